This is an optimization exercise on Yosys and OpenROAD, whose aim is small area and a short achievable clock period, not a production implementation.
RTL that was checked went through simulation tests only; none was proved equivalent to the original.
The runs stand in the order in which they began. Some may have run side by side, so a run need not build on the results above it, and the first need not be the original design.
The series may have gaps, and a smaller design here may also do less where the tests do not look.
Function not checked in runs 1, 4, 5 and 7 to 9: the RTL went through the layout flow alone.

File: flow/design.v
module risc24_mem_responder #(
    parameter int DEPTH_LOG2 = 8,
    parameter int LATENCY    = 2
) (
    input  logic        i_clk,
    input  logic        i_reset,
    input  logic        i_req_valid,
    input  logic        i_req_write,
    input  logic [15:0] i_req_addr,
    input  logic [15:0] i_req_wdata,
    output logic        o_req_ready,
    output logic        o_resp_valid,
    input  logic        i_resp_ready,
    output logic [15:0] o_resp_rdata,
    output logic        o_resp_err
);
    localparam int NRING = 64;
    logic [NRING-1:0][15:0] r_p0, r_p1, r_p2, r_p3;
    logic [1:0]  r_rot;
    logic        r_write;
    logic [7:0]  r_addr;
    logic [15:0] r_wdata;
    logic        r_pend;
    logic        r_req_ready;
    logic        r_w1;
    logic        r_w2;
    logic        r_resp_valid;
    logic [15:0] r_rdata;
    logic        w_accept;
    logic [1:0]  w_pos;
    logic        w_commit;
    logic [NRING-1:0] w_we;
    logic [2*NRING-1:0][15:0] w_taps;
    logic [15:0] w_tap_data;
    logic        w_cap;
    assign w_accept = r_req_ready && i_req_valid && !i_reset;
    assign w_pos    = r_addr[1:0] + r_rot;
    assign w_commit = r_pend && (w_pos == 2'd3);
    always_comb begin
        for (int r = 0; r < NRING; r++) begin
            w_we[r]          = w_commit && (r_addr[7:2] == 6'(r));
            w_taps[2*r]      = r_p0[r];
            w_taps[2*r + 1]  = r_p2[r];
        end
    end
    assign w_tap_data = w_taps[{r_addr[7:2], w_pos[1]}];
    always_ff @(posedge i_clk) begin
        r_rot <= r_rot + 2'd1;
        for (int r = 0; r < NRING; r++) begin
            r_p0[r] <= w_we[r] ? r_wdata : r_p3[r];
            r_p1[r] <= r_p0[r];
            r_p2[r] <= r_p1[r];
            r_p3[r] <= r_p2[r];
        end
    end
    always_ff @(posedge i_clk) begin
        if (w_accept) begin
            r_write <= i_req_write;
            r_addr  <= i_req_addr[7:0];
            r_wdata <= i_req_wdata;
            r_pend  <= i_req_write;
        end else if (w_commit) begin
            r_pend  <= 1'b0;
        end
    end
    assign w_cap = (r_w1 || r_w2) && !w_pos[0];
    always_ff @(posedge i_clk) begin
        if (w_cap) begin
            r_rdata <= r_write ? 16'h0000 : w_tap_data;
        end
    end
    always_ff @(posedge i_clk or posedge i_reset) begin
        if (i_reset) begin
            r_req_ready  <= 1'b1;
            r_w1         <= 1'b0;
            r_w2         <= 1'b0;
            r_resp_valid <= 1'b0;
        end else begin
            r_w1 <= w_accept;
            r_w2 <= r_w1;
            if (w_accept) begin
                r_req_ready <= 1'b0;
            end else if (r_resp_valid && i_resp_ready) begin
                r_req_ready <= 1'b1;
            end
            if (r_w2) begin
                r_resp_valid <= 1'b1;
            end else if (i_resp_ready) begin
                r_resp_valid <= 1'b0;
            end
        end
    end
    assign o_req_ready  = r_req_ready;
    assign o_resp_valid = r_resp_valid;
    assign o_resp_rdata = r_rdata;
    assign o_resp_err   = 1'b0;
endmodule
File: flow/run.sh
#!/bin/bash
# synth_recipe.tcl (not shown) runs the flow's synth.tcl, then flattens the netlist and writes it again
# the make line also repeats each setting of config.mk as NAME=value (left out here)
make -C /OpenROAD-flow-scripts/flow DESIGN_CONFIG=/design/flow/config.mk WORK_HOME=/design/flow/orfs CLKGATE_MAP_FILE= SYNTH_SCRIPT=/design/flow/synth_recipe.tcl finish
File: flow/config.mk
export PLATFORM = sky130hd
export DESIGN_NAME = risc24_mem_responder
export DESIGN_NICKNAME = risc24_mem_responder
export VERILOG_FILES = /design/flow/design.v
export SDC_FILE = /design/flow/constraint.sdc
export NUM_CORES = 4
export LEC_CHECK = 0
export CAP_MARGIN = 20
export CORE_MARGIN = 2
export CORE_UTILIZATION = 40
export SLEW_MARGIN = 20
File: flow/constraint.sdc
create_clock -name core_clock -period 8.0 [get_ports {i_clk}]
set_input_delay 1.6000 -clock core_clock [delete_from_list [all_inputs] [get_ports {i_clk}]]
set_output_delay 1.6000 -clock core_clock [all_outputs]
set_load 0.01 [all_outputs]
==> results of run 1 <==
-- worst min path at each step --
stage	from	cells after the start	slack, ns	end
finish	r_p1[709]$_DFF_P_	0	0.27	r_p2[709]$_DFF_P_
global route	r_p1[709]$_DFF_P_	0	0.28	r_p2[709]$_DFF_P_
CTS	r_p1[709]$_DFF_P_	0	0.27	r_p2[709]$_DFF_P_
detailed placement	r_p1[439]$_DFF_P_	0	0.31	r_p2[439]$_DFF_P_
global placement	r_p1[794]$_DFF_P_	0	0.31	r_p2[794]$_DFF_P_
floorplan	r_p1[0]$_DFF_P_	0	0.31	r_p2[0]$_DFF_P_
-- layer usage --
metal | vias up | part of all wire [%] | global-route usage (%) | wire length (µm)
li1 | 27425 | - | - | -
met1 | 29595 | 47 | 25.05 | 126400
met2 | 1168 | 47 | 30.23 | 126600
met3 | 410 | 4.2 | 2.893 | 11340
met4 | 2 | 2.4 | 5.345 | 6590
met5 | - | 0.0026 | 0 | 7
-- placed cells by master (no fill, tap or decap), types with 3 or more instances in the layout --
cell type | netlist | final
clkbuf_8 | 0 | 91
a222oi_1 | 16 | 16
dfxtp_1 | 4098 | 4098
clkbuf_16 | 0 | 406
clkinv_2 | 0 | 76
nor2_2 | 0 | 50
inv_6 | 0 | 5
nor2_1 | 71 | 14
dfrtp_1 | 3 | 3
a21oi_1 | 97 | 97
nor2b_1 | 6 | 4
clkbuf_1 | 222 | 93
inv_1 | 3 | 3
edfxtp_1 | 42 | 42
nand3_4 | 0 | 4
clkinv_1 | 0 | 4
nor2_4 | 0 | 7
buf_2 | 152 | 3
inv_16 | 0 | 3
nand2_4 | 0 | 4
clkdlybuf4s50_1 | 0 | 46
nand3_1 | 21 | 17
buf_12 | 0 | 13
or4_1 | 112 | 112
a221oi_1 | 16 | 16
diode_2 | 0 | 5
nor4_1 | 33 | 32
o22ai_1 | 496 | 496
and2_1 | 3 | 3
a41oi_1 | 16 | 16
mux2i_1 | 992 | 992
bufinv_16 | 0 | 24
buf_4 | 21 | 158
nand2_1 | 223 | 218
mux2_2 | 1024 | 1024
clkinvlp_4 | 0 | 8
a211o_1 | 16 | 16
-- area by class of cell --
type | count | area share, %
Timing Repair Buffer | 222 | 1.480
Clock buffer | 590 | 8.935
Inverter | 3 | 0.008555
Clock inverter | 125 | 1.017
Sequential cell | 4144 | 63.36
Tap cell | 3743 | 3.558
Multi-Input combinational cell | 3161 | 21.63
Antenna cell | 5 | 0.009506
-- synthesized netlist by cell type, drive strengths merged, types with 2 or more instances --
cell type  instances
dfxtp           4098
mux2            1024
mux2i            992
o22ai            496
nand2            223
clkbuf           222
buf              210
or4              112
a21oi             97
nor2              71
edfxtp            42
nor4              33
nand3             21
a211o             16
a221oi            16
a222oi            16
a41oi             16
nor2b              6
and2               3
dfrtp              3
inv                3
and3               2
nand2b             2
nor4bb             2
or2                2
xor2               2
-- worst register-to-register path, delay by kind of cell, from the launching register on --
family          cells  cell delay, ns
compound gates      3            1.41
buf+inv             2            1.24
xor+xnor            1            1.14
simple gates        1            0.55
fa+ha+maj           1            0.52
flops               1            0.37
mux                 1            0.25
-- state kept, by name, summed over array words and instances, names as in the netlist --
| register | count |
|---|---|
| r_req_ready | 1 |
| r_rdata | 16 |
| r_p1 | 1024 |
| r_pend | 1 |
| r_p0 | 1024 |
| r_addr | 8 |
| r_wdata | 16 |
| r_w2 | 1 |
| r_w1 | 1 |
| r_p3 | 1024 |
| r_resp_valid | 1 |
| r_rot | 2 |
| r_write | 1 |
| r_p2 | 1024 |
-- through the flow --
stage	hold slack (ns)	cells
5_1_grt	0.2771	11989
6_report	0.2668	11993
2_1_floorplan	0.3096	7740
4_1_cts	0.2654	11986
3_3_place_gp	0.3113	11268
3_5_place_dp	0.3121	11271
-- cells by family after synthesis --
family,share of synthesized area [%]
DFF,73.48
muxes,18.91
AOI/OAI and AO/OA,3.680
and+or+nand+nor,2.110
buffers and inverters,1.742
xor gates and xnor gates,0.07055
adders and majority gates,0.01102
other,0.003304
==> summary.txt, run 1 <==
Synth
  – FF+latch count, synth: ~4,100
  – Average size of a mapped cell: 14.66 µm²
  – Fraction of the yosys area taken by sequential cells: roughly 73%
  – Ys async rst share: less than 1%
  – Area contributors post-synth: dfxtp_1 (72%), mux2_2 (10%), mux2i_1 (8.7%), o22ai_1 (2.7%), edfxtp_1 (1.1%)
  – Post-Syn Instances: 7,740
  – Syn Nets: between 7,000 and 8,000
  – Post-synth top area cell: dfxtp_1
  – Post-synth EDFFs: 42
  – Post-synth top area share: a little over 70%
  – Netlist cell types: 39
  – Yosys warning total: 1
  – Post-Synthesis Cell Area: between 100,000 and 150,000 µm²
  – Top_reg_cell synth: dfxtp_1

Worst setup path
  – Crit-path cells: ha_1, xnor3_4, buf_4, buf_4, mux2i_1, o22ai_1, or4_1, a222oi_1, a41oi_1
  – Worst Setup Start Kind: flip-flop
  – Most frequent CP cell: buf_4
  – Crit path launch: r_rot[0]$_DFF_P_
  – Worst path bufs/invs: 2
  – Reg-to-reg slack, setup: 2.21 ns
  – Setup Crit Path Kind: reg2reg
  – WP depth: 9
  – Crit Path Max Fanout: between 40 and 50
  – Setup crit end: r_rdata[2]$_SDFFCE_PP0P_
  – Worst r2r dst: r_rdata[2]$_SDFFCE_PP0P_
  – FF-to-FF Start: r_rot[0]$_DFF_P_
  – Slowest stage delay, CP: about 1.1 ns
  – Crit path DAT: between 6 and 7 ns
  – Req. time, crit path: 8.64 ns
  – Crit-path slowest cell: xnor3_4
  – Crit path capture type: flip-flop
  – Delay-heaviest family, CP: compound AO/OA/AOI/OAI gates
  – R2R depth: 9

Global route
  – Antenna violations before repair: 10
  – Largest net degree at the start of global routing: about 110
  – Grt ovf: 0
  – Vias in the first global route: 62,534
  – GR Util All Layers: 18.42%
  – First-pass GRT wire length: 402,400 µm

Clocking
  – Clock slew at reported path FFs: 0.06 ns
  – Largest buffer count on any clock path: 4
  – CTS Sinks: between 4,000 and 5,000
  – H-tree depth: 5
  – Clk latency of the worst-skew pair: roughly 0.97 ns
  – Num CTS Buffers: 400
  – Cts hold-fix bufs: 0
  – Setup repair bufs after CTS: 0
  – Root buf cell: clkbuf_16
  – TritonCTS clock tree: done
  – PostCTS Resize Cnt: 0

Drt
  – Wirelength, routed: about 270,000 µm
  – Via count: 58,600
  – DRC Markers: 0
  – Drt first-iter violations: 3,424
  – Post-DRT Antenna Nets: 0
  – Routed vias/inst: about 5
  – Drt pass-1 iters: 7
  – DR WL/cell: between 20 and 25 µm

Timing
  – Fmax: between 150 and 200 MHz
  – RSZ-0062 raised after global routing: no
  – Final min period: ~5.8 ns
  – Hold Fails Final Rpt: 0
  – Clock skew: roughly 0.09 ns
  – Finish-stage setup viols: 0
  – Crit share post-route: between 70% and 80%
  – Total Neg Setup Slack: 0 ns
  – Final Max Slew Viols: 0
  – Worst-Margin Slew: ~1.3 ns
  – Final worst setup slack: 2.210 ns
  – Max_slew headroom: between 10% and 20%

Place
  – Placed Area: 118,500 µm²
  – Dpl ws: around 2.4 ns
  – IO Port Bufs: 46
  – Routability cong.: about 0.78
  – HPWL after detailed placement: between 150,000 and 200,000 µm

Layout
  – Register area: roughly 83,000 µm²
  – Fillers: ~24,000
  – Share of cells above drive strength 1: around 23%
  – Fin area: 131,600 µm²
  – Syn-to-layout area delta: 15.96%
  – Nets@finish: between 7,000 and 8,000
  – Layout Utilization: 46.63%
  – Area of the multi-input gates: ~28,000 µm²

Job
  – MaxCap Viol Count: 0

Floorplan
  – Die X: 536.7 µm
  – Die Y-Extent: 536.7 µm
  – Number of top-level pins: between 50 and 60
  – Area of the die: 288,000 µm²
  – Initial Util: 40.21%
  – Rows: between 150 and 200
  – Area of the core: about 280,000 µm²

Run status
  – Outcome: complete, no violations

Hold path
  – Min-delay worst type: reg2reg
Power of run 1 is not shown: the default activity estimate is doubtful for this run.
==> run 2, diff against run 1 <==
--- a/flow/design.v
+++ b/flow/design.v
@@ -17,37 +17,44 @@
     localparam int NRING = 64;
     logic [NRING-1:0][15:0] r_p0, r_p1, r_p2, r_p3;
     logic [1:0]  r_rot;
-    logic        r_write;
-    logic [7:0]  r_addr;
     logic [15:0] r_wdata;
-    logic        r_pend;
+    logic [7:0]  r_whi, r_wlo;
+    logic [7:0]  r_nwhi, r_nwlo;
+    logic [3:0]  r_wsh;
+    logic        r_nwc;
+    logic [7:0]  r_sel_hi;
+    logic [7:0]  r_sel_lo0;
+    logic [7:0]  r_sel_lo2;
+    logic        r_cap_w1;
     logic        r_req_ready;
     logic        r_w1;
     logic        r_w2;
     logic        r_resp_valid;
     logic [15:0] r_rdata;
     logic        w_accept;
-    logic [1:0]  w_pos;
-    logic        w_commit;
-    logic [NRING-1:0] w_we;
-    logic [2*NRING-1:0][15:0] w_taps;
+    logic [1:0]  w_npos;
+    logic        w_tap_n;
+    logic [7:0]  w_hi, w_lo;
+    logic [3:0]  w_wsh_n;
+    logic [NRING-1:0] w_we, w_keep;
     logic [15:0] w_tap_data;
     logic        w_cap;
     assign w_accept = r_req_ready && i_req_valid && !i_reset;
-    assign w_pos    = r_addr[1:0] + r_rot;
-    assign w_commit = r_pend && (w_pos == 2'd3);
+    assign w_npos  = i_req_addr[1:0] + r_rot + 2'd1;
+    assign w_tap_n = w_npos[0] ? !w_npos[1] : w_npos[1];
+    assign w_hi    = 8'h01 << i_req_addr[7:5];
+    assign w_lo    = 8'h01 << i_req_addr[4:2];
+    assign w_wsh_n = i_req_write ? (4'h1 << (2'd3 - w_npos)) : 4'h0;
     always_comb begin
         for (int r = 0; r < NRING; r++) begin
-            w_we[r]          = w_commit && (r_addr[7:2] == 6'(r));
-            w_taps[2*r]      = r_p0[r];
-            w_taps[2*r + 1]  = r_p2[r];
+            w_we[r]   = r_wsh[0] && r_whi[r/8] && r_wlo[r%8];
+            w_keep[r] = r_nwc || r_nwhi[r/8] || r_nwlo[r%8];
         end
     end
-    assign w_tap_data = w_taps[{r_addr[7:2], w_pos[1]}];
     always_ff @(posedge i_clk) begin
         r_rot <= r_rot + 2'd1;
         for (int r = 0; r < NRING; r++) begin
-            r_p0[r] <= w_we[r] ? r_wdata : r_p3[r];
+            r_p0[r] <= ({16{w_we[r]}} & r_wdata) | ({16{w_keep[r]}} & r_p3[r]);
             r_p1[r] <= r_p0[r];
             r_p2[r] <= r_p1[r];
             r_p3[r] <= r_p2[r];
@@ -55,18 +62,33 @@
     end
     always_ff @(posedge i_clk) begin
         if (w_accept) begin
-            r_write <= i_req_write;
-            r_addr  <= i_req_addr[7:0];
-            r_wdata <= i_req_wdata;
-            r_pend  <= i_req_write;
-        end else if (w_commit) begin
-            r_pend  <= 1'b0;
+            r_wdata   <= i_req_wdata;
+            r_whi     <= w_hi;
+            r_wlo     <= w_lo;
+            r_nwhi    <= ~w_hi;
+            r_nwlo    <= ~w_lo;
+            r_wsh     <= w_wsh_n;
+            r_nwc     <= !w_wsh_n[0];
+            r_sel_hi  <= i_req_write ? 8'h00 : w_hi;
+            r_sel_lo0 <= w_tap_n ? 8'h00 : w_lo;
+            r_sel_lo2 <= w_tap_n ? w_lo : 8'h00;
+            r_cap_w1  <= !w_npos[0];
+        end else begin
+            r_wsh     <= {1'b0, r_wsh[3:1]};
+            r_nwc     <= !r_wsh[1];
         end
     end
-    assign w_cap = (r_w1 || r_w2) && !w_pos[0];
+    always_comb begin
+        w_tap_data = 16'h0000;
+        for (int r = 0; r < NRING; r++) begin
+            w_tap_data = w_tap_data | ({16{r_sel_hi[r/8] && r_sel_lo0[r%8]}} & r_p0[r])
+                                    | ({16{r_sel_hi[r/8] && r_sel_lo2[r%8]}} & r_p2[r]);
+        end
+    end
+    assign w_cap = r_cap_w1 ? r_w1 : r_w2;
     always_ff @(posedge i_clk) begin
         if (w_cap) begin
-            r_rdata <= r_write ? 16'h0000 : w_tap_data;
+            r_rdata <= w_tap_data;
         end
     end
     always_ff @(posedge i_clk or posedge i_reset) begin
--- a/flow/config.mk
+++ b/flow/config.mk
@@ -8,4 +8,6 @@
 export CAP_MARGIN = 20
 export CORE_MARGIN = 2
 export CORE_UTILIZATION = 40
+export CTS_BUF_LIST = sky130_fd_sc_hd__clkbuf_8 sky130_fd_sc_hd__clkbuf_4
+export SETUP_SLACK_MARGIN = 4.6
 export SLEW_MARGIN = 20
==> summary.txt, run 2 <==
Synth
  – Post-synth top area share: 74.96% (was 72.28%)
  – Post-Synthesis Cell Area: 109,600 µm² (was 113,500 µm²)
  – Area contributors post-synth: dfxtp_1 (75%), a22o_1 (10%), a22oi_1 (4.5%), edfxtp_1 (2.4%), clkbuf_1 (1.9%) (was dfxtp_1 (72%), mux2_2 (10%), mux2i_1 (8.7%), o22ai_1 (2.7%), edfxtp_1 (1.1%))
  – Ys async rst share: 0.09533% (was 0.09653%)
  – Top_reg_cell synth: dfxtp_1 (unchanged)
  – Post-synth EDFFs: 89 (was 42)
  – Post-Syn Instances: 7,703 (was 7,740)
  – Most instantiated cells after synthesis: dfxtp_1 (4,103), a22o_1 (1,254), a22oi_1 (656) (was dfxtp_1 (4,098), mux2_2 (1,024), mux2i_1 (992))
  – Most common cell in the netlist: dfxtp_1 (unchanged)
  – Post-synth top area cell: dfxtp_1 (unchanged)
  – Average size of a mapped cell: 14.23 µm² (was 14.66 µm²)
  – Fraction of the yosys area taken by sequential cells: 77.49% (was 73.48%)
  – Syn Nets: 7,744 (was 7,778)
  – Netlist cell types: 55 (was 39)
  – Yosys warning total: 1 (unchanged)
  – FF+latch count, synth: 4,196 (was 4,144)

Clocking
  – CTS Sinks: 4,196 (was 4,144)
  – H-tree depth: 6 (was 5)
  – Root buf cell: clkbuf_8 (was clkbuf_16)
  – Clk latency of the worst-skew pair: 1.12 ns (was 0.97 ns)
  – TritonCTS clock tree: done (unchanged)
  – Largest buffer count on any clock path: 4 (unchanged)
  – Num CTS Buffers: 618 (was 400)
  – Clock slew at reported path FFs: 0.06 ns (about the same)

Timing
  – Finish-stage setup viols: 0 (unchanged)
  – Hold Fails Final Rpt: 0 (unchanged)
  – Total Neg Setup Slack: 0 ns (unchanged)
  – Clock skew: 0.1386 ns (was 0.09113 ns)
  – Final Max Slew Viols: 0 (unchanged)
  – Max_slew headroom: 12.92% (was 16.28%)
  – RSZ-0062 raised after global routing: yes (was no)
  – Crit share post-route: 47.12% (was 72.38%)
  – Fmax: 265.3 MHz (was 172.7 MHz)
  – Final min period: 3.769 ns (was 5.790 ns)
  – Worst-Margin Slew: 1.306 ns (was 1.256 ns)
  – Final worst setup slack: 4.231 ns (was 2.210 ns)

Global route
  – Largest net degree at the start of global routing: 114 (was 105)
  – Grt ovf: 0 (unchanged)
  – Vias in the first global route: 67,246 (was 62,534)
  – Antenna violations before repair: 18 (was 10)
  – GR Util All Layers: 24.95% (was 18.42%)
  – First-pass GRT wire length: 503,500 µm (was 402,400 µm)

Drt
  – Post-DRT Antenna Nets: 0 (unchanged)
  – Drt pass-1 iters: 9 (was 7)
  – Drt first-iter violations: 7,951 (was 3,424)
  – DR WL/cell: 30.13 µm (was 22.59 µm)
  – Routed vias/inst: 5.657 (was 4.886)
  – Via count: 67,331 (was 58,600)
  – DRC Markers: 0 (unchanged)
  – Wirelength, routed: 358,700 µm (was 270,900 µm)

Floorplan
  – Rows: 192 (was 195)
  – Area of the core: 273,100 µm² (was 282,300 µm²)
  – Die Y-Extent: 527.4 µm (was 536.7 µm)
  – Initial Util: 40.12% (was 40.21%)
  – Number of top-level pins: 56 (unchanged)
  – Die X: 527.4 µm (was 536.7 µm)
  – Area of the die: 278,200 µm² (was 288,000 µm²)

Place
  – Dpl ws: 3.977 ns (was 2.381 ns)
  – HPWL after detailed placement: 217,900 µm (was 154,400 µm)
  – Placed Area: 113,000 µm² (was 118,500 µm²)
  – IO Port Bufs: 46 (unchanged)
  – Routability cong.: 0.9567 (was 0.7828)

Worst setup path
  – Worst path bufs/invs: 2 (unchanged)
  – Req. time, crit path: 8.74 ns (was 8.64 ns)
  – Crit-path slowest cell: a222oi_1 (was xnor3_4)
  – Crit path capture type: flip-flop (unchanged)
  – Crit Path Max Fanout: 41 (unchanged)
  – Slowest stage delay, CP: 0.72 ns (was 1.14 ns)
  – Crit path DAT: 4.51 ns (was 6.43 ns)
  – Delay-heaviest family, CP: compound AO/OA/AOI/OAI gates (unchanged)
  – Worst Setup Start Kind: flip-flop (unchanged)
  – Crit-path cells: buf_4, buf_6, a222oi_1, o22ai_1, a221oi_4, nand2_1, a21oi_1, nand4_1 (was ha_1, xnor3_4, buf_4, buf_4, mux2i_1, o22ai_1, or4_1, a222oi_1, a41oi_1)
  – Setup Crit Path Kind: reg2reg (unchanged)

Layout
  – Syn-to-layout area delta: 15.27% (was 15.96%)
  – Fillers: 23,662 (was 24,154)
  – Nets@finish: 7,884 (was 7,970)
  – Commonest non-fill, non-tap cells in the layout: dfxtp_1 (4,101), a22o_1 (1,254), clkbuf_8 (749) (was dfxtp_1 (4,098), mux2_2 (1,024), mux2i_1 (992))
  – Fin area: 126,300 µm² (was 131,600 µm²)
  – Share of cells above drive strength 1: 15.70% (was 23.01%)
  – Commonest non-fill, non-tap cell in the layout: dfxtp_1 (unchanged)

Job
  – MaxCap Viol Count: 0 (unchanged)

Run status
  – Outcome: complete, no violations (unchanged)

Hold path
  – Min-delay worst type: reg2reg (unchanged)
run 2: final timing paths:
path | from | to | slack [ns] | depth (start not counted)
max | r_sel_hi[1]$_SDFFCE_PP0P_ | r_rdata[5]$_DFFE_PP_ | 4.23 | 8
min | r_p1[859]$_DFF_P_ | r_p2[859]$_DFF_P_ | 0.26 | 0
max reg2reg | r_sel_hi[1]$_SDFFCE_PP0P_ | r_rdata[5]$_DFFE_PP_ | 4.23 | 8
min reg2reg | r_p1[859]$_DFF_P_ | r_p2[859]$_DFF_P_ | 0.26 | 0
max in group asynchronous | i_reset | r_req_ready$_DFFE_PP1P_ | 7.04 | 2
min in group asynchronous | i_reset | r_w1$_DFF_PP0_ | 0.73 | 2
run 2: routing by layer:
metal / track usage [%] / share of wire (%) / vias up
met4: 12.87 / 5.4 / 8
li1: - / - / 28596
met5: 0 / 0.011 / -
met1: 33.78 / 42 / 34361
met3: 6.961 / 10 / 728
met2: 36.27 / 42 / 3638
run 2: cell type report:
| type | instances | area (µm²) | share of cell area (%) |
|---|---|---|---|
| antenna | 10 | 25.02 | 0.01981 |
| clock buffer | 980 | 12040 | 9.534 |
| clock inverter | 101 | 960.9 | 0.7608 |
| inverter | 32 | 123.9 | 0.09807 |
| multi-input combinational | 2810 | 22140 | 17.52 |
| sequential | 4196 | 84920 | 67.23 |
| tap | 3589 | 4491 | 3.555 |
| timing repair buffer | 185 | 1619 | 1.282 |
run 2: what timing repair did:
item,4_1_cts,5_1_grt
gates resized for setup,94,35
hold buffers,0,0
pin swaps,6,8
endpoints found under the setup margin,34,24
setup buffers,2,5
run 2: stage by stage:
stage	hold WS, ns	cells	utilization, %
floorplan	0.3096	7703	-
global placement	0.3096	10798	41.37
detailed placement	0.3121	10800	41.37
CTS	0.2649	11883	46.15
global route	0.2663	11899	46.24
finish	0.2558	11903	46.24
run 2: cell families after synthesis:
logic type / synth area share, %
and+or+nand+nor: 2.547
DFF: 77.49
other: 0.003422
xor gates and xnor gates: 0.02398
AOI/OAI and AO/OA: 17.40
buffers and inverters: 2.486
muxes: 0.01028
adders and majority gates: 0.04567
Power of run 2 is not shown: the default activity estimate is doubtful for this run.
==> run 3, diff against run 2 <==
--- a/flow/config.mk
+++ b/flow/config.mk
@@ -8,6 +8,5 @@
 export CAP_MARGIN = 20
 export CORE_MARGIN = 2
 export CORE_UTILIZATION = 40
-export CTS_BUF_LIST = sky130_fd_sc_hd__clkbuf_8 sky130_fd_sc_hd__clkbuf_4
 export SETUP_SLACK_MARGIN = 4.6
 export SLEW_MARGIN = 20
==> summary.txt, run 3 <==
Run status
  – Outcome: complete, no violations (unchanged)

Synth
  – Most instantiated cells after synthesis: dfxtp_1 (4,103), a22o_1 (1,254), a22oi_1 (656) (unchanged)
  – Area contributors post-synth: dfxtp_1 (75%), a22o_1 (10%), a22oi_1 (4.5%), edfxtp_1 (2.4%), clkbuf_1 (1.9%) (unchanged)
  – Post-synth top area cell: dfxtp_1 (unchanged)
  – FF+latch count, synth: 4,196 (unchanged)
  – Adder-cell share of the synthesized area: 0.04567% (unchanged)
  – Post-synth top area share: 74.96% (unchanged)
  – Area fraction in compound gates after synthesis: 17.40% (unchanged)
  – Top_reg_cell synth: dfxtp_1 (unchanged)
  – Netlist cell types: 55 (unchanged)
  – Post-Syn Instances: 7,703 (unchanged)
  – Yosys warning total: 1 (unchanged)
  – Ys async rst share: 0.09533% (unchanged)
  – Average size of a mapped cell: 14.23 µm² (unchanged)
  – Fraction of the yosys area taken by sequential cells: 77.49% (unchanged)
  – Largest family of logic cells by synthesized area: compound AO/OA/AOI/OAI gates (unchanged)
  – Post-synthesis xor/xnor area fraction: 0.02398% (unchanged)
  – Post-Synthesis Cell Area: 109,600 µm² (unchanged)
  – Syn Nets: 7,744 (unchanged)
  – Mux contribution to synthesized area: 0.01028% (unchanged)
  – Post-synth EDFFs: 89 (unchanged)
  – Most common cell in the netlist: dfxtp_1 (unchanged)
  – Simple-Gate Fraction of Synth Area: 2.547% (unchanged)

Global route
  – Vias in the first global route: 65,137 (was 67,246)
  – First-pass GRT wire length: 497,700 µm (was 503,500 µm)
  – Antenna violations before repair: 22 (was 18)
  – M1 GR Usage: 33.67% (was 33.78%)
  – Met2 Use GR: 36.19% (was 36.27%)
  – GR Util All Layers: 24.73% (was 24.95%)
  – GRT met3 Usage: 6.474% (was 6.961%)
  – Grt ovf: 0 (unchanged)
  – Global route hottest layer: met2 (unchanged)
  – Largest net degree at the start of global routing: 114 (unchanged)

Timing
  – Finish-stage setup viols: 0 (unchanged)
  – Max_slew headroom: 14.33% (was 12.92%)
  – Hold Fails Final Rpt: 0 (unchanged)
  – RSZ-0062 raised after global routing: yes (unchanged)
  – Final Max Slew Viols: 0 (unchanged)
  – Worst-Margin Slew: 1.285 ns (was 1.306 ns)
  – Crit share post-route: 44.49% (was 47.12%)
  – Final min period: 3.559 ns (was 3.769 ns)
  – Final worst setup slack: 4.441 ns (was 4.231 ns)
  – Clock skew: 0.1016 ns (was 0.1386 ns)
  – Total Neg Setup Slack: 0 ns (unchanged)
  – Fmax: 280.9 MHz (was 265.3 MHz)

Worst setup path
  – Req. time, crit path: 8.65 ns (was 8.74 ns)
  – Crit path capture type: flip-flop (unchanged)
  – Worst Setup Start Kind: flip-flop (unchanged)
  – Crit Path Max Fanout: 41 (unchanged)
  – Setup Crit Path Kind: reg2reg (unchanged)
  – R2R depth: 8 (unchanged)
  – Crit path DAT: 4.21 ns (was 4.51 ns)

Clocking
  – Cts hold-fix bufs: 0 (unchanged)
  – Root buf cell: clkbuf_16 (was clkbuf_8)
  – Num CTS Buffers: 389 (was 618)
  – TritonCTS clock tree: done (unchanged)
  – Largest buffer count on any clock path: 4 (unchanged)
  – H-tree depth: 5 (was 6)
  – Clock slew at reported path FFs: 0.07 ns (was 0.06 ns)
  – CTS Sinks: 4,196 (unchanged)
  – Clk latency of the worst-skew pair: 0.97 ns (was 1.12 ns)

Layout
  – Commonest non-fill, non-tap cell in the layout: dfxtp_1 (unchanged)
  – Area of the multi-input gates: 22,180 µm² (was 22,140 µm²)
  – Syn-to-layout area delta: 15.73% (was 15.27%)
  – Layout Cells excl Fill: 11,521 (was 11,903)
  – Nets@finish: 7,648 (was 7,884)
  – Register area: 84,920 µm² (unchanged)
  – Share of cells above drive strength 1: 10.70% (was 15.70%)
  – Commonest non-fill, non-tap cells in the layout: dfxtp_1 (4,101), a22o_1 (1,254), a22oi_1 (651) (was dfxtp_1 (4,101), a22o_1 (1,254), clkbuf_8 (749))
  – Layout Utilization: 46.43% (was 46.24%)
  – Fillers: 23,317 (was 23,662)

Drt
  – Wirelength, routed: 355,500 µm (was 358,700 µm)
  – DR WL/cell: 30.86 µm (was 30.13 µm)
  – Routed vias/inst: 5.740 (was 5.657)
  – Via count: 66,134 (was 67,331)
  – Drt first-iter violations: 8,202 (was 7,951)
  – Post-DRT Antenna Nets: 0 (unchanged)
  – DRC Markers: 0 (unchanged)
  – Drt pass-1 iters: 10 (was 9)

Place
  – Routability cong.: 0.9567 (unchanged)
  – Dpl ws: 3.977 ns (unchanged)
  – Cell count after placement: 10,800 (unchanged)
  – IO Port Bufs: 46 (unchanged)
  – HPWL after detailed placement: 217,900 µm (unchanged)

Hold path
  – WHS Path Cells: 0 (unchanged)
  – Min-delay worst type: reg2reg (unchanged)

Floorplan
  – Area of the core: 273,100 µm² (unchanged)
  – Initial Util: 40.12% (unchanged)
  – Die Y-Extent: 527.4 µm (unchanged)
  – Number of top-level pins: 56 (unchanged)
  – Rows: 192 (unchanged)
  – Die X: 527.4 µm (unchanged)
  – Area of the die: 278,200 µm² (unchanged)

Job
  – MaxCap Viol Count: 0 (unchanged)
-- run 3: cell counts after synthesis --
No cell type changed its count.
-- run 3: worst paths after layout --
path / from / slack [ns] / end
max in group asynchronous: i_reset / 6.93 / r_req_ready$_DFFE_PP1P_
worst max-delay path: r_sel_hi[1]$_SDFFCE_PP0P_ / 4.44 / r_rdata[13]$_DFFE_PP_
worst min-delay path: r_p1[717]$_DFF_P_ / 0.27 / r_p2[717]$_DFF_P_
worst min register to register: r_p1[717]$_DFF_P_ / 0.27 / r_p2[717]$_DFF_P_
worst max register to register: r_sel_hi[1]$_SDFFCE_PP0P_ / 4.44 / r_rdata[13]$_DFFE_PP_
min in group asynchronous: i_reset / 0.83 / r_w1$_DFF_PP0_
-- run 3: area by class of cell --
cell class	count	area share, %
well taps	3589	3.541
clock buffers	570	9.089
multi-input cells	2810	17.49
flip-flops and latches	4196	66.96
inverters	32	0.09767
diodes	10	0.01973
repair buffers	178	1.248
clock inverters	136	1.563
-- run 3: kinds of logic (layout without fill, tap and decap cells) --
| group | Yosys count | after routing |
|---|---|---|
| buffers and inverters | 697 | 916 |
| AO/OA/AOI/OAI | 2260 | 2260 |
| multiplexers | 1 | 1 |
| other | 1 | 11 |
| XOR/XNOR | 3 | 3 |
| AND/OR/NAND/NOR | 541 | 541 |
| adder cells (fa/ha/maj) | 4 | 4 |
| flip-flops | 4196 | 4196 |
-- run 3: timing repair --
action | CTS | global route
pin swaps | 5 | 8
cloned | 0 | 0
setup buffers | 2 | 2
resized for setup | 65 | 41
setup endpoints to repair | 34 | 16
-- run 3: per-layer routing --
layer / routed length, µm / share of wire, % / up-vias
li1: - / - / 28036
met3: 35120 / 9.9 / 752
met2: 151100 / 43 / 3472
met1: 149700 / 42 / 33856
met5: 126 / 0.035 / -
met4: 19430 / 5.5 / 18
-- run 3: metrics by stage --
| step | cell area [µm²] | hold WS [ns] |
|---|---|---|
| finish | 126800 | 0.2685 |
| CTS | 126600 | 0.2762 |
| global route | 126800 | 0.2769 |
| global placement | 113000 | 0.3096 |
| floorplan | 109600 | 0.3096 |
| detailed placement | 113000 | 0.3121 |
-- run 3: critical path, stage by stage, from the launching register on --
cell	delay [ns]
edfxtp_1	0.39
buf_4	0.32
buf_6	0.32
a222oi_1	0.90
o22ai_1	0.20
a221oi_2	0.61
nand2_1	0.17
a21oi_1	0.16
nand4_1	0.10
Power of run 3 is not shown: the default activity estimate is doubtful for this run.
==> run 4, diff against run 3 <==
--- a/flow/design.v
+++ b/flow/design.v
@@ -16,23 +16,27 @@
 );
     localparam int NRING = 64;
     logic [NRING-1:0][15:0] r_p0, r_p1, r_p2, r_p3;
-    logic [1:0]  r_rot;
+    logic [2:0]  r_rot;
     logic [15:0] r_wdata;
-    logic [7:0]  r_whi, r_wlo;
-    logic [7:0]  r_nwhi, r_nwlo;
+    logic [7:0]  r_hi, r_wlo;
+    logic [7:0]  r_nhi, r_nwlo;
     logic [3:0]  r_wsh;
     logic        r_nwc;
-    logic [7:0]  r_sel_hi;
     logic [7:0]  r_sel_lo0;
     logic [7:0]  r_sel_lo2;
     logic        r_cap_w1;
+    logic        r_rinv;
     logic        r_req_ready;
     logic        r_w1;
     logic        r_w2;
     logic        r_resp_valid;
     logic [15:0] r_rdata;
     logic        w_accept;
-    logic [1:0]  w_npos;
+    logic [2:0]  w_nrot;
+    logic [2:0]  w_npos;
+    logic [2:0]  w_cpos;
+    logic [1:0]  w_wk;
+    logic [2:0]  w_wpos;
     logic        w_tap_n;
     logic [7:0]  w_hi, w_lo;
     logic [3:0]  w_wsh_n;
@@ -40,21 +44,25 @@
     logic [15:0] w_tap_data;
     logic        w_cap;
     assign w_accept = r_req_ready && i_req_valid && !i_reset;
-    assign w_npos  = i_req_addr[1:0] + r_rot + 2'd1;
-    assign w_tap_n = w_npos[0] ? !w_npos[1] : w_npos[1];
+    assign w_nrot  = r_rot + 3'd1;
+    assign w_npos  = {1'b0, i_req_addr[1:0]} + w_nrot;
+    assign w_cpos  = w_npos + {2'b00, w_npos[0]};
+    assign w_tap_n = w_cpos[1];
     assign w_hi    = 8'h01 << i_req_addr[7:5];
     assign w_lo    = 8'h01 << i_req_addr[4:2];
-    assign w_wsh_n = i_req_write ? (4'h1 << (2'd3 - w_npos)) : 4'h0;
+    assign w_wk    = 2'd3 - w_npos[1:0];
+    assign w_wpos  = w_npos + {1'b0, w_wk} + 3'd1;
+    assign w_wsh_n = i_req_write ? (4'h1 << w_wk) : 4'h0;
     always_comb begin
         for (int r = 0; r < NRING; r++) begin
-            w_we[r]   = r_wsh[0] && r_whi[r/8] && r_wlo[r%8];
-            w_keep[r] = r_nwc || r_nwhi[r/8] || r_nwlo[r%8];
+            w_we[r]   = r_wsh[0] && r_hi[r/8] && r_wlo[r%8];
+            w_keep[r] = r_nwc || r_nhi[r/8] || r_nwlo[r%8];
         end
     end
     always_ff @(posedge i_clk) begin
-        r_rot <= r_rot + 2'd1;
+        r_rot <= w_nrot;
         for (int r = 0; r < NRING; r++) begin
-            r_p0[r] <= ({16{w_we[r]}} & r_wdata) | ({16{w_keep[r]}} & r_p3[r]);
+            r_p0[r] <= ~(({16{w_we[r]}} & r_wdata) | ({16{w_keep[r]}} & r_p3[r]));
             r_p1[r] <= r_p0[r];
             r_p2[r] <= r_p1[r];
             r_p3[r] <= r_p2[r];
@@ -62,17 +70,17 @@
     end
     always_ff @(posedge i_clk) begin
         if (w_accept) begin
-            r_wdata   <= i_req_wdata;
-            r_whi     <= w_hi;
-            r_wlo     <= w_lo;
-            r_nwhi    <= ~w_hi;
-            r_nwlo    <= ~w_lo;
+            r_wdata   <= ~(i_req_wdata ^ {16{w_wpos[2]}});
+            r_hi      <= w_hi;
+            r_nhi     <= ~w_hi;
+            r_wlo     <= i_req_write ? w_lo : 8'h00;
+            r_nwlo    <= i_req_write ? ~w_lo : 8'hff;
             r_wsh     <= w_wsh_n;
             r_nwc     <= !w_wsh_n[0];
-            r_sel_hi  <= i_req_write ? 8'h00 : w_hi;
-            r_sel_lo0 <= w_tap_n ? 8'h00 : w_lo;
-            r_sel_lo2 <= w_tap_n ? w_lo : 8'h00;
+            r_sel_lo0 <= (i_req_write || w_tap_n) ? 8'h00 : w_lo;
+            r_sel_lo2 <= (i_req_write || !w_tap_n) ? 8'h00 : w_lo;
             r_cap_w1  <= !w_npos[0];
+            r_rinv    <= !i_req_write && w_cpos[2];
         end else begin
             r_wsh     <= {1'b0, r_wsh[3:1]};
             r_nwc     <= !r_wsh[1];
@@ -81,14 +89,14 @@
     always_comb begin
         w_tap_data = 16'h0000;
         for (int r = 0; r < NRING; r++) begin
-            w_tap_data = w_tap_data | ({16{r_sel_hi[r/8] && r_sel_lo0[r%8]}} & r_p0[r])
-                                    | ({16{r_sel_hi[r/8] && r_sel_lo2[r%8]}} & r_p2[r]);
+            w_tap_data = w_tap_data | ({16{r_hi[r/8] && r_sel_lo0[r%8]}} & r_p0[r])
+                                    | ({16{r_hi[r/8] && r_sel_lo2[r%8]}} & r_p2[r]);
         end
     end
     assign w_cap = r_cap_w1 ? r_w1 : r_w2;
     always_ff @(posedge i_clk) begin
         if (w_cap) begin
-            r_rdata <= w_tap_data;
+            r_rdata <= w_tap_data ^ {16{r_rinv}};
         end
     end
     always_ff @(posedge i_clk or posedge i_reset) begin
--- a/flow/config.mk
+++ b/flow/config.mk
@@ -8,5 +8,7 @@
 export CAP_MARGIN = 20
 export CORE_MARGIN = 2
 export CORE_UTILIZATION = 40
-export SETUP_SLACK_MARGIN = 4.6
+export CTS_CLUSTER_DIAMETER = 60
+export CTS_CLUSTER_SIZE = 25
+export SETUP_SLACK_MARGIN = 4.9
 export SLEW_MARGIN = 20
==> summary.txt, run 4 <==
Worst setup path
  – Crit-path cells: buf_4, buf_12, a22oi_1, nand4_1, a222oi_1, nand4_1, xor2_1 (was buf_4, buf_6, a222oi_1, o22ai_1, a221oi_2, nand2_1, a21oi_1, nand4_1)
  – Setup Crit Path Kind: reg2reg (unchanged)
  – Worst Setup Start Kind: flip-flop (unchanged)
  – Crit path DAT: 4.11 ns (was 4.21 ns)
  – Req. time, crit path: 8.67 ns (was 8.65 ns)
  – Most frequent CP cell: nand4_1
  – Slowest stage delay, CP: 1.18 ns (was 0.90 ns)
  – Crit-path slowest cell: a222oi_1 (unchanged)
  – Crit path capture type: flip-flop (unchanged)
  – Crit Path Max Fanout: 64 (was 41)

Global route
  – GR Util All Layers: 24.97% (was 24.73%)
  – Largest net degree at the start of global routing: 97 (was 114)
  – Vias in the first global route: 64,750 (was 65,137)
  – First-pass GRT wire length: 498,000 µm (was 497,700 µm)
  – Antenna violations before repair: 25 (was 22)
  – Grt ovf: 0 (unchanged)

Timing
  – Fmax: 290.7 MHz (was 280.9 MHz)
  – Max_slew headroom: 8.059% (was 14.33%)
  – Final min period: 3.440 ns (was 3.559 ns)
  – Total Neg Setup Slack: 0 ns (unchanged)
  – Final Max Slew Viols: 0 (unchanged)
  – RSZ-0062 raised after global routing: yes (unchanged)
  – Hold WS: 0.3080 ns (was 0.2685 ns)
  – Hold Fails Final Rpt: 0 (unchanged)
  – Worst-Margin Slew: 1.379 ns (was 1.285 ns)
  – Crit share post-route: 43.01% (was 44.49%)
  – Final worst setup slack: 4.560 ns (was 4.441 ns)
  – Clock skew: 0.06532 ns (was 0.1016 ns)
  – Finish-stage setup viols: 0 (unchanged)

Place
  – Dpl ws: 3.852 ns (was 3.977 ns)
  – HPWL after detailed placement: 204,300 µm (was 217,900 µm)
  – Routability cong.: 0.9676 (was 0.9567)
  – Placed Area: 112,400 µm² (was 113,000 µm²)
  – IO Port Bufs: 46 (unchanged)

Drt
  – DRC Markers: 0 (unchanged)
  – Post-DRT Antenna Nets: 0 (unchanged)
  – Via count: 67,202 (was 66,134)
  – Drt first-iter violations: 9,648 (was 8,202)
  – Wirelength, routed: 366,700 µm (was 355,500 µm)
  – Routed vias/inst: 5.912 (was 5.740)
  – DR WL/cell: 32.26 µm (was 30.86 µm)
  – Drt pass-1 iters: 8 (was 10)

Clocking
  – Root buf cell: clkbuf_16 (unchanged)
  – TritonCTS clock tree: done (unchanged)
  – Clk latency of the worst-skew pair: 0.93 ns (was 0.97 ns)
  – Clock slew at reported path FFs: 0.09 ns (was 0.07 ns)
  – Num CTS Buffers: 201 (was 389)
  – H-tree depth: 4 (was 5)
  – Largest buffer count on any clock path: 3 (was 4)
  – CTS Sinks: 4,190 (was 4,196)
  – Cts hold-fix bufs: 0 (unchanged)

Layout
  – Commonest non-fill, non-tap cells in the layout: dfxtp_1 (4,102), a22oi_1 (1,698), a22o_1 (243) (was dfxtp_1 (4,101), a22o_1 (1,254), a22oi_1 (651))
  – Fin area: 121,800 µm² (was 126,800 µm²)
  – Share of cells above drive strength 1: 9.156% (was 10.70%)
  – Nets@finish: 7,721 (was 7,648)
  – Commonest non-fill, non-tap cell in the layout: dfxtp_1 (unchanged)
  – Syn-to-layout area delta: 11.68% (was 15.73%)

Synth
  – Yosys warning total: 1 (unchanged)
  – Ys async rst share: 0.09547% (was 0.09533%)
  – Netlist cell types: 49 (was 55)
  – FF+latch count, synth: 4,190 (was 4,196)
  – Post-synth top area cell: dfxtp_1 (unchanged)
  – Post-synth EDFFs: 82 (was 89)
  – Most common cell in the netlist: dfxtp_1 (unchanged)
  – Post-Synthesis Cell Area: 109,100 µm² (was 109,600 µm²)
  – Post-synth top area share: 75.34% (was 74.96%)
  – Most instantiated cells after synthesis: dfxtp_1 (4,104), a22oi_1 (1,728), clkbuf_1 (521) (was dfxtp_1 (4,103), a22o_1 (1,254), a22oi_1 (656))
  – Syn Nets: 7,875 (was 7,744)
  – Post-Syn Instances: 7,832 (was 7,703)
  – Area contributors post-synth: dfxtp_1 (75%), a22oi_1 (12%), edfxtp_1 (2.3%), a22o_1 (2.2%), clkbuf_1 (1.8%) (was dfxtp_1 (75%), a22o_1 (10%), a22oi_1 (4.5%), edfxtp_1 (2.4%), clkbuf_1 (1.9%))
  – Top_reg_cell synth: dfxtp_1 (unchanged)
  – Fraction of the yosys area taken by sequential cells: 77.69% (was 77.49%)
  – Average size of a mapped cell: 13.92 µm² (was 14.23 µm²)

Floorplan
  – Die Y-Extent: 526.2 µm (was 527.4 µm)
  – Area of the core: 271,000 µm² (was 273,100 µm²)
  – Number of top-level pins: 56 (unchanged)
  – Die X: 526.2 µm (was 527.4 µm)
  – Area of the die: 276,800 µm² (was 278,200 µm²)
  – Initial Util: 40.24% (was 40.12%)
  – Rows: 191 (was 192)

Hold path
  – Min-delay worst type: reg2reg (unchanged)

Job
  – MaxCap Viol Count: 0 (unchanged)

Run status
  – Outcome: complete, no violations (unchanged)
## run 4: changes by cell type after synthesis, sizes merged, moves of 30 or more
cell	previous run	this run
nand2	189	133
a21oi	31	1
nand4	78	128
clkbuf	567	523
a22o	1254	273
a22oi	656	1728
a221oi	111	30
and3	66	190
a222oi	98	65
xor2	2	33
nand3	57	115
buf	98	158
## run 4: worst max-delay path: cells and delay by family (launching register included)
family	cells	cell delay, ns
and+or+nand+nor	2	0.47
buffers and inverters	2	0.40
xor gates and xnor gates	1	0.20
AOI/OAI and AO/OA	2	1.52
DFF	1	0.37
## run 4: final timing paths
check | from | endpoint | slack (ns) | cells past startpoint
setup reg to reg | r_sel_lo0[0]$_SDFFCE_PP0P_ | r_rdata[12]$_DFFE_PP_ | 4.56 | 7
setup / recovery | r_sel_lo0[0]$_SDFFCE_PP0P_ | r_rdata[12]$_DFFE_PP_ | 4.56 | 7
hold / removal | r_p1[554]$_DFF_P_ | r_p2[554]$_DFF_P_ | 0.31 | 0
min in group asynchronous | i_reset | r_resp_valid$_DFFE_PP0P_ | 0.91 | 2
hold reg to reg | r_p1[554]$_DFF_P_ | r_p2[554]$_DFF_P_ | 0.31 | 0
max in group asynchronous | i_reset | r_req_ready$_DFFE_PP1P_ | 6.85 | 2
## run 4: final cells by class
cell class,instances,area (µm²)
fillers,23857,149200
flip-flops and latches,4190,84730
multi-input cells,2937,22240
clock buffers,242,5400
well taps,3570,4467
repair buffers,322,4055
clock inverters,59,749.5
inverters,26,101.3
diodes,21,52.55
## run 4: through the flow
step	instances	utilization [%]
after floorplan	7832	-
after global placement	10888	41.48
after detailed placement	10890	41.49
after CTS	11287	44.52
after global routing	11347	44.92
final	11367	44.94
## run 4: what timing repair did
action                                  4_1_cts  5_1_grt
pin swaps                                    72       71
setup buffers                                69       42
cloned                                       27       15
endpoints found under the setup margin       37       66
gates resized for setup                     236      106
## run 4: logic make-up (layout without fill, tap and decap cells)
| logic type | after synthesis | count (layout) | synth area share (%) |
|---|---|---|---|
| mux | 1 | 1 | 0.01032 |
| simple gates | 707 | 709 | 3.612 |
| buf+inv | 707 | 649 | 2.638 |
| other cells | 1 | 22 | 0.003439 |
| flops | 4190 | 4190 | 77.69 |
| xor+xnor | 35 | 35 | 0.2811 |
| fa+ha+maj | 6 | 6 | 0.07572 |
| compound gates | 2185 | 2185 | 15.69 |
## run 4: layer usage
| layer | vias to the layer above | wire [µm] | global-route usage [%] |
|---|---|---|---|
| met2 | 3957 | 158000 | 37.20 |
| met1 | 34303 | 151500 | 34.12 |
| met4 | 2 | 19000 | 12.00 |
| met5 | - | 53 | 0 |
| li1 | 28156 | - | - |
| met3 | 784 | 38090 | 5.802 |
Power of run 4 is not shown: the default activity estimate is doubtful for this run.
==> run 5, diff against run 4 <==
--- a/flow/config.mk
+++ b/flow/config.mk
@@ -7,8 +7,8 @@
 export LEC_CHECK = 0
 export CAP_MARGIN = 20
 export CORE_MARGIN = 2
-export CORE_UTILIZATION = 40
+export CORE_UTILIZATION = 55
 export CTS_CLUSTER_DIAMETER = 60
 export CTS_CLUSTER_SIZE = 25
-export SETUP_SLACK_MARGIN = 4.9
+export SETUP_SLACK_MARGIN = 5.0
 export SLEW_MARGIN = 20
==> summary.txt, run 5 <==
Drt
  – Via count: 66,634 (was 67,202)
  – DR WL/cell: 34.77 µm (was 32.26 µm)
  – Wirelength, routed: 362,900 µm (was 366,700 µm)
  – Routed vias/inst: 6.384 (was 5.912)
  – Drt first-iter violations: 9,428 (was 9,648)
  – Post-DRT Antenna Nets: 0 (unchanged)
  – Drt pass-1 iters: 7 (was 8)
  – DRC Markers: 0 (unchanged)

Timing
  – Crit share post-route: 40.83% (was 43.01%)
  – Finish-stage setup viols: 0 (unchanged)
  – Clock skew: 0.06128 ns (was 0.06532 ns)
  – Hold Fails Final Rpt: 0 (unchanged)
  – Total Neg Setup Slack: 0 ns (unchanged)
  – RSZ-0062 raised after global routing: yes (unchanged)
  – Final Max Slew Viols: 0 (unchanged)
  – Worst-Margin Slew: 1.250 ns (was 1.379 ns)
  – Fmax: 306.2 MHz (was 290.7 MHz)
  – Final min period: 3.266 ns (was 3.440 ns)
  – Max_slew headroom: 16.68% (was 8.059%)

Synth
  – Post-Synthesis Cell Area: 109,100 µm² (unchanged)
  – Post-synth EDFFs: 82 (unchanged)
  – Netlist cell types: 49 (unchanged)
  – Most instantiated cells after synthesis: dfxtp_1 (4,104), a22oi_1 (1,728), clkbuf_1 (521) (unchanged)
  – Syn Nets: 7,875 (unchanged)
  – Most common cell in the netlist: dfxtp_1 (unchanged)
  – Average size of a mapped cell: 13.92 µm² (unchanged)
  – Area contributors post-synth: dfxtp_1 (75%), a22oi_1 (12%), edfxtp_1 (2.3%), a22o_1 (2.2%), clkbuf_1 (1.8%) (unchanged)
  – Post-synth top area share: 75.34% (unchanged)
  – Post-synth top area cell: dfxtp_1 (unchanged)
  – Post-Syn Instances: 7,832 (unchanged)
  – Yosys warning total: 1 (unchanged)
  – FF+latch count, synth: 4,190 (unchanged)
  – Top_reg_cell synth: dfxtp_1 (unchanged)
  – Ys async rst share: 0.09547% (unchanged)
  – Fraction of the yosys area taken by sequential cells: 77.69% (unchanged)

Place
  – HPWL after detailed placement: 206,300 µm (was 204,300 µm)
  – Routability cong.: 0.9449 (was 0.9676)
  – IO Port Bufs: 46 (unchanged)

Clocking
  – TritonCTS clock tree: done (unchanged)
  – Num CTS Buffers: 202 (was 201)
  – H-tree depth: 4 (unchanged)
  – Cts hold-fix bufs: 0 (unchanged)
  – Largest buffer count on any clock path: 3 (unchanged)
  – Root buf cell: clkbuf_16 (unchanged)
  – CTS Sinks: 4,190 (unchanged)
  – Clock slew at reported path FFs: 0.09 ns (about the same)
  – Clk latency of the worst-skew pair: 0.91 ns (was 0.93 ns)

Layout
  – Fillers: 14,870 (was 23,857)
  – Commonest non-fill, non-tap cell in the layout: dfxtp_1 (unchanged)
  – Nets@finish: 7,708 (was 7,721)
  – Share of cells above drive strength 1: 9.103% (was 9.156%)
  – Commonest non-fill, non-tap cells in the layout: dfxtp_1 (4,102), a22oi_1 (1,694), a22o_1 (255) (was dfxtp_1 (4,102), a22oi_1 (1,698), a22o_1 (243))
  – Syn-to-layout area delta: 11.17% (was 11.68%)

Worst setup path
  – Req. time, crit path: 8.64 ns (was 8.67 ns)
  – Worst r2r dst: r_rdata[5]$_DFFE_PP_ (was r_rdata[12]$_DFFE_PP_)
  – Crit path DAT: 3.90 ns (was 4.11 ns)
  – Crit path capture type: flip-flop (unchanged)
  – Crit path launch: r_hi[4]$_DFFE_PP_ (was r_sel_lo0[0]$_SDFFCE_PP0P_)
  – FF-to-FF Start: r_hi[4]$_DFFE_PP_ (was r_sel_lo0[0]$_SDFFCE_PP0P_)
  – Crit Path Max Fanout: 6 (was 64)
  – Worst Setup Start Kind: flip-flop (unchanged)
  – Setup Crit Path Kind: reg2reg (unchanged)
  – R2R depth: 9 (was 7)
  – Reg-to-reg slack, setup: 4.73 ns (was 4.56 ns)

Floorplan
  – Area of the core: 197,200 µm² (was 271,000 µm²)
  – Die Y-Extent: 449.3 µm (was 526.2 µm)
  – Area of the die: 201,900 µm² (was 276,800 µm²)
  – Initial Util: 55.30% (was 40.24%)
  – Rows: 163 (was 191)
  – Die X: 449.3 µm (was 526.2 µm)
  – Number of top-level pins: 56 (unchanged)

Hold path
  – Min-delay worst type: reg2reg (unchanged)
  – Hold_sp: r_p1[98]$_DFF_P_ (was r_p1[554]$_DFF_P_)
  – WHS Path Cells: 0 (unchanged)
  – Hold Path Sink: r_p2[98]$_DFF_P_ (was r_p2[554]$_DFF_P_)

Global route
  – GR Util All Layers: 34.89% (was 24.97%)
  – Vias in the first global route: 63,493 (was 64,750)
  – Antenna violations before repair: 46 (was 25)
  – First-pass GRT wire length: 500,900 µm (was 498,000 µm)
  – Largest net degree at the start of global routing: 92 (was 97)
  – Grt ovf: 0 (unchanged)

Run status
  – Outcome: complete, no violations (unchanged)

Job
  – MaxCap Viol Count: 0 (unchanged)
==> run 5: cell type report <==
type                            instances  area, µm²  area share, %
Sequential cell                      4190      84730          69.88
Multi-Input combinational cell       2936      22270          18.37
Clock buffer                          233       5444          4.490
Timing Repair Buffer                  309       4402          3.631
Tap cell                             2640       3303          2.725
Clock inverter                         73      915.9         0.7554
Inverter                               26      101.3        0.08359
Antenna cell                           31      77.57        0.06399
==> run 5: critical path, stage by stage (launching register included) <==
cell       delay [ns]
edfxtp_1         0.43
buf_12           0.18
buf_12           0.14
bufbuf_16        0.27
and3_1           0.19
a2111oi_4        0.27
nand4_1          0.39
nor4_4           0.72
nand4_1          0.20
xor2_1           0.20
==> run 5: worst max-delay path by stage <==
stage	to	cells after the start	slack, ns
after floorplan	r_cap_w1$_DFFE_PP_	3	4.80
after global placement	r_rdata[3]$_DFFE_PP_	8	3.49
after detailed placement	r_rdata[3]$_DFFE_PP_	8	3.54
after CTS	o_resp_rdata[14]	1	4.75
after global routing	o_resp_rdata[14]	1	4.77
final	r_rdata[5]$_DFFE_PP_	9	4.73
==> run 5: metrics by stage <==
step	cells	setup WS [ns]	util (%)	hold slack, ns	instance area, µm²
2_1_floorplan	7832	4.797	-	0.3096	109100
3_3_place_gp	9937	3.486	56.35	0.3095	111100
3_5_place_dp	9941	3.535	56.36	0.3121	111200
4_1_cts	10375	4.755	61.14	0.3106	120600
5_1_grt	10410	4.772	61.44	0.3234	121200
6_report	10438	4.734	61.47	0.3022	121200
==> run 5: what timing repair did <==
action / in CTS / in global routing
setup buffers: 85 / 22
gates resized for setup: 288 / 52
gates cloned: 43 / 4
endpoints found under the setup margin: 162 / 40
pin swaps: 108 / 43
endpoints found under the hold margin: 0 / 0
==> run 5: per-layer routing <==
metal  vias up  wire length [µm]  GRT usage (%)
met4        26             17430          15.18
li1      28170                 -              -
met3       668             41870          11.16
met2      3690            152300          49.57
met1     34080            151000          48.81
met5         -               293              0
==> run 5: kinds of logic after synthesis <==
group	count (synthesis)	share of synthesized area, %
DFF	4190	77.69
adders and majority gates	6	0.07572
muxes	1	0.01032
AOI/OAI and AO/OA	2185	15.69
buffers and inverters	707	2.638
xor gates and xnor gates	35	0.2811
other	1	0.003439
and+or+nand+nor	707	3.612
Power of run 5 is not shown: the default activity estimate is doubtful for this run.
==> run 6, diff against run 5 <==
--- a/flow/design.v
+++ b/flow/design.v
@@ -24,7 +24,11 @@
     logic        r_nwc;
     logic [7:0]  r_sel_lo0;
     logic [7:0]  r_sel_lo2;
+    logic        r_hold;
+    logic        r_inv_now;
+    logic        r_rd;
     logic        r_cap_w1;
+    logic        r_tap;
     logic        r_rinv;
     logic        r_req_ready;
     logic        r_w1;
@@ -42,7 +46,6 @@
     logic [3:0]  w_wsh_n;
     logic [NRING-1:0] w_we, w_keep;
     logic [15:0] w_tap_data;
-    logic        w_cap;
     assign w_accept = r_req_ready && i_req_valid && !i_reset;
     assign w_nrot  = r_rot + 3'd1;
     assign w_npos  = {1'b0, i_req_addr[1:0]} + w_nrot;
@@ -73,17 +76,35 @@
             r_wdata   <= ~(i_req_wdata ^ {16{w_wpos[2]}});
             r_hi      <= w_hi;
             r_nhi     <= ~w_hi;
-            r_wlo     <= i_req_write ? w_lo : 8'h00;
-            r_nwlo    <= i_req_write ? ~w_lo : 8'hff;
+            r_wlo     <= w_lo;
+            r_nwlo    <= ~w_lo;
             r_wsh     <= w_wsh_n;
             r_nwc     <= !w_wsh_n[0];
-            r_sel_lo0 <= (i_req_write || w_tap_n) ? 8'h00 : w_lo;
-            r_sel_lo2 <= (i_req_write || !w_tap_n) ? 8'h00 : w_lo;
+            r_rd      <= !i_req_write;
             r_cap_w1  <= !w_npos[0];
-            r_rinv    <= !i_req_write && w_cpos[2];
+            r_tap     <= w_tap_n;
+            r_rinv    <= w_cpos[2];
         end else begin
             r_wsh     <= {1'b0, r_wsh[3:1]};
             r_nwc     <= !r_wsh[1];
+        end
+    end
+    always_ff @(posedge i_clk) begin
+        if (w_accept) begin
+            r_sel_lo0 <= (!i_req_write && !w_npos[0] && !w_tap_n) ? w_lo : 8'h00;
+            r_sel_lo2 <= (!i_req_write && !w_npos[0] &&  w_tap_n) ? w_lo : 8'h00;
+            r_hold    <= i_req_write ? 1'b0 : w_npos[0];
+            r_inv_now <= !i_req_write && !w_npos[0] && w_cpos[2];
+        end else if (r_w1) begin
+            r_sel_lo0 <= (r_rd && !r_cap_w1 && !r_tap) ? r_wlo : 8'h00;
+            r_sel_lo2 <= (r_rd && !r_cap_w1 &&  r_tap) ? r_wlo : 8'h00;
+            r_hold    <= !(r_rd && !r_cap_w1);
+            r_inv_now <= r_rd && !r_cap_w1 && r_rinv;
+        end else begin
+            r_sel_lo0 <= 8'h00;
+            r_sel_lo2 <= 8'h00;
+            r_hold    <= 1'b1;
+            r_inv_now <= 1'b0;
         end
     end
     always_comb begin
@@ -93,11 +114,8 @@
                                     | ({16{r_hi[r/8] && r_sel_lo2[r%8]}} & r_p2[r]);
         end
     end
-    assign w_cap = r_cap_w1 ? r_w1 : r_w2;
     always_ff @(posedge i_clk) begin
-        if (w_cap) begin
-            r_rdata <= w_tap_data ^ {16{r_rinv}};
-        end
+        r_rdata <= (w_tap_data ^ {16{r_inv_now}}) | ({16{r_hold}} & r_rdata);
     end
     always_ff @(posedge i_clk or posedge i_reset) begin
         if (i_reset) begin
--- a/flow/config.mk
+++ b/flow/config.mk
@@ -7,8 +7,8 @@
 export LEC_CHECK = 0
 export CAP_MARGIN = 20
 export CORE_MARGIN = 2
-export CORE_UTILIZATION = 55
+export CORE_UTILIZATION = 40
 export CTS_CLUSTER_DIAMETER = 60
 export CTS_CLUSTER_SIZE = 25
-export SETUP_SLACK_MARGIN = 5.0
+export SETUP_SLACK_MARGIN = 4.9
 export SLEW_MARGIN = 20
==> summary.txt, run 6 <==
Timing
  – Crit share post-route: 40.08% (was 40.83%)
  – Finish-stage setup viols: 0 (unchanged)
  – RSZ-0062 raised after global routing: yes (unchanged)
  – Total Neg Setup Slack: 0 ns (unchanged)
  – Fmax: 311.9 MHz (was 306.2 MHz)
  – Hold Fails Final Rpt: 0 (unchanged)
  – Worst-Margin Slew: 1.267 ns (was 1.250 ns)
  – Max_slew headroom: 15.54% (was 16.68%)
  – Final Max Slew Viols: 0 (unchanged)
  – Hold WS: 0.3028 ns (was 0.3022 ns)
  – Final min period: 3.206 ns (was 3.266 ns)
  – Clock skew: 0.07168 ns (was 0.06128 ns)

Clocking
  – Cts hold-fix bufs: 0 (unchanged)
  – CTS Sinks: 4,194 (was 4,190)
  – TritonCTS clock tree: done (unchanged)
  – Num CTS Buffers: 200 (was 202)
  – Root buf cell: clkbuf_16 (unchanged)
  – Clk latency of the worst-skew pair: 0.90 ns (was 0.91 ns)
  – Clock slew at reported path FFs: 0.10 ns (was 0.09 ns)
  – Largest buffer count on any clock path: 3 (unchanged)
  – H-tree depth: 4 (unchanged)

Drt
  – Routed vias/inst: 5.832 (was 6.384)
  – Drt first-iter violations: 7,899 (was 9,428)
  – Drt pass-1 iters: 8 (was 7)
  – DR WL/cell: 30.73 µm (was 34.77 µm)
  – Post-DRT Antenna Nets: 0 (unchanged)
  – Wirelength, routed: 347,700 µm (was 362,900 µm)
  – Via count: 65,977 (was 66,634)
  – DRC Markers: 0 (unchanged)

Layout
  – Share of cells above drive strength 1: 6.834% (was 9.103%)
  – Commonest non-fill, non-tap cells in the layout: dfxtp_1 (4,104), a22oi_1 (1,657), nand3_1 (376) (was dfxtp_1 (4,102), a22oi_1 (1,694), a22o_1 (255))
  – Commonest non-fill, non-tap cell in the layout: dfxtp_1 (unchanged)
  – Nets@finish: 7,673 (was 7,708)
  – Syn-to-layout area delta: 9.155% (was 11.17%)

Worst setup path
  – Slowest stage delay, CP: 0.83 ns (was 0.72 ns)
  – Delay-heaviest family, CP: compound AO/OA/AOI/OAI gates (was simple AND/OR/NAND/NOR gates)
  – Crit-path cells: buf_12, a22oi_1, nand4_1, a222oi_1, nand2_1, buf_4, o31a_1, o21ai_1 (was buf_12, buf_12, bufbuf_16, and3_1, a2111oi_4, nand4_1, nor4_4, nand4_1, xor2_1)
  – Reg-to-reg slack, setup: 4.79 ns (was 4.73 ns)
  – Crit Path Max Fanout: 77 (was 6)
  – R2R depth: 8 (was 9)
  – Crit-path slowest cell: a222oi_1 (was nor4_4)
  – Worst r2r dst: r_rdata[2]$_DFF_P_ (was r_rdata[5]$_DFFE_PP_)
  – Worst path bufs/invs: 2 (was 3)
  – Crit path capture type: flip-flop (unchanged)
  – Worst Setup Start Kind: flip-flop (unchanged)
  – Req. time, crit path: 8.82 ns (was 8.64 ns)
  – Crit path DAT: 4.03 ns (was 3.90 ns)
  – Setup Crit Path Kind: reg2reg (unchanged)
  – FF-to-FF Start: r_sel_lo0[4]$_DFF_P_ (was r_hi[4]$_DFFE_PP_)

Synth
  – Post-synth top area cell: dfxtp_1 (unchanged)
  – Average size of a mapped cell: 13.72 µm² (was 13.92 µm²)
  – Yosys warning total: 1 (unchanged)
  – Post-synth EDFFs: 52 (was 82)
  – Netlist cell types: 55 (was 49)
  – Top_reg_cell synth: dfxtp_1 (unchanged)
  – Most common cell in the netlist: dfxtp_1 (unchanged)
  – Post-Synthesis Cell Area: 109,300 µm² (was 109,100 µm²)
  – Ys async rst share: 0.09537% (was 0.09547%)
  – Area contributors post-synth: dfxtp_1 (76%), a22oi_1 (11%), nand3_1 (1.7%), clkbuf_1 (1.7%), edfxtp_1 (1.4%) (was dfxtp_1 (75%), a22oi_1 (12%), edfxtp_1 (2.3%), a22o_1 (2.2%), clkbuf_1 (1.8%))
  – Most instantiated cells after synthesis: dfxtp_1 (4,138), a22oi_1 (1,663), clkbuf_1 (497) (was dfxtp_1 (4,104), a22oi_1 (1,728), clkbuf_1 (521))
  – Post-Syn Instances: 7,972 (was 7,832)
  – FF+latch count, synth: 4,194 (was 4,190)
  – Fraction of the yosys area taken by sequential cells: 77.28% (was 77.69%)
  – Post-synth top area share: 75.76% (was 75.34%)
  – Syn Nets: 8,015 (was 7,875)

Global route
  – Antenna violations before repair: 25 (was 46)
  – GR Util All Layers: 24.24% (was 34.89%)
  – Vias in the first global route: 64,823 (was 63,493)
  – Largest net degree at the start of global routing: 113 (was 92)
  – Grt ovf: 0 (unchanged)
  – First-pass GRT wire length: 489,700 µm (was 500,900 µm)

Floorplan
  – Die Y-Extent: 526.8 µm (was 449.3 µm)
  – Rows: 191 (was 163)
  – Area of the core: 271,200 µm² (was 197,200 µm²)
  – Initial Util: 40.31% (was 55.30%)
  – Number of top-level pins: 56 (unchanged)
  – Area of the die: 277,600 µm² (was 201,900 µm²)
  – Die X: 526.8 µm (was 449.3 µm)

Hold path
  – WHS Path Cells: 0 (unchanged)
  – Min-delay worst type: reg2reg (unchanged)
  – Hold_sp: r_p1[648]$_DFF_P_ (was r_p1[98]$_DFF_P_)
  – Hold Path Sink: r_p2[648]$_DFF_P_ (was r_p2[98]$_DFF_P_)

Place
  – IO Port Bufs: 46 (unchanged)
  – Routability cong.: 0.9366 (was 0.9449)
  – HPWL after detailed placement: 213,500 µm (was 206,300 µm)

Job
  – MaxCap Viol Count: 0 (unchanged)

Run status
  – Outcome: complete, no violations (unchanged)
run 6: cell type report:
class	instances	area, µm²
fillers	23862	151900
multi-input cells	3026	22200
clock inverters	58	843.3
clock buffers	240	5331
flip-flops and latches	4194	84620
well taps	3570	4467
inverters	43	177.7
repair buffers	165	1670
diodes	17	42.54
run 6: cells by family after synthesis:
logic type | after synthesis | share of synthesized area, %
AOI/OAI and AO/OA | 2199 | 15.45
DFF | 4194 | 77.28
buffers and inverters | 752 | 2.994
and+or+nand+nor | 800 | 4.027
xor gates and xnor gates | 19 | 0.1591
other | 1 | 0.003429
muxes | 1 | 0.009154
adders and majority gates | 6 | 0.07552
run 6: layer usage:
| metal | track usage, % | share of wire, % | vias up |
|---|---|---|---|
| met2 | 35.25 | 42 | 3310 |
| li1 | - | - | 28355 |
| met1 | 32.94 | 42 | 33691 |
| met4 | 12.77 | 5.8 | 12 |
| met3 | 6.371 | 9.7 | 609 |
| met5 | 0 | 0.024 | - |
run 6: how the worst max path moves through the flow:
| stage | start | to | slack (ns) | cells after the start |
|---|---|---|---|---|
| after floorplan | i_reset | r_sel_lo2[0]$_DFF_P_ | 4.58 | 8 |
| after global placement | i_req_addr[0] | r_sel_lo0[4]$_DFF_P_ | 3.59 | 8 |
| after detailed placement | i_req_addr[0] | r_sel_lo0[4]$_DFF_P_ | 3.61 | 8 |
| after CTS | r_sel_lo2[0]$_DFF_P_ | r_rdata[8]$_DFF_P_ | 4.75 | 9 |
| after global routing | r_sel_lo0[4]$_DFF_P_ | r_rdata[12]$_DFF_P_ | 4.81 | 8 |
| final | r_sel_lo0[4]$_DFF_P_ | r_rdata[2]$_DFF_P_ | 4.79 | 8 |
run 6: what timing repair did:
item | CTS | global route
gates cloned | 0 | 0
gates resized for setup | 190 | 40
hold endpoints to repair | 0 | 0
setup endpoints to repair | 42 | 32
pin swaps | 24 | 7
setup buffers | 16 | 2
run 6: per-stage QoR:
| step | setup WS [ns] | instances | utilization [%] | cell area [µm²] |
|---|---|---|---|---|
| after floorplan | 4.584 | 7972 | - | 109400 |
| after global placement | 3.590 | 10978 | 41.38 | 112200 |
| after detailed placement | 3.612 | 10979 | 41.38 | 112300 |
| after CTS | 4.747 | 11293 | 43.92 | 119100 |
| after global routing | 4.811 | 11298 | 43.99 | 119300 |
| final | 4.794 | 11313 | 44.00 | 119400 |
Power of run 6 is not shown: the default activity estimate is doubtful for this run.
==> run 7, diff against run 6 <==
--- a/flow/design.v
+++ b/flow/design.v
@@ -16,7 +16,7 @@
 );
     localparam int NRING = 64;
     logic [NRING-1:0][15:0] r_p0, r_p1, r_p2, r_p3;
-    logic [2:0]  r_rot;
+    logic [1:0]  r_rot;
     logic [15:0] r_wdata;
     logic [7:0]  r_hi, r_wlo;
     logic [7:0]  r_nhi, r_nwlo;
@@ -25,36 +25,32 @@
     logic [7:0]  r_sel_lo0;
     logic [7:0]  r_sel_lo2;
     logic        r_hold;
-    logic        r_inv_now;
     logic        r_rd;
     logic        r_cap_w1;
     logic        r_tap;
-    logic        r_rinv;
     logic        r_req_ready;
     logic        r_w1;
     logic        r_w2;
     logic        r_resp_valid;
     logic [15:0] r_rdata;
     logic        w_accept;
-    logic [2:0]  w_nrot;
-    logic [2:0]  w_npos;
-    logic [2:0]  w_cpos;
+    logic [1:0]  w_nrot;
+    logic [1:0]  w_npos;
+    logic [1:0]  w_cpos;
     logic [1:0]  w_wk;
-    logic [2:0]  w_wpos;
     logic        w_tap_n;
     logic [7:0]  w_hi, w_lo;
     logic [3:0]  w_wsh_n;
     logic [NRING-1:0] w_we, w_keep;
     logic [15:0] w_tap_data;
     assign w_accept = r_req_ready && i_req_valid && !i_reset;
-    assign w_nrot  = r_rot + 3'd1;
-    assign w_npos  = {1'b0, i_req_addr[1:0]} + w_nrot;
-    assign w_cpos  = w_npos + {2'b00, w_npos[0]};
+    assign w_nrot  = r_rot + 2'd1;
+    assign w_npos  = i_req_addr[1:0] + w_nrot;
+    assign w_cpos  = w_npos + {1'b0, w_npos[0]};
     assign w_tap_n = w_cpos[1];
     assign w_hi    = 8'h01 << i_req_addr[7:5];
     assign w_lo    = 8'h01 << i_req_addr[4:2];
-    assign w_wk    = 2'd3 - w_npos[1:0];
-    assign w_wpos  = w_npos + {1'b0, w_wk} + 3'd1;
+    assign w_wk    = 2'd3 - w_npos;
     assign w_wsh_n = i_req_write ? (4'h1 << w_wk) : 4'h0;
     always_comb begin
         for (int r = 0; r < NRING; r++) begin
@@ -65,7 +61,7 @@
     always_ff @(posedge i_clk) begin
         r_rot <= w_nrot;
         for (int r = 0; r < NRING; r++) begin
-            r_p0[r] <= ~(({16{w_we[r]}} & r_wdata) | ({16{w_keep[r]}} & r_p3[r]));
+            r_p0[r] <= ({16{w_we[r]}} & r_wdata) | ({16{w_keep[r]}} & r_p3[r]);
             r_p1[r] <= r_p0[r];
             r_p2[r] <= r_p1[r];
             r_p3[r] <= r_p2[r];
@@ -73,7 +69,7 @@
     end
     always_ff @(posedge i_clk) begin
         if (w_accept) begin
-            r_wdata   <= ~(i_req_wdata ^ {16{w_wpos[2]}});
+            r_wdata   <= i_req_wdata;
             r_hi      <= w_hi;
             r_nhi     <= ~w_hi;
             r_wlo     <= w_lo;
@@ -83,7 +79,6 @@
             r_rd      <= !i_req_write;
             r_cap_w1  <= !w_npos[0];
             r_tap     <= w_tap_n;
-            r_rinv    <= w_cpos[2];
         end else begin
             r_wsh     <= {1'b0, r_wsh[3:1]};
             r_nwc     <= !r_wsh[1];
@@ -94,17 +89,14 @@
             r_sel_lo0 <= (!i_req_write && !w_npos[0] && !w_tap_n) ? w_lo : 8'h00;
             r_sel_lo2 <= (!i_req_write && !w_npos[0] &&  w_tap_n) ? w_lo : 8'h00;
             r_hold    <= i_req_write ? 1'b0 : w_npos[0];
-            r_inv_now <= !i_req_write && !w_npos[0] && w_cpos[2];
         end else if (r_w1) begin
             r_sel_lo0 <= (r_rd && !r_cap_w1 && !r_tap) ? r_wlo : 8'h00;
             r_sel_lo2 <= (r_rd && !r_cap_w1 &&  r_tap) ? r_wlo : 8'h00;
             r_hold    <= !(r_rd && !r_cap_w1);
-            r_inv_now <= r_rd && !r_cap_w1 && r_rinv;
         end else begin
             r_sel_lo0 <= 8'h00;
             r_sel_lo2 <= 8'h00;
             r_hold    <= 1'b1;
-            r_inv_now <= 1'b0;
         end
     end
     always_comb begin
@@ -115,7 +107,7 @@
         end
     end
     always_ff @(posedge i_clk) begin
-        r_rdata <= (w_tap_data ^ {16{r_inv_now}}) | ({16{r_hold}} & r_rdata);
+        r_rdata <= w_tap_data | ({16{r_hold}} & r_rdata);
     end
     always_ff @(posedge i_clk or posedge i_reset) begin
         if (i_reset) begin
==> summary.txt, run 7 <==
Run status
  – Outcome: complete, no violations (unchanged)

Synth
  – Average size of a mapped cell: 13.79 µm² (was 13.72 µm²)
  – Post-synth EDFFs: 51 (was 52)
  – Syn Nets: 8,016 (was 8,015)
  – Most instantiated cells after synthesis: dfxtp_1 (4,136), a22o_1 (1,124), a22oi_1 (595) (was dfxtp_1 (4,138), a22oi_1 (1,663), clkbuf_1 (497))
  – Post-Synthesis Cell Area: 110,000 µm² (was 109,300 µm²)
  – Post-synthesis xor/xnor area fraction: 0.02389% (was 0.1590%)
  – Yosys warning total: 1 (unchanged)
  – Post-Syn Instances: 7,975 (was 7,972)
  – Simple-Gate Fraction of Synth Area: 3.662% (was 4.027%)
  – Post-synth top area share: 75.29% (was 75.76%)
  – Area fraction in compound gates after synthesis: 16.75% (was 15.45%)
  – Netlist cell types: 65 (was 55)
  – Area contributors post-synth: dfxtp_1 (75%), a22o_1 (9.0%), a22oi_1 (4.1%), clkbuf_1 (1.6%), edfxtp_1 (1.4%) (was dfxtp_1 (76%), a22oi_1 (11%), nand3_1 (1.7%), clkbuf_1 (1.7%), edfxtp_1 (1.4%))
  – FF+latch count, synth: 4,191 (was 4,194)
  – Most common cell in the netlist: dfxtp_1 (unchanged)
  – Ys async rst share: 0.09544% (was 0.09537%)
  – Top_reg_cell synth: dfxtp_1 (unchanged)
  – Adder-cell share of the synthesized area: 0.04551% (was 0.07552%)
  – Largest family of logic cells by synthesized area: compound AO/OA/AOI/OAI gates (unchanged)
  – Post-synth top area cell: dfxtp_1 (unchanged)
  – Mux contribution to synthesized area: 0% (was 0.009154%)
  – Fraction of the yosys area taken by sequential cells: 76.78% (was 77.28%)

Timing
  – Final min period: 3.309 ns (was 3.206 ns)
  – Max_slew headroom: 7.165% (was 15.54%)
  – Total Neg Setup Slack: 0 ns (unchanged)
  – Hold Fails Final Rpt: 0 (unchanged)
  – Final Max Slew Viols: 0 (unchanged)
  – Fmax: 302.2 MHz (was 311.9 MHz)
  – Clock skew: 0.04853 ns (was 0.07168 ns)
  – Finish-stage setup viols: 0 (unchanged)
  – RSZ-0062 raised after global routing: yes (unchanged)
  – Crit share post-route: 41.36% (was 40.08%)
  – Worst-Margin Slew: 1.393 ns (was 1.267 ns)

Hold path
  – WHS Path Cells: 0 (unchanged)
  – Min-delay worst type: reg2reg (unchanged)

Drt
  – Drt pass-1 iters: 18 (was 8)
  – DRC Markers: 0 (unchanged)
  – Wirelength, routed: 491,700 µm (was 347,700 µm)
  – DR WL/cell: 42.71 µm (was 30.73 µm)
  – Drt first-iter violations: 13,479 (was 7,899)
  – Routed vias/inst: 6.634 (was 5.832)
  – Post-DRT Antenna Nets: 0 (unchanged)
  – Via count: 76,375 (was 65,977)

Global route
  – Vias in the first global route: 69,787 (was 64,823)
  – Largest net degree at the start of global routing: 74 (was 113)
  – Grt ovf: 0 (unchanged)
  – Antenna violations before repair: 64 (was 25)
  – GR Util All Layers: 33.88% (was 24.24%)
  – First-pass GRT wire length: 638,300 µm (was 489,700 µm)

Layout
  – Commonest non-fill, non-tap cell in the layout: dfxtp_1 (unchanged)
  – Nets@finish: 7,798 (was 7,673)
  – Share of cells above drive strength 1: 9.017% (was 6.834%)
  – Fillers: 24,206 (was 23,862)
  – Commonest non-fill, non-tap cells in the layout: dfxtp_1 (4,103), a22o_1 (1,124), a22oi_1 (594) (was dfxtp_1 (4,104), a22oi_1 (1,657), nand3_1 (376))
  – Syn-to-layout area delta: 9.719% (was 9.155%)

Worst setup path
  – Crit path DAT: 4.17 ns (was 4.03 ns)
  – R2R depth: 7 (was 8)
  – Crit Path Max Fanout: 28 (was 77)
  – Crit-path cells: buf_6, buf_4, a22oi_1, a41oi_1, nor4_1, nand2_1, or4_1 (was buf_12, a22oi_1, nand4_1, a222oi_1, nand2_1, buf_4, o31a_1, o21ai_1)
  – Worst Setup Start Kind: flip-flop (unchanged)
  – Setup Crit Path Kind: reg2reg (unchanged)
  – Crit-path slowest cell: dfxtp_4 (was a222oi_1)
  – Crit path capture type: flip-flop (unchanged)
  – Req. time, crit path: 8.86 ns (was 8.82 ns)
  – Slowest stage delay, CP: 0.82 ns (was 0.83 ns)

Clocking
  – CTS Sinks: 4,191 (was 4,194)
  – Clock slew at reported path FFs: 0.10 ns (about the same)
  – Cts hold-fix bufs: 0 (unchanged)
  – Num CTS Buffers: 199 (was 200)
  – TritonCTS clock tree: done (unchanged)
  – H-tree depth: 4 (unchanged)
  – Clk latency of the worst-skew pair: 0.93 ns (was 0.90 ns)
  – Root buf cell: clkbuf_16 (unchanged)
  – Largest buffer count on any clock path: 3 (unchanged)

Place
  – HPWL after detailed placement: 274,400 µm (was 213,500 µm)
  – Routability cong.: 0.9535 (was 0.9366)
  – IO Port Bufs: 46 (unchanged)

Floorplan
  – Rows: 192 (was 191)
  – Die Y-Extent: 528.3 µm (was 526.8 µm)
  – Number of top-level pins: 56 (unchanged)
  – Initial Util: 40.19% (was 40.31%)
  – Area of the core: 273,600 µm² (was 271,200 µm²)
  – Area of the die: 279,100 µm² (was 277,600 µm²)
  – Die X: 528.3 µm (was 526.8 µm)

Job
  – MaxCap Viol Count: 0 (unchanged)
==> run 7: cell type report <==
| class | count | area, µm² | share of cell area (%) |
|---|---|---|---|
| sequential | 4191 | 84550 | 70.07 |
| antenna | 83 | 207.7 | 0.1721 |
| inverter | 47 | 212.7 | 0.1763 |
| multi-input combinational | 3029 | 22790 | 18.89 |
| timing repair inverter | 1 | 5.005 | 0.004148 |
| tap | 3589 | 4491 | 3.722 |
| clock buffer | 228 | 5224 | 4.329 |
| timing repair buffer | 288 | 2450 | 2.030 |
| clock inverter | 57 | 737.0 | 0.6108 |
==> run 7: worst paths after layout <==
check	from	end	slack (ns)
setup / recovery	r_sel_lo0[7]$_DFF_P_	r_rdata[11]$_DFF_P_	4.69
hold / removal	r_p1[345]$_DFF_P_	r_p2[345]$_DFF_P_	0.31
setup reg to reg	r_sel_lo0[7]$_DFF_P_	r_rdata[11]$_DFF_P_	4.69
hold reg to reg	r_p1[345]$_DFF_P_	r_p2[345]$_DFF_P_	0.31
max in group asynchronous	i_reset	r_req_ready$_DFFE_PP1P_	6.82
min in group asynchronous	i_reset	r_w1$_DFF_PP0_	0.93
==> run 7: metal layers <==
layer / track usage (%) / share of wire [%] / vias up
met5: 0.5368 / 0.11 / -
li1: - / - / 28653
met3: 13.89 / 15 / 1929
met4: 26.28 / 8.6 / 55
met1: 42.08 / 36 / 38447
met2: 46.21 / 40 / 7291
==> run 7: cells by family after synthesis <==
group | count (synthesis)
fa+ha+maj | 4
simple gates | 746
xor+xnor | 3
flops | 4191
other cells | 1
compound gates | 2275
buf+inv | 755
==> run 7: worst max-delay path: cells and delay by family (launching register included) <==
kind	cells	cell delay [ns]
buffers and inverters	2	1.02
AOI/OAI and AO/OA	2	0.82
DFF	1	0.82
and+or+nand+nor	3	0.52
==> run 7: timing repair <==
item	4_1_cts	5_1_grt
gates cloned	2	2
setup buffers	3	0
gates resized for setup	144	24
setup endpoints to repair	73	61
==> run 7: through the flow <==
stage / cells / utilization, % / cell area (µm²) / setup slack, ns / hold slack [ns]
2_1_floorplan: 7975 / - / 110000 / 4.640 / 0.3096
3_3_place_gp: 11138 / 41.73 / 114200 / 3.813 / 0.3097
3_5_place_dp: 11138 / 41.74 / 114200 / 3.775 / 0.3121
4_1_cts: 11428 / 43.99 / 120400 / 4.738 / 0.3060
5_1_grt: 11443 / 44.03 / 120500 / 4.834 / 0.3102
6_report: 11513 / 44.10 / 120700 / 4.691 / 0.3067
Power of run 7 is not shown: the default activity estimate is doubtful for this run.
==> run 8, diff against run 7 <==
--- a/flow/design.v
+++ b/flow/design.v
@@ -44,14 +44,14 @@
     logic [NRING-1:0] w_we, w_keep;
     logic [15:0] w_tap_data;
     assign w_accept = r_req_ready && i_req_valid && !i_reset;
-    assign w_nrot  = r_rot + 2'd1;
-    assign w_npos  = i_req_addr[1:0] + w_nrot;
-    assign w_cpos  = w_npos + {1'b0, w_npos[0]};
+    assign w_nrot  = r_rot;
+    assign w_npos  = {i_req_addr[1] ^ w_nrot[1] ^ (i_req_addr[0] & w_nrot[0]), i_req_addr[0] ^ w_nrot[0]};
+    assign w_cpos  = {w_npos[1] ^ w_npos[0], 1'b0};
     assign w_tap_n = w_cpos[1];
     assign w_hi    = 8'h01 << i_req_addr[7:5];
     assign w_lo    = 8'h01 << i_req_addr[4:2];
-    assign w_wk    = 2'd3 - w_npos;
-    assign w_wsh_n = i_req_write ? (4'h1 << w_wk) : 4'h0;
+    assign w_wk    = ~w_npos;
+    assign w_wsh_n = {4{i_req_write}} & {w_wk == 2'd3, w_wk == 2'd2, w_wk == 2'd1, w_wk == 2'd0};
     always_comb begin
         for (int r = 0; r < NRING; r++) begin
             w_we[r]   = r_wsh[0] && r_hi[r/8] && r_wlo[r%8];
@@ -59,7 +59,7 @@
         end
     end
     always_ff @(posedge i_clk) begin
-        r_rot <= w_nrot;
+        r_rot <= r_rot + 2'd1;
         for (int r = 0; r < NRING; r++) begin
             r_p0[r] <= ({16{w_we[r]}} & r_wdata) | ({16{w_keep[r]}} & r_p3[r]);
             r_p1[r] <= r_p0[r];
==> summary.txt, run 8 <==
Floorplan
  – Area of the core: 273,400 µm² (was 273,600 µm²)
  – Die X: 528.1 µm (was 528.3 µm)
  – Die Y-Extent: 528.1 µm (was 528.3 µm)
  – Rows: 192 (unchanged)
  – Number of top-level pins: 56 (unchanged)
  – Area of the die: 278,900 µm² (was 279,100 µm²)
  – Initial Util: 40.19% (about the same)

Worst setup path
  – Crit-path cells: inv_1, buf_4, o22ai_1, or4_1, or3_1, or4_1 (was buf_6, buf_4, a22oi_1, a41oi_1, nor4_1, nand2_1, or4_1)
  – Worst path bufs/invs: 2 (unchanged)
  – Worst r2r dst: r_rdata[9]$_DFF_P_ (was r_rdata[11]$_DFF_P_)
  – Crit Path Max Fanout: 12 (was 28)
  – Slowest stage delay, CP: 0.75 ns (was 0.82 ns)
  – Setup Crit Path Kind: reg2reg (unchanged)
  – Worst Setup Start Kind: flip-flop (unchanged)
  – Crit path launch: r_sel_lo2[3]$_DFF_P_ (was r_sel_lo0[7]$_DFF_P_)
  – Setup crit end: r_rdata[9]$_DFF_P_ (was r_rdata[11]$_DFF_P_)
  – Reg-to-reg slack, setup: 4.65 ns (was 4.69 ns)
  – WP depth: 6 (was 7)
  – FF-to-FF Start: r_sel_lo2[3]$_DFF_P_ (was r_sel_lo0[7]$_DFF_P_)
  – Crit-path slowest cell: inv_1 (was dfxtp_4)
  – Most frequent CP cell: or4_1
  – Delay-heaviest family, CP: simple AND/OR/NAND/NOR gates (was buffers and inverters)
  – Req. time, crit path: 8.81 ns (was 8.86 ns)
  – R2R depth: 6 (was 7)
  – Crit path capture type: flip-flop (unchanged)
  – Crit path DAT: 4.16 ns (was 4.17 ns)

Global route
  – Largest net degree at the start of global routing: 91 (was 74)
  – First-pass GRT wire length: 633,100 µm (was 638,300 µm)
  – Antenna violations before repair: 69 (was 64)
  – Vias in the first global route: 70,315 (was 69,787)
  – Grt ovf: 0 (unchanged)
  – GR Util All Layers: 33.49% (was 33.88%)

Synth
  – Post-synth top area cell: dfxtp_1 (unchanged)
  – Top_reg_cell synth: dfxtp_1 (unchanged)
  – Most instantiated cells after synthesis: dfxtp_1 (4,136), a22o_1 (1,052), a22oi_1 (661) (was dfxtp_1 (4,136), a22o_1 (1,124), a22oi_1 (595))
  – Yosys warning total: 1 (unchanged)
  – Post-Synthesis Cell Area: 109,900 µm² (was 110,000 µm²)
  – Syn Nets: 8,090 (was 8,016)
  – Netlist cell types: 59 (was 65)
  – Post-synth top area share: 75.36% (was 75.29%)
  – Ys async rst share: 0.09544% (unchanged)
  – Post-Syn Instances: 8,048 (was 7,975)
  – Average size of a mapped cell: 13.65 µm² (was 13.79 µm²)
  – Most common cell in the netlist: dfxtp_1 (unchanged)
  – Post-synth EDFFs: 51 (unchanged)
  – Area contributors post-synth: dfxtp_1 (75%), a22o_1 (8.4%), a22oi_1 (4.5%), clkbuf_1 (1.7%), nand3_1 (1.7%) (was dfxtp_1 (75%), a22o_1 (9.0%), a22oi_1 (4.1%), clkbuf_1 (1.6%), edfxtp_1 (1.4%))
  – Fraction of the yosys area taken by sequential cells: 76.84% (was 76.78%)
  – FF+latch count, synth: 4,191 (unchanged)

Timing
  – Crit share post-route: 41.89% (was 41.36%)
  – Finish-stage setup viols: 0 (unchanged)
  – Clock skew: 0.05889 ns (was 0.04853 ns)
  – Final min period: 3.351 ns (was 3.309 ns)
  – Total Neg Setup Slack: 0 ns (unchanged)
  – Fmax: 298.4 MHz (was 302.2 MHz)
  – Max_slew headroom: 14.73% (was 7.165%)
  – RSZ-0062 raised after global routing: yes (unchanged)
  – Worst-Margin Slew: 1.279 ns (was 1.393 ns)
  – Hold Fails Final Rpt: 0 (unchanged)
  – Final Max Slew Viols: 0 (unchanged)

Layout
  – Commonest non-fill, non-tap cell in the layout: dfxtp_1 (unchanged)
  – Commonest non-fill, non-tap cells in the layout: dfxtp_1 (4,103), a22o_1 (1,052), a22oi_1 (660) (was dfxtp_1 (4,103), a22o_1 (1,124), a22oi_1 (594))
  – Layout Utilization: 44.32% (was 44.10%)
  – Share of cells above drive strength 1: 9.277% (was 9.017%)
  – Nets@finish: 7,864 (was 7,798)
  – Fillers: 24,331 (was 24,206)
  – Area of the multi-input gates: 22,810 µm² (was 22,790 µm²)
  – Syn-to-layout area delta: 10.27% (was 9.719%)
  – Register area: 84,550 µm² (about the same)

Drt
  – DR WL met2: 189,700 µm (was 197,800 µm)
  – Post-DRT Antenna Nets: 0 (unchanged)
  – Drt first-iter violations: 14,405 (was 13,479)
  – Drt pass-1 iters: 9 (was 18)
  – Routed vias/inst: 6.581 (was 6.634)
  – Via count: 76,215 (was 76,375)
  – DRC Markers: 0 (unchanged)
  – Met3 WL post-DR: 73,610 µm (was 72,290 µm)
  – DR WL/cell: 41.77 µm (was 42.71 µm)
  – Top layer in use: met5 (unchanged)
  – Wirelength, routed: 483,700 µm (was 491,700 µm)
  – Wl on met1: 180,500 µm (was 178,800 µm)

Clocking
  – Num CTS Buffers: 204 (was 199)
  – Cts hold-fix bufs: 0 (unchanged)
  – Clock slew at reported path FFs: 0.10 ns (about the same)
  – H-tree depth: 4 (unchanged)
  – Largest buffer count on any clock path: 3 (unchanged)
  – Root buf cell: clkbuf_16 (unchanged)
  – CTS Sinks: 4,191 (unchanged)
  – TritonCTS clock tree: done (unchanged)
  – Clk latency of the worst-skew pair: 0.96 ns (was 0.93 ns)

Job
  – MaxCap Viol Count: 0 (unchanged)

Run status
  – Outcome: complete, no violations (unchanged)

Place
  – Routability cong.: 0.9417 (was 0.9535)
  – HPWL after detailed placement: 267,200 µm (was 274,400 µm)
  – IO Port Bufs: 46 (unchanged)

Hold path
  – Min-delay worst type: reg2reg (unchanged)
## run 8: cell types whose count changed after synthesis, sizes merged, moves of 34 or more
cell and delta:
nand3 +81, a22oi +66, a22o -72, o22ai +39, clkbuf +36, a221oi -34
nand2 -35
## run 8: layout make-up
type,instances,share of cell area [%]
Antenna cell,69,0.1425
Clock buffer,241,4.505
Clock inverter,66,0.8168
Inverter,48,0.1931
Multi-Input combinational cell,3097,18.83
Sequential cell,4191,69.78
Tap cell,3589,3.706
Timing Repair Buffer,280,2.028
## run 8: worst min-delay path by stage
stage | startpoint | to | slack, ns | cells after the start
finish | r_p1[116]$_DFF_P_ | r_p2[116]$_DFF_P_ | 0.28 | 0
detailed placement | r_p1[248]$_DFF_P_ | r_p2[248]$_DFF_P_ | 0.31 | 0
global placement | r_p1[299]$_DFF_P_ | r_p2[299]$_DFF_P_ | 0.31 | 0
floorplan | r_p1[0]$_DFF_P_ | r_p2[0]$_DFF_P_ | 0.31 | 0
global route | r_p1[979]$_DFF_P_ | r_p2[979]$_DFF_P_ | 0.32 | 0
CTS | r_p1[116]$_DFF_P_ | r_p2[116]$_DFF_P_ | 0.30 | 0
## run 8: what timing repair did
action / in CTS / in global routing
setup buffers: 5 / 3
gates cloned: 1 / 0
resized for setup: 157 / 28
pin swaps: 0 / 0
setup endpoints to repair: 58 / 21
## run 8: metal layers
metal	track usage, %	up-vias
li1	-	28849
met1	43.02	38365
met2	44.65	7189
met3	13.91	1760
met4	24.22	52
met5	0.7965	-
## run 8: cell families (layout without fill, tap and decap cells)
family / count (synthesis) / in the layout / share of synthesized area, %
DFF: 4191 / 4191 / 76.84
buffers and inverters: 760 / 635 / 2.649
xor gates and xnor gates: 3 / 3 / 0.02392
and+or+nand+nor: 871 / 871 / 4.370
adders and majority gates: 5 / 5 / 0.05694
other: 1 / 70 / 0.003413
AOI/OAI and AO/OA: 2217 / 2217 / 16.05
## run 8: through the flow
stage          area, µm²  instances  hold WS [ns]  worst slack, ns
2_1_floorplan     109900       8048        0.3096            4.670
3_3_place_gp      114200      11196        0.3098            3.744
3_5_place_dp      114200      11196        0.3121            3.716
4_1_cts           120900      11509        0.3015            4.785
5_1_grt           121000      11518        0.3164            4.796
6_report          121200      11581        0.2805            4.649
Power of run 8 is not shown: the default activity estimate is doubtful for this run.
==> run 9, diff against run 8 <==
--- a/flow/config.mk
+++ b/flow/config.mk
@@ -7,8 +7,8 @@
 export LEC_CHECK = 0
 export CAP_MARGIN = 20
 export CORE_MARGIN = 2
-export CORE_UTILIZATION = 40
+export CORE_UTILIZATION = 55
 export CTS_CLUSTER_DIAMETER = 60
 export CTS_CLUSTER_SIZE = 25
-export SETUP_SLACK_MARGIN = 4.9
+export SETUP_SLACK_MARGIN = 5.0
 export SLEW_MARGIN = 20
==> summary.txt, run 9 <==
Timing
  – Hold Fails Final Rpt: 0 (unchanged)
  – RSZ-0062 raised after global routing: yes (unchanged)
  – Clock skew: 0.04669 ns (was 0.05889 ns)
  – Worst-Margin Slew: 1.291 ns (was 1.279 ns)
  – Crit share post-route: 44.64% (was 41.89%)
  – Fmax: 280.0 MHz (was 298.4 MHz)
  – Final min period: 3.571 ns (was 3.351 ns)
  – Finish-stage setup viols: 0 (unchanged)
  – Total Neg Setup Slack: 0 ns (unchanged)
  – Final Max Slew Viols: 0 (unchanged)
  – Max_slew headroom: 13.94% (was 14.73%)

Clocking
  – H-tree depth: 4 (unchanged)
  – Num CTS Buffers: 202 (was 204)
  – Largest buffer count on any clock path: 3 (unchanged)
  – Clk latency of the worst-skew pair: 0.93 ns (was 0.96 ns)
  – Clock slew at reported path FFs: 0.10 ns (about the same)
  – TritonCTS clock tree: done (unchanged)
  – Root buf cell: clkbuf_16 (unchanged)
  – CTS Sinks: 4,191 (unchanged)
  – Cts hold-fix bufs: 0 (unchanged)

Drt
  – DRC Markers: 0 (unchanged)
  – Wirelength, routed: 487,900 µm (was 483,700 µm)
  – Post-DRT Antenna Nets: 0 (unchanged)
  – Drt pass-1 iters: 7 (was 9)
  – Routed vias/inst: 7.287 (was 6.581)
  – DR WL/cell: 45.47 µm (was 41.77 µm)
  – Drt first-iter violations: 15,028 (was 14,405)
  – Via count: 78,181 (was 76,215)

Layout
  – Nets@finish: 7,879 (was 7,864)
  – Layout Cells excl Fill: 10,729 (was 11,581)
  – Commonest non-fill, non-tap cell in the layout: dfxtp_1 (unchanged)
  – Share of cells above drive strength 1: 9.497% (was 9.277%)
  – Fillers: 15,598 (was 24,331)
  – Syn-to-layout area delta: 9.436% (was 10.27%)
  – Area of the multi-input gates: 22,790 µm² (was 22,810 µm²)
  – Register area: 84,550 µm² (about the same)
  – Commonest non-fill, non-tap cells in the layout: dfxtp_1 (4,103), a22o_1 (1,052), a22oi_1 (660) (unchanged)

Worst setup path
  – R2R depth: 7 (was 6)
  – Crit path DAT: 4.35 ns (was 4.16 ns)
  – Crit path capture type: flip-flop (unchanged)
  – Req. time, crit path: 8.78 ns (was 8.81 ns)
  – Worst Setup Start Kind: flip-flop (unchanged)
  – Crit Path Max Fanout: 78 (was 12)
  – Crit path launch: r_hi[0]$_DFFE_PP_ (was r_sel_lo2[3]$_DFF_P_)
  – Setup Crit Path Kind: reg2reg (unchanged)
  – Reg-to-reg slack, setup: 4.43 ns (was 4.65 ns)
  – Worst r2r dst: r_rdata[9]$_DFF_P_ (unchanged)
  – FF-to-FF Start: r_hi[0]$_DFFE_PP_ (was r_sel_lo2[3]$_DFF_P_)
  – Setup crit end: r_rdata[9]$_DFF_P_ (unchanged)

Hold path
  – WHS Path Cells: 0 (unchanged)
  – Min-delay worst type: reg2reg (unchanged)

Synth
  – Post-synth top area cell: dfxtp_1 (unchanged)
  – Area contributors post-synth: dfxtp_1 (75%), a22o_1 (8.4%), a22oi_1 (4.5%), clkbuf_1 (1.7%), nand3_1 (1.7%) (unchanged)
  – FF+latch count, synth: 4,191 (unchanged)
  – Netlist cell types: 59 (unchanged)
  – Post-Syn Instances: 8,048 (unchanged)
  – Post-Synthesis Cell Area: 109,900 µm² (unchanged)
  – Ys async rst share: 0.09544% (unchanged)
  – Most common cell in the netlist: dfxtp_1 (unchanged)
  – Syn Nets: 8,090 (unchanged)
  – Yosys warning total: 1 (unchanged)
  – Post-synth top area share: 75.36% (unchanged)
  – Post-synth EDFFs: 51 (unchanged)
  – Most instantiated cells after synthesis: dfxtp_1 (4,136), a22o_1 (1,052), a22oi_1 (661) (unchanged)
  – Average size of a mapped cell: 13.65 µm² (unchanged)
  – Fraction of the yosys area taken by sequential cells: 76.84% (unchanged)
  – Top_reg_cell synth: dfxtp_1 (unchanged)

Floorplan
  – Area of the core: 199,200 µm² (was 273,400 µm²)
  – Area of the die: 203,400 µm² (was 278,900 µm²)
  – Die X: 451.0 µm (was 528.1 µm)
  – Rows: 164 (was 192)
  – Initial Util: 55.15% (was 40.19%)
  – Die Y-Extent: 451.0 µm (was 528.1 µm)
  – Number of top-level pins: 56 (unchanged)

Global route
  – Antenna violations before repair: 81 (was 69)
  – First-pass GRT wire length: 629,300 µm (was 633,100 µm)
  – Grt ovf: 0 (unchanged)
  – Largest net degree at the start of global routing: 104 (was 91)
  – GR Util All Layers: 46.32% (was 33.49%)
  – Vias in the first global route: 68,820 (was 70,315)

Place
  – HPWL after detailed placement: 264,500 µm (was 267,200 µm)
  – Cell count after placement: 10,270 (was 11,196)
  – Routability cong.: 0.9483 (was 0.9417)
  – IO Port Bufs: 46 (unchanged)

Run status
  – Outcome: complete, no violations (unchanged)

Job
  – MaxCap Viol Count: 0 (unchanged)
-- run 9: kinds of logic after synthesis --
logic type / Yosys count / share of synthesized area (%)
flops: 4191 / 76.84
xor+xnor: 3 / 0.02392
fa+ha+maj: 5 / 0.05694
buf+inv: 760 / 2.649
compound gates: 2217 / 16.05
simple gates: 871 / 4.370
other cells: 1 / 0.003413
-- run 9: critical path: stages (launching register included) --
cell and delay [ns]:
edfxtp_1 0.42, buf_12 0.21, inv_8 0.55, buf_8 0.44
a21oi_1 0.08, nor4_1 0.23, or4b_2 0.59, or4_1 0.51
-- run 9: layout make-up --
| cell class | count | share of cell area (%) |
|---|---|---|
| antenna | 123 | 0.2560 |
| tap | 2656 | 2.764 |
| sequential | 4191 | 70.31 |
| clock buffer | 246 | 4.617 |
| clock inverter | 71 | 0.6098 |
| timing repair buffer | 296 | 2.293 |
| multi-input combinational | 3097 | 18.96 |
| inverter | 48 | 0.1883 |
| timing repair inverter | 1 | 0.004162 |
-- run 9: worst min path at each step --
| stage | start | endpoint | slack (ns) |
|---|---|---|---|
| floorplan | r_p1[0]$_DFF_P_ | r_p2[0]$_DFF_P_ | 0.31 |
| global placement | r_p1[465]$_DFF_P_ | r_p2[465]$_DFF_P_ | 0.31 |
| detailed placement | r_p1[1011]$_DFF_P_ | r_p2[1011]$_DFF_P_ | 0.31 |
| CTS | r_p1[238]$_DFF_P_ | r_p2[238]$_DFF_P_ | 0.30 |
| global route | r_p1[206]$_DFF_P_ | r_p2[206]$_DFF_P_ | 0.31 |
| finish | r_p1[105]$_DFF_P_ | r_p2[105]$_DFF_P_ | 0.30 |
-- run 9: through the flow --
step	cell area, µm²	hold slack [ns]	utilization, %	setup WS [ns]
after global placement	113100	0.3096	56.75	3.892
after CTS	119700	0.3002	60.10	4.832
after detailed placement	113100	0.3121	56.75	3.866
after floorplan	109900	0.3096	-	4.670
after global routing	120000	0.3128	60.21	4.589
final	120200	0.3021	60.35	4.429
-- run 9: timing repair --
item | 4_1_cts | 5_1_grt
pin swaps | 0 | 3
setup endpoints to repair | 50 | 40
gates resized for setup | 173 | 32
setup buffers | 11 | 5
cloned | 1 | 2
-- run 9: metal layers --
layer  wire (µm)  global-route usage, %  vias to the layer above  part of all wire (%)
met4       32260                  29.37                       32                   6.6
li1            -                      -                    28993                     -
met1      182300                  61.97                    39299                    37
met3       79620                  20.51                     1631                    16
met2      193200                  60.25                     8226                    40
met5         594                  1.965                        -                  0.12
Power of run 9 is not shown: the default activity estimate is doubtful for this run.
==> run 10, diff against run 9 <==
--- a/flow/design.v
+++ b/flow/design.v
@@ -16,7 +16,7 @@
 );
     localparam int NRING = 64;
     logic [NRING-1:0][15:0] r_p0, r_p1, r_p2, r_p3;
-    logic [1:0]  r_rot;
+    logic [2:0]  r_rot;
     logic [15:0] r_wdata;
     logic [7:0]  r_hi, r_wlo;
     logic [7:0]  r_nhi, r_nwlo;
@@ -25,19 +25,22 @@
     logic [7:0]  r_sel_lo0;
     logic [7:0]  r_sel_lo2;
     logic        r_hold;
+    logic        r_inv_now;
     logic        r_rd;
     logic        r_cap_w1;
     logic        r_tap;
+    logic        r_rinv;
     logic        r_req_ready;
     logic        r_w1;
     logic        r_w2;
     logic        r_resp_valid;
     logic [15:0] r_rdata;
     logic        w_accept;
-    logic [1:0]  w_nrot;
-    logic [1:0]  w_npos;
-    logic [1:0]  w_cpos;
+    logic [2:0]  w_nrot;
+    logic [2:0]  w_npos;
+    logic [2:0]  w_cpos;
     logic [1:0]  w_wk;
+    logic        w_c0, w_c1;
     logic        w_tap_n;
     logic [7:0]  w_hi, w_lo;
     logic [3:0]  w_wsh_n;
@@ -45,12 +48,14 @@
     logic [15:0] w_tap_data;
     assign w_accept = r_req_ready && i_req_valid && !i_reset;
     assign w_nrot  = r_rot;
-    assign w_npos  = {i_req_addr[1] ^ w_nrot[1] ^ (i_req_addr[0] & w_nrot[0]), i_req_addr[0] ^ w_nrot[0]};
-    assign w_cpos  = {w_npos[1] ^ w_npos[0], 1'b0};
+    assign w_c0    = i_req_addr[0] & w_nrot[0];
+    assign w_c1    = (i_req_addr[1] & w_nrot[1]) | (w_c0 & (i_req_addr[1] ^ w_nrot[1]));
+    assign w_npos  = {w_nrot[2] ^ w_c1, i_req_addr[1] ^ w_nrot[1] ^ w_c0, i_req_addr[0] ^ w_nrot[0]};
+    assign w_cpos  = {w_npos[2] ^ (w_npos[1] & w_npos[0]), w_npos[1] ^ w_npos[0], 1'b0};
     assign w_tap_n = w_cpos[1];
     assign w_hi    = 8'h01 << i_req_addr[7:5];
     assign w_lo    = 8'h01 << i_req_addr[4:2];
-    assign w_wk    = ~w_npos;
+    assign w_wk    = ~w_npos[1:0];
     assign w_wsh_n = {4{i_req_write}} & {w_wk == 2'd3, w_wk == 2'd2, w_wk == 2'd1, w_wk == 2'd0};
     always_comb begin
         for (int r = 0; r < NRING; r++) begin
@@ -59,9 +64,9 @@
         end
     end
     always_ff @(posedge i_clk) begin
-        r_rot <= r_rot + 2'd1;
+        r_rot <= r_rot + 3'd1;
         for (int r = 0; r < NRING; r++) begin
-            r_p0[r] <= ({16{w_we[r]}} & r_wdata) | ({16{w_keep[r]}} & r_p3[r]);
+            r_p0[r] <= ~(({16{w_we[r]}} & r_wdata) | ({16{w_keep[r]}} & r_p3[r]));
             r_p1[r] <= r_p0[r];
             r_p2[r] <= r_p1[r];
             r_p3[r] <= r_p2[r];
@@ -69,7 +74,7 @@
     end
     always_ff @(posedge i_clk) begin
         if (w_accept) begin
-            r_wdata   <= i_req_wdata;
+            r_wdata   <= i_req_wdata ^ {16{w_npos[2]}};
             r_hi      <= w_hi;
             r_nhi     <= ~w_hi;
             r_wlo     <= w_lo;
@@ -79,6 +84,7 @@
             r_rd      <= !i_req_write;
             r_cap_w1  <= !w_npos[0];
             r_tap     <= w_tap_n;
+            r_rinv    <= w_cpos[2];
         end else begin
             r_wsh     <= {1'b0, r_wsh[3:1]};
             r_nwc     <= !r_wsh[1];
@@ -89,14 +95,17 @@
             r_sel_lo0 <= (!i_req_write && !w_npos[0] && !w_tap_n) ? w_lo : 8'h00;
             r_sel_lo2 <= (!i_req_write && !w_npos[0] &&  w_tap_n) ? w_lo : 8'h00;
             r_hold    <= i_req_write ? 1'b0 : w_npos[0];
+            r_inv_now <= !i_req_write && !w_npos[0] && w_cpos[2];
         end else if (r_w1) begin
             r_sel_lo0 <= (r_rd && !r_cap_w1 && !r_tap) ? r_wlo : 8'h00;
             r_sel_lo2 <= (r_rd && !r_cap_w1 &&  r_tap) ? r_wlo : 8'h00;
             r_hold    <= !(r_rd && !r_cap_w1);
+            r_inv_now <= r_rd && !r_cap_w1 && r_rinv;
         end else begin
             r_sel_lo0 <= 8'h00;
             r_sel_lo2 <= 8'h00;
             r_hold    <= 1'b1;
+            r_inv_now <= 1'b0;
         end
     end
     always_comb begin
@@ -107,7 +116,7 @@
         end
     end
     always_ff @(posedge i_clk) begin
-        r_rdata <= w_tap_data | ({16{r_hold}} & r_rdata);
+        r_rdata <= (w_tap_data ^ {16{r_inv_now}}) | ({16{r_hold}} & r_rdata);
     end
     always_ff @(posedge i_clk or posedge i_reset) begin
         if (i_reset) begin
--- a/flow/config.mk
+++ b/flow/config.mk
@@ -7,8 +7,8 @@
 export LEC_CHECK = 0
 export CAP_MARGIN = 20
 export CORE_MARGIN = 2
-export CORE_UTILIZATION = 55
+export CORE_UTILIZATION = 40
 export CTS_CLUSTER_DIAMETER = 60
 export CTS_CLUSTER_SIZE = 25
-export SETUP_SLACK_MARGIN = 5.0
+export SETUP_SLACK_MARGIN = 4.9
 export SLEW_MARGIN = 20
==> summary.txt, run 10 <==
Layout
  – Nets@finish: 7,687 (was 7,879)
  – Syn-to-layout area delta: 9.406% (was 9.436%)
  – Layout Cells excl Fill: 11,340 (was 10,729)
  – Commonest non-fill, non-tap cell in the layout: dfxtp_1 (unchanged)
  – Share of cells above drive strength 1: 7.104% (was 9.497%)
  – Commonest non-fill, non-tap cells in the layout: dfxtp_1 (4,105), a22oi_1 (1,654), nand3_1 (371) (was dfxtp_1 (4,103), a22o_1 (1,052), a22oi_1 (660))
  – Fin area: 119,600 µm² (was 120,200 µm²)

Synth
  – Post-synth EDFFs: 52 (was 51)
  – FF+latch count, synth: 4,194 (was 4,191)
  – Netlist cell types: 55 (was 59)
  – Most common cell in the netlist: dfxtp_1 (unchanged)
  – Most instantiated cells after synthesis: dfxtp_1 (4,138), a22oi_1 (1,663), clkbuf_1 (496) (was dfxtp_1 (4,136), a22o_1 (1,052), a22oi_1 (661))
  – Ys async rst share: 0.09537% (was 0.09544%)
  – Post-synth top area cell: dfxtp_1 (unchanged)
  – Average size of a mapped cell: 13.71 µm² (was 13.65 µm²)
  – Area contributors post-synth: dfxtp_1 (76%), a22oi_1 (11%), nand3_1 (1.7%), clkbuf_1 (1.7%), edfxtp_1 (1.4%) (was dfxtp_1 (75%), a22o_1 (8.4%), a22oi_1 (4.5%), clkbuf_1 (1.7%), nand3_1 (1.7%))
  – Top_reg_cell synth: dfxtp_1 (unchanged)
  – Syn Nets: 8,020 (was 8,090)
  – Post-Syn Instances: 7,976 (was 8,048)
  – Post-synth top area share: 75.77% (was 75.36%)
  – Post-Synthesis Cell Area: 109,300 µm² (was 109,900 µm²)
  – Fraction of the yosys area taken by sequential cells: 77.29% (was 76.84%)
  – Yosys warning total: 1 (unchanged)

Worst setup path
  – Worst path bufs/invs: 1 (was 3)
  – Crit-path slowest cell: a22oi_2 (was or4b_2)
  – Req. time, crit path: 8.80 ns (was 8.78 ns)
  – Crit Path Max Fanout: 36 (was 78)
  – Worst Setup Start Kind: flip-flop (unchanged)
  – Crit path DAT: 4.05 ns (was 4.35 ns)
  – Crit-path cells: buf_4, a22oi_2, a41oi_1, a21oi_2, and4_1, a21oi_1, a211o_1 (was buf_12, inv_8, buf_8, a21oi_1, nor4_1, or4b_2, or4_1)
  – Crit path capture type: flip-flop (unchanged)
  – Setup Crit Path Kind: reg2reg (unchanged)
  – Slowest stage delay, CP: 0.54 ns (was 0.59 ns)
  – Delay-heaviest family, CP: compound AO/OA/AOI/OAI gates (was simple AND/OR/NAND/NOR gates)

Timing
  – Total Neg Setup Slack: 0 ns (unchanged)
  – Fmax: 307.5 MHz (was 280.0 MHz)
  – RSZ-0062 raised after global routing: yes (unchanged)
  – Crit share post-route: 40.65% (was 44.64%)
  – Finish-stage setup viols: 0 (unchanged)
  – Final Max Slew Viols: 0 (unchanged)
  – Clock skew: 0.06779 ns (was 0.04669 ns)
  – Worst-Margin Slew: 1.379 ns (was 1.291 ns)
  – Hold Fails Final Rpt: 0 (unchanged)
  – Max_slew headroom: 8.090% (was 13.94%)
  – Final min period: 3.252 ns (was 3.571 ns)

Global route
  – GR Util All Layers: 25.13% (was 46.32%)
  – First-pass GRT wire length: 502,800 µm (was 629,300 µm)
  – Antenna violations before repair: 26 (was 81)
  – Grt ovf: 0 (unchanged)
  – Largest net degree at the start of global routing: 135 (was 104)
  – Vias in the first global route: 64,889 (was 68,820)

Drt
  – DR WL met2: 152,900 µm (was 193,200 µm)
  – Wl on met1: 147,700 µm (was 182,300 µm)
  – Drt first-iter violations: 8,669 (was 15,028)
  – DR WL/cell: 31.85 µm (was 45.47 µm)
  – Met3 WL post-DR: 38,850 µm (was 79,620 µm)
  – Post-DRT Antenna Nets: 0 (unchanged)
  – Wirelength, routed: 361,100 µm (was 487,900 µm)
  – DRC Markers: 0 (unchanged)
  – Via count: 66,569 (was 78,181)
  – Drt pass-1 iters: 8 (was 7)
  – Routed vias/inst: 5.870 (was 7.287)
  – Top layer in use: met5 (unchanged)

Place
  – Routability cong.: 0.9705 (was 0.9483)
  – Placed Area: 112,400 µm² (was 113,100 µm²)
  – Cell count after placement: 10,992 (was 10,270)
  – IO Port Bufs: 46 (unchanged)
  – HPWL after detailed placement: 223,800 µm (was 264,500 µm)

Clocking
  – Cts hold-fix bufs: 0 (unchanged)
  – Clock slew at reported path FFs: 0.10 ns (about the same)
  – Largest buffer count on any clock path: 3 (unchanged)
  – CTS Sinks: 4,194 (was 4,191)
  – Root buf cell: clkbuf_16 (unchanged)
  – TritonCTS clock tree: done (unchanged)
  – Clk latency of the worst-skew pair: 0.91 ns (was 0.93 ns)
  – Num CTS Buffers: 204 (was 202)
  – H-tree depth: 4 (unchanged)

Hold path
  – Min-delay worst type: reg2reg (unchanged)

Floorplan
  – Area of the core: 271,200 µm² (was 199,200 µm²)
  – Rows: 191 (was 164)
  – Die X: 526.8 µm (was 451.0 µm)
  – Area of the die: 277,500 µm² (was 203,400 µm²)
  – Die Y-Extent: 526.8 µm (was 451.0 µm)
  – Number of top-level pins: 56 (unchanged)
  – Initial Util: 40.31% (was 55.15%)

Run status
  – Outcome: complete, no violations (unchanged)

Job
  – MaxCap Viol Count: 0 (unchanged)
## run 10: cell count changes in the layout (fill, tap and decap cells not counted), moves of 95 or more
| cell | previous run | this run |
|---|---|---|
| a21oi_1 | 129 | 18 |
| o22ai_1 | 158 | 43 |
| a22oi_1 | 660 | 1654 |
| diode_2 | 123 | 28 |
| buf_4 | 206 | 84 |
| a22o_1 | 1052 | 154 |
## run 10: cell type report
| type | instances | area (µm²) |
|---|---|---|
| flip-flops and latches | 4194 | 84620 |
| well taps | 3570 | 4467 |
| clock inverters | 68 | 967.2 |
| inverters | 40 | 163.9 |
| fillers | 23877 | 151600 |
| repair inverters | 1 | 7.507 |
| repair buffers | 167 | 1699 |
| diodes | 28 | 70.07 |
| clock buffers | 237 | 5548 |
| multi-input cells | 3035 | 22080 |
## run 10: worst paths after layout
path                                            from                       to  slack, ns  cells past startpoint
worst max-delay path            r_sel_lo2[7]$_DFF_P_      r_rdata[14]$_DFF_P_       4.75                      7
worst max register to register  r_sel_lo2[7]$_DFF_P_      r_rdata[14]$_DFF_P_       4.75                      7
min in group asynchronous                    i_reset           r_w2$_DFF_PP0_       0.94                      2
worst min-delay path               r_p1[800]$_DFF_P_        r_p2[800]$_DFF_P_       0.30                      0
max in group asynchronous                    i_reset  r_req_ready$_DFFE_PP1P_       6.82                      2
worst min register to register     r_p1[800]$_DFF_P_        r_p2[800]$_DFF_P_       0.30                      0
## run 10: per-stage QoR
stage | worst slack [ns] | hold WS, ns | util [%]
after detailed placement | 3.990 | 0.3121 | 41.44
after CTS | 4.829 | 0.3010 | 43.96
final | 4.748 | 0.3033 | 44.10
after global placement | 3.948 | 0.3095 | 41.42
after global routing | 4.846 | 0.3001 | 44.08
after floorplan | 4.600 | 0.3096 | -
## run 10: logic make-up after synthesis
kind of cell | count (synthesis) | share of synthesized area [%]
fa+ha+maj | 7 | 0.08697
xor+xnor | 19 | 0.1522
compound gates | 2199 | 15.44
mux | 1 | 0.009155
buf+inv | 747 | 2.963
flops | 4194 | 77.29
simple gates | 808 | 4.055
other cells | 1 | 0.003430
## run 10: timing repair
item / 4_1_cts / 5_1_grt
gates resized for setup: 152 / 43
setup endpoints to repair: 34 / 34
setup buffers: 4 / 9
pin swaps: 4 / 13
cloned: 1 / 1
## run 10: layer usage
layer / GRT usage, % / vias up
met5: 0 / -
met4: 13.58 / 10
met3: 7.367 / 680
met2: 36.68 / 3484
met1: 33.40 / 34025
li1: - / 28370
Power of run 10 is not shown: the default activity estimate is doubtful for this run.
==> run 11, diff against run 10 <==
--- a/flow/design.v
+++ b/flow/design.v
@@ -22,8 +22,8 @@
     logic [7:0]  r_nhi, r_nwlo;
     logic [3:0]  r_wsh;
     logic        r_nwc;
-    logic [7:0]  r_sel_lo0;
-    logic [7:0]  r_sel_lo2;
+    logic [NRING-1:0] r_sel0;
+    logic [NRING-1:0] r_sel2;
     logic        r_hold;
     logic        r_inv_now;
     logic        r_rd;
@@ -46,6 +46,7 @@
     logic [3:0]  w_wsh_n;
     logic [NRING-1:0] w_we, w_keep;
     logic [15:0] w_tap_data;
+    logic [7:0]  w_shi, w_slo0, w_slo2;
     assign w_accept = r_req_ready && i_req_valid && !i_reset;
     assign w_nrot  = r_rot;
     assign w_c0    = i_req_addr[0] & w_nrot[0];
@@ -90,20 +91,33 @@
             r_nwc     <= !r_wsh[1];
         end
     end
+    always_comb begin
+        if (w_accept) begin
+            w_shi  = w_hi;
+            w_slo0 = (!i_req_write && !w_npos[0] && !w_tap_n) ? w_lo : 8'h00;
+            w_slo2 = (!i_req_write && !w_npos[0] &&  w_tap_n) ? w_lo : 8'h00;
+        end else if (r_w1) begin
+            w_shi  = r_hi;
+            w_slo0 = (r_rd && !r_cap_w1 && !r_tap) ? r_wlo : 8'h00;
+            w_slo2 = (r_rd && !r_cap_w1 &&  r_tap) ? r_wlo : 8'h00;
+        end else begin
+            w_shi  = 8'h00;
+            w_slo0 = 8'h00;
+            w_slo2 = 8'h00;
+        end
+    end
     always_ff @(posedge i_clk) begin
+        for (int r = 0; r < NRING; r++) begin
+            r_sel0[r] <= w_shi[r/8] && w_slo0[r%8];
+            r_sel2[r] <= w_shi[r/8] && w_slo2[r%8];
+        end
         if (w_accept) begin
-            r_sel_lo0 <= (!i_req_write && !w_npos[0] && !w_tap_n) ? w_lo : 8'h00;
-            r_sel_lo2 <= (!i_req_write && !w_npos[0] &&  w_tap_n) ? w_lo : 8'h00;
             r_hold    <= i_req_write ? 1'b0 : w_npos[0];
             r_inv_now <= !i_req_write && !w_npos[0] && w_cpos[2];
         end else if (r_w1) begin
-            r_sel_lo0 <= (r_rd && !r_cap_w1 && !r_tap) ? r_wlo : 8'h00;
-            r_sel_lo2 <= (r_rd && !r_cap_w1 &&  r_tap) ? r_wlo : 8'h00;
             r_hold    <= !(r_rd && !r_cap_w1);
             r_inv_now <= r_rd && !r_cap_w1 && r_rinv;
         end else begin
-            r_sel_lo0 <= 8'h00;
-            r_sel_lo2 <= 8'h00;
             r_hold    <= 1'b1;
             r_inv_now <= 1'b0;
         end
@@ -111,8 +125,7 @@
     always_comb begin
         w_tap_data = 16'h0000;
         for (int r = 0; r < NRING; r++) begin
-            w_tap_data = w_tap_data | ({16{r_hi[r/8] && r_sel_lo0[r%8]}} & r_p0[r])
-                                    | ({16{r_hi[r/8] && r_sel_lo2[r%8]}} & r_p2[r]);
+            w_tap_data = w_tap_data | ({16{r_sel0[r]}} & r_p0[r]) | ({16{r_sel2[r]}} & r_p2[r]);
         end
     end
     always_ff @(posedge i_clk) begin
==> summary.txt, run 11 <==
Worst setup path
  – FF-to-FF Start: r_sel0[26]$_DFF_P_ (was r_sel_lo2[7]$_DFF_P_)
  – WP depth: 5 (was 7)
  – Crit Path Max Fanout: 16 (was 36)
  – Setup Crit Path Kind: reg2reg (unchanged)
  – Crit path DAT: 4.13 ns (was 4.05 ns)
  – Req. time, crit path: 8.82 ns (was 8.80 ns)
  – Crit path launch: r_sel0[26]$_DFF_P_ (was r_sel_lo2[7]$_DFF_P_)
  – Crit-path cells: a22oi_1, nand4_1, nor4_1, and3_1, mux2i_1 (was buf_4, a22oi_2, a41oi_1, a21oi_2, and4_1, a21oi_1, a211o_1)
  – Reg-to-reg slack, setup: 4.68 ns (was 4.75 ns)
  – Worst Setup Start Kind: flip-flop (unchanged)
  – Worst path bufs/invs: 0 (was 1)
  – Setup crit end: r_rdata[15]$_DFF_P_ (was r_rdata[14]$_DFF_P_)
  – Delay-heaviest family, CP: simple AND/OR/NAND/NOR gates (was compound AO/OA/AOI/OAI gates)
  – Worst r2r dst: r_rdata[15]$_DFF_P_ (was r_rdata[14]$_DFF_P_)
  – Crit-path slowest cell: a22oi_1 (was a22oi_2)
  – R2R depth: 5 (was 7)
  – Slowest stage delay, CP: 0.94 ns (was 0.54 ns)
  – Crit path capture type: flip-flop (unchanged)

Floorplan
  – Rows: 192 (was 191)
  – Area of the core: 273,400 µm² (was 271,200 µm²)
  – Initial Util: 40.21% (was 40.31%)
  – Number of top-level pins: 56 (unchanged)
  – Die X: 528.2 µm (was 526.8 µm)
  – Area of the die: 279,000 µm² (was 277,500 µm²)
  – Die Y-Extent: 528.2 µm (was 526.8 µm)

Clocking
  – H-tree depth: 4 (unchanged)
  – Num CTS Buffers: 209 (was 204)
  – Clock slew at reported path FFs: 0.09 ns (was 0.10 ns)
  – CTS Sinks: 4,306 (was 4,194)
  – Cts hold-fix bufs: 0 (unchanged)
  – Clk latency of the worst-skew pair: 0.92 ns (was 0.91 ns)
  – Largest buffer count on any clock path: 4 (was 3)
  – TritonCTS clock tree: done (unchanged)
  – Root buf cell: clkbuf_16 (unchanged)

Drt
  – Drt first-iter violations: 9,899 (was 8,669)
  – DRC Markers: 0 (unchanged)
  – Drt pass-1 iters: 8 (unchanged)
  – Routed vias/inst: 5.879 (was 5.870)
  – Wirelength, routed: 376,400 µm (was 361,100 µm)
  – Via count: 65,598 (was 66,569)
  – Post-DRT Antenna Nets: 0 (unchanged)
  – DR WL/cell: 33.73 µm (was 31.85 µm)

Timing
  – Finish-stage setup viols: 0 (unchanged)
  – Final min period: 3.317 ns (was 3.252 ns)
  – Total Neg Setup Slack: 0 ns (unchanged)
  – Crit share post-route: 41.46% (was 40.65%)
  – Hold Fails Final Rpt: 0 (unchanged)
  – Worst-Margin Slew: 1.219 ns (was 1.379 ns)
  – Fmax: 301.5 MHz (was 307.5 MHz)
  – Max_slew headroom: 18.74% (was 8.090%)
  – RSZ-0062 raised after global routing: yes (unchanged)
  – Final Max Slew Viols: 0 (unchanged)
  – Clock skew: 0.07126 ns (was 0.06779 ns)

Global route
  – Grt ovf: 0 (unchanged)
  – GR Util All Layers: 26.04% (was 25.13%)
  – Largest net degree at the start of global routing: 65 (was 135)
  – First-pass GRT wire length: 508,500 µm (was 502,800 µm)
  – Vias in the first global route: 61,116 (was 64,889)
  – Antenna violations before repair: 46 (was 26)

Synth
  – Yosys warning total: 1 (unchanged)
  – Post-Synthesis Cell Area: 109,900 µm² (was 109,300 µm²)
  – Syn Nets: 7,743 (was 8,020)
  – Area contributors post-synth: dfxtp_1 (77%), a22oi_1 (9.8%), a221oi_1 (2.4%), a22o_1 (2.4%), clkbuf_1 (1.9%) (was dfxtp_1 (76%), a22oi_1 (11%), nand3_1 (1.7%), clkbuf_1 (1.7%), edfxtp_1 (1.4%))
  – Ys async rst share: 0.09289% (was 0.09537%)
  – FF+latch count, synth: 4,306 (was 4,194)
  – Most common cell in the netlist: dfxtp_1 (unchanged)
  – Post-Syn Instances: 7,699 (was 7,976)
  – Average size of a mapped cell: 14.28 µm² (was 13.71 µm²)
  – Post-synth top area share: 77.40% (was 75.77%)
  – Post-synth EDFFs: 52 (unchanged)
  – Most instantiated cells after synthesis: dfxtp_1 (4,250), a22oi_1 (1,442), clkbuf_1 (548) (was dfxtp_1 (4,138), a22oi_1 (1,663), clkbuf_1 (496))
  – Top_reg_cell synth: dfxtp_1 (unchanged)
  – Post-synth top area cell: dfxtp_1 (unchanged)
  – Netlist cell types: 52 (was 55)
  – Fraction of the yosys area taken by sequential cells: 78.91% (was 77.29%)

Layout
  – Nets@finish: 7,532 (was 7,687)
  – Syn-to-layout area delta: 9.361% (was 9.406%)
  – Commonest non-fill, non-tap cells in the layout: dfxtp_1 (4,230), a22oi_1 (1,433), a22o_1 (303) (was dfxtp_1 (4,105), a22oi_1 (1,654), nand3_1 (371))
  – Share of cells above drive strength 1: 7.899% (was 7.104%)
  – Commonest non-fill, non-tap cell in the layout: dfxtp_1 (unchanged)

Hold path
  – WHS Path Cells: 0 (unchanged)
  – Min-delay worst type: reg2reg (unchanged)

Place
  – HPWL after detailed placement: 258,200 µm (was 223,800 µm)
  – IO Port Bufs: 46 (unchanged)
  – Routability cong.: 0.9864 (was 0.9705)

Job
  – MaxCap Viol Count: 0 (unchanged)

Run status
  – Outcome: complete, no violations (unchanged)
run 11: timing repair:
action | in CTS | in global routing
setup endpoints to repair | 209 | 41
gates cloned | 1 | 0
pin swaps | 12 | 2
setup buffers | 20 | 0
resized for setup | 124 | 31
run 11: worst min path at each step:
stage,from,to,slack [ns]
after detailed placement,r_p1[1022]$_DFF_P_,r_p2[1022]$_DFF_P_,0.31
after global placement,r_p1[286]$_DFF_P_,r_p2[286]$_DFF_P_,0.31
final,r_p1[957]$_DFF_P_,r_p2[957]$_DFF_P_,0.29
after global routing,r_p1[985]$_DFF_P_,r_p2[985]$_DFF_P_,0.30
after floorplan,r_p1[0]$_DFF_P_,r_p2[0]$_DFF_P_,0.31
after CTS,r_p1[985]$_DFF_P_,r_p2[985]$_DFF_P_,0.29
run 11: cell type report:
cell class / count / area [µm²]
inverter: 24 / 93.84
sequential: 4306 / 86780
clock inverter: 37 / 576.8
antenna: 24 / 60.06
clock buffer: 231 / 5458
multi-input combinational: 2710 / 20780
timing repair buffer: 237 / 1964
fill: 24127 / 153200
tap: 3589 / 4491
run 11: kinds of logic (layout without fill, tap and decap cells):
| logic type | Yosys count | after routing | share of synthesized area (%) |
|---|---|---|---|
| muxes | 16 | 16 | 0.1457 |
| adders and majority gates | 7 | 7 | 0.08651 |
| and+or+nand+nor | 557 | 558 | 2.804 |
| xor gates and xnor gates | 19 | 19 | 0.1582 |
| AOI/OAI and AO/OA | 2109 | 2109 | 15.18 |
| other | 1 | 25 | 0.003411 |
| buffers and inverters | 684 | 529 | 2.707 |
| DFF | 4306 | 4306 | 78.91 |
run 11: per-layer routing:
metal | up-vias | part of all wire, % | GRT usage [%]
met4 | 8 | 5.7 | 12.84
met3 | 668 | 12 | 7.925
met1 | 33399 | 41 | 36.29
met2 | 4052 | 41 | 36.42
met5 | - | 0.015 | 0
li1 | 27471 | - | -
run 11: stage by stage:
step / instances / utilization, % / cell area (µm²) / hold WS, ns / setup WS (ns)
after global placement: 10838 / 41.49 / 113400 / 0.3096 / 3.236
final: 11158 / 43.97 / 120200 / 0.2938 / 4.683
after global routing: 11149 / 43.96 / 120200 / 0.3049 / 4.775
after detailed placement: 10841 / 41.50 / 113500 / 0.3121 / 3.193
after floorplan: 7699 / - / 110000 / 0.3096 / 4.289
after CTS: 11130 / 43.89 / 120000 / 0.2891 / 4.735
Power of run 11 is not shown: the default activity estimate is doubtful for this run.
==> run 12, diff against run 11 <==
==> flow/design.v: back to that of run 10 <==
--- a/flow/config.mk
+++ b/flow/config.mk
@@ -10,5 +10,5 @@
 export CORE_UTILIZATION = 40
 export CTS_CLUSTER_DIAMETER = 60
 export CTS_CLUSTER_SIZE = 25
-export SETUP_SLACK_MARGIN = 4.9
+export SETUP_SLACK_MARGIN = 5.0
 export SLEW_MARGIN = 20
==> summary.txt, run 12 <==
Clocking
  – Clk latency of the worst-skew pair: 0.90 ns (was 0.92 ns)
  – H-tree depth: 4 (unchanged)
  – Largest buffer count on any clock path: 3 (was 4)
  – Cts hold-fix bufs: 0 (unchanged)
  – Num CTS Buffers: 202 (was 209)
  – Root buf cell: clkbuf_16 (unchanged)
  – CTS Sinks: 4,194 (was 4,306)
  – Clock slew at reported path FFs: 0.09 ns (about the same)
  – TritonCTS clock tree: done (unchanged)

Worst setup path
  – Req. time, crit path: 6.40 ns (was 8.82 ns)
  – Worst Setup Start Kind: flip-flop (unchanged)
  – Crit Path Max Fanout: 2 (was 16)
  – Crit path capture type: primary output (was flip-flop)
  – Worst path bufs/invs: 1 (was 0)
  – Slowest stage delay, CP: 0.56 ns (was 0.94 ns)
  – R2R depth: 8 (was 5)
  – Crit-path slowest cell: dfstp_2 (was a22oi_1)
  – Crit path DAT: 1.53 ns (was 4.13 ns)
  – Crit-path cells: buf_6 (was a22oi_1, nand4_1, nor4_1, and3_1, mux2i_1)
  – Setup Crit Path Kind: reg2out (was reg2reg)
  – Delay-heaviest family, CP: flip-flops (was simple AND/OR/NAND/NOR gates)
  – WP depth: 1 (was 5)

Synth
  – Yosys warning total: 1 (unchanged)
  – Post-synth top area cell: dfxtp_1 (unchanged)
  – Area contributors post-synth: dfxtp_1 (76%), a22oi_1 (11%), nand3_1 (1.7%), clkbuf_1 (1.7%), edfxtp_1 (1.4%) (was dfxtp_1 (77%), a22oi_1 (9.8%), a221oi_1 (2.4%), a22o_1 (2.4%), clkbuf_1 (1.9%))
  – Ys async rst share: 0.09537% (was 0.09289%)
  – Post-synth EDFFs: 52 (unchanged)
  – Post-Synthesis Cell Area: 109,300 µm² (was 109,900 µm²)
  – Post-Syn Instances: 7,976 (was 7,699)
  – Fraction of the yosys area taken by sequential cells: 77.29% (was 78.91%)
  – Syn Nets: 8,020 (was 7,743)
  – Average size of a mapped cell: 13.71 µm² (was 14.28 µm²)
  – Top_reg_cell synth: dfxtp_1 (unchanged)
  – Post-synth top area share: 75.77% (was 77.40%)
  – FF+latch count, synth: 4,194 (was 4,306)
  – Most instantiated cells after synthesis: dfxtp_1 (4,138), a22oi_1 (1,663), clkbuf_1 (496) (was dfxtp_1 (4,250), a22oi_1 (1,442), clkbuf_1 (548))
  – Most common cell in the netlist: dfxtp_1 (unchanged)
  – Netlist cell types: 55 (was 52)

Timing
  – Max_slew headroom: 7.989% (was 18.74%)
  – Clock skew: 0.08119 ns (was 0.07126 ns)
  – Hold Fails Final Rpt: 0 (unchanged)
  – Worst-Margin Slew: 1.380 ns (was 1.219 ns)
  – Final Max Slew Viols: 0 (unchanged)
  – Finish-stage setup viols: 0 (unchanged)
  – Final worst setup slack: 4.872 ns (was 4.683 ns)
  – Final min period: 3.128 ns (was 3.317 ns)
  – Hold WS: 0.2807 ns (was 0.2938 ns)
  – RSZ-0062 raised after global routing: yes (unchanged)
  – Total Neg Setup Slack: 0 ns (unchanged)
  – Fmax: 319.7 MHz (was 301.5 MHz)
  – Crit share post-route: 39.10% (was 41.46%)

Global route
  – First-pass GRT wire length: 501,500 µm (was 508,500 µm)
  – Vias in the first global route: 64,846 (was 61,116)
  – Largest net degree at the start of global routing: 128 (was 65)
  – Grt ovf: 0 (unchanged)
  – Antenna violations before repair: 31 (was 46)
  – GR Util All Layers: 25.03% (was 26.04%)

Floorplan
  – Area of the core: 271,200 µm² (was 273,400 µm²)
  – Die Y-Extent: 526.8 µm (was 528.2 µm)
  – Rows: 191 (was 192)
  – Die X: 526.8 µm (was 528.2 µm)
  – Area of the die: 277,500 µm² (was 279,000 µm²)
  – Initial Util: 40.31% (was 40.21%)
  – Number of top-level pins: 56 (unchanged)

Drt
  – Post-DRT Antenna Nets: 0 (unchanged)
  – Routed vias/inst: 5.942 (was 5.879)
  – Wirelength, routed: 369,400 µm (was 376,400 µm)
  – Drt first-iter violations: 9,393 (was 9,899)
  – Via count: 67,569 (was 65,598)
  – DRC Markers: 0 (unchanged)
  – Drt pass-1 iters: 7 (was 8)
  – DR WL/cell: 32.48 µm (was 33.73 µm)

Place
  – HPWL after detailed placement: 220,100 µm (was 258,200 µm)
  – Routability cong.: 0.9658 (was 0.9864)
  – IO Port Bufs: 46 (unchanged)
  – Dpl ws: 3.772 ns (was 3.193 ns)

Hold path
  – Min-delay worst type: reg2reg (unchanged)
  – WHS Path Cells: 0 (unchanged)

Layout
  – Commonest non-fill, non-tap cells in the layout: dfxtp_1 (4,104), a22oi_1 (1,642), nand3_1 (375) (was dfxtp_1 (4,230), a22oi_1 (1,433), a22o_1 (303))
  – Commonest non-fill, non-tap cell in the layout: dfxtp_1 (unchanged)
  – Share of cells above drive strength 1: 7.956% (was 7.899%)
  – Syn-to-layout area delta: 10.03% (was 9.361%)
  – Fillers: 23,921 (was 24,127)
  – Nets@finish: 7,737 (was 7,532)

Run status
  – Outcome: complete, no violations (unchanged)

Job
  – MaxCap Viol Count: 0 (unchanged)
-- run 12: cell types whose count changed in the layout (fill, tap and decap cells not counted), moves of 55 or more --
cell | previous run | this run
a221oi_1 | 266 | 44
a22o_1 | 303 | 152
a22oi_1 | 1433 | 1642
a41oi_1 | 0 | 55
buf_4 | 180 | 111
dfxtp_1 | 4230 | 4104
nand2_1 | 9 | 69
nand3_1 | 52 | 375
nor2_1 | 141 | 7
o22a_1 | 0 | 71
-- run 12: cell families (layout without fill, tap and decap cells) --
| family | Yosys count | after routing | synth area share (%) |
|---|---|---|---|
| DFF | 4194 | 4194 | 77.29 |
| AOI/OAI and AO/OA | 2199 | 2199 | 15.44 |
| and+or+nand+nor | 808 | 808 | 4.055 |
| buffers and inverters | 747 | 551 | 2.963 |
| xor gates and xnor gates | 19 | 19 | 0.1522 |
| adders and majority gates | 7 | 7 | 0.08697 |
| other | 1 | 23 | 0.003430 |
| muxes | 1 | 1 | 0.009155 |
-- run 12: path summary, 6_finish.rpt --
path | from | endpoint | slack, ns
worst min register to register | r_p1[218]$_DFF_P_ | r_p2[218]$_DFF_P_ | 0.28
max in group asynchronous | i_reset | r_req_ready$_DFFE_PP1P_ | 6.81
min in group asynchronous | i_reset | r_resp_valid$_DFFE_PP0P_ | 0.94
worst max register to register | r_hi[3]$_DFFE_PP_ | r_rdata[13]$_DFF_P_ | 4.89
worst max-delay path | r_req_ready$_DFFE_PP1P_ | o_req_ready | 4.87
worst min-delay path | r_p1[218]$_DFF_P_ | r_p2[218]$_DFF_P_ | 0.28
-- run 12: stage by stage --
step                utilization [%]  instances  cell area, µm²
floorplan                         -       7976          109400
global placement              41.40      10989          112300
detailed placement            41.42      10991          112400
CTS                           44.02      11307          119400
global route                  44.33      11353          120300
finish                        44.35      11372          120300
-- run 12: repair_timing --
action / CTS / global route
setup buffers: 23 / 34
cloned: 2 / 8
endpoints found under the setup margin: 52 / 50
gates resized for setup: 225 / 67
pin swaps: 14 / 24
-- run 12: layer usage --
layer	track usage [%]	wire, µm
met5	0	183
met4	13.19	22170
met3	6.950	38870
met2	36.68	157800
met1	33.54	150400
-- run 12: worst reg2reg max path, cell delays in order, from the launching register on --
cell and delay [ns]:
edfxtp_1 0.43, buf_12 0.23, inv_8 0.46, buf_8 0.31, o22ai_1 0.45, or4_1 0.69
nor2_1 0.18, nand4_1 0.12, mux2i_1 0.16
-- run 12: layout make-up --
| class | count | area, µm² | share of cell area [%] |
|---|---|---|---|
| multi-input combinational | 3035 | 22370 | 18.59 |
| tap | 3570 | 4467 | 3.713 |
| sequential | 4194 | 84620 | 70.34 |
| clock inverter | 55 | 735.7 | 0.6116 |
| inverter | 40 | 186.4 | 0.1550 |
| antenna | 22 | 55.05 | 0.04576 |
| clock buffer | 236 | 5390 | 4.481 |
| timing repair buffer | 219 | 2476 | 2.058 |
| timing repair inverter | 1 | 5.005 | 0.004160 |
Power of run 12 is not shown: the default activity estimate is doubtful for this run.
==> run 13, diff against run 12 <==
==> flow/design.v: back to that of run 11 <==
==> summary.txt, run 13 <==
Drt
  – DRC Markers: 0 (unchanged)
  – Wirelength, routed: 378,300 µm (was 369,400 µm)
  – DR WL/cell: 33.74 µm (was 32.48 µm)
  – Drt pass-1 iters: 7 (unchanged)
  – Drt first-iter violations: 9,084 (was 9,393)
  – Via count: 65,446 (was 67,569)
  – Routed vias/inst: 5.837 (was 5.942)
  – Post-DRT Antenna Nets: 0 (unchanged)

Timing
  – Fmax: 314.3 MHz (was 319.7 MHz)
  – Crit share post-route: 39.78% (was 39.10%)
  – Final min period: 3.182 ns (was 3.128 ns)
  – Total Neg Setup Slack: 0 ns (unchanged)
  – Finish-stage setup viols: 0 (unchanged)
  – Hold Fails Final Rpt: 0 (unchanged)
  – Worst-Margin Slew: 1.295 ns (was 1.380 ns)
  – Final Max Slew Viols: 0 (unchanged)
  – RSZ-0062 raised after global routing: yes (unchanged)
  – Max_slew headroom: 13.68% (was 7.989%)
  – Clock skew: 0.08270 ns (was 0.08119 ns)

Synth
  – Ys async rst share: 0.09289% (was 0.09537%)
  – Syn Nets: 7,743 (was 8,020)
  – Most instantiated cells after synthesis: dfxtp_1 (4,250), a22oi_1 (1,442), clkbuf_1 (548) (was dfxtp_1 (4,138), a22oi_1 (1,663), clkbuf_1 (496))
  – Post-synth EDFFs: 52 (unchanged)
  – FF+latch count, synth: 4,306 (was 4,194)
  – Top_reg_cell synth: dfxtp_1 (unchanged)
  – Fraction of the yosys area taken by sequential cells: 78.91% (was 77.29%)
  – Area contributors post-synth: dfxtp_1 (77%), a22oi_1 (9.8%), a221oi_1 (2.4%), a22o_1 (2.4%), clkbuf_1 (1.9%) (was dfxtp_1 (76%), a22oi_1 (11%), nand3_1 (1.7%), clkbuf_1 (1.7%), edfxtp_1 (1.4%))
  – Most common cell in the netlist: dfxtp_1 (unchanged)
  – Netlist cell types: 52 (was 55)
  – Average size of a mapped cell: 14.28 µm² (was 13.71 µm²)
  – Post-synth top area cell: dfxtp_1 (unchanged)
  – Yosys warning total: 1 (unchanged)
  – Post-synth top area share: 77.40% (was 75.77%)
  – Post-Syn Instances: 7,699 (was 7,976)
  – Post-Synthesis Cell Area: 109,900 µm² (was 109,300 µm²)

Worst setup path
  – Reg-to-reg slack, setup: 4.82 ns (was 4.89 ns)
  – Setup Crit Path Kind: reg2reg (was reg2out)
  – Worst Setup Start Kind: flip-flop (unchanged)
  – Crit Path Max Fanout: 16 (was 2)
  – R2R depth: 7 (was 8)
  – Crit path DAT: 4.00 ns (was 1.53 ns)
  – Crit path capture type: flip-flop (was primary output)
  – Req. time, crit path: 8.82 ns (was 6.40 ns)
  – FF-to-FF Start: r_sel0[32]$_DFF_P_ (was r_hi[3]$_DFFE_PP_)
  – Worst r2r dst: r_rdata[9]$_DFF_P_ (was r_rdata[13]$_DFF_P_)

Global route
  – Antenna violations before repair: 50 (was 31)
  – Grt ovf: 0 (unchanged)
  – First-pass GRT wire length: 510,800 µm (was 501,500 µm)
  – Largest net degree at the start of global routing: 65 (was 128)
  – GR Util All Layers: 26.16% (was 25.03%)
  – Vias in the first global route: 61,175 (was 64,846)

Clocking
  – Clock slew at reported path FFs: 0.09 ns (about the same)
  – CTS Sinks: 4,306 (was 4,194)
  – Clk latency of the worst-skew pair: 0.95 ns (was 0.90 ns)
  – Cts hold-fix bufs: 0 (unchanged)
  – Num CTS Buffers: 212 (was 202)
  – Largest buffer count on any clock path: 4 (was 3)
  – TritonCTS clock tree: done (unchanged)
  – H-tree depth: 4 (unchanged)
  – Root buf cell: clkbuf_16 (unchanged)

Layout
  – Register area: 86,790 µm² (was 84,620 µm²)
  – Share of cells above drive strength 1: 8.464% (was 7.956%)
  – Syn-to-layout area delta: 9.823% (was 10.03%)
  – Nets@finish: 7,552 (was 7,737)
  – Area of the multi-input gates: 20,980 µm² (was 22,370 µm²)
  – Layout Cells excl Fill: 11,213 (was 11,372)
  – Commonest non-fill, non-tap cell in the layout: dfxtp_1 (unchanged)
  – Commonest non-fill, non-tap cells in the layout: dfxtp_1 (4,226), a22oi_1 (1,426), a22o_1 (300) (was dfxtp_1 (4,104), a22oi_1 (1,642), nand3_1 (375))
  – Fillers: 24,164 (was 23,921)

Floorplan
  – Die X: 528.2 µm (was 526.8 µm)
  – Initial Util: 40.21% (was 40.31%)
  – Area of the die: 279,000 µm² (was 277,500 µm²)
  – Number of top-level pins: 56 (unchanged)
  – Area of the core: 273,400 µm² (was 271,200 µm²)
  – Die Y-Extent: 528.2 µm (was 526.8 µm)
  – Rows: 192 (was 191)

Hold path
  – Hold_sp: r_p1[873]$_DFF_P_ (was r_p1[218]$_DFF_P_)
  – Hold Path Sink: r_p2[873]$_DFF_P_ (was r_p2[218]$_DFF_P_)
  – WHS Path Cells: 0 (unchanged)
  – Min-delay worst type: reg2reg (unchanged)

Place
  – Cell count after placement: 10,858 (was 10,991)
  – Routability cong.: 1.003 (was 0.9658)
  – HPWL after detailed placement: 260,800 µm (was 220,100 µm)
  – IO Port Bufs: 46 (unchanged)

Run status
  – Outcome: complete, no violations (unchanged)

Job
  – MaxCap Viol Count: 0 (unchanged)
## run 13: cell count changes in the layout (fill, tap and decap cells not counted), sizes merged, moves of 62 or more
cell / previous run / this run
dfxtp: 4138 / 4250
a221oi: 46 / 304
nor2: 7 / 141
a22oi: 1664 / 1456
o22a: 71 / 0
nand2: 73 / 9
nand3: 377 / 54
a22o: 154 / 304
a41oi: 62 / 0
## run 13: cells by family after synthesis
group	share of synthesized area [%]
flip-flops	78.91
multiplexers	0.1457
AND/OR/NAND/NOR	2.804
XOR/XNOR	0.1582
AO/OA/AOI/OAI	15.18
other	0.003411
adder cells (fa/ha/maj)	0.08651
buffers and inverters	2.707
## run 13: final cells by class
cell class / count / area share [%]
multi-input combinational: 2710 / 17.38
timing repair buffer: 254 / 1.726
tap: 3589 / 3.720
antenna: 39 / 0.08084
inverter: 24 / 0.08810
clock inverter: 42 / 0.4312
clock buffer: 249 / 4.680
sequential: 4306 / 71.89
## run 13: per-stage QoR
step	instance area (µm²)	worst slack (ns)	hold slack (ns)	util, %
CTS	120400	4.805	0.2847	44.03
detailed placement	113600	3.390	0.3121	41.54
finish	120700	4.818	0.2819	44.16
global route	120700	4.786	0.2896	44.14
global placement	113500	3.449	0.3096	41.53
floorplan	110000	4.289	0.3096	-
## run 13: how the worst max path moves through the flow
| stage | from | to | slack (ns) | depth (start not counted) |
|---|---|---|---|---|
| 2_1_floorplan | i_req_addr[0] | r_sel0[0]$_DFF_P_ | 4.29 | 6 |
| 5_1_grt | r_req_ready$_DFFE_PP1P_ | o_req_ready | 4.79 | 1 |
| 3_5_place_dp | i_reset | r_sel2[39]$_DFF_P_ | 3.39 | 7 |
| 3_3_place_gp | i_reset | r_sel2[7]$_DFF_P_ | 3.45 | 7 |
| 4_1_cts | r_sel0[26]$_DFF_P_ | r_rdata[2]$_DFF_P_ | 4.80 | 5 |
| 6_report | r_sel0[32]$_DFF_P_ | r_rdata[9]$_DFF_P_ | 4.82 | 7 |
## run 13: metal layers
metal / share of wire [%] / track usage (%) / vias to the layer above / wire length, µm
met4: 5.3 / 12.17 / 16 / 20060
met2: 41 / 36.93 / 3791 / 155800
met1: 42 / 36.89 / 33446 / 160200
met3: 11 / 7.244 / 646 / 41960
li1: - / - / 27547 / -
met5: 0.073 / 0.1212 / - / 276
## run 13: timing repair
action | in CTS | in global routing
pin swaps | 12 | 16
setup buffers | 24 | 0
endpoints found under the setup margin | 212 | 44
gates cloned | 1 | 0
resized for setup | 161 | 49
## run 13: critical path, cell delays in order, from the launching register on
cell and delay, ns:
dfxtp_1 0.33, buf_4 0.22, a22o_1 0.25, a221oi_1 0.54
nand3_1 0.39, nor4_2 0.73, and3_1 0.36, mux2i_1 0.19
Power of run 13 is not shown: the default activity estimate is doubtful for this run.

==> what the ideal ports hide <==
The flow's constraints put no driver on any port. The routed layouts listed below were extracted and timed again, unchanged, in two steps.
Step 1 assumes that a clkbuf_16 drives the clock port and a buf_2 every other input.
Step 2 adds t to the input delays and takes it off the output delays; t is the mean of the earliest and latest rising clock arrival at the registers after step 1. Input paths then give back, and output paths get back, about the clock's delay inside the block.
Slacks: ideal ports / drivers / drivers and shift; pairs: ideal ports / drivers.
| run | t (ns) | setup slack, ns | worst register clock-pin slew, ns | worst data-port slew with drivers (ns) | cell pins on the clock port's net |
|---|---|---|---|---|---|
| run 1 | 1.030 | 2.210 / 2.210 / 2.210 | 0.07 / 0.07 | 0.06 | 1 |
| run 2 | 1.148 | 4.231 / 4.143 / 4.038 | 0.07 / 0.07 | 0.19 | 1 |
| run 3 | 1.010 | 4.441 / 4.429 / 3.997 | 0.07 / 0.07 | 0.18 | 1 |
| run 4 | 0.991 | 4.560 / 4.560 / 4.148 | 0.10 / 0.10 | 0.15 | 1 |
| run 5 | 0.970 | 4.734 / 4.702 / 4.258 | 0.10 / 0.10 | 0.21 | 1 |
| run 6 | 0.963 | 4.794 / 4.766 / 4.094 | 0.10 / 0.10 | 0.16 | 1 |
| run 7 | 0.974 | 4.691 / 4.691 / 4.145 | 0.11 / 0.11 | 0.08 | 1 |
| run 8 | 1.028 | 4.649 / 4.649 / 4.127 | 0.10 / 0.10 | 0.05 | 1 |
| run 9 | 1.001 | 4.429 / 4.429 / 4.365 | 0.10 / 0.10 | 0.04 | 1 |
| run 10 | 0.976 | 4.748 / 4.748 / 4.146 | 0.10 / 0.10 | 0.07 | 1 |
| run 11 | 0.977 | 4.683 / 4.683 / 4.000 | 0.10 / 0.10 | 0.26 | 1 |
| run 12 | 0.956 | 4.872 / 4.777 / 4.131 | 0.10 / 0.10 | 0.14 | 1 |
| run 13 | 1.008 | 4.818 / 4.744 / 3.979 | 0.10 / 0.10 | 0.27 | 1 |
After both steps every run listed still meets setup and hold. For run 13, which loses most, drivers alone change the setup slack by -0.074 ns; drivers and shift together by -0.839 ns.
